This design comes from an exercise in tuning for small area, a short achievable clock period and few clock cycles per item on the open sky130 flow, not from production work. Only simulation tests tie the RTL to the original design; equivalence was not proved. The runs stand in the order in which they began. Some may have run side by side, so a run need not build on the results above it, and the first need not be the original design. Not every run is shown, and edits may drop behaviour that the tests do not exercise. Power figures rest on the tool's default switching activity, not on a simulated workload.

**design/flow/run.sh**
```bash
#!/bin/bash
# synth_recipe.tcl (not shown) runs the flow's synth.tcl, then flattens the netlist and writes it again
# the make line also repeats each setting of config.mk as NAME=value (left out here)
make -C /OpenROAD-flow-scripts/flow DESIGN_CONFIG=/design/flow/config.mk WORK_HOME=/design/flow/orfs CLKGATE_MAP_FILE= SYNTH_SCRIPT=/design/flow/synth_recipe.tcl finish
```
**design/flow/config.mk**
```make
export PLATFORM = sky130hd
export DESIGN_NAME = rate_monotonic_tick_scheduler
export DESIGN_NICKNAME = rate_monotonic_tick_scheduler
export VERILOG_FILES = /design/flow/design.v
export SDC_FILE = /design/flow/constraint.sdc
export NUM_CORES = 4
export LEC_CHECK = 0
export CAP_MARGIN = 20
export CORE_MARGIN = 2
export CORE_UTILIZATION = 30
export SLEW_MARGIN = 20
```
**design/flow/constraint.sdc**
```tcl
create_clock -name core_clock -period 10.0 [get_ports {clk_i}]
set_input_delay 2.0000 -clock core_clock [delete_from_list [all_inputs] [get_ports {clk_i}]]
set_output_delay 2.0000 -clock core_clock [all_outputs]
set_load 0.01 [all_outputs]
```
**design/flow/design.v**
```verilog
`timescale 1ns / 1ps
package rmts_pkg;
  localparam int unsigned InDataW  = 72;
  localparam int unsigned OutDataW = 176;
  localparam int unsigned MaskW    = 8;
  localparam logic REQ_LOAD = 1'b0;
  localparam logic REQ_TICK = 1'b1;
  localparam logic [1:0] KIND_CONT   = 2'd0;
  localparam logic [1:0] KIND_START  = 2'd1;
  localparam logic [1:0] KIND_RESUME = 2'd2;
endpackage
`timescale 1ns / 1ps
module rmts_ctrl (
  input  logic clk_i,
  input  logic rst_ni,
  input  logic in_valid_i,
  output logic in_ready_o,
  output logic accept_o,
  output logic out_valid_o,
  input  logic out_ready_i
);
  logic out_valid_q;
  assign in_ready_o  = !out_valid_q || out_ready_i;
  assign accept_o    = in_valid_i && in_ready_o;
  assign out_valid_o = out_valid_q;
  always_ff @(posedge clk_i or negedge rst_ni) begin
    if (!rst_ni) begin
      out_valid_q <= 1'b0;
    end else if (accept_o) begin
      out_valid_q <= 1'b1;
    end else if (out_ready_i) begin
      out_valid_q <= 1'b0;
    end
  end
endmodule
`timescale 1ns / 1ps
module rmts_datapath (
  input  logic                          clk_i,
  input  logic                          rst_ni,
  input  logic                          accept_i,
  input  logic                          req_type_i,
  input  logic [2:0]                    slot_i,
  input  logic [15:0]                   task_id_i,
  input  logic [15:0]                   exec_time_i,
  input  logic [15:0]                   period_i,
  input  logic [15:0]                   job_count_i,
  output logic [rmts_pkg::OutDataW-1:0] out_data_o
);
  localparam int NT = 8;
  logic [15:0] id_q   [NT];
  logic [15:0] exec_q [NT];
  logic [15:0] per_q  [NT];
  logic [15:0] cnt_q  [NT];
  logic [15:0] rem_q  [NT];
  logic [15:0] jobs_q [NT];
  logic [31:0] wait_q [NT];
  logic [NT-1:0] fresh_q;
  logic [NT-1:0] beat_q [NT];
  logic [NT-1:0] act_q, rdy_q, pend_q, seen_q, cur_q, mask_q;
  logic          sw_q, fin_q, ld_q;
  logic [31:0]   time_q, done_q, miss_q, wsum_q, sub_q;
  logic        busy_q, pre_q;
  logic [15:0] run_id_q, pre_id_q, cur_id_q;
  logic [1:0]  kind_q;
  logic is_load, is_tick;
  assign is_load = accept_i && (req_type_i == rmts_pkg::REQ_LOAD);
  assign is_tick = accept_i && (req_type_i == rmts_pkg::REQ_TICK);
  logic [15:0]   ld_exec, ld_per;
  logic [NT-1:0] ld_oh, p_gt, p_eq;
  logic          ld_act;
  logic [31:0]   ld_sub;
  assign ld_exec = (exec_time_i == 16'd0) ? 16'd1 : exec_time_i;
  assign ld_per  = (period_i == 16'd0) ? 16'd1 : period_i;
  assign ld_act  = (job_count_i != 16'd0);
  always_comb begin
    for (int i = 0; i < NT; i++) begin
      ld_oh[i] = (slot_i == 3'(i));
      p_gt[i]  = (ld_per > per_q[i]);
      p_eq[i]  = (ld_per == per_q[i]);
    end
  end
  always_comb begin
    ld_sub = '0;
    for (int i = 0; i < NT; i++) begin
      if (ld_oh[i] && seen_q[i]) ld_sub = wait_q[i] + 32'(pend_q[i]);
    end
  end
  logic [NT-1:0] rone, cone, jone, sel, fin_v, miss_v, dec, rel, rdy_b, rdy_n,
                 winc, act_n, cur_n;
  logic          any, fresh_sel, pre, sw_n;
  logic [15:0]   run_id;
  logic [1:0]    kind;
  always_comb begin
    for (int i = 0; i < NT; i++) begin
      rone[i] = (rem_q[i] == 16'd1);
      cone[i] = (cnt_q[i] == 16'd1);
      jone[i] = (jobs_q[i] == 16'd1);
    end
    for (int i = 0; i < NT; i++) begin
      sel[i] = rdy_q[i];
      for (int j = 0; j < NT; j++) begin
        if (j < i) sel[i] = sel[i] && !(rdy_q[j] && beat_q[j][i]);
        if (j > i) sel[i] = sel[i] && !(rdy_q[j] && !beat_q[i][j]);
      end
    end
    any = |rdy_q;
    for (int i = 0; i < NT; i++) begin
      fin_v[i]  = sel[i] && rone[i];
      miss_v[i] = cone[i] && rdy_q[i] && !fin_v[i];
      dec[i]    = fin_v[i] || miss_v[i];
      rel[i]    = fin_v[i] ? (cone[i] && !jone[i])
                           : (cone[i] && act_q[i] && !(rdy_q[i] && jone[i]));
      rdy_b[i]  = cone[i] ? (rdy_q[i] ? !jone[i] : act_q[i]) : rdy_q[i];
      rdy_n[i]  = fin_v[i] ? (cone[i] && !jone[i]) : rdy_b[i];
      winc[i]   = any && !sel[i] && rdy_b[i];
      act_n[i]  = dec[i] ? !jone[i] : act_q[i];
      cur_n[i]  = any ? (sel[i] && !rone[i] && !cone[i]) : cur_q[i];
    end
    run_id = '0;
    for (int i = 0; i < NT; i++) begin
      if (sel[i]) run_id = run_id | id_q[i];
    end
    fresh_sel = |(sel & fresh_q);
    pre       = any && (|cur_q) && !(|(cur_q & sel));
    kind      = (any && (sw_q || pre)) ? (fresh_sel ? rmts_pkg::KIND_START
                                                    : rmts_pkg::KIND_RESUME)
                                       : rmts_pkg::KIND_CONT;
    sw_n      = any ? (|(sel & (rone | cone))) : sw_q;
  end
  logic [31:0] done_out, miss_out, wsum_out;
  logic [3:0]  miss_cnt;
  logic [2:0]  wait_cnt;
  logic [3:0]  wait_cnt4;
  always_comb begin
    miss_cnt  = '0;
    wait_cnt4 = '0;
    for (int i = 0; i < NT; i++) begin
      miss_cnt  = miss_cnt + 4'(mask_q[i]);
      wait_cnt4 = wait_cnt4 + 4'(pend_q[i]);
    end
  end
  assign wait_cnt = wait_cnt4[2:0];
  assign done_out = done_q + 32'(fin_q);
  assign miss_out = miss_q + 32'(miss_cnt);
  assign wsum_out = wsum_q + {sub_q[31:3], sub_q[2:0] | wait_cnt} + 32'(ld_q);
  assign out_data_o = {2'b00, wsum_out, miss_out, done_out, ~(|act_q), mask_q,
                       fin_q, kind_q, pre_id_q, pre_q, run_id_q, busy_q, time_q};
  always_ff @(posedge clk_i or negedge rst_ni) begin
    if (!rst_ni) begin
      act_q  <= '0;
      rdy_q  <= '0;
      pend_q <= '0;
      seen_q <= '0;
      cur_q  <= '0;
      mask_q <= '0;
      sw_q   <= 1'b1;
      fin_q  <= 1'b0;
      ld_q   <= 1'b0;
      time_q <= '0;
      done_q <= '0;
      miss_q <= '0;
      wsum_q <= '0;
      sub_q  <= '0;
    end else if (accept_i) begin
      done_q <= done_out;
      miss_q <= miss_out;
      wsum_q <= wsum_out;
      if (is_load) begin
        for (int i = 0; i < NT; i++) begin
          if (ld_oh[i]) begin
            act_q[i]  <= ld_act;
            rdy_q[i]  <= ld_act;
            seen_q[i] <= 1'b1;
          end
        end
        pend_q <= '0;
        mask_q <= '0;
        fin_q  <= 1'b0;
        ld_q   <= 1'b1;
        sub_q  <= ~ld_sub;
        cur_q  <= cur_q & ~ld_oh;
        if (|(cur_q & ld_oh)) sw_q <= 1'b1;
      end else begin
        act_q  <= act_n;
        rdy_q  <= rdy_n;
        pend_q <= winc;
        cur_q  <= cur_n;
        mask_q <= miss_v;
        fin_q  <= |fin_v;
        ld_q   <= 1'b0;
        sub_q  <= '0;
        sw_q   <= sw_n;
        time_q <= time_q + 32'd1;
      end
    end
  end
  always_ff @(posedge clk_i) begin
    if (accept_i) begin
      for (int i = 0; i < NT; i++) begin
        wait_q[i] <= wait_q[i] + 32'(pend_q[i]);
      end
      if (is_load) begin
        busy_q   <= 1'b0;
        run_id_q <= '0;
        pre_q    <= 1'b0;
        pre_id_q <= '0;
        kind_q   <= rmts_pkg::KIND_CONT;
        for (int i = 0; i < NT; i++) begin
          if (ld_oh[i]) begin
            id_q[i]    <= task_id_i;
            exec_q[i]  <= ld_exec;
            per_q[i]   <= ld_per;
            cnt_q[i]   <= ld_per;
            rem_q[i]   <= ld_exec;
            jobs_q[i]  <= job_count_i;
            wait_q[i]  <= '0;
            fresh_q[i] <= 1'b1;
          end
        end
        for (int i = 0; i < NT; i++) begin
          for (int j = i + 1; j < NT; j++) begin
            if (ld_oh[i]) beat_q[i][j] <= !p_gt[j];
            if (ld_oh[j]) beat_q[i][j] <= p_gt[i] || p_eq[i];
          end
        end
      end else begin
        busy_q   <= any;
        run_id_q <= run_id;
        pre_q    <= pre;
        pre_id_q <= pre ? cur_id_q : 16'd0;
        kind_q   <= kind;
        if (any) cur_id_q <= run_id;
        for (int i = 0; i < NT; i++) begin
          cnt_q[i] <= cone[i] ? per_q[i] : (cnt_q[i] - 16'd1);
          if (rel[i]) begin
            rem_q[i]   <= exec_q[i];
            fresh_q[i] <= 1'b1;
          end else if (sel[i]) begin
            rem_q[i]   <= rem_q[i] - 16'd1;
            fresh_q[i] <= 1'b0;
          end
          if (dec[i]) jobs_q[i] <= jobs_q[i] - 16'd1;
        end
      end
    end
  end
endmodule
`timescale 1ns / 1ps
module rate_monotonic_tick_scheduler #(
  parameter int unsigned MAX_TASKS = 8
) (
  input  logic                          clk_i,
  input  logic                          rst_ni,
  input  logic                          s_axis_tvalid_i,
  output logic                          s_axis_tready_o,
  input  logic [rmts_pkg::InDataW-1:0]  s_axis_tdata_i,
  input  logic                          s_axis_tuser_i,
  output logic                          m_axis_tvalid_o,
  input  logic                          m_axis_tready_i,
  output logic [rmts_pkg::OutDataW-1:0] m_axis_tdata_o
);
  logic accept;
  rmts_ctrl u_ctrl (
    .clk_i      (clk_i),
    .rst_ni     (rst_ni),
    .in_valid_i (s_axis_tvalid_i),
    .in_ready_o (s_axis_tready_o),
    .accept_o   (accept),
    .out_valid_o(m_axis_tvalid_o),
    .out_ready_i(m_axis_tready_i)
  );
  rmts_datapath u_datapath (
    .clk_i      (clk_i),
    .rst_ni     (rst_ni),
    .accept_i   (accept),
    .req_type_i (s_axis_tuser_i),
    .slot_i     (s_axis_tdata_i[2:0]),
    .task_id_i  (s_axis_tdata_i[18:3]),
    .exec_time_i(s_axis_tdata_i[34:19]),
    .period_i   (s_axis_tdata_i[50:35]),
    .job_count_i(s_axis_tdata_i[66:51]),
    .out_data_o (m_axis_tdata_o)
  );
endmodule
```
==> impl_metrics.env, run 1 <==
export IMPL_rr_startpoint="u_datapath.pend_q[1]"
export IMPL_hold_violations=0
export IMPL_dieWidth_um=486
export IMPL_worst_ir_drop_vdd_mv=0.181
export IMPL_overflow=0
export IMPL_crit_top_cell="fa_1"
export IMPL_grt_max_degree=156
export IMPL_synthFlopType="edfxtp_1"
export IMPL_p_per_area_mw_per_mm2=186
export IMPL_cpMaxStageDelayCell="clkdlybuf4s50_1"
export IMPL_fmax_mhz=114
export IMPL_core_mm2=0.231
export IMPL_dp_final_hpwl_um=143000
export IMPL_cp_end_kind="output port"
export IMPL_hp_start="u_datapath.time_q[31]"
export IMPL_crit_arrival_ns=6.79
export IMPL_area_growth_pct=16.2
export IMPL_ys_top_cells_by_area="edfxtp_1 48%, dfrtp_1 7.6%, xnor2_1 4.8%"
export IMPL_nets=7049
export IMPL_drt_wl_total_um=213000
export IMPL_rsz0062_at_grt="false"
export IMPL_start_util=0.302
export IMPL_setup_viol=0
export IMPL_finish_utilization=0.351
export IMPL_antenna_found_initial=18
export IMPL_final_common_cell="edfxtp_1"
export IMPL_port_buffers=247
export IMPL_ys_seq_elements=1324
export IMPL_post_drt_via_cell_ratio=5.33
export IMPL_synthCells=6504
export IMPL_synth_largest_area_cell="edfxtp_1"
export IMPL_slew_headroom=0.184
export IMPL_gp_congestion=0.892
export IMPL_ys_async_sr_fraction=0.160
export IMPL_worstSetupStartpointType="flop"
export IMPL_required_ns=8.00
export IMPL_dr_pass1_iters=6
export IMPL_tightest_slew_ns=1.22
export IMPL_cts_buffers=150
export IMPL_path_clk_slew_ns=0.06
export IMPL_clk_latency_ns=0.85
export IMPL_skew_ns=0.0840
export IMPL_synth_seq_area_share=0.555
export IMPL_crit_type="flop to output port"
export IMPL_hold_buffers=0
export IMPL_ant_nets=0
export IMPL_period_share=0.879
export IMPL_ioPinCount=255
export IMPL_mostFrequentLayoutCells="1112 x edfxtp_1, 630 x nand2_1, 627 x nor2_1"
export IMPL_worst_path_max_fanout=8
export IMPL_dr_first_iter_drc_count=5972
export IMPL_drcViolationCount=0
export IMPL_clockRootBuffer="clkbuf_16"
export IMPL_num_rows=176
export IMPL_post_cts_resized=0
export IMPL_synth_top_area_frac=0.479
export IMPL_maxCapViolations=0
export IMPL_worst_path_largest_cell_delay_ns=0.60
export IMPL_tns_ns=0
export IMPL_worstSetupStartpoint="u_datapath.pend_q[1]"
export IMPL_synth_edf_count=1112
export IMPL_crit_chain="ha_1 > inv_1 > fa_1 > fa_1 > fa_1 > inv_1 > fa_1 > or2_2 > ha_1 > a21oi_1 > nor2_1 > o21ai_0 > nand3_2 > a31oi_1 > a31o_1 > a21oi_1 > xnor2_1 > clkdlybuf4s50_1"
export IMPL_grt_pass1_vias=50600
export IMPL_wire_per_inst_um=21.6
export IMPL_grt_pass1_wl_um=319000
export IMPL_vias=52700
export IMPL_dieArea_mm2=0.236
export IMPL_postSynthAreaPerCell_um2=10.7
export IMPL_clock_sinks=1324
export IMPL_drive_gt1_frac=0.0647
export IMPL_cts_tree="done"
export IMPL_ys_types=101
export IMPL_layout_min_cycle_time_ns=8.79
export IMPL_clk_path_buf_depth=3
export IMPL_grt_use_total=0.175
export IMPL_post_cts_buffers=0
export IMPL_leakagePower_nw=28.9
export IMPL_syn_cell_area_mm2=0.0697
export IMPL_status="finished clean"
export IMPL_htree_levels=4
export IMPL_die_y_um=486
export IMPL_yosys_warnings=10
export IMPL_maxSlewViolCount=0
export IMPL_worstHoldPathType="flop to flop"
==> kinds of logic (layout without fill, tap and decap cells) <==
kind of cell | Yosys count | after routing | share of synthesized area
buffers and inverters | 552 | 897 | 0.0309
DFF | 1324 | 1324 | 0.555
xor gates and xnor gates | 702 | 702 | 0.0882
adders and majority gates | 245 | 245 | 0.0452
AOI/OAI and AO/OA | 1337 | 1337 | 0.115
and+or+nand+nor | 2319 | 2319 | 0.162
muxes | 24 | 24 | 0.00372
other | 1 | 4 | 0.0000538
==> synthesized netlist by cell type (13+ instances only) <==
cell / n
nand4_1: 126
nor4_2: 13
nor3_1: 173
o22ai_1: 63
a211oi_1: 20
nor3b_1: 22
buf_1: 19
a22oi_1: 94
o221ai_1: 28
and4_1: 39
o21a_1: 34
or3_1: 22
a31oi_1: 30
and3_1: 85
ha_1: 234
nand2b_1: 40
a21o_1: 33
edfxtp_1: 1112
or2_2: 17
a21oi_1: 352
clkbuf_1: 221
o211ai_1: 23
xor2_1: 324
o21ai_1: 97
nor4_1: 89
and2_1: 65
nor2_1: 634
o21ai_0: 403
or4_1: 40
inv_1: 272
dfrtp_1: 211
o31ai_1: 35
nand2_1: 631
nor2b_1: 44
nand3_1: 222
xnor2_1: 378
buf_2: 24
==> worst paths after layout <==
path | slack (ns) | endpoint | cells past startpoint
worst min register to register | 0.48 | u_datapath.time_q[31] | 1
max in group asynchronous | 7.30 | u_datapath.rdy_q[0] | 2
worst max-delay path | 1.21 | m_axis_tdata_o[171] | 18
worst min-delay path | 0.48 | u_datapath.time_q[31] | 1
min in group asynchronous | 1.18 | u_datapath.done_q[31] | 1
worst max register to register | 4.33 | u_datapath.wsum_q[31] | 17
==> flip-flops by register name (all words and copies together) (netlist names), 2 cells and up <==
name / count
u_datapath.wait_q: 256
u_datapath.cnt_q: 128
u_datapath.exec_q: 128
u_datapath.id_q: 128
u_datapath.jobs_q: 128
u_datapath.per_q: 128
u_datapath.rem_q: 128
u_datapath.done_q: 32
u_datapath.miss_q: 32
u_datapath.sub_q: 32
u_datapath.time_q: 32
u_datapath.wsum_q: 32
u_datapath.beat_q: 28
u_datapath.cur_id_q: 16
u_datapath.pre_id_q: 16
u_datapath.run_id_q: 16
u_datapath.act_q: 8
u_datapath.cur_q: 8
u_datapath.fresh_q: 8
u_datapath.mask_q: 8
u_datapath.pend_q: 8
u_datapath.rdy_q: 8
u_datapath.seen_q: 8
u_datapath.kind_q: 2
==> critical path, delay by kind of cell (launching register included) <==
family                   cells  cell delay (ns)
flip-flops                   1             0.41
adder cells (fa/ha/maj)      6             2.30
AND/OR/NAND/NOR              3             0.69
buffers and inverters        3             0.74
XOR/XNOR                     1             0.32
AO/OA/AOI/OAI                5             1.52
==> metal layers <==
layer / share of wire / global-route usage / routed length (um) / up-vias
met3: 0.078 / 0.0283 / 16600 / 361
met5: 0.00013 / 0 / 27 / -
met4: 0.032 / 0.0600 / 6920 / 4
met1: 0.45 / 0.248 / 95000 / 26000
li1: - / - / - / 24200
met2: 0.44 / 0.271 / 94900 / 2125
==> per-stage QoR <==
stage	power (mW)	instance area, um2	std cells	hold WS (ns)	setup WS [ns]
finish	15.0	81000	9878	0.478	1.21
global route	15.6	81000	9878	0.499	0.944
CTS	15.1	80900	9872	0.483	1.09
detailed placement	9.47	75800	9597	0.468	1.95
global placement	9.42	75800	9597	0.460	1.94
floorplan	8.23	69700	6505	0.448	2.52
==> report_power, final <==
part	internal, mW	switching, mW	leakage, nW
clock network	3.24	2.43	2.45
logic	1.10	1.63	13.5
registers	6.37	0.277	12.9
total	10.7	4.33	28.9
==> final cells by class <==
type / instances / area [um2]
Tap cell: 3026 / 3790
Clock inverter: 79 / 1000
Antenna cell: 2 / 5.00
Clock buffer: 196 / 4060
Timing Repair Buffer: 346 / 3300
Sequential cell: 1324 / 38700
Inverter: 276 / 1050
Multi-Input combinational cell: 4629 / 29100
Fill cell: 22600 / 150000
Testbench counts, summed over its fixed seeds: cycles 12,808, items 12,800.
==> run 2, diff against run 1 <==
--- a/design/flow/design.v
+++ b/design/flow/design.v
@@ -8,6 +8,70 @@
   localparam logic [1:0] KIND_CONT   = 2'd0;
   localparam logic [1:0] KIND_START  = 2'd1;
   localparam logic [1:0] KIND_RESUME = 2'd2;
+  function automatic logic [31:0] inc32(input logic [31:0] a);
+    logic [31:0] r;
+    for (int i = 0; i < 32; i++) begin
+      r[i] = a[i] ^ ((i == 0) ? 1'b1 : &(a | ~((32'd1 << i) - 32'd1)));
+    end
+    inc32 = r;
+  endfunction
+  function automatic logic [31:0] add32(input logic [31:0] a, input logic [31:0] b,
+                                        input logic ci);
+    logic [31:0] p, g, pp, gg, gn, pn;
+    p  = a ^ b;
+    g  = a & b;
+    gg = g;
+    pp = p;
+    gg[0] = g[0] | (p[0] & ci);
+    for (int d = 1; d < 32; d = d * 2) begin
+      gn = gg;
+      pn = pp;
+      for (int i = d; i < 32; i++) begin
+        gn[i] = gg[i] | (pp[i] & gg[i-d]);
+        pn[i] = pp[i] & pp[i-d];
+      end
+      gg = gn;
+      pp = pn;
+    end
+    add32 = p ^ {gg[30:0], ci};
+  endfunction
+  function automatic logic [31:0] add_small(input logic [31:0] a, input logic [3:0] b);
+    logic [4:0]  lo;
+    logic [27:0] hi;
+    logic [31:0] ia;
+    lo = {1'b0, a[3:0]} + {1'b0, b};
+    ia = inc32({4'd0, a[31:4]});
+    hi = lo[4] ? ia[27:0] : a[31:4];
+    add_small = {hi, lo[3:0]};
+  endfunction
+  function automatic logic [31:0] add_small2(input logic [31:0] a, input logic [3:0] b,
+                                             input logic sub);
+    logic [4:0]  lo0, lo1, lo;
+    logic [27:0] hi;
+    logic [31:0] ia;
+    lo0 = {1'b0, a[3:0]} + {1'b0, b};
+    lo1 = {1'b0, a[3:0]} + {1'b0, b} - 5'd1;
+    lo  = sub ? lo1 : lo0;
+    ia  = inc32({4'd0, a[31:4]});
+    hi  = lo[4] ? ia[27:0] : a[31:4];
+    add_small2 = {hi, lo[3:0]};
+  endfunction
+  function automatic logic gt16(input logic [15:0] a, input logic [15:0] b);
+    logic [15:0] gg, ee, gn, en;
+    gg = a & ~b;
+    ee = ~(a ^ b);
+    for (int d = 1; d < 16; d = d * 2) begin
+      gn = gg;
+      en = ee;
+      for (int i = d; i < 16; i++) begin
+        gn[i] = gg[i] | (ee[i] & gg[i-d]);
+        en[i] = ee[i] & ee[i-d];
+      end
+      gg = gn;
+      ee = en;
+    end
+    gt16 = gg[15];
+  endfunction
 endpackage
 `timescale 1ns / 1ps
 module rmts_ctrl (
@@ -55,48 +119,45 @@
   logic [15:0] jobs_q [NT];
   logic [31:0] wait_q [NT];
   logic [NT-1:0] fresh_q;
+  logic [NT-1:0] rone, cone, jone;
   logic [NT-1:0] beat_q [NT];
-  logic [NT-1:0] act_q, rdy_q, pend_q, seen_q, cur_q, mask_q;
-  logic          sw_q, fin_q, ld_q;
-  logic [31:0]   time_q, done_q, miss_q, wsum_q, sub_q;
+  logic [NT-1:0] act_q, rdy_q, seen_q, cur_q, mask_q;
+  logic          sw_q, fin_q;
+  logic [31:0]   time_q, done_q, miss_q, wsum_q;
   logic        busy_q, pre_q;
   logic [15:0] run_id_q, pre_id_q, cur_id_q;
   logic [1:0]  kind_q;
-  logic is_load, is_tick;
-  assign is_load = accept_i && (req_type_i == rmts_pkg::REQ_LOAD);
-  assign is_tick = accept_i && (req_type_i == rmts_pkg::REQ_TICK);
+  logic is_load;
+  assign is_load = (req_type_i == rmts_pkg::REQ_LOAD);
   logic [15:0]   ld_exec, ld_per;
   logic [NT-1:0] ld_oh, p_gt, p_eq;
   logic          ld_act;
-  logic [31:0]   ld_sub;
+  logic [31:0]   ld_sub, wsum_ld;
   assign ld_exec = (exec_time_i == 16'd0) ? 16'd1 : exec_time_i;
   assign ld_per  = (period_i == 16'd0) ? 16'd1 : period_i;
   assign ld_act  = (job_count_i != 16'd0);
   always_comb begin
     for (int i = 0; i < NT; i++) begin
       ld_oh[i] = (slot_i == 3'(i));
-      p_gt[i]  = (ld_per > per_q[i]);
+      p_gt[i]  = rmts_pkg::gt16(ld_per, per_q[i]);
       p_eq[i]  = (ld_per == per_q[i]);
     end
   end
   always_comb begin
     ld_sub = '0;
     for (int i = 0; i < NT; i++) begin
-      if (ld_oh[i] && seen_q[i]) ld_sub = wait_q[i] + 32'(pend_q[i]);
+      ld_sub = ld_sub | ((ld_oh[i] && seen_q[i]) ? wait_q[i] : 32'd0);
     end
   end
-  logic [NT-1:0] rone, cone, jone, sel, fin_v, miss_v, dec, rel, rdy_b, rdy_n,
-                 winc, act_n, cur_n;
-  logic          any, fresh_sel, pre, sw_n;
+  assign wsum_ld = rmts_pkg::add32(wsum_q, ~ld_sub, 1'b1);
+  logic [NT-1:0] rone_n, cone_n, jone_n, sel, fin_v, miss_v, dec, rel, rdy_b, rdy_n,
+                 winc, act_n, cur_n, mpre;
+  logic          any, fresh_sel, pre, sw_n, fin_any, fin_m, sel_b;
   logic [15:0]   run_id;
   logic [1:0]    kind;
+  logic [3:0]    mcnt, bcnt;
   always_comb begin
     for (int i = 0; i < NT; i++) begin
-      rone[i] = (rem_q[i] == 16'd1);
-      cone[i] = (cnt_q[i] == 16'd1);
-      jone[i] = (jobs_q[i] == 16'd1);
-    end
-    for (int i = 0; i < NT; i++) begin
       sel[i] = rdy_q[i];
       for (int j = 0; j < NT; j++) begin
         if (j < i) sel[i] = sel[i] && !(rdy_q[j] && beat_q[j][i]);
@@ -105,8 +166,9 @@
     end
     any = |rdy_q;
     for (int i = 0; i < NT; i++) begin
+      mpre[i]   = cone[i] && rdy_q[i];
       fin_v[i]  = sel[i] && rone[i];
-      miss_v[i] = cone[i] && rdy_q[i] && !fin_v[i];
+      miss_v[i] = mpre[i] && !fin_v[i];
       dec[i]    = fin_v[i] || miss_v[i];
       rel[i]    = fin_v[i] ? (cone[i] && !jone[i])
                            : (cone[i] && act_q[i] && !(rdy_q[i] && jone[i]));
@@ -115,6 +177,10 @@
       winc[i]   = any && !sel[i] && rdy_b[i];
       act_n[i]  = dec[i] ? !jone[i] : act_q[i];
       cur_n[i]  = any ? (sel[i] && !rone[i] && !cone[i]) : cur_q[i];
+      cone_n[i] = cone[i] ? (per_q[i] == 16'd1) : (cnt_q[i] == 16'd2);
+      rone_n[i] = rel[i] ? (exec_q[i] == 16'd1)
+                         : (sel[i] ? (rem_q[i] == 16'd2) : rone[i]);
+      jone_n[i] = dec[i] ? (jobs_q[i] == 16'd2) : jone[i];
     end
     run_id = '0;
     for (int i = 0; i < NT; i++) begin
@@ -126,45 +192,37 @@
                                                     : rmts_pkg::KIND_RESUME)
                                        : rmts_pkg::KIND_CONT;
     sw_n      = any ? (|(sel & (rone | cone))) : sw_q;
-  end
-  logic [31:0] done_out, miss_out, wsum_out;
-  logic [3:0]  miss_cnt;
-  logic [2:0]  wait_cnt;
-  logic [3:0]  wait_cnt4;
-  always_comb begin
-    miss_cnt  = '0;
-    wait_cnt4 = '0;
+    fin_any   = |fin_v;
+    mcnt = '0;
+    bcnt = '0;
     for (int i = 0; i < NT; i++) begin
-      miss_cnt  = miss_cnt + 4'(mask_q[i]);
-      wait_cnt4 = wait_cnt4 + 4'(pend_q[i]);
+      mcnt = mcnt + 4'(mpre[i]);
+      bcnt = bcnt + 4'(rdy_b[i]);
     end
+    fin_m = |(fin_v & mpre);
+    sel_b = |(sel & rdy_b);
   end
-  assign wait_cnt = wait_cnt4[2:0];
-  assign done_out = done_q + 32'(fin_q);
-  assign miss_out = miss_q + 32'(miss_cnt);
-  assign wsum_out = wsum_q + {sub_q[31:3], sub_q[2:0] | wait_cnt} + 32'(ld_q);
-  assign out_data_o = {2'b00, wsum_out, miss_out, done_out, ~(|act_q), mask_q,
+  logic [31:0] time_inc, done_inc, miss_add, wsum_add;
+  assign time_inc = rmts_pkg::inc32(time_q);
+  assign done_inc = rmts_pkg::inc32(done_q);
+  assign miss_add = rmts_pkg::add_small2(miss_q, mcnt, fin_m);
+  assign wsum_add = rmts_pkg::add_small2(wsum_q, bcnt, sel_b);
+  assign out_data_o = {2'b00, wsum_q, miss_q, done_q, ~(|act_q), mask_q,
                        fin_q, kind_q, pre_id_q, pre_q, run_id_q, busy_q, time_q};
   always_ff @(posedge clk_i or negedge rst_ni) begin
     if (!rst_ni) begin
       act_q  <= '0;
       rdy_q  <= '0;
-      pend_q <= '0;
       seen_q <= '0;
       cur_q  <= '0;
       mask_q <= '0;
       sw_q   <= 1'b1;
       fin_q  <= 1'b0;
-      ld_q   <= 1'b0;
       time_q <= '0;
       done_q <= '0;
       miss_q <= '0;
       wsum_q <= '0;
-      sub_q  <= '0;
     end else if (accept_i) begin
-      done_q <= done_out;
-      miss_q <= miss_out;
-      wsum_q <= wsum_out;
       if (is_load) begin
         for (int i = 0; i < NT; i++) begin
           if (ld_oh[i]) begin
@@ -173,32 +231,27 @@
             seen_q[i] <= 1'b1;
           end
         end
-        pend_q <= '0;
         mask_q <= '0;
         fin_q  <= 1'b0;
-        ld_q   <= 1'b1;
-        sub_q  <= ~ld_sub;
+        wsum_q <= wsum_ld;
         cur_q  <= cur_q & ~ld_oh;
         if (|(cur_q & ld_oh)) sw_q <= 1'b1;
       end else begin
         act_q  <= act_n;
         rdy_q  <= rdy_n;
-        pend_q <= winc;
         cur_q  <= cur_n;
         mask_q <= miss_v;
-        fin_q  <= |fin_v;
-        ld_q   <= 1'b0;
-        sub_q  <= '0;
+        fin_q  <= fin_any;
         sw_q   <= sw_n;
-        time_q <= time_q + 32'd1;
+        time_q <= time_inc;
+        if (fin_any) done_q <= done_inc;
+        miss_q <= miss_add;
+        if (any) wsum_q <= wsum_add;
       end
     end
   end
   always_ff @(posedge clk_i) begin
     if (accept_i) begin
-      for (int i = 0; i < NT; i++) begin
-        wait_q[i] <= wait_q[i] + 32'(pend_q[i]);
-      end
       if (is_load) begin
         busy_q   <= 1'b0;
         run_id_q <= '0;
@@ -215,6 +268,9 @@
             jobs_q[i]  <= job_count_i;
             wait_q[i]  <= '0;
             fresh_q[i] <= 1'b1;
+            cone[i]    <= (ld_per == 16'd1);
+            rone[i]    <= (ld_exec == 16'd1);
+            jone[i]    <= (job_count_i == 16'd1);
           end
         end
         for (int i = 0; i < NT; i++) begin
@@ -230,6 +286,9 @@
         pre_id_q <= pre ? cur_id_q : 16'd0;
         kind_q   <= kind;
         if (any) cur_id_q <= run_id;
+        cone <= cone_n;
+        rone <= rone_n;
+        jone <= jone_n;
         for (int i = 0; i < NT; i++) begin
           cnt_q[i] <= cone[i] ? per_q[i] : (cnt_q[i] - 16'd1);
           if (rel[i]) begin
@@ -240,6 +299,7 @@
             fresh_q[i] <= 1'b0;
           end
           if (dec[i]) jobs_q[i] <= jobs_q[i] - 16'd1;
+          if (winc[i]) wait_q[i] <= rmts_pkg::inc32(wait_q[i]);
         end
       end
     end
--- a/design/flow/config.mk
+++ b/design/flow/config.mk
@@ -5,7 +5,9 @@
 export SDC_FILE = /design/flow/constraint.sdc
 export NUM_CORES = 4
 export LEC_CHECK = 0
+export ABC_CLOCK_PERIOD_IN_PS = 4000
 export CAP_MARGIN = 20
 export CORE_MARGIN = 2
 export CORE_UTILIZATION = 30
+export SETUP_SLACK_MARGIN = 5
 export SLEW_MARGIN = 20
==> run 2 against run 1 <==
Synthesized area shrank 0.54%. Sequential power barely moved. Core utilization is 0.66 points higher. Via count fell by 0.56%. Critical path type is now flop to flop. Highest routed layer unchanged.
==> impl_metrics.env, run 2 <==
export IMPL_synthCells=6360
export IMPL_regArea_mm2=0.0384
export IMPL_crit_arrival_ns=6.22
export IMPL_synth_comb_area_leader="simple AND/OR/NAND/NOR gates"
export IMPL_clk_path_buf_depth=3
export IMPL_drive_gt1_frac=0.0964
export IMPL_overflow=0
export IMPL_worstSetupStartpointType="flop"
export IMPL_htree_levels=4
export IMPL_nets=7031
export IMPL_dp_final_hpwl_um=142000
export IMPL_period_share=0.555
export IMPL_dieWidth_um=485
export IMPL_worst_path_largest_cell_delay_ns=0.56
export IMPL_clk_latency_ns=0.83
export IMPL_clock_sinks=1307
export IMPL_multi_input_area_mm2=0.0298
export IMPL_fin_hold_ws_ns=0.465
export IMPL_internal_power_mw=10.8
export IMPL_synth_compound_area_frac=0.129
export IMPL_syn_cell_area_mm2=0.0693
export IMPL_slew_headroom=0.187
export IMPL_yosys_area_share_xor_xnor=0.0698
export IMPL_hold_violations=0
export IMPL_synthFlopType="edfxtp_1"
export IMPL_vias=52400
export IMPL_pwr_share_clk=0.362
export IMPL_post_synth_fa_ha_maj_area_fraction=0.0541
export IMPL_grt_pass1_vias=50700
export IMPL_fmax_mhz=180
export IMPL_dieArea_mm2=0.235
export IMPL_clockRootBuffer="clkbuf_16"
export IMPL_ys_top_cells_by_area="edfxtp_1 49%, dfrtp_1 6.1%, ha_1 5.1%"
export IMPL_synth_edf_count=1136
export IMPL_start_util=0.302
export IMPL_port_buffers=247
export IMPL_rsz0062_at_grt="true"
export IMPL_largest_reg_flops=256
export IMPL_cts_buffers=151
export IMPL_crit_type="flop to flop"
export IMPL_ys_seq_elements=1307
export IMPL_dr_pass1_iters=7
export IMPL_final_common_cell="edfxtp_1"
export IMPL_drt_wl_total_um=216000
export IMPL_p_per_area_mw_per_mm2=189
export IMPL_postSynthAreaPerCell_um2=10.9
export IMPL_num_rows=176
export IMPL_yosys_warnings=10
export IMPL_ys_async_sr_fraction=0.131
export IMPL_crit_chain="and2_4 > a21oi_4 > ha_4 > fa_1 > inv_1 > fa_1 > fa_2 > fa_1 > fa_2 > ha_2 > inv_2 > or4_4 > a31o_4 > nand3_4 > buf_12 > or3_1 > a21oi_1 > a211o_1"
export IMPL_worst_path_max_fanout=13
export IMPL_fillCellCount=22600
export IMPL_finish_utilization=0.358
export IMPL_power_frac_comb=0.212
export IMPL_crit_top_cell="fa_1"
export IMPL_cts_tree="done"
export IMPL_grt_use_total=0.177
export IMPL_post_drt_via_cell_ratio=5.33
export IMPL_ant_nets=0
export IMPL_status="finished clean"
export IMPL_maxSlewViolCount=0
export IMPL_leakagePower_nw=29.1
export IMPL_regMostFlops="u_datapath.wait_q"
export IMPL_drcViolationCount=0
export IMPL_synth_largest_area_cell="edfxtp_1"
export IMPL_total_power_mw=15.5
export IMPL_core_mm2=0.230
export IMPL_cpMaxStageDelayCell="fa_2"
export IMPL_required_ns=10.66
export IMPL_synth_top_area_frac=0.492
export IMPL_skew_ns=0.0612
export IMPL_worstHoldPathType="flop to flop"
export IMPL_grt_max_degree=204
export IMPL_grt_pass1_wl_um=318000
export IMPL_layout_min_cycle_time_ns=5.55
export IMPL_worst_ir_drop_vdd_mv=0.178
export IMPL_yosys_area_share_simple=0.157
export IMPL_wire_per_inst_um=22.0
export IMPL_power_frac_seq=0.426
export IMPL_dr_first_iter_drc_count=5104
export IMPL_tns_ns=0
export IMPL_synthMostInstantiatedCell="edfxtp_1"
export IMPL_path_clk_slew_ns=0.06
export IMPL_gp_congestion=0.930
export IMPL_ys_types=96
export IMPL_synthTopCellsByCount="1136 x edfxtp_1, 540 x nand2_1, 495 x nor2_1"
export IMPL_antenna_found_initial=9
export IMPL_synth_mux_area_frac=0.00473
export IMPL_place_ws_ns=2.43
export IMPL_hold_buffers=0
export IMPL_p_sw_mw=4.68
export IMPL_maxCapViolations=0
export IMPL_switching_share=0.301
export IMPL_area_growth_pct=18.7
export IMPL_die_y_um=485
export IMPL_synth_seq_area_share=0.554
export IMPL_setup_ws_ns=4.45
export IMPL_mostFrequentLayoutCells="1136 x edfxtp_1, 523 x nand2_1, 476 x nor2_1"
export IMPL_ioPinCount=255
export IMPL_cp_end_kind="flop"
export IMPL_tightest_slew_ns=1.21
export IMPL_setup_viol=0
run 2: changes by cell type after synthesis, moves of 51 or more:
cell     delta
nor2_1    -139
xor2_1    -145
o21ai_0    +61
nand2_1    -91
a21oi_1    +55
a21o_1     +51
o21ai_1    -87
run 2: final cells by class:
type / instances / area share
Sequential cell: 1307 / 0.467
Multi-Input combinational cell: 4486 / 0.362
Timing Repair Buffer: 424 / 0.0508
Clock buffer: 194 / 0.0485
Tap cell: 3026 / 0.0460
Inverter: 291 / 0.0134
Clock inverter: 83 / 0.0124
Antenna cell: 8 / 0.000243
run 2: logic make-up after synthesis:
kind of cell	count (synthesis)
AND/OR/NAND/NOR	2158
flip-flops	1307
buffers and inverters	574
other	1
multiplexers	30
AO/OA/AOI/OAI	1446
adder cells (fa/ha/maj)	293
XOR/XNOR	551
run 2: through the flow:
step,cell area [um2],std cells
after floorplan,69800,6361
after global placement,75800,9466
after detailed placement,75900,9468
after CTS,81600,9789
after global routing,82200,9812
final,82300,9819
run 2: power groups by stage:
stage	Combinational, mW	Sequential (mW)	Clock [mW]
CTS	3.09	6.60	5.74
global placement	2.76	6.70	0
finish	3.29	6.61	5.62
floorplan	1.89	6.61	0
global route	3.57	6.64	5.94
detailed placement	2.81	6.71	0
run 2: per-layer routing:
layer / track usage / vias up / share of wire
met1: 0.227 / 25900 / 0.41
met2: 0.294 / 1947 / 0.48
met3: 0.0281 / 414 / 0.067
li1: - / 24200 / -
met5: 0 / - / 0.000051
met4: 0.0797 / 2 / 0.045
run 2: path summary, 6_finish.rpt:
kind | end | slack (ns) | startpoint | depth (start not counted)
max in group asynchronous | u_datapath.rdy_q[0] | 7.16 | rst_ni | 3
hold reg to reg | u_datapath.seen_q[4] | 0.47 | u_datapath.seen_q[4] | 1
setup / recovery | u_datapath.wsum_q[28] | 4.45 | u_datapath.rdy_q[0] | 18
min in group asynchronous | u_datapath.wsum_q[16] | 1.12 | rst_ni | 1
setup reg to reg | u_datapath.wsum_q[28] | 4.45 | u_datapath.rdy_q[0] | 18
hold / removal | u_datapath.seen_q[4] | 0.47 | u_datapath.seen_q[4] | 1
run 2: timing repair:
action	4_1_cts	5_1_grt
pin swaps	38	48
setup buffers	39	18
endpoints found under the setup margin	111	309
gates resized for setup	96	74
cloned	5	3
run 2: worst max-delay path: cells and delay by family (launching register included):
kind,cells,cell delay [ns]
adders and majority gates,7,2.80
and+or+nand+nor,4,0.99
AOI/OAI and AO/OA,4,0.81
DFF,1,0.53
buffers and inverters,3,0.25
Testbench counts for the RTL of run 2, summed over its fixed seeds: cycles 12,808, items 12,800.
==> run 3, diff against run 2 <==
--- a/design/flow/design.v
+++ b/design/flow/design.v
@@ -79,21 +79,31 @@
   input  logic rst_ni,
   input  logic in_valid_i,
   output logic in_ready_o,
-  output logic accept_o,
+  output logic take_o,
+  output logic req_valid_o,
+  output logic proc_o,
   output logic out_valid_o,
   input  logic out_ready_i
 );
-  logic out_valid_q;
-  assign in_ready_o  = !out_valid_q || out_ready_i;
-  assign accept_o    = in_valid_i && in_ready_o;
+  logic req_valid_q, out_valid_q;
+  assign proc_o      = req_valid_q && (!out_valid_q || out_ready_i);
+  assign in_ready_o  = !req_valid_q || !out_valid_q || out_ready_i;
+  assign take_o      = in_valid_i && in_ready_o;
+  assign req_valid_o = req_valid_q;
   assign out_valid_o = out_valid_q;
   always_ff @(posedge clk_i or negedge rst_ni) begin
     if (!rst_ni) begin
+      req_valid_q <= 1'b0;
       out_valid_q <= 1'b0;
-    end else if (accept_o) begin
-      out_valid_q <= 1'b1;
-    end else if (out_ready_i) begin
-      out_valid_q <= 1'b0;
+    end else begin
+      if (in_ready_o) begin
+        req_valid_q <= in_valid_i;
+      end
+      if (proc_o) begin
+        out_valid_q <= 1'b1;
+      end else if (out_ready_i) begin
+        out_valid_q <= 1'b0;
+      end
     end
   end
 endmodule
@@ -101,7 +111,8 @@
 module rmts_datapath (
   input  logic                          clk_i,
   input  logic                          rst_ni,
-  input  logic                          accept_i,
+  input  logic                          take_i,
+  input  logic                          proc_i,
   input  logic                          req_type_i,
   input  logic [2:0]                    slot_i,
   input  logic [15:0]                   task_id_i,
@@ -127,18 +138,30 @@
   logic        busy_q, pre_q;
   logic [15:0] run_id_q, pre_id_q, cur_id_q;
   logic [1:0]  kind_q;
-  logic is_load;
-  assign is_load = (req_type_i == rmts_pkg::REQ_LOAD);
-  logic [15:0]   ld_exec, ld_per;
-  logic [NT-1:0] ld_oh, p_gt, p_eq;
-  logic          ld_act;
+  logic          is_load;
+  logic [15:0]   ld_id, ld_exec, ld_per, ld_jobs;
+  logic [NT-1:0] ld_oh;
+  logic          ld_act, ld_eone, ld_pone, ld_jone;
+  always_ff @(posedge clk_i) begin
+    if (take_i) begin
+      is_load <= (req_type_i == rmts_pkg::REQ_LOAD);
+      for (int i = 0; i < NT; i++) begin
+        ld_oh[i] <= (slot_i == 3'(i));
+      end
+      ld_id   <= task_id_i;
+      ld_exec <= (exec_time_i == 16'd0) ? 16'd1 : exec_time_i;
+      ld_per  <= (period_i == 16'd0) ? 16'd1 : period_i;
+      ld_jobs <= job_count_i;
+      ld_act  <= (job_count_i != 16'd0);
+      ld_eone <= (exec_time_i <= 16'd1);
+      ld_pone <= (period_i <= 16'd1);
+      ld_jone <= (job_count_i == 16'd1);
+    end
+  end
+  logic [NT-1:0] p_gt, p_eq;
   logic [31:0]   ld_sub, wsum_ld;
-  assign ld_exec = (exec_time_i == 16'd0) ? 16'd1 : exec_time_i;
-  assign ld_per  = (period_i == 16'd0) ? 16'd1 : period_i;
-  assign ld_act  = (job_count_i != 16'd0);
   always_comb begin
     for (int i = 0; i < NT; i++) begin
-      ld_oh[i] = (slot_i == 3'(i));
       p_gt[i]  = rmts_pkg::gt16(ld_per, per_q[i]);
       p_eq[i]  = (ld_per == per_q[i]);
     end
@@ -222,7 +245,7 @@
       done_q <= '0;
       miss_q <= '0;
       wsum_q <= '0;
-    end else if (accept_i) begin
+    end else if (proc_i) begin
       if (is_load) begin
         for (int i = 0; i < NT; i++) begin
           if (ld_oh[i]) begin
@@ -251,7 +274,7 @@
     end
   end
   always_ff @(posedge clk_i) begin
-    if (accept_i) begin
+    if (proc_i) begin
       if (is_load) begin
         busy_q   <= 1'b0;
         run_id_q <= '0;
@@ -260,17 +283,17 @@
         kind_q   <= rmts_pkg::KIND_CONT;
         for (int i = 0; i < NT; i++) begin
           if (ld_oh[i]) begin
-            id_q[i]    <= task_id_i;
+            id_q[i]    <= ld_id;
             exec_q[i]  <= ld_exec;
             per_q[i]   <= ld_per;
             cnt_q[i]   <= ld_per;
             rem_q[i]   <= ld_exec;
-            jobs_q[i]  <= job_count_i;
+            jobs_q[i]  <= ld_jobs;
             wait_q[i]  <= '0;
             fresh_q[i] <= 1'b1;
-            cone[i]    <= (ld_per == 16'd1);
-            rone[i]    <= (ld_exec == 16'd1);
-            jone[i]    <= (job_count_i == 16'd1);
+            cone[i]    <= ld_pone;
+            rone[i]    <= ld_eone;
+            jone[i]    <= ld_jone;
           end
         end
         for (int i = 0; i < NT; i++) begin
@@ -319,20 +342,23 @@
   input  logic                          m_axis_tready_i,
   output logic [rmts_pkg::OutDataW-1:0] m_axis_tdata_o
 );
-  logic accept;
+  logic take, req_valid, proc;
   rmts_ctrl u_ctrl (
     .clk_i      (clk_i),
     .rst_ni     (rst_ni),
     .in_valid_i (s_axis_tvalid_i),
     .in_ready_o (s_axis_tready_o),
-    .accept_o   (accept),
+    .take_o     (take),
+    .req_valid_o(req_valid),
+    .proc_o     (proc),
     .out_valid_o(m_axis_tvalid_o),
     .out_ready_i(m_axis_tready_i)
   );
   rmts_datapath u_datapath (
     .clk_i      (clk_i),
     .rst_ni     (rst_ni),
-    .accept_i   (accept),
+    .take_i     (take),
+    .proc_i     (proc),
     .req_type_i (s_axis_tuser_i),
     .slot_i     (s_axis_tdata_i[2:0]),
     .task_id_i  (s_axis_tdata_i[18:3]),
==> run 3 against run 2 <==
Still clean. Combinational power grew 29%. Synthesized cell count grew 1.1%. Power grew 14%. Wire length grew 0.76%. Die area grew 3.2%. Setup slack gained 0.19 ns. Core utilization shrank 0.25 points. Fmax grew 3.6%. Non-clock buffer count shrank 26. Register-to-register slack gained 0.19 ns. Clock skew shrank 0.0033 ns. Critical endpoint is now u_datapath.wsum_q[11]. Largest cell class unchanged. Highest routed layer unchanged.
==> impl_metrics.env, run 3 <==
export IMPL_drcViolationCount=0
export IMPL_postSynthAreaPerCell_um2=11.1
export IMPL_fmax_mhz=186
export IMPL_synthCells=6431
export IMPL_ys_async_sr_fraction=0.124
export IMPL_maxSlewViolCount=0
export IMPL_crit_chain="buf_12 > and2_4 > a21oi_4 > ha_4 > fa_1 > inv_1 > fa_1 > inv_2 > fa_2 > inv_2 > fa_1 > fa_2 > xor2_1 > nand3_1 > a311o_2 > nand3_4 > nor3_2 > a21o_1 > a221o_1"
export IMPL_vias=52900
export IMPL_synthFlopType="edfxtp_1"
export IMPL_clock_sinks=1385
export IMPL_tns_ns=0
export IMPL_area_growth_pct=18.0
export IMPL_worst_r2r_path_depth=19
export IMPL_period_share=0.536
export IMPL_largest_reg_flops=256
export IMPL_crit_top_cell="fa_1"
export IMPL_drt_wl_total_um=218000
export IMPL_tightest_slew_ns=1.14
export IMPL_dieArea_mm2=0.242
export IMPL_ys_top_cells_by_area="edfxtp_1 51%, dfrtp_1 6.0%, ha_1 4.9%"
export IMPL_regMostFlops="u_datapath.wait_q"
export IMPL_grt_max_degree=150
export IMPL_clockRootBuffer="clkbuf_16"
export IMPL_core_mm2=0.238
export IMPL_drive_gt1_frac=0.0883
export IMPL_slew_headroom=0.235
export IMPL_dr_pass1_iters=7
export IMPL_synthTopCellsByCount="1213 x edfxtp_1, 534 x nand2_1, 521 x nor2_1"
export IMPL_path_clk_slew_ns=0.06
export IMPL_cts_buffers=157
export IMPL_dp_final_hpwl_um=141000
export IMPL_mostFrequentLayoutCells="1213 x edfxtp_1, 518 x nand2_1, 497 x nor2_1"
export IMPL_die_y_um=492
export IMPL_ys_types=90
export IMPL_worstSetupStartpointType="flop"
export IMPL_status="finished clean"
export IMPL_dr_first_iter_drc_count=5512
export IMPL_post_drt_via_cell_ratio=5.29
export IMPL_cpMaxStageDelayCell="a311o_2"
export IMPL_hold_violations=0
export IMPL_grt_pass1_wl_um=323000
export IMPL_port_buffers=247
export IMPL_crit_end="u_datapath.wsum_q[11]"
export IMPL_grt_pass1_vias=51000
export IMPL_gp_congestion=0.875
export IMPL_htree_levels=4
export IMPL_clk_path_buf_depth=3
export IMPL_cts_tree="done"
export IMPL_finish_utilization=0.355
export IMPL_worst_path_largest_cell_delay_ns=0.53
export IMPL_worstSetupStartpoint="u_datapath.cone[0]"
export IMPL_synthMostInstantiatedCell="edfxtp_1"
export IMPL_r2r_end="u_datapath.wsum_q[11]"
export IMPL_ioPinCount=255
export IMPL_rsz0062_at_grt="true"
export IMPL_layout_min_cycle_time_ns=5.36
export IMPL_worst_path_max_fanout=6
export IMPL_skew_ns=0.0580
export IMPL_p_per_area_mw_per_mm2=210
export IMPL_clk_latency_ns=0.82
export IMPL_rr_startpoint="u_datapath.cone[0]"
export IMPL_grt_use_total=0.174
export IMPL_syn_cell_area_mm2=0.0715
export IMPL_overflow=0
export IMPL_nets=7075
export IMPL_ff2ff_setup_slack_ns=4.64
export IMPL_yosys_warnings=10
export IMPL_antenna_found_initial=8
export IMPL_fillCellCount=23200
export IMPL_cp_end_kind="flop"
export IMPL_synth_top_area_frac=0.509
export IMPL_setup_viol=0
export IMPL_final_common_cell="edfxtp_1"
export IMPL_ant_nets=0
export IMPL_maxCapViolations=0
export IMPL_ys_seq_elements=1385
export IMPL_synth_seq_area_share=0.569
export IMPL_start_util=0.301
export IMPL_required_ns=10.71
export IMPL_crit_arrival_ns=6.08
export IMPL_num_rows=179
export IMPL_worst_ir_drop_vdd_mv=0.190
export IMPL_wire_per_inst_um=21.8
export IMPL_synth_edf_count=1213
export IMPL_worstHoldPathType="flop to flop"
export IMPL_crit_type="flop to flop"
export IMPL_synth_largest_area_cell="edfxtp_1"
export IMPL_fin_hold_ws_ns=0.462
export IMPL_leakagePower_nw=29.8
export IMPL_dieWidth_um=492
-- run 3: cell types whose count changed after synthesis, moves of 21 or more --
| cell | delta |
|---|---|
| nor2b_1 | +50 |
| and2_1 | -34 |
| a22o_1 | -32 |
| nor2_1 | +26 |
| nand3_1 | -23 |
| edfxtp_1 | +77 |
| a221oi_1 | -27 |
| and4_1 | +47 |
| o21a_1 | +21 |
| a22oi_1 | +59 |
-- run 3: cells by family (layout without fill, tap and decap cells) --
| family | after synthesis | after routing | share of synthesized area |
|---|---|---|---|
| AO/OA/AOI/OAI | 1411 | 1411 | 0.120 |
| AND/OR/NAND/NOR | 2185 | 2193 | 0.154 |
| multiplexers | 23 | 23 | 0.00345 |
| XOR/XNOR | 569 | 569 | 0.0697 |
| other | 1 | 6 | 0.0000524 |
| buffers and inverters | 564 | 962 | 0.0307 |
| adder cells (fa/ha/maj) | 293 | 293 | 0.0524 |
| flip-flops | 1385 | 1385 | 0.569 |
-- run 3: stage by stage --
stage	setup WS, ns	instance area [um2]	total power [mW]	cells
2_1_floorplan	5.00	71600	9.75	6432
3_3_place_gp	3.54	77800	11.0	9650
3_5_place_dp	3.47	77800	11.1	9650
4_1_cts	4.58	84000	17.7	9987
5_1_grt	4.43	84400	18.5	10000
6_report	4.64	84400	17.8	10000
-- run 3: area by class of cell --
type | instances | area [um2] | share of cell area
inverter | 272 | 1030 | 0.0122
multi-input combinational | 4491 | 29400 | 0.348
antenna | 4 | 10.0 | 0.000119
clock buffer | 198 | 4270 | 0.0505
clock inverter | 94 | 1200 | 0.0142
timing repair buffer | 398 | 3850 | 0.0456
sequential | 1385 | 40700 | 0.483
tap | 3167 | 3960 | 0.0469
-- run 3: worst min path at each step --
stage                         startpoint                    to  cells past startpoint
floorplan           u_datapath.seen_q[7]  u_datapath.seen_q[7]                      1
global placement    u_datapath.seen_q[0]  u_datapath.seen_q[0]                      1
detailed placement  u_datapath.seen_q[5]  u_datapath.seen_q[5]                      1
CTS                 u_datapath.seen_q[5]  u_datapath.seen_q[5]                      1
global route        u_datapath.seen_q[5]  u_datapath.seen_q[5]                      1
finish              u_datapath.seen_q[7]  u_datapath.seen_q[7]                      1
-- run 3: metal layers --
metal	share of wire	global-route usage	vias to the layer above
met5	0.00015	0	-
met4	0.041	0.0721	4
met3	0.077	0.0285	381
met2	0.45	0.271	2064
met1	0.44	0.239	26200
li1	-	-	24300
-- run 3: power by group --
| part | internal [mW] | total [mW] | switching (mW) |
|---|---|---|---|
| clock network | 3.60 | 6.14 | 2.54 |
| logic | 1.72 | 4.24 | 2.52 |
| registers | 6.88 | 7.39 | 0.510 |
-- run 3: worst max-delay path: cells and delay by family, from the launching register on --
kind,cells,cell delay [ns]
buffers and inverters,4,0.33
flip-flops,1,0.43
AO/OA/AOI/OAI,4,1.15
adder cells (fa/ha/maj),6,2.44
XOR/XNOR,1,0.36
AND/OR/NAND/NOR,4,0.56
-- run 3: timing repair --
action | 4_1_cts | 5_1_grt
pin swaps | 47 | 35
resized for setup | 60 | 61
hold buffers | 0 | 0
gates cloned | 10 | 1
setup buffers | 35 | 14
endpoints found under the setup margin | 280 | 110
Testbench counts for the RTL of run 3, summed over its fixed seeds: cycles 12,816, items 12,800.
==> run 4, diff against run 3 <==
--- a/design/flow/design.v
+++ b/design/flow/design.v
@@ -56,10 +56,28 @@
     hi  = lo[4] ? ia[27:0] : a[31:4];
     add_small2 = {hi, lo[3:0]};
   endfunction
-  function automatic logic gt16(input logic [15:0] a, input logic [15:0] b);
+  function automatic logic [3:0] pc8(input logic [7:0] b);
+    logic s0, c0, s1, c1, s2, c2, t0, d0, u, e1, v, e2;
+    s0 = b[0] ^ b[1] ^ b[2];
+    c0 = (b[0] & b[1]) | (b[0] & b[2]) | (b[1] & b[2]);
+    s1 = b[3] ^ b[4] ^ b[5];
+    c1 = (b[3] & b[4]) | (b[3] & b[5]) | (b[4] & b[5]);
+    s2 = b[6] ^ b[7];
+    c2 = b[6] & b[7];
+    t0 = s0 ^ s1 ^ s2;
+    d0 = (s0 & s1) | (s0 & s2) | (s1 & s2);
+    u  = c0 ^ c1 ^ c2;
+    e1 = (c0 & c1) | (c0 & c2) | (c1 & c2);
+    v  = u ^ d0;
+    e2 = u & d0;
+    pc8 = {e1 & e2, e1 ^ e2, v, t0};
+  endfunction
+  function automatic logic gt16(input logic [15:0] a, input logic [15:0] b,
+                                input logic ge);
     logic [15:0] gg, ee, gn, en;
     gg = a & ~b;
     ee = ~(a ^ b);
+    gg[0] = gg[0] | (ee[0] & ge);
     for (int d = 1; d < 16; d = d * 2) begin
       gn = gg;
       en = ee;
@@ -158,12 +176,12 @@
       ld_jone <= (job_count_i == 16'd1);
     end
   end
-  logic [NT-1:0] p_gt, p_eq;
+  logic [NT-1:0] p_win, below;
   logic [31:0]   ld_sub, wsum_ld;
   always_comb begin
     for (int i = 0; i < NT; i++) begin
-      p_gt[i]  = rmts_pkg::gt16(ld_per, per_q[i]);
-      p_eq[i]  = (ld_per == per_q[i]);
+      below[i] = |(ld_oh >> (i + 1));
+      p_win[i] = rmts_pkg::gt16(ld_per, per_q[i], below[i]);
     end
   end
   always_comb begin
@@ -216,12 +234,8 @@
                                        : rmts_pkg::KIND_CONT;
     sw_n      = any ? (|(sel & (rone | cone))) : sw_q;
     fin_any   = |fin_v;
-    mcnt = '0;
-    bcnt = '0;
-    for (int i = 0; i < NT; i++) begin
-      mcnt = mcnt + 4'(mpre[i]);
-      bcnt = bcnt + 4'(rdy_b[i]);
-    end
+    mcnt = rmts_pkg::pc8(mpre);
+    bcnt = rmts_pkg::pc8(rdy_b);
     fin_m = |(fin_v & mpre);
     sel_b = |(sel & rdy_b);
   end
@@ -298,8 +312,8 @@
         end
         for (int i = 0; i < NT; i++) begin
           for (int j = i + 1; j < NT; j++) begin
-            if (ld_oh[i]) beat_q[i][j] <= !p_gt[j];
-            if (ld_oh[j]) beat_q[i][j] <= p_gt[i] || p_eq[i];
+            if (ld_oh[i]) beat_q[i][j] <= !p_win[j];
+            if (ld_oh[j]) beat_q[i][j] <= p_win[i];
           end
         end
       end else begin
==> run 4 against run 3 <==
Still clean. Via count down 1.3%. First-iteration DRC count down 10%. Clock-buffer cell count shrank 4.
==> impl_metrics.env, run 4 <==
export IMPL_crit_type="flop to output port"
export IMPL_rr_startpoint="u_datapath.cone[6]"
export IMPL_dieArea_mm2=0.242
export IMPL_wire_per_inst_um=21.3
export IMPL_mostFrequentLayoutCells="1213 x edfxtp_1, 551 x nor2_1, 509 x nand2_1"
export IMPL_crit_arrival_ns=2.95
export IMPL_postSynthAreaPerCell_um2=11.1
export IMPL_hold_violations=0
export IMPL_yosys_warnings=10
export IMPL_power_frac_seq=0.434
export IMPL_dr_first_iter_drc_count=4944
export IMPL_post_drt_via_cell_ratio=5.24
export IMPL_synthFlopType="edfxtp_1"
export IMPL_maxCapViolations=0
export IMPL_fillCellCount=23000
export IMPL_drt_wl_total_um=213000
export IMPL_ioPinCount=255
export IMPL_cts_tree="done"
export IMPL_drive_gt1_frac=0.0717
export IMPL_maxSlewViolCount=0
export IMPL_fin_hold_ws_ns=0.459
export IMPL_ant_nets=0
export IMPL_worst_ir_drop_vdd_mv=0.157
export IMPL_clock_sinks=1385
export IMPL_synth_edf_count=1213
export IMPL_switching_share=0.310
export IMPL_dieWidth_um=492
export IMPL_synthCells=6423
export IMPL_worst_path_max_fanout=4
export IMPL_largest_reg_flops=256
export IMPL_grt_pass1_vias=50200
export IMPL_cp_end_kind="output port"
export IMPL_vias=52200
export IMPL_regMostFlops="u_datapath.wait_q"
export IMPL_drcViolationCount=0
export IMPL_syn_cell_area_mm2=0.0713
export IMPL_rsz0062_at_grt="true"
export IMPL_clk_latency_ns=0.84
export IMPL_placed_cells=9670
export IMPL_tns_ns=0
export IMPL_final_common_cell="edfxtp_1"
export IMPL_leakagePower_nw=29.6
export IMPL_port_buffers=247
export IMPL_fmax_mhz=202
export IMPL_gp_congestion=0.903
export IMPL_r2r_end="u_datapath.wsum_q[31]"
export IMPL_ys_types=89
export IMPL_nets=7043
export IMPL_crit_end="m_axis_tdata_o[77]"
export IMPL_dr_pass1_iters=6
export IMPL_status="finished clean"
export IMPL_path_clk_slew_ns=0.06
export IMPL_p_per_area_mw_per_mm2=204
export IMPL_required_ns=8.00
export IMPL_grt_pass1_wl_um=316000
export IMPL_clockRootBuffer="clkbuf_16"
export IMPL_worst_r2r_path_depth=19
export IMPL_place_ws_ns=3.63
export IMPL_layoutNonFillerInstCount=9976
export IMPL_power_frac_comb=0.209
export IMPL_synthTopCellsByCount="1213 x edfxtp_1, 570 x nor2_1, 510 x nand2_1"
export IMPL_skew_ns=0.0794
export IMPL_worstSetupStartpointType="flop"
export IMPL_grt_max_degree=193
export IMPL_synth_seq_area_share=0.571
export IMPL_start_util=0.301
export IMPL_cts_buffers=161
export IMPL_tightest_slew_ns=1.19
export IMPL_synthMostInstantiatedCell="edfxtp_1"
export IMPL_htree_levels=4
export IMPL_num_rows=179
export IMPL_synth_largest_area_cell="edfxtp_1"
export IMPL_layout_min_cycle_time_ns=4.95
export IMPL_clk_path_buf_depth=3
export IMPL_worstSetupStartpoint="u_datapath.act_q[4]"
export IMPL_synth_top_area_frac=0.511
export IMPL_ff2ff_setup_slack_ns=5.19
export IMPL_pwr_share_clk=0.357
export IMPL_ys_top_cells_by_area="edfxtp_1 51%, dfrtp_1 6.0%, ha_1 5.0%"
export IMPL_ys_async_sr_fraction=0.124
export IMPL_internal_power_mw=11.8
export IMPL_worstHoldPathType="flop to flop"
export IMPL_dp_final_hpwl_um=143000
export IMPL_setup_ws_ns=5.05
export IMPL_setup_viol=0
export IMPL_p_sw_mw=5.28
export IMPL_area_growth_pct=17.3
export IMPL_n_antenna_cell=0
export IMPL_period_share=0.495
export IMPL_core_mm2=0.237
export IMPL_slew_headroom=0.206
export IMPL_grt_use_total=0.170
export IMPL_ys_seq_elements=1385
export IMPL_antenna_found_initial=0
export IMPL_overflow=0
export IMPL_die_y_um=492
## run 4: per-layer routing
| metal | wire length, um | track usage |
|---|---|---|
| met1 | 89500 | 0.219 |
| met2 | 101000 | 0.281 |
| met3 | 13300 | 0.0271 |
| met4 | 9460 | 0.0741 |
| met5 | 0 | 0 |
## run 4: cells by family (layout without fill, tap and decap cells)
logic type	count (synthesis)	count (layout)	share of synthesized area
fa+ha+maj	293	293	0.0523
buf+inv	577	962	0.0310
other cells	1	2	0.0000526
mux	31	31	0.00458
simple gates	2135	2135	0.148
compound gates	1430	1430	0.122
flops	1385	1385	0.571
xor+xnor	571	571	0.0702
## run 4: final cells by class
type / instances / area [um2] / area share
flip-flops and latches: 1385 / 40700 / 0.487
multi-input cells: 4462 / 28800 / 0.344
clock buffers: 194 / 4190 / 0.0501
well taps: 3167 / 3960 / 0.0474
repair buffers: 365 / 3510 / 0.0419
clock inverters: 104 / 1360 / 0.0162
inverters: 299 / 1140 / 0.0136
## run 4: critical path, stage by stage, from the launching register on
cell	delay (ns)
dfrtp_1	0.43
or4_1	0.53
nor2_1	0.54
clkdlybuf4s50_1	0.66
## run 4: through the flow
stage	power [mW]	cell area [um2]	utilization
global route	17.8	83700	0.353
global placement	10.9	77800	0.328
detailed placement	11.0	77800	0.328
finish	17.1	83700	0.353
floorplan	9.63	71400	-
CTS	17.1	83400	0.352
## run 4: power by group through the flow
stage / Combinational, mW / Clock [mW] / Sequential, mW
4_1_cts: 3.52 / 6.21 / 7.39
3_3_place_gp: 3.41 / 0 / 7.48
2_1_floorplan: 2.27 / 0 / 7.36
6_report: 3.56 / 6.10 / 7.40
5_1_grt: 3.92 / 6.43 / 7.45
3_5_place_dp: 3.48 / 0 / 7.50
## run 4: repair_timing
action | CTS | global route
setup buffers | 4 | 0
gates resized for setup | 19 | 24
hold buffers | 0 | 0
setup endpoints to repair | 129 | 74
pin swaps | 1 | 1
endpoints found under the hold margin | 0 | 0
## run 4: worst min-delay path by stage
stage	to	start	cells after the start
floorplan	u_datapath.seen_q[7]	u_datapath.seen_q[7]	1
global placement	u_datapath.seen_q[0]	u_datapath.seen_q[0]	1
detailed placement	u_datapath.seen_q[7]	u_datapath.seen_q[7]	1
CTS	u_datapath.seen_q[6]	u_datapath.seen_q[6]	1
global route	u_datapath.seen_q[7]	u_datapath.seen_q[7]	1
finish	u_datapath.seen_q[6]	u_datapath.seen_q[6]	1
Testbench counts for the RTL of run 4, summed over its fixed seeds: cycles 12,816, items 12,800.
==> run 5, diff against run 4 <==
--- a/design/flow/design.v
+++ b/design/flow/design.v
@@ -103,25 +103,26 @@
   output logic out_valid_o,
   input  logic out_ready_i
 );
-  logic req_valid_q, out_valid_q;
+  logic req_valid_q, out_valid_q, full_q;
+  logic req_valid_d, out_valid_d;
   assign proc_o      = req_valid_q && (!out_valid_q || out_ready_i);
-  assign in_ready_o  = !req_valid_q || !out_valid_q || out_ready_i;
+  assign in_ready_o  = !full_q || out_ready_i;
   assign take_o      = in_valid_i && in_ready_o;
   assign req_valid_o = req_valid_q;
   assign out_valid_o = out_valid_q;
+  always_comb begin
+    req_valid_d = in_ready_o ? in_valid_i : req_valid_q;
+    out_valid_d = proc_o ? 1'b1 : (out_ready_i ? 1'b0 : out_valid_q);
+  end
   always_ff @(posedge clk_i or negedge rst_ni) begin
     if (!rst_ni) begin
       req_valid_q <= 1'b0;
       out_valid_q <= 1'b0;
+      full_q      <= 1'b0;
     end else begin
-      if (in_ready_o) begin
-        req_valid_q <= in_valid_i;
-      end
-      if (proc_o) begin
-        out_valid_q <= 1'b1;
-      end else if (out_ready_i) begin
-        out_valid_q <= 1'b0;
-      end
+      req_valid_q <= req_valid_d;
+      out_valid_q <= out_valid_d;
+      full_q      <= req_valid_d && out_valid_d;
     end
   end
 endmodule
==> design/flow/flow/run.sh (new file) <==
#!/bin/bash
# Layout flow: the standard ORFS flow (standard.sh, unchanged synthesis),
# with three changes to how the layout is optimised:
# - timing repair aims for 6 ns of setup slack margin instead of 5;
# - clock tree synthesis inserts no dummy loads;
# - the port buffers are buf_2 cells.
# make's full output goes to flow_make.log; each ORFS step keeps its own log
# under orfs/logs/.
set -uo pipefail
export CTS_ARGS="-sink_clustering_enable -repair_clock_nets -dont_use_dummy_load -sink_clustering_size 12 -sink_clustering_max_diameter 50 -buf_list sky130_fd_sc_hd__clkbuf_8"
export BUFFER_PORTS_ARGS="-buffer_cell sky130_fd_sc_hd__buf_2"
bash standard.sh SETUP_SLACK_MARGIN=6 finish > flow_make.log 2>&1
status=$?
echo "standard.sh exited with $status"
exit $status
==> design/flow/standard.sh (new file) <==
#!/bin/bash
# synth_recipe.tcl (not shown) runs the flow's synth.tcl, then flattens the netlist and writes it again
# the make line also repeats each setting of config.mk as NAME=value (left out here)
make -C /OpenROAD-flow-scripts/flow DESIGN_CONFIG=/design/flow/config.mk WORK_HOME=/design/flow/orfs CLKGATE_MAP_FILE= SYNTH_SCRIPT=/design/flow/synth_recipe.tcl "${@:-finish}"
--- a/design/flow/config.mk
+++ b/design/flow/config.mk
@@ -8,6 +8,9 @@
 export ABC_CLOCK_PERIOD_IN_PS = 4000
 export CAP_MARGIN = 20
 export CORE_MARGIN = 2
-export CORE_UTILIZATION = 30
+export CORE_UTILIZATION = 45
+export CTS_BUF_LIST = sky130_fd_sc_hd__clkbuf_8
+export CTS_CLUSTER_DIAMETER = 50
+export CTS_CLUSTER_SIZE = 12
 export SETUP_SLACK_MARGIN = 5
 export SLEW_MARGIN = 20
removed: design/flow/run.sh
==> run 5 against run 4 <==
First-iteration DRC count grew 5.2%. Wire length fell by 0.93%. Clock power is 44% lower. Combinational power is 26% higher. Die area is 33% lower. Register-to-register slack better by 0.45 ns. Fmax increased by 14%. Clock skew up 0.015 ns. Final cell count fell by 12%. Critical path type is now flop to flop.
==> impl_metrics.env, run 5 <==
export IMPL_grt_pass1_wl_um=315000
export IMPL_fmax_mhz=230
export IMPL_min_path_cells=1
export IMPL_total_power_mw=15.3
export IMPL_synthTopCellsByCount="1213 x edfxtp_1, 553 x nor2_1, 486 x nand2_1"
export IMPL_maxCapViolations=0
export IMPL_antenna_found_initial=8
export IMPL_period_share=0.436
export IMPL_regMostFlops="u_datapath.wait_q"
export IMPL_status="finished clean"
export IMPL_worst_path_max_fanout=6
export IMPL_ys_seq_elements=1386
export IMPL_start_util=0.452
export IMPL_internal_power_mw=10.2
export IMPL_gp_congestion=0.937
export IMPL_crit_type="flop to flop"
export IMPL_dieWidth_um=402
export IMPL_largest_reg_flops=256
export IMPL_cpMaxStageDelayCell="fa_1"
export IMPL_cp_end_kind="flop"
export IMPL_hold_violations=0
export IMPL_power_frac_comb=0.293
export IMPL_worstSetupStartpointType="flop"
export IMPL_required_ns=10.76
export IMPL_ys_types=91
export IMPL_layout_min_cycle_time_ns=4.36
export IMPL_yosys_warnings=10
export IMPL_skew_ns=0.0946
export IMPL_synth_edf_count=1213
export IMPL_ioPinCount=255
export IMPL_worst_r2r_path_depth=21
export IMPL_grt_use_total=0.256
export IMPL_port_buffers=247
export IMPL_worst_ir_drop_vdd_mv=0.233
export IMPL_die_y_um=402
export IMPL_hold_buffers=0
export IMPL_pwr_share_clk=0.224
export IMPL_ff2ff_setup_slack_ns=5.64
export IMPL_leakagePower_nw=28.8
export IMPL_synth_top_area_frac=0.511
export IMPL_synthFlopType="edfxtp_1"
export IMPL_dp_final_hpwl_um=137000
export IMPL_clk_path_buf_depth=3
export IMPL_switching_share=0.333
export IMPL_vias=52200
export IMPL_wire_per_inst_um=23.9
export IMPL_power_frac_seq=0.483
export IMPL_ys_top_cells_by_area="edfxtp_1 51%, dfrtp_1 6.0%, ha_1 5.0%"
export IMPL_tightest_slew_ns=1.11
export IMPL_worst_path_largest_cell_delay_ns=0.58
export IMPL_core_mm2=0.158
export IMPL_p_per_area_mw_per_mm2=193
export IMPL_cts_buffers=165
export IMPL_synthCells=6411
export IMPL_drive_gt1_frac=0.128
export IMPL_dieArea_mm2=0.162
export IMPL_slew_headroom=0.254
export IMPL_synth_largest_area_cell="edfxtp_1"
export IMPL_crit_family="compound AO/OA/AOI/OAI gates"
export IMPL_tns_ns=0
export IMPL_nets=7114
export IMPL_ant_nets=0
export IMPL_r2r_end="u_datapath.wsum_q[29]"
export IMPL_holdPathEnd="u_datapath.seen_q[6]"
export IMPL_dr_first_iter_drc_count=5200
export IMPL_grt_util_met3=0.0474
export IMPL_synthMostInstantiatedCell="edfxtp_1"
export IMPL_htree_levels=4
export IMPL_syn_cell_area_mm2=0.0713
export IMPL_ys_async_sr_fraction=0.125
export IMPL_overflow=0
export IMPL_final_common_cell="edfxtp_1"
export IMPL_rsz0062_at_grt="true"
export IMPL_post_drt_via_cell_ratio=5.91
export IMPL_clk_latency_ns=0.95
export IMPL_path_buf_inv=7
export IMPL_crit_top_cell="buf_4"
export IMPL_path_clk_slew_ns=0.07
export IMPL_p_sw_mw=5.09
export IMPL_setup_viol=0
export IMPL_area_growth_pct=11.3
export IMPL_crit_arrival_ns=5.12
export IMPL_use_met2=0.407
export IMPL_synth_seq_area_share=0.572
export IMPL_postSynthAreaPerCell_um2=11.1
export IMPL_fillCellCount=14100
export IMPL_drcViolationCount=0
export IMPL_cts_tree="done"
export IMPL_clockRootBuffer="clkbuf_8"
export IMPL_busiest_layer="met2"
export IMPL_worstHoldPathType="flop to flop"
export IMPL_rr_startpoint="u_datapath.cone[5]"
export IMPL_hp_start="u_datapath.seen_q[6]"
export IMPL_dr_pass1_iters=6
export IMPL_num_rows=146
export IMPL_grt_max_degree=179
export IMPL_maxSlewViolCount=0
export IMPL_drt_wl_total_um=211000
export IMPL_grt_pass1_vias=50600
export IMPL_grtUsageMet1=0.349
export IMPL_clock_sinks=1386
export IMPL_crit_chain="buf_6 > a21oi_2 > a31o_4 > buf_4 > xnor2_2 > xnor2_2 > fa_1 > inv_2 > ha_4 > buf_4 > buf_4 > a21o_1 > a21oi_2 > xnor2_2 > nor2_1 > a21boi_2 > mux2i_2 > buf_4 > buf_6 > or2_4 > a221o_2"
export IMPL_mostFrequentLayoutCells="1213 x edfxtp_1, 523 x nor2_1, 461 x nand2_1"
-- run 5: cell types whose count changed in the layout (fill, tap and decap cells not counted), moves of 28 or more --
cell | previous run | this run
a21oi_1 | 461 | 430
clkbuf_16 | 161 | 3
nand2_1 | 509 | 461
nor2_1 | 551 | 523
buf_4 | 104 | 145
clkbuf_1 | 29 | 0
buf_2 | 0 | 243
clkdlybuf4s50_1 | 244 | 0
clkbuf_8 | 5 | 167
-- run 5: worst max path at each step --
stage                             from                 endpoint  slack [ns]  cells after the start
floorplan              m_axis_tready_i  u_datapath.wait_q[4][0]        5.51                      5
global placement    u_datapath.cone[0]    u_datapath.wsum_q[21]        4.13                     20
detailed placement  u_datapath.cone[0]    u_datapath.wsum_q[21]        4.09                     20
CTS                 u_datapath.cone[0]    u_datapath.wsum_q[10]        5.65                     20
global route        u_datapath.cone[0]    u_datapath.wsum_q[26]        5.55                     20
finish              u_datapath.cone[5]    u_datapath.wsum_q[29]        5.64                     21
-- run 5: power by group through the flow --
stage	Sequential (mW)	Combinational (mW)	Clock [mW]
floorplan	7.38	2.51	0
global placement	7.49	3.62	0
detailed placement	7.50	3.70	0
CTS	7.38	4.09	3.52
global route	7.45	4.88	3.73
finish	7.40	4.48	3.43
-- run 5: per-stage QoR --
stage | util | cell area [um2] | hold WS, ns | setup WS, ns | cells
6_report | 0.503 | 79400 | 0.458 | 5.64 | 8819
5_1_grt | 0.503 | 79400 | 0.463 | 5.55 | 8816
4_1_cts | 0.498 | 78600 | 0.459 | 5.65 | 8788
3_5_place_dp | 0.477 | 75300 | 0.445 | 4.09 | 8558
3_3_place_gp | 0.477 | 75200 | 0.442 | 4.13 | 8556
2_1_floorplan | - | 71600 | 0.425 | 5.51 | 6412
-- run 5: kinds of logic (layout without fill, tap and decap cells) --
family | count (synthesis) | after routing | synth area share
simple gates | 2125 | 2128 | 0.149
other cells | 1 | 6 | 0.0000526
xor+xnor | 581 | 581 | 0.0714
mux | 34 | 34 | 0.00511
compound gates | 1415 | 1415 | 0.120
flops | 1386 | 1386 | 0.572
buf+inv | 576 | 904 | 0.0310
fa+ha+maj | 293 | 293 | 0.0523
-- run 5: area by class of cell --
| cell class | instances | area, um2 | area share |
|---|---|---|---|
| Antenna cell | 4 | 10.0 | 0.000126 |
| Multi-Input combinational cell | 4453 | 29400 | 0.370 |
| Timing Repair Buffer | 444 | 3200 | 0.0403 |
| Sequential cell | 1386 | 40800 | 0.514 |
| Inverter | 295 | 1160 | 0.0146 |
| Tap cell | 2072 | 2590 | 0.0327 |
| Clock buffer | 165 | 2270 | 0.0286 |
-- run 5: layer usage --
layer  up-vias  part of all wire
met5         -          0.000047
met4         2             0.039
met3       380             0.077
met2      1973              0.46
met1     25700              0.43
li1      24100                 -
-- run 5: what timing repair did --
action | CTS | global route
setup endpoints to repair | 267 | 222
resized for setup | 115 | 118
pin swaps | 32 | 39
setup buffers | 54 | 24
gates cloned | 11 | 2
Testbench counts for the RTL of run 5, summed over its fixed seeds: cycles 12,816, items 12,800.
==> run 6, diff against run 5 <==
==> design/flow/run.sh (new file) <==
#!/bin/bash
# synth_recipe.tcl (not shown) runs the flow's synth.tcl, then flattens the netlist and writes it again
# the make line also repeats each setting of config.mk as NAME=value (left out here)
make -C /OpenROAD-flow-scripts/flow DESIGN_CONFIG=/design/flow/config.mk WORK_HOME=/design/flow/orfs CLKGATE_MAP_FILE= SYNTH_SCRIPT=/design/flow/synth_recipe.tcl finish
--- a/design/flow/config.mk
+++ b/design/flow/config.mk
@@ -9,8 +9,5 @@
 export CAP_MARGIN = 20
 export CORE_MARGIN = 2
 export CORE_UTILIZATION = 45
-export CTS_BUF_LIST = sky130_fd_sc_hd__clkbuf_8
-export CTS_CLUSTER_DIAMETER = 50
-export CTS_CLUSTER_SIZE = 12
 export SETUP_SLACK_MARGIN = 5
 export SLEW_MARGIN = 20
removed: design/flow/flow/run.sh
removed: design/flow/standard.sh
==> run 6 against run 5 <==
Register-to-register slack worse by 0.55 ns. Largest power group unchanged. Power is 11% higher. Combinational power is 14% lower. Via count is 0.58% lower. Critical endpoint is now u_datapath.wsum_q[31]. Still clean on timing, DRC and antenna. Largest cell class unchanged. Global-route usage is 0.48 points lower. Critical path depth is 6 lower.
==> impl_metrics.env, run 6 <==
export IMPL_status="finished clean"
export IMPL_ys_top_cells_by_area="edfxtp_1 51%, dfrtp_1 6.0%, ha_1 5.0%"
export IMPL_crit_top_cell="o31a_1"
export IMPL_regMostFlops="u_datapath.wait_q"
export IMPL_maxCapViolations=0
export IMPL_synthMostInstantiatedCell="edfxtp_1"
export IMPL_leakagePower_nw=29.2
export IMPL_antenna_found_initial=5
export IMPL_crit_type="flop to flop"
export IMPL_place_ws_ns=3.67
export IMPL_fmax_mhz=204
export IMPL_dr_first_iter_drc_count=5318
export IMPL_path_clk_slew_ns=0.06
export IMPL_yosys_warnings=10
export IMPL_grt_pass1_vias=49800
export IMPL_wire_per_inst_um=23.4
export IMPL_synth_largest_area_cell="edfxtp_1"
export IMPL_vias=51900
export IMPL_grt_pass1_wl_um=310000
export IMPL_final_common_cell="edfxtp_1"
export IMPL_path_buf_inv=2
export IMPL_slew_headroom=0.225
export IMPL_skew_ns=0.0318
export IMPL_required_ns=10.73
export IMPL_num_rows=146
export IMPL_mostFrequentLayoutCells="1213 x edfxtp_1, 531 x nor2_1, 482 x nand2_1"
export IMPL_synth_seq_area_share=0.572
export IMPL_dieArea_mm2=0.162
export IMPL_crit_family="compound AO/OA/AOI/OAI gates"
export IMPL_finish_instance_area_mm2=0.0818
export IMPL_hold_buffers=0
export IMPL_layout_min_cycle_time_ns=4.91
export IMPL_cts_tree="done"
export IMPL_port_buffers=247
export IMPL_synthTopCellsByCount="1213 x edfxtp_1, 553 x nor2_1, 486 x nand2_1"
export IMPL_crit_chain="and2_1 > buf_4 > a22o_1 > or4_1 > inv_1 > ha_1 > nor2b_1 > o31a_1 > o21ai_0 > a21oi_1 > o31a_1 > o21ai_1 > a21o_1 > mux2_2 > nand3_1"
export IMPL_synth_top_area_frac=0.511
export IMPL_tightest_slew_ns=1.16
export IMPL_fin_hold_ws_ns=0.464
export IMPL_worst_path_largest_cell_delay_ns=0.60
export IMPL_clk_latency_ns=0.81
export IMPL_clockRootBuffer="clkbuf_16"
export IMPL_dr_pass1_iters=6
export IMPL_ys_seq_elements=1386
export IMPL_p_per_area_mw_per_mm2=208
export IMPL_ys_types=91
export IMPL_die_y_um=402
export IMPL_synth_edf_count=1213
export IMPL_largest_reg_flops=256
export IMPL_synthCells=6411
export IMPL_worst_path_max_fanout=32
export IMPL_total_power_mw=17.0
export IMPL_dp_final_hpwl_um=135000
export IMPL_maxSlewViolCount=0
export IMPL_crit_arrival_ns=5.64
export IMPL_post_drt_via_cell_ratio=5.86
export IMPL_synthFlopType="edfxtp_1"
export IMPL_worstSetupStartpointType="flop"
export IMPL_area_growth_pct=14.7
export IMPL_cts_buffers=159
export IMPL_worstHoldPathType="flop to flop"
export IMPL_dieWidth_um=402
export IMPL_postSynthAreaPerCell_um2=11.1
export IMPL_drt_wl_total_um=207000
export IMPL_clk_path_buf_depth=3
export IMPL_htree_levels=4
export IMPL_start_util=0.452
export IMPL_syn_cell_area_mm2=0.0713
export IMPL_nets=7031
export IMPL_ant_nets=0
export IMPL_clock_sinks=1386
export IMPL_rsz0062_at_grt="true"
export IMPL_overflow=0
export IMPL_grt_max_degree=183
export IMPL_setup_ws_ns=5.09
export IMPL_cp_end_kind="flop"
export IMPL_tns_ns=0
export IMPL_placed_area_mm2=0.0763
export IMPL_ioPinCount=255
export IMPL_grt_use_total=0.251
export IMPL_ys_async_sr_fraction=0.125
export IMPL_core_mm2=0.158
export IMPL_worst_ir_drop_vdd_mv=0.190
export IMPL_drcViolationCount=0
export IMPL_gp_congestion=0.902
export IMPL_period_share=0.491
export IMPL_setup_viol=0
export IMPL_drive_gt1_frac=0.0690
export IMPL_hold_violations=0
export IMPL_cpMaxStageDelayCell="edfxtp_1"
[run 6: changes by cell type in the layout (fill, tap and decap cells not counted), moves of 14 or more]
cell,change
clkdlybuf4s50_1,+245
buf_2,-242
clkbuf_8,-164
clkbuf_16,+159
buf_4,-43
clkbuf_1,+39
clkinv_1,+30
buf_6,-28
clkinv_2,+21
nand2_1,+21
o21ai_0,+21
nand2_2,-15
o21ai_1,-14
[run 6: layer usage]
layer / vias to the layer above / track usage / share of wire
li1: 24100 / - / -
met1: 25600 / 0.345 / 0.43
met2: 1752 / 0.408 / 0.47
met3: 328 / 0.0389 / 0.068
met4: 4 / 0.0807 / 0.032
met5: - / 0 / 0.000077
[run 6: timing repair]
| action | 4_1_cts | 5_1_grt |
|---|---|---|
| resized for setup | 39 | 23 |
| setup buffers | 1 | 10 |
| pin swaps | 1 | 5 |
| hold endpoints to repair | 0 | 0 |
| cloned | 0 | 3 |
| endpoints found under the setup margin | 119 | 103 |
[run 6: logic make-up after synthesis]
family | after synthesis | synth area share
XOR/XNOR | 581 | 0.0714
buffers and inverters | 576 | 0.0310
flip-flops | 1386 | 0.572
adder cells (fa/ha/maj) | 293 | 0.0523
multiplexers | 34 | 0.00511
other | 1 | 0.0000526
AND/OR/NAND/NOR | 2125 | 0.149
AO/OA/AOI/OAI | 1415 | 0.120
[run 6: worst paths after layout]
check	startpoint	to	slack, ns	cells past startpoint
max	u_datapath.ld_oh[2]	u_datapath.wsum_q[31]	5.09	15
min	u_datapath.seen_q[2]	u_datapath.seen_q[2]	0.46	1
max reg2reg	u_datapath.ld_oh[2]	u_datapath.wsum_q[31]	5.09	15
min reg2reg	u_datapath.seen_q[2]	u_datapath.seen_q[2]	0.46	1
max in group asynchronous	rst_ni	u_datapath.wsum_q[20]	7.48	2
min in group asynchronous	rst_ni	u_datapath.done_q[11]	1.17	1
[run 6: area by class of cell]
cell class	instances	area [um2]
fillers	13900	76100
clock buffers	201	4180
inverters	295	1130
well taps	2072	2590
clock inverters	81	837
flip-flops and latches	1386	40800
multi-input cells	4450	28600
diodes	2	5.00
repair buffers	370	3610
[run 6: where the power goes]
group	switching, mW	internal (mW)
Combinational	2.32	1.54
Sequential	0.515	6.90
Clock	2.47	3.24
[run 6: through the flow]
stage | instances | util
3_5_place_dp | 8556 | 0.483
4_1_cts | 8839 | 0.516
5_1_grt | 8855 | 0.518
6_report | 8857 | 0.518
2_1_floorplan | 6412 | -
3_3_place_gp | 8555 | 0.483
==> run 7, diff against run 6 <==
--- a/design/flow/design.v
+++ b/design/flow/design.v
@@ -152,6 +152,7 @@
   logic [NT-1:0] rone, cone, jone;
   logic [NT-1:0] beat_q [NT];
   logic [NT-1:0] act_q, rdy_q, seen_q, cur_q, mask_q;
+  logic [NT-1:0] rdy_b, mpre;
   logic          sw_q, fin_q;
   logic [31:0]   time_q, done_q, miss_q, wsum_q;
   logic        busy_q, pre_q;
@@ -192,8 +193,8 @@
     end
   end
   assign wsum_ld = rmts_pkg::add32(wsum_q, ~ld_sub, 1'b1);
-  logic [NT-1:0] rone_n, cone_n, jone_n, sel, fin_v, miss_v, dec, rel, rdy_b, rdy_n,
-                 winc, act_n, cur_n, mpre;
+  logic [NT-1:0] rone_n, cone_n, jone_n, sel, fin_v, miss_v, dec, rel, rdy_n,
+                 winc, act_n, cur_n, rdy_b_n, mpre_n;
   logic          any, fresh_sel, pre, sw_n, fin_any, fin_m, sel_b;
   logic [15:0]   run_id;
   logic [1:0]    kind;
@@ -208,13 +209,11 @@
     end
     any = |rdy_q;
     for (int i = 0; i < NT; i++) begin
-      mpre[i]   = cone[i] && rdy_q[i];
       fin_v[i]  = sel[i] && rone[i];
       miss_v[i] = mpre[i] && !fin_v[i];
       dec[i]    = fin_v[i] || miss_v[i];
       rel[i]    = fin_v[i] ? (cone[i] && !jone[i])
                            : (cone[i] && act_q[i] && !(rdy_q[i] && jone[i]));
-      rdy_b[i]  = cone[i] ? (rdy_q[i] ? !jone[i] : act_q[i]) : rdy_q[i];
       rdy_n[i]  = fin_v[i] ? (cone[i] && !jone[i]) : rdy_b[i];
       winc[i]   = any && !sel[i] && rdy_b[i];
       act_n[i]  = dec[i] ? !jone[i] : act_q[i];
@@ -223,6 +222,8 @@
       rone_n[i] = rel[i] ? (exec_q[i] == 16'd1)
                          : (sel[i] ? (rem_q[i] == 16'd2) : rone[i]);
       jone_n[i] = dec[i] ? (jobs_q[i] == 16'd2) : jone[i];
+      rdy_b_n[i] = cone_n[i] ? (rdy_n[i] ? !jone_n[i] : act_n[i]) : rdy_n[i];
+      mpre_n[i]  = cone_n[i] && rdy_n[i];
     end
     run_id = '0;
     for (int i = 0; i < NT; i++) begin
@@ -251,6 +252,8 @@
     if (!rst_ni) begin
       act_q  <= '0;
       rdy_q  <= '0;
+      rdy_b  <= '0;
+      mpre   <= '0;
       seen_q <= '0;
       cur_q  <= '0;
       mask_q <= '0;
@@ -266,6 +269,8 @@
           if (ld_oh[i]) begin
             act_q[i]  <= ld_act;
             rdy_q[i]  <= ld_act;
+            rdy_b[i]  <= ld_act && !(ld_pone && ld_jone);
+            mpre[i]   <= ld_act && ld_pone;
             seen_q[i] <= 1'b1;
           end
         end
@@ -277,6 +282,8 @@
       end else begin
         act_q  <= act_n;
         rdy_q  <= rdy_n;
+        rdy_b  <= rdy_b_n;
+        mpre   <= mpre_n;
         cur_q  <= cur_n;
         mask_q <= miss_v;
         fin_q  <= fin_any;
==> design/flow/flow/run.sh (new file) <==
#!/bin/bash
# Layout flow: the standard ORFS flow (standard.sh, unchanged synthesis),
# with three changes to how the layout is optimised:
# - timing repair aims for a larger setup slack margin (5.8 ns) instead of 5;
# - clock tree synthesis inserts no dummy loads;
# - the port buffers are buf_2 cells.
# make's full output goes to flow_make.log; each ORFS step keeps its own log
# under orfs/logs/.
set -uo pipefail
export CTS_ARGS="-sink_clustering_enable -repair_clock_nets -dont_use_dummy_load -sink_clustering_size 12 -sink_clustering_max_diameter 50 -buf_list sky130_fd_sc_hd__clkbuf_8"
export BUFFER_PORTS_ARGS="-buffer_cell sky130_fd_sc_hd__buf_2"
bash standard.sh SETUP_SLACK_MARGIN=5.8 finish > flow_make.log 2>&1
status=$?
echo "standard.sh exited with $status"
exit $status
==> design/flow/standard.sh (new file) <==
#!/bin/bash
# synth_recipe.tcl (not shown) runs the flow's synth.tcl, then flattens the netlist and writes it again
# the make line also repeats each setting of config.mk as NAME=value (left out here)
make -C /OpenROAD-flow-scripts/flow DESIGN_CONFIG=/design/flow/config.mk WORK_HOME=/design/flow/orfs CLKGATE_MAP_FILE= SYNTH_SCRIPT=/design/flow/synth_recipe.tcl "${@:-finish}"
--- a/design/flow/config.mk
+++ b/design/flow/config.mk
@@ -8,6 +8,9 @@
 export ABC_CLOCK_PERIOD_IN_PS = 4000
 export CAP_MARGIN = 20
 export CORE_MARGIN = 2
-export CORE_UTILIZATION = 45
+export CORE_UTILIZATION = 55
+export CTS_BUF_LIST = sky130_fd_sc_hd__clkbuf_8
+export CTS_CLUSTER_DIAMETER = 50
+export CTS_CLUSTER_SIZE = 12
 export SETUP_SLACK_MARGIN = 5
 export SLEW_MARGIN = 20
removed: design/flow/run.sh
==> run 7 against run 6 <==
Still clean on timing, DRC and antenna. Non-clock buffer count increased by 73. Combinational power rose by 13%. Sequential share of layout area up 1.9 points. Clock-buffer cell count decreased by 37. Clock skew increased by 0.028 ns. Die area decreased by 17%. Synthesized area up 1.1%. Critical path type is now input pin to output port. Largest cell class unchanged. Largest power group unchanged. Highest routed layer unchanged.
==> impl_metrics.env, run 7 <==
export IMPL_switching_share=0.329
export IMPL_dieWidth_um=366
export IMPL_drive_gt1_frac=0.120
export IMPL_largest_reg_flops=256
export IMPL_die_y_um=366
export IMPL_maxCapViolations=0
export IMPL_cts_tree="done"
export IMPL_regMostFlops="u_datapath.wait_q"
export IMPL_placed_area_mm2=0.0755
export IMPL_vias=52900
export IMPL_leakagePower_nw=29.1
export IMPL_ff2ff_setup_slack_ns=5.74
export IMPL_ant_nets=0
export IMPL_worstSetupStartpointType="input pin"
export IMPL_start_util=0.556
export IMPL_hp_start="u_datapath.miss_q[31]"
export IMPL_grt_max_degree=174
export IMPL_crit_arrival_ns=2.35
export IMPL_synthCells=6497
export IMPL_worst_path_largest_cell_delay_ns=0.13
export IMPL_gp_congestion=0.918
export IMPL_fin_hold_ws_ns=0.459
export IMPL_fmax_mhz=230
export IMPL_synthTopCellsByCount="1213 x edfxtp_1, 535 x nand2_1, 524 x nor2_1"
export IMPL_ys_top_cells_by_area="edfxtp_1 51%, dfrtp_1 6.5%, ha_1 4.9%"
export IMPL_period_share=0.435
export IMPL_overflow=0
export IMPL_crit_chain="buf_6 > nand2b_4 > buf_6"
export IMPL_power_frac_seq=0.491
export IMPL_drt_wl_total_um=207000
export IMPL_synth_seq_area_share=0.571
export IMPL_finish_instance_area_mm2=0.0796
export IMPL_worst_r2r_path_depth=19
export IMPL_required_ns=8.00
export IMPL_layout_min_cycle_time_ns=4.35
export IMPL_rr_startpoint="u_datapath.rdy_b[0]"
export IMPL_num_rows=132
export IMPL_p_sw_mw=5.04
export IMPL_slew_headroom=0.215
export IMPL_cts_buffers=164
export IMPL_path_buf_inv=2
export IMPL_worst_path_max_fanout=2
export IMPL_dr_pass1_iters=7
export IMPL_fillCellCount=10700
export IMPL_worstHoldPathType="flop to flop"
export IMPL_yosys_warnings=10
export IMPL_antenna_found_initial=11
export IMPL_crit_top_cell="buf_6"
export IMPL_tightest_slew_ns=1.16
export IMPL_hold_buffers=0
export IMPL_ioPinCount=255
export IMPL_grt_pass1_wl_um=310000
export IMPL_syn_cell_area_mm2=0.0721
export IMPL_r2r_end="u_datapath.wsum_q[19]"
export IMPL_dp_final_hpwl_um=134000
export IMPL_nets=7200
export IMPL_ys_types=89
export IMPL_dr_first_iter_drc_count=5468
export IMPL_cp_end_kind="output port"
export IMPL_setup_viol=0
export IMPL_area_growth_pct=10.4
export IMPL_path_clk_slew_ns=0.06
export IMPL_postSynthAreaPerCell_um2=11.1
export IMPL_cpMaxStageDelayCell="nand2b_4"
export IMPL_dieArea_mm2=0.134
export IMPL_tns_ns=0
export IMPL_synthMostInstantiatedCell="edfxtp_1"
export IMPL_ys_seq_elements=1402
export IMPL_grt_pass1_vias=50400
export IMPL_clk_path_buf_depth=3
export IMPL_crit_family="buffers and inverters"
export IMPL_clockRootBuffer="clkbuf_8"
export IMPL_holdPathEnd="u_datapath.miss_q[31]"
export IMPL_worst_ir_drop_vdd_mv=0.189
export IMPL_power_frac_comb=0.286
export IMPL_placed_cells=8316
export IMPL_final_common_cell="edfxtp_1"
export IMPL_synth_largest_area_cell="edfxtp_1"
export IMPL_rsz0062_at_grt="true"
export IMPL_cp_depth=3
export IMPL_synth_top_area_frac=0.505
export IMPL_clock_sinks=1402
export IMPL_wire_per_inst_um=24.2
export IMPL_p_per_area_mw_per_mm2=192
export IMPL_skew_ns=0.0600
export IMPL_maxSlewViolCount=0
export IMPL_mostFrequentLayoutCells="1213 x edfxtp_1, 530 x nand2_1, 511 x nor2_1"
export IMPL_grt_use_total=0.303
export IMPL_synthFlopType="edfxtp_1"
export IMPL_port_buffers=247
export IMPL_synth_edf_count=1213
export IMPL_status="finished clean"
export IMPL_ys_async_sr_fraction=0.135
export IMPL_core_mm2=0.130
export IMPL_hold_violations=0
export IMPL_drcViolationCount=0
export IMPL_clk_latency_ns=0.89
export IMPL_min_path_cells=1
export IMPL_htree_levels=4
export IMPL_pwr_share_clk=0.223
export IMPL_crit_type="input pin to output port"
export IMPL_layoutNonFillerInstCount=8577
export IMPL_internal_power_mw=10.3
export IMPL_post_drt_via_cell_ratio=6.17
-- run 7: worst reg2reg max path: stages, from the launching register on --
cell and delay (ns):
dfrtp_1 0.45, fa_1 0.58, inv_2 0.05, fa_1 0.37, inv_2 0.08, ha_4 0.20, ha_1 0.29, a21o_1 0.21
a21oi_2 0.15, buf_4 0.14, nor3b_2 0.04, o21ai_1 0.17, a31oi_1 0.08, xor2_1 0.17, buf_4 0.16, a21o_4 0.23
buf_12 0.15, or4_1 0.40, a21oi_1 0.13, a221o_1 0.12
-- run 7: worst max path at each step --
stage,start,to,slack (ns)
after global routing,u_datapath.ld_oh[2],u_datapath.wsum_q[29],5.62
final,m_axis_tready_i,s_axis_tready_o,5.65
after global placement,m_axis_tready_i,u_datapath.rem_q[0][6],4.02
after CTS,m_axis_tready_i,s_axis_tready_o,5.66
after floorplan,m_axis_tready_i,u_datapath.jobs_q[5][0],5.45
after detailed placement,m_axis_tready_i,u_datapath.rem_q[0][8],3.93
-- run 7: cell families after synthesis --
| family | after synthesis | share of synthesized area |
|---|---|---|
| buffers and inverters | 571 | 0.0302 |
| other | 1 | 0.0000520 |
| xor gates and xnor gates | 580 | 0.0705 |
| AOI/OAI and AO/OA | 1468 | 0.123 |
| adders and majority gates | 293 | 0.0520 |
| DFF | 1402 | 0.571 |
| muxes | 41 | 0.00607 |
| and+or+nand+nor | 2141 | 0.148 |
-- run 7: metrics by stage --
step                utilization  power [mW]  setup slack [ns]
global placement          0.582        11.1              4.02
floorplan                     -        9.89              5.45
CTS                       0.607        15.0              5.66
finish                    0.613        15.3              5.65
detailed placement        0.582        11.1              3.93
global route              0.613        16.1              5.62
-- run 7: per-layer routing --
| metal | global-route usage | wire (um) | up-vias |
|---|---|---|---|
| met1 | 0.418 | 87900 | 26100 |
| met3 | 0.0486 | 15300 | 311 |
| li1 | - | - | 24400 |
| met2 | 0.499 | 98800 | 2045 |
| met5 | 0 | 10 | - |
| met4 | 0.0822 | 5290 | 2 |
-- run 7: power groups by stage --
stage	sequential (mW)	combinational (mW)	clock, mW
6_report	7.52	4.38	3.42
5_1_grt	7.58	4.77	3.71
4_1_cts	7.50	3.97	3.50
3_5_place_dp	7.63	3.51	0
3_3_place_gp	7.61	3.46	0
2_1_floorplan	7.47	2.42	0
-- run 7: cell type report --
type	instances	area, um2	share of cell area
Antenna cell	7	17.5	0.000220
Multi-Input combinational cell	4525	29600	0.372
Tap cell	1742	2180	0.0274
Sequential cell	1402	41200	0.517
Inverter	294	1160	0.0146
Timing Repair Buffer	443	3210	0.0404
Clock buffer	164	2260	0.0284
-- run 7: timing repair --
| item | in CTS | in global routing |
|---|---|---|
| cloned | 6 | 4 |
| pin swaps | 37 | 70 |
| setup buffers | 46 | 32 |
| resized for setup | 101 | 106 |
| setup endpoints to repair | 286 | 110 |
Testbench counts for the RTL of run 7, summed over its fixed seeds: cycles 12,816, items 12,800.
==> run 8, diff against run 7 <==
==> design/flow/flow/run.sh (replaced) <==
#!/bin/bash
# Layout flow: the standard ORFS flow (standard.sh, unchanged synthesis),
# with three changes to how the layout is optimised:
# - timing repair aims for 6 ns of setup slack margin instead of 5;
# - clock tree synthesis inserts no dummy loads;
# - the port buffers are buf_2 cells.
# make's full output goes to flow_make.log; each ORFS step keeps its own log
# under orfs/logs/.
set -uo pipefail
export CTS_ARGS="-sink_clustering_enable -repair_clock_nets -dont_use_dummy_load -sink_clustering_size 12 -sink_clustering_max_diameter 50 -buf_list sky130_fd_sc_hd__clkbuf_8"
export BUFFER_PORTS_ARGS="-buffer_cell sky130_fd_sc_hd__buf_2"
bash standard.sh SETUP_SLACK_MARGIN=6 finish > flow_make.log 2>&1
status=$?
echo "standard.sh exited with $status"
exit $status
--- a/design/flow/config.mk
+++ b/design/flow/config.mk
@@ -8,7 +8,7 @@
 export ABC_CLOCK_PERIOD_IN_PS = 4000
 export CAP_MARGIN = 20
 export CORE_MARGIN = 2
-export CORE_UTILIZATION = 55
+export CORE_UTILIZATION = 45
 export CTS_BUF_LIST = sky130_fd_sc_hd__clkbuf_8
 export CTS_CLUSTER_DIAMETER = 50
 export CTS_CLUSTER_SIZE = 12
==> run 8 against run 7 <==
Register-to-register slack got worse by 0.05 ns. Largest power group unchanged. First-iteration DRC count is 1.1% lower. Sequential share of layout area shrank 0.53 points. Critical path type unchanged. Highest routed layer unchanged. Largest cell class unchanged.
==> impl_metrics.env, run 8 <==
export IMPL_nets=7212
export IMPL_grt_pass1_wl_um=312000
export IMPL_worstSetupStartpointType="input pin"
export IMPL_fin_hold_ws_ns=0.463
export IMPL_ys_top_cells_by_area="edfxtp_1 51%, dfrtp_1 6.5%, ha_1 4.9%"
export IMPL_internal_power_mw=10.4
export IMPL_dieWidth_um=404
export IMPL_clock_sinks=1402
export IMPL_ys_seq_elements=1402
export IMPL_dieArea_mm2=0.163
export IMPL_gp_congestion=0.897
export IMPL_vias=52600
export IMPL_synth_edf_count=1213
export IMPL_fmax_mhz=230
export IMPL_regMostFlops="u_datapath.wait_q"
export IMPL_skew_ns=0.0822
export IMPL_required_ns=8.00
export IMPL_synthMostInstantiatedCell="edfxtp_1"
export IMPL_drcViolationCount=0
export IMPL_synth_largest_area_cell="edfxtp_1"
export IMPL_ant_nets=0
export IMPL_layoutNonFillerInstCount=8916
export IMPL_clk_latency_ns=0.92
export IMPL_core_mm2=0.159
export IMPL_drt_wl_total_um=207000
export IMPL_area_growth_pct=11.5
export IMPL_dr_pass1_iters=6
export IMPL_hold_violations=0
export IMPL_postSynthAreaPerCell_um2=11.1
export IMPL_leakagePower_nw=29.2
export IMPL_place_ws_ns=4.59
export IMPL_setup_viol=0
export IMPL_synthCells=6497
export IMPL_synthFlopType="edfxtp_1"
export IMPL_tightest_slew_ns=1.18
export IMPL_clockRootBuffer="clkbuf_8"
export IMPL_drive_gt1_frac=0.129
export IMPL_tns_ns=0
export IMPL_rsz0062_at_grt="true"
export IMPL_syn_cell_area_mm2=0.0721
export IMPL_cts_tree="done"
export IMPL_post_drt_via_cell_ratio=5.90
export IMPL_pwr_share_clk=0.225
export IMPL_worst_path_max_fanout=2
export IMPL_cp_end_kind="output port"
export IMPL_overflow=0
export IMPL_power_frac_comb=0.289
export IMPL_die_y_um=404
export IMPL_crit_arrival_ns=2.36
export IMPL_slew_headroom=0.209
export IMPL_wire_per_inst_um=23.2
export IMPL_status="finished clean"
export IMPL_total_power_mw=15.5
export IMPL_num_rows=146
export IMPL_placed_cells=8648
export IMPL_start_util=0.454
export IMPL_period_share=0.436
export IMPL_ys_async_sr_fraction=0.135
export IMPL_final_common_cell="edfxtp_1"
export IMPL_maxCapViolations=0
export IMPL_finish_instance_area_mm2=0.0804
export IMPL_p_per_area_mw_per_mm2=192
export IMPL_mostFrequentLayoutCells="1213 x edfxtp_1, 524 x nand2_1, 508 x nor2_1"
export IMPL_power_frac_seq=0.486
export IMPL_setup_ws_ns=5.64
export IMPL_use_met2=0.406
export IMPL_grt_pass1_vias=51000
export IMPL_port_buffers=247
export IMPL_layout_min_cycle_time_ns=4.36
export IMPL_worstHoldPathType="flop to flop"
export IMPL_finish_utilization=0.507
export IMPL_htree_levels=4
export IMPL_hold_buffers=0
export IMPL_grt_util_met3=0.0436
export IMPL_synth_top_area_frac=0.505
export IMPL_yosys_warnings=10
export IMPL_cts_buffers=170
export IMPL_ioPinCount=255
export IMPL_largest_reg_flops=256
export IMPL_placed_area_mm2=0.0761
export IMPL_grt_max_degree=227
export IMPL_antenna_found_initial=11
export IMPL_switching_share=0.328
export IMPL_synth_seq_area_share=0.571
export IMPL_grt_use_total=0.249
export IMPL_grtUsageMet1=0.340
export IMPL_clk_path_buf_depth=3
export IMPL_busiest_layer="met2"
export IMPL_ys_types=89
export IMPL_p_sw_mw=5.07
export IMPL_maxSlewViolCount=0
export IMPL_path_clk_slew_ns=0.08
export IMPL_dr_first_iter_drc_count=5408
export IMPL_dp_final_hpwl_um=135000
export IMPL_crit_type="input pin to output port"
export IMPL_worst_ir_drop_vdd_mv=0.167
export IMPL_synthTopCellsByCount="1213 x edfxtp_1, 535 x nand2_1, 524 x nor2_1"
## run 8: cell types whose count changed in the layout (fill, tap and decap cells not counted), sizes merged
cell,change
bufbuf,+2
diode,-3
clkinv,+1
buf,+5
clkinvlp,+3
clkbuf,+4
inv,-3
## run 8: critical path: stages
cell and delay (ns):
buf_6 0.09, nand2b_4 0.14, buf_6 0.12
## run 8: kinds of logic (layout without fill, tap and decap cells)
group | Yosys count | after routing | synth area share
and+or+nand+nor | 2141 | 2141 | 0.148
AOI/OAI and AO/OA | 1468 | 1468 | 0.123
DFF | 1402 | 1402 | 0.571
xor gates and xnor gates | 580 | 580 | 0.0705
buffers and inverters | 571 | 913 | 0.0302
adders and majority gates | 293 | 293 | 0.0520
muxes | 41 | 41 | 0.00607
other | 1 | 6 | 0.0000520
## run 8: metal layers
layer / share of wire / up-vias / routed length, um
met4: 0.029 / 6 / 5920
met1: 0.43 / 25800 / 88500
met3: 0.077 / 355 / 15900
li1: - / 24400 / -
met5: 0.00020 / - / 41
met2: 0.47 / 1993 / 96800
## run 8: power by group through the flow
| stage | registers [mW] | clock network [mW] | logic [mW] |
|---|---|---|---|
| 6_report | 7.52 | 3.49 | 4.48 |
| 5_1_grt | 7.58 | 3.78 | 4.88 |
| 4_1_cts | 7.49 | 3.59 | 4.15 |
| 3_5_place_dp | 7.62 | 0 | 3.56 |
| 3_3_place_gp | 7.60 | 0 | 3.49 |
| 2_1_floorplan | 7.47 | 0 | 2.45 |
## run 8: final timing paths
kind | start | to | slack (ns) | cells after the start
max | m_axis_tready_i | s_axis_tready_o | 5.64 | 3
min | u_datapath.done_q[31] | u_datapath.done_q[31] | 0.46 | 1
max reg2reg | u_datapath.ld_oh[7] | u_datapath.wsum_q[29] | 5.69 | 17
min reg2reg | u_datapath.done_q[31] | u_datapath.done_q[31] | 0.46 | 1
max in group asynchronous | rst_ni | u_datapath.wsum_q[25] | 7.56 | 2
min in group asynchronous | rst_ni | u_datapath.miss_q[4] | 1.15 | 1
## run 8: layout make-up
type / count / area, um2
inverter: 294 / 1160
clock buffer: 170 / 2340
multi-input combinational: 4525 / 29800
sequential: 1402 / 41200
timing repair buffer: 448 / 3320
tap: 2072 / 2590
antenna: 4 / 10.0
timing repair inverter: 1 / 5.00
fill: 14100 / 78300
## run 8: timing repair
item / 4_1_cts / 5_1_grt
gates cloned: 12 / 0
setup endpoints to repair: 581 / 192
resized for setup: 151 / 103
setup buffers: 56 / 25
pin swaps: 55 / 62
==> run 9, diff against run 8 <==
--- a/design/flow/design.v
+++ b/design/flow/design.v
@@ -74,21 +74,12 @@
   endfunction
   function automatic logic gt16(input logic [15:0] a, input logic [15:0] b,
                                 input logic ge);
-    logic [15:0] gg, ee, gn, en;
-    gg = a & ~b;
-    ee = ~(a ^ b);
-    gg[0] = gg[0] | (ee[0] & ge);
-    for (int d = 1; d < 16; d = d * 2) begin
-      gn = gg;
-      en = ee;
-      for (int i = d; i < 16; i++) begin
-        gn[i] = gg[i] | (ee[i] & gg[i-d]);
-        en[i] = ee[i] & ee[i-d];
-      end
-      gg = gn;
-      ee = en;
+    logic c;
+    c = ge;
+    for (int i = 0; i < 16; i++) begin
+      c = (a[i] & ~b[i]) | (a[i] & c) | (~b[i] & c);
     end
-    gt16 = gg[15];
+    gt16 = c;
   endfunction
 endpackage
 `timescale 1ns / 1ps
@@ -152,12 +143,10 @@
   logic [NT-1:0] rone, cone, jone;
   logic [NT-1:0] beat_q [NT];
   logic [NT-1:0] act_q, rdy_q, seen_q, cur_q, mask_q;
-  logic [NT-1:0] rdy_b, mpre;
   logic          sw_q, fin_q;
   logic [31:0]   time_q, done_q, miss_q, wsum_q;
-  logic        busy_q, pre_q;
-  logic [15:0] run_id_q, pre_id_q, cur_id_q;
-  logic [1:0]  kind_q;
+  logic [NT-1:0] run_oh_q, pre_oh_q;
+  logic [1:0]    kind_q;
   logic          is_load;
   logic [15:0]   ld_id, ld_exec, ld_per, ld_jobs;
   logic [NT-1:0] ld_oh;
@@ -193,10 +182,9 @@
     end
   end
   assign wsum_ld = rmts_pkg::add32(wsum_q, ~ld_sub, 1'b1);
-  logic [NT-1:0] rone_n, cone_n, jone_n, sel, fin_v, miss_v, dec, rel, rdy_n,
-                 winc, act_n, cur_n, rdy_b_n, mpre_n;
+  logic [NT-1:0] rone_n, cone_n, jone_n, sel, fin_v, miss_v, dec, rel, rdy_b, rdy_n,
+                 winc, act_n, cur_n, mpre;
   logic          any, fresh_sel, pre, sw_n, fin_any, fin_m, sel_b;
-  logic [15:0]   run_id;
   logic [1:0]    kind;
   logic [3:0]    mcnt, bcnt;
   always_comb begin
@@ -209,11 +197,13 @@
     end
     any = |rdy_q;
     for (int i = 0; i < NT; i++) begin
+      mpre[i]   = cone[i] && rdy_q[i];
       fin_v[i]  = sel[i] && rone[i];
       miss_v[i] = mpre[i] && !fin_v[i];
       dec[i]    = fin_v[i] || miss_v[i];
       rel[i]    = fin_v[i] ? (cone[i] && !jone[i])
                            : (cone[i] && act_q[i] && !(rdy_q[i] && jone[i]));
+      rdy_b[i]  = cone[i] ? (rdy_q[i] ? !jone[i] : act_q[i]) : rdy_q[i];
       rdy_n[i]  = fin_v[i] ? (cone[i] && !jone[i]) : rdy_b[i];
       winc[i]   = any && !sel[i] && rdy_b[i];
       act_n[i]  = dec[i] ? !jone[i] : act_q[i];
@@ -222,12 +212,6 @@
       rone_n[i] = rel[i] ? (exec_q[i] == 16'd1)
                          : (sel[i] ? (rem_q[i] == 16'd2) : rone[i]);
       jone_n[i] = dec[i] ? (jobs_q[i] == 16'd2) : jone[i];
-      rdy_b_n[i] = cone_n[i] ? (rdy_n[i] ? !jone_n[i] : act_n[i]) : rdy_n[i];
-      mpre_n[i]  = cone_n[i] && rdy_n[i];
-    end
-    run_id = '0;
-    for (int i = 0; i < NT; i++) begin
-      if (sel[i]) run_id = run_id | id_q[i];
     end
     fresh_sel = |(sel & fresh_q);
     pre       = any && (|cur_q) && !(|(cur_q & sel));
@@ -246,14 +230,22 @@
   assign done_inc = rmts_pkg::inc32(done_q);
   assign miss_add = rmts_pkg::add_small2(miss_q, mcnt, fin_m);
   assign wsum_add = rmts_pkg::add_small2(wsum_q, bcnt, sel_b);
+  logic [15:0] run_id_o, pre_id_o;
+  always_comb begin
+    run_id_o = '0;
+    pre_id_o = '0;
+    for (int i = 0; i < NT; i++) begin
+      if (run_oh_q[i]) run_id_o = run_id_o | id_q[i];
+      if (pre_oh_q[i]) pre_id_o = pre_id_o | id_q[i];
+    end
+  end
   assign out_data_o = {2'b00, wsum_q, miss_q, done_q, ~(|act_q), mask_q,
-                       fin_q, kind_q, pre_id_q, pre_q, run_id_q, busy_q, time_q};
+                       fin_q, kind_q, pre_id_o, |pre_oh_q, run_id_o, |run_oh_q,
+                       time_q};
   always_ff @(posedge clk_i or negedge rst_ni) begin
     if (!rst_ni) begin
       act_q  <= '0;
       rdy_q  <= '0;
-      rdy_b  <= '0;
-      mpre   <= '0;
       seen_q <= '0;
       cur_q  <= '0;
       mask_q <= '0;
@@ -269,8 +261,6 @@
           if (ld_oh[i]) begin
             act_q[i]  <= ld_act;
             rdy_q[i]  <= ld_act;
-            rdy_b[i]  <= ld_act && !(ld_pone && ld_jone);
-            mpre[i]   <= ld_act && ld_pone;
             seen_q[i] <= 1'b1;
           end
         end
@@ -282,8 +272,6 @@
       end else begin
         act_q  <= act_n;
         rdy_q  <= rdy_n;
-        rdy_b  <= rdy_b_n;
-        mpre   <= mpre_n;
         cur_q  <= cur_n;
         mask_q <= miss_v;
         fin_q  <= fin_any;
@@ -298,10 +286,8 @@
   always_ff @(posedge clk_i) begin
     if (proc_i) begin
       if (is_load) begin
-        busy_q   <= 1'b0;
-        run_id_q <= '0;
-        pre_q    <= 1'b0;
-        pre_id_q <= '0;
+        run_oh_q <= '0;
+        pre_oh_q <= '0;
         kind_q   <= rmts_pkg::KIND_CONT;
         for (int i = 0; i < NT; i++) begin
           if (ld_oh[i]) begin
@@ -325,12 +311,9 @@
           end
         end
       end else begin
-        busy_q   <= any;
-        run_id_q <= run_id;
-        pre_q    <= pre;
-        pre_id_q <= pre ? cur_id_q : 16'd0;
+        run_oh_q <= sel;
+        pre_oh_q <= pre ? cur_q : '0;
         kind_q   <= kind;
-        if (any) cur_id_q <= run_id;
         cone <= cone_n;
         rone <= rone_n;
         jone <= jone_n;
==> run 9 against run 8 <==
Sequential cell count is 50 lower. Core utilization increased by 0.28 points. Wire length grew 3.6%. Synthesized cell count down 2.1%. Critical path depth rose by 16. Final area decreased by 2.1%. Sequential power down 3.6%. Non-clock buffer count grew 33. Synthesized area decreased by 2.6%. Final cell count fell by 1.8%. Sequential share of layout area fell by 0.72 points. Critical endpoint is now u_datapath.wsum_q[16].
==> impl_metrics.env, run 9 <==
export IMPL_status="finished clean"
export IMPL_fmax_mhz=210
export IMPL_ant_nets=0
export IMPL_path_clk_slew_ns=0.08
export IMPL_grt_max_degree=140
export IMPL_cts_tree="done"
export IMPL_fillCellCount=13700
export IMPL_leakagePower_nw=27.6
export IMPL_clockRootBuffer="clkbuf_8"
export IMPL_postSynthAreaPerCell_um2=11.0
export IMPL_dr_first_iter_drc_count=5504
export IMPL_drt_wl_total_um=215000
export IMPL_maxCapViolations=0
export IMPL_crit_chain="buf_4 > a21oi_2 > a31oi_2 > inv_2 > fa_1 > inv_2 > fa_2 > ha_4 > inv_2 > fa_2 > ha_2 > inv_2 > a311oi_4 > xnor2_4 > nor2_4 > buf_6 > and3_4 > mux2i_1 > a21oi_1"
export IMPL_cp_end_kind="flop"
export IMPL_skew_ns=0.129
export IMPL_ys_types=104
export IMPL_ys_seq_elements=1352
export IMPL_ys_top_cells_by_area="edfxtp_1 50%, dfrtp_1 6.1%, xnor2_1 4.7%"
export IMPL_dp_final_hpwl_um=138000
export IMPL_drive_gt1_frac=0.145
export IMPL_hold_violations=0
export IMPL_clk_path_buf_depth=3
export IMPL_final_common_cell="edfxtp_1"
export IMPL_tightest_slew_ns=1.15
export IMPL_dieWidth_um=399
export IMPL_setup_viol=0
export IMPL_setup_ws_ns=5.24
export IMPL_antenna_found_initial=5
export IMPL_syn_cell_area_mm2=0.0702
export IMPL_hp_start="u_datapath.miss_q[31]"
export IMPL_synthTopCellsByCount="1179 x edfxtp_1, 580 x nor2_1, 510 x nand2_1"
export IMPL_path_buf_inv=6
export IMPL_regArea_mm2=0.0397
export IMPL_synthMostInstantiatedCell="edfxtp_1"
export IMPL_crit_type="flop to flop"
export IMPL_tns_ns=0
export IMPL_required_ns=10.74
export IMPL_post_drt_via_cell_ratio=6.07
export IMPL_crit_family="adder cells"
export IMPL_synthFlopType="edfxtp_1"
export IMPL_area_growth_pct=12.2
export IMPL_die_y_um=399
export IMPL_maxSlewViolCount=0
export IMPL_largest_reg_flops=256
export IMPL_p_per_area_mw_per_mm2=191
export IMPL_worstSetupStartpoint="u_datapath.cone[0]"
export IMPL_synth_edf_count=1179
export IMPL_worst_ir_drop_vdd_mv=0.247
export IMPL_dr_pass1_iters=9
export IMPL_synth_seq_area_share=0.566
export IMPL_rr_startpoint="u_datapath.cone[0]"
export IMPL_grt_pass1_wl_um=317000
export IMPL_slew_headroom=0.228
export IMPL_overflow=0
export IMPL_synthCells=6358
export IMPL_yosys_warnings=10
export IMPL_ioPinCount=255
export IMPL_synth_top_area_frac=0.504
export IMPL_ys_async_sr_fraction=0.128
export IMPL_worstHoldPathType="flop to flop"
export IMPL_layout_min_cycle_time_ns=4.76
export IMPL_cpMaxStageDelayCell="edfxtp_1"
export IMPL_grt_use_total=0.262
export IMPL_clk_latency_ns=0.97
export IMPL_cts_buffers=165
export IMPL_place_ws_ns=3.95
export IMPL_gp_congestion=0.898
export IMPL_dieArea_mm2=0.159
export IMPL_clock_sinks=1352
export IMPL_mostFrequentLayoutCells="1179 x edfxtp_1, 563 x nor2_1, 497 x nand2_1"
export IMPL_port_buffers=247
export IMPL_drcViolationCount=0
export IMPL_multi_input_area_mm2=0.0297
export IMPL_regMostFlops="u_datapath.wait_q"
export IMPL_core_mm2=0.155
export IMPL_crit_arrival_ns=5.49
export IMPL_worst_path_max_fanout=7
export IMPL_wire_per_inst_um=24.5
export IMPL_rsz0062_at_grt="true"
export IMPL_synth_largest_area_cell="edfxtp_1"
export IMPL_worst_path_largest_cell_delay_ns=0.58
export IMPL_crit_top_cell="inv_2"
export IMPL_worstSetupStartpointType="flop"
export IMPL_htree_levels=4
export IMPL_nets=6954
export IMPL_vias=53100
export IMPL_num_rows=144
export IMPL_start_util=0.454
export IMPL_period_share=0.476
export IMPL_grt_pass1_vias=50700
## run 9: changes by cell type in the layout (fill, tap and decap cells not counted), moves of 28 or more
cell / delta
nand4_1: +28
o21ai_0: -59
buf_6: +34
a22oi_2: +67
edfxtp_1: -34
ha_1: -113
maj3_1: +43
inv_1: -94
nor2_1: +55
a22oi_1: +40
a21oi_1: -40
## run 9: area by class of cell
type	instances	area share
Tap cell	2044	0.0325
Sequential cell	1352	0.505
Antenna cell	4	0.000127
Timing Repair Buffer	481	0.0465
Inverter	200	0.0102
Clock buffer	165	0.0288
Multi-Input combinational cell	4511	0.377
## run 9: metrics by stage
stage	hold WS, ns	area [um2]	power (mW)	util	cells
2_1_floorplan	0.425	70600	9.80	-	6359
3_3_place_gp	0.443	74000	11.0	0.479	8446
3_5_place_dp	0.445	74000	11.1	0.479	8447
4_1_cts	0.468	77900	14.8	0.504	8713
5_1_grt	0.480	78800	15.7	0.509	8755
6_report	0.458	78800	15.0	0.510	8757
## run 9: logic make-up (layout without fill, tap and decap cells)
logic type,Yosys count,after routing,share of synthesized area
compound gates,1484,1486,0.132
xor+xnor,576,576,0.0719
fa+ha+maj,213,213,0.0375
buf+inv,498,846,0.0277
flops,1352,1352,0.566
mux,34,34,0.00529
other cells,1,6,0.0000534
simple gates,2200,2200,0.160
## run 9: routing by layer
| layer | part of all wire | vias to the layer above | track usage |
|---|---|---|---|
| met1 | 0.42 | 26100 | 0.354 |
| met3 | 0.081 | 457 | 0.0496 |
| met4 | 0.040 | 0 | 0.0998 |
| met2 | 0.46 | 2274 | 0.420 |
| met5 | 0 | - | 0 |
| li1 | - | 24300 | - |
## run 9: worst paths after layout
kind	endpoint	slack, ns	cells past startpoint
hold reg to reg	u_datapath.miss_q[31]	0.46	1
max in group asynchronous	u_datapath.wsum_q[11]	6.89	3
setup / recovery	u_datapath.wsum_q[16]	5.24	19
hold / removal	u_datapath.miss_q[31]	0.46	1
min in group asynchronous	u_datapath.done_q[20]	1.17	1
setup reg to reg	u_datapath.wsum_q[16]	5.24	19
## run 9: repair_timing
action / 4_1_cts / 5_1_grt
pin swaps: 77 / 80
setup buffers: 95 / 33
hold buffers: 0 / 0
endpoints found under the setup margin: 243 / 128
gates resized for setup: 139 / 93
cloned: 6 / 3
## run 9: worst reg2reg max path: cells and delay by family, from the launching register on
kind                       cells  cell delay (ns)
adders and majority gates      5             1.95
AOI/OAI and AO/OA              4             0.68
DFF                            1             0.58
buffers and inverters          6             0.54
and+or+nand+nor                2             0.42
xor gates and xnor gates       1             0.22
muxes                          1             0.18
## run 9: where the power goes
group	internal (mW)	total [mW]	switching, mW	leakage [nW]
Clock	1.46	3.41	1.95	1.19
Sequential	6.71	7.25	0.536	13.2
Combinational	1.80	4.36	2.55	13.2
Total	9.97	15.0	5.04	27.6
Testbench counts for the RTL of run 9, summed over its fixed seeds: cycles 12,816, items 12,800.
==> run 10, diff against run 9 <==
--- a/design/flow/design.v
+++ b/design/flow/design.v
@@ -143,6 +143,7 @@
   logic [NT-1:0] rone, cone, jone;
   logic [NT-1:0] beat_q [NT];
   logic [NT-1:0] act_q, rdy_q, seen_q, cur_q, mask_q;
+  logic [NT-1:0] rdy_b, mpre;
   logic          sw_q, fin_q;
   logic [31:0]   time_q, done_q, miss_q, wsum_q;
   logic [NT-1:0] run_oh_q, pre_oh_q;
@@ -182,8 +183,8 @@
     end
   end
   assign wsum_ld = rmts_pkg::add32(wsum_q, ~ld_sub, 1'b1);
-  logic [NT-1:0] rone_n, cone_n, jone_n, sel, fin_v, miss_v, dec, rel, rdy_b, rdy_n,
-                 winc, act_n, cur_n, mpre;
+  logic [NT-1:0] rone_n, cone_n, jone_n, sel, fin_v, miss_v, dec, rel, rdy_n,
+                 winc, act_n, cur_n, rdy_b_n, mpre_n;
   logic          any, fresh_sel, pre, sw_n, fin_any, fin_m, sel_b;
   logic [1:0]    kind;
   logic [3:0]    mcnt, bcnt;
@@ -197,13 +198,11 @@
     end
     any = |rdy_q;
     for (int i = 0; i < NT; i++) begin
-      mpre[i]   = cone[i] && rdy_q[i];
       fin_v[i]  = sel[i] && rone[i];
       miss_v[i] = mpre[i] && !fin_v[i];
       dec[i]    = fin_v[i] || miss_v[i];
       rel[i]    = fin_v[i] ? (cone[i] && !jone[i])
                            : (cone[i] && act_q[i] && !(rdy_q[i] && jone[i]));
-      rdy_b[i]  = cone[i] ? (rdy_q[i] ? !jone[i] : act_q[i]) : rdy_q[i];
       rdy_n[i]  = fin_v[i] ? (cone[i] && !jone[i]) : rdy_b[i];
       winc[i]   = any && !sel[i] && rdy_b[i];
       act_n[i]  = dec[i] ? !jone[i] : act_q[i];
@@ -212,6 +211,8 @@
       rone_n[i] = rel[i] ? (exec_q[i] == 16'd1)
                          : (sel[i] ? (rem_q[i] == 16'd2) : rone[i]);
       jone_n[i] = dec[i] ? (jobs_q[i] == 16'd2) : jone[i];
+      rdy_b_n[i] = cone_n[i] ? (rdy_n[i] ? !jone_n[i] : act_n[i]) : rdy_n[i];
+      mpre_n[i]  = cone_n[i] && rdy_n[i];
     end
     fresh_sel = |(sel & fresh_q);
     pre       = any && (|cur_q) && !(|(cur_q & sel));
@@ -246,6 +247,8 @@
     if (!rst_ni) begin
       act_q  <= '0;
       rdy_q  <= '0;
+      rdy_b  <= '0;
+      mpre   <= '0;
       seen_q <= '0;
       cur_q  <= '0;
       mask_q <= '0;
@@ -261,6 +264,8 @@
           if (ld_oh[i]) begin
             act_q[i]  <= ld_act;
             rdy_q[i]  <= ld_act;
+            rdy_b[i]  <= ld_act && !(ld_pone && ld_jone);
+            mpre[i]   <= ld_act && ld_pone;
             seen_q[i] <= 1'b1;
           end
         end
@@ -272,6 +277,8 @@
       end else begin
         act_q  <= act_n;
         rdy_q  <= rdy_n;
+        rdy_b  <= rdy_b_n;
+        mpre   <= mpre_n;
         cur_q  <= cur_n;
         mask_q <= miss_v;
         fin_q  <= fin_any;
==> design/flow/flow/run.sh (replaced) <==
#!/bin/bash
# Layout flow: the standard ORFS flow (standard.sh, unchanged synthesis),
# with three changes to how the layout is optimised:
# - timing repair aims for a larger setup slack margin (5.8 ns) instead of 5;
# - clock tree synthesis inserts no dummy loads;
# - the port buffers are buf_2 cells.
# make's full output goes to flow_make.log; each ORFS step keeps its own log
# under orfs/logs/.
set -uo pipefail
export CTS_ARGS="-sink_clustering_enable -repair_clock_nets -dont_use_dummy_load -sink_clustering_size 12 -sink_clustering_max_diameter 50 -buf_list sky130_fd_sc_hd__clkbuf_8"
export BUFFER_PORTS_ARGS="-buffer_cell sky130_fd_sc_hd__buf_2"
bash standard.sh SETUP_SLACK_MARGIN=5.8 finish > flow_make.log 2>&1
status=$?
echo "standard.sh exited with $status"
exit $status
--- a/design/flow/config.mk
+++ b/design/flow/config.mk
@@ -8,7 +8,7 @@
 export ABC_CLOCK_PERIOD_IN_PS = 4000
 export CAP_MARGIN = 20
 export CORE_MARGIN = 2
-export CORE_UTILIZATION = 45
+export CORE_UTILIZATION = 55
 export CTS_BUF_LIST = sky130_fd_sc_hd__clkbuf_8
 export CTS_CLUSTER_DIAMETER = 50
 export CTS_CLUSTER_SIZE = 12
==> run 10 against run 9 <==
Final cell count decreased by 3.0%. Core utilization up 11 points. Die area shrank 18%. Fmax increased by 8.2%. Worst hold slack better by 0.0013 ns. Critical path type unchanged. Largest power group unchanged.
==> impl_metrics.env, run 10 <==
export IMPL_status="finished clean"
export IMPL_crit_arrival_ns=5.16
export IMPL_cts_tree="done"
export IMPL_worstHoldPathType="flop to flop"
export IMPL_yosys_warnings=10
export IMPL_maxCapViolations=0
export IMPL_setup_ws_ns=5.60
export IMPL_final_common_cell="edfxtp_1"
export IMPL_start_util=0.554
export IMPL_grt_use_total=0.327
export IMPL_tns_ns=0
export IMPL_internal_power_mw=10.1
export IMPL_skew_ns=0.0641
export IMPL_dieArea_mm2=0.131
export IMPL_hold_violations=0
export IMPL_drive_gt1_frac=0.136
export IMPL_worst_r2r_path_depth=17
export IMPL_leakagePower_nw=28.0
export IMPL_required_ns=10.76
export IMPL_place_ws_ns=4.55
export IMPL_wire_per_inst_um=25.9
export IMPL_ys_async_sr_fraction=0.138
export IMPL_post_drt_via_cell_ratio=6.36
export IMPL_cts_buffers=165
export IMPL_clockRootBuffer="clkbuf_8"
export IMPL_port_buffers=247
export IMPL_synthCells=6471
export IMPL_synth_top_area_frac=0.502
export IMPL_worstSetupStartpoint="u_datapath.ld_oh[1]"
export IMPL_synthTopCellsByCount="1179 x edfxtp_1, 593 x nor2_1, 531 x nand2_1"
export IMPL_largest_reg_flops=256
export IMPL_synth_largest_area_cell="edfxtp_1"
export IMPL_p_per_area_mw_per_mm2=192
export IMPL_dr_pass1_iters=7
export IMPL_rsz0062_at_grt="true"
export IMPL_cp_end_kind="flop"
export IMPL_switching_share=0.331
export IMPL_mostFrequentLayoutCells="1179 x edfxtp_1, 580 x nor2_1, 526 x nand2_1"
export IMPL_synthFlopType="edfxtp_1"
export IMPL_power_frac_comb=0.291
export IMPL_postSynthAreaPerCell_um2=10.9
export IMPL_path_clk_slew_ns=0.08
export IMPL_ys_top_cells_by_area="edfxtp_1 50%, dfrtp_1 6.7%, xnor2_1 4.6%"
export IMPL_die_y_um=362
export IMPL_grt_pass1_vias=50800
export IMPL_grt_pass1_wl_um=321000
export IMPL_clk_latency_ns=0.93
export IMPL_synth_seq_area_share=0.569
export IMPL_synthMostInstantiatedCell="edfxtp_1"
export IMPL_min_path_cells=1
export IMPL_overflow=0
export IMPL_layoutNonFillerInstCount=8491
export IMPL_worst_path_max_fanout=8
export IMPL_layout_min_cycle_time_ns=4.40
export IMPL_ff2ff_setup_slack_ns=5.60
export IMPL_fmax_mhz=227
export IMPL_core_mm2=0.127
export IMPL_area_growth_pct=11.7
export IMPL_pwr_share_clk=0.226
export IMPL_worstSetupStartpointType="flop"
export IMPL_worst_ir_drop_vdd_mv=0.271
export IMPL_tightest_slew_ns=1.29
export IMPL_gp_congestion=0.930
export IMPL_hp_start="u_datapath.miss_q[31]"
export IMPL_dieWidth_um=362
export IMPL_grt_max_degree=171
export IMPL_ys_types=98
export IMPL_maxSlewViolCount=0
export IMPL_placed_cells=8195
export IMPL_slew_headroom=0.141
export IMPL_p_sw_mw=5.00
export IMPL_r2r_end="u_datapath.wsum_q[31]"
export IMPL_dr_first_iter_drc_count=6652
export IMPL_period_share=0.440
export IMPL_ant_nets=0
export IMPL_dp_final_hpwl_um=141000
export IMPL_drt_wl_total_um=220000
export IMPL_nets=7067
export IMPL_holdPathEnd="u_datapath.miss_q[31]"
export IMPL_clk_path_buf_depth=3
export IMPL_num_rows=131
export IMPL_rr_startpoint="u_datapath.ld_oh[1]"
export IMPL_htree_levels=4
export IMPL_antenna_found_initial=12
export IMPL_clock_sinks=1368
export IMPL_ys_seq_elements=1368
export IMPL_synth_edf_count=1179
export IMPL_setup_viol=0
export IMPL_vias=54000
export IMPL_syn_cell_area_mm2=0.0706
export IMPL_regMostFlops="u_datapath.wait_q"
export IMPL_power_frac_seq=0.483
export IMPL_drcViolationCount=0
export IMPL_ioPinCount=255
export IMPL_crit_type="flop to flop"
[run 10: cell count changes in the layout (fill, tap and decap cells not counted), moves of 29 or more]
cell and change:
nand2_1 +29, a21oi_1 +46, inv_1 +36, buf_6 -37, a22oi_2 -37, a22oi_1 +41
o21ai_0 +43
[run 10: power groups by stage]
stage | clock [mW] | sequential, mW | combinational, mW
6_report | 3.41 | 7.29 | 4.38
5_1_grt | 3.66 | 7.35 | 4.73
4_1_cts | 3.48 | 7.26 | 3.93
3_5_place_dp | 0 | 7.44 | 3.45
3_3_place_gp | 0 | 7.43 | 3.40
2_1_floorplan | 0 | 7.25 | 2.43
[run 10: final cells by class]
| type | count | area (um2) |
|---|---|---|
| Clock buffer | 165 | 2270 |
| Tap cell | 1662 | 2080 |
| Timing Repair Buffer | 491 | 3980 |
| Fill cell | 10400 | 48600 |
| Multi-Input combinational cell | 4564 | 29400 |
| Sequential cell | 1368 | 40100 |
| Antenna cell | 7 | 17.5 |
| Inverter | 234 | 931 |
[run 10: repair_timing]
action | 4_1_cts | 5_1_grt
cloned | 11 | 5
setup buffers | 68 | 39
pin swaps | 35 | 76
hold buffers | 0 | 0
resized for setup | 113 | 136
setup endpoints to repair | 199 | 219
[run 10: how the worst max path moves through the flow]
stage                              end  slack (ns)  depth (start not counted)
2_1_floorplan  u_datapath.jobs_q[1][0]        5.53                          7
3_3_place_gp      u_datapath.wsum_q[9]        4.55                         18
3_5_place_dp      u_datapath.wsum_q[9]        4.55                         18
4_1_cts          u_datapath.wsum_q[31]        5.54                         17
5_1_grt          u_datapath.wsum_q[31]        5.48                         17
6_report         u_datapath.wsum_q[31]        5.60                         17
[run 10: cells by family (layout without fill, tap and decap cells)]
logic type / after synthesis / count (layout) / synth area share
XOR/XNOR: 581 / 581 / 0.0721
AO/OA/AOI/OAI: 1543 / 1543 / 0.134
AND/OR/NAND/NOR: 2195 / 2195 / 0.154
multiplexers: 32 / 32 / 0.00481
buffers and inverters: 540 / 890 / 0.0295
adder cells (fa/ha/maj): 211 / 211 / 0.0370
other: 1 / 9 / 0.0000531
flip-flops: 1368 / 1368 / 0.569
[run 10: critical path, cell delays in order (launching register included)]
cell and delay [ns]:
edfxtp_1 0.42, and2_4 0.19, buf_12 0.15, buf_12 0.15, buf_4 0.15, a22oi_2 0.18
and4_4 0.25, ha_4 0.21, a21o_1 0.17, a21o_1 0.19, a21oi_2 0.15, nand2_1 0.09
o41a_1 0.42, a2111o_1 0.43, and3_4 0.17, or4_4 0.49, nand4_1 0.08, or3b_1 0.35
[run 10: per-stage QoR]
| step | util | total power, mW | hold slack, ns | instance area, um2 |
|---|---|---|---|---|
| finish | 0.619 | 15.1 | 0.459 | 78800 |
| global route | 0.619 | 15.7 | 0.481 | 78800 |
| CTS | 0.610 | 14.7 | 0.470 | 77700 |
| detailed placement | 0.580 | 10.9 | 0.445 | 73900 |
| global placement | 0.580 | 10.8 | 0.441 | 73800 |
| floorplan | - | 9.68 | 0.425 | 70800 |
[run 10: routing by layer]
metal  global-route usage  vias to the layer above  wire [um]
met5                    0                        -         47
met4                0.118                        8       8210
met3               0.0576                      452      18200
met2                0.523                     2323     102000
met1                0.450                    26700      91300
li1                     -                    24500          -
Testbench counts for the RTL of run 10, summed over its fixed seeds: cycles 12,816, items 12,800.
==> run 11, diff against run 10 <==
==> design/flow/flow/run.sh (replaced) <==
#!/bin/bash
# Layout flow: the standard ORFS flow (standard.sh, unchanged synthesis),
# with three changes to how the layout is optimised:
# - timing repair aims for a larger setup slack margin (5.7 ns) instead of 5;
# - clock tree synthesis inserts no dummy loads;
# - the port buffers are buf_2 cells.
# make's full output goes to flow_make.log; each ORFS step keeps its own log
# under orfs/logs/.
set -uo pipefail
export CTS_ARGS="-sink_clustering_enable -repair_clock_nets -dont_use_dummy_load -sink_clustering_size 12 -sink_clustering_max_diameter 50 -buf_list sky130_fd_sc_hd__clkbuf_8"
export BUFFER_PORTS_ARGS="-buffer_cell sky130_fd_sc_hd__buf_2"
bash standard.sh SETUP_SLACK_MARGIN=5.7 finish > flow_make.log 2>&1
status=$?
echo "standard.sh exited with $status"
exit $status
--- a/design/flow/config.mk
+++ b/design/flow/config.mk
@@ -8,7 +8,7 @@
 export ABC_CLOCK_PERIOD_IN_PS = 4000
 export CAP_MARGIN = 20
 export CORE_MARGIN = 2
-export CORE_UTILIZATION = 55
+export CORE_UTILIZATION = 65
 export CTS_BUF_LIST = sky130_fd_sc_hd__clkbuf_8
 export CTS_CLUSTER_DIAMETER = 50
 export CTS_CLUSTER_SIZE = 12
==> run 11 against run 10 <==
Critical path type unchanged. Power fell by 1.8%. Critical path depth fell by 2. First-iteration DRC count rose by 12%. Worst hold slack improved by 0.013 ns. Register-to-register slack got worse by 0.02 ns. Synthesized area did not move. Synthesized cell count did not move. Setup slack got worse by 0.022 ns. Non-clock buffer count fell by 56. Sequential share of layout area rose by 0.96 points. Clock power fell by 6%. Sequential power barely moved.
==> impl_metrics.env, run 11 <==
export IMPL_status="finished clean"
export IMPL_cp_end_kind="flop"
export IMPL_crit_type="flop to flop"
export IMPL_gp_congestion=0.956
export IMPL_leakagePower_nw=27.4
export IMPL_layout_min_cycle_time_ns=4.42
export IMPL_wire_per_inst_um=25.7
export IMPL_grt_pass1_vias=51700
export IMPL_tightest_slew_ns=1.20
export IMPL_crit_arrival_ns=5.17
export IMPL_dieWidth_um=333
export IMPL_dp_final_hpwl_um=136000
export IMPL_cts_tree="done"
export IMPL_htree_levels=4
export IMPL_period_share=0.442
export IMPL_required_ns=10.75
export IMPL_hold_violations=0
export IMPL_synthTopCellsByCount="1179 x edfxtp_1, 593 x nor2_1, 531 x nand2_1"
export IMPL_antenna_found_initial=11
export IMPL_grt_max_degree=203
export IMPL_dieArea_mm2=0.111
export IMPL_post_drt_via_cell_ratio=6.70
export IMPL_cts_buffers=150
export IMPL_rr_startpoint="u_datapath.ld_oh[5]"
export IMPL_vias=54700
export IMPL_worst_path_max_fanout=8
export IMPL_clk_path_buf_depth=3
export IMPL_setup_viol=0
export IMPL_setup_ws_ns=5.58
export IMPL_drive_gt1_frac=0.119
export IMPL_area_growth_pct=9.57
export IMPL_min_path_cells=1
export IMPL_grt_pass1_wl_um=312000
export IMPL_clock_sinks=1368
export IMPL_worst_ir_drop_vdd_mv=0.225
export IMPL_mostFrequentLayoutCells="1179 x edfxtp_1, 577 x nor2_1, 531 x nand2_1"
export IMPL_hold_buffers=0
export IMPL_worst_r2r_path_depth=15
export IMPL_postSynthAreaPerCell_um2=10.9
export IMPL_dr_pass1_iters=6
export IMPL_worstHoldPathType="flop to flop"
export IMPL_nets=6998
export IMPL_synth_edf_count=1179
export IMPL_p_per_area_mw_per_mm2=192
export IMPL_yosys_warnings=10
export IMPL_regMostFlops="u_datapath.wait_q"
export IMPL_slew_headroom=0.198
export IMPL_die_y_um=333
export IMPL_skew_ns=0.0935
export IMPL_place_ws_ns=4.58
export IMPL_drt_wl_total_um=210000
export IMPL_synth_largest_area_cell="edfxtp_1"
export IMPL_path_clk_slew_ns=0.09
export IMPL_synth_seq_area_share=0.569
export IMPL_clockRootBuffer="clkbuf_8"
export IMPL_fillCellCount=7662
export IMPL_core_mm2=0.107
export IMPL_finish_utilization=0.720
export IMPL_ys_top_cells_by_area="edfxtp_1 50%, dfrtp_1 6.7%, xnor2_1 4.6%"
export IMPL_start_util=0.657
export IMPL_largest_reg_flops=256
export IMPL_ys_types=98
export IMPL_clk_latency_ns=0.89
export IMPL_synthFlopType="edfxtp_1"
export IMPL_syn_cell_area_mm2=0.0706
export IMPL_regArea_mm2=0.0401
export IMPL_ys_seq_elements=1368
export IMPL_port_buffers=247
export IMPL_holdPathEnd="u_datapath.seen_q[2]"
export IMPL_synthMostInstantiatedCell="edfxtp_1"
export IMPL_maxCapViolations=0
export IMPL_multi_input_area_mm2=0.0291
export IMPL_rsz0062_at_grt="true"
export IMPL_num_rows=120
export IMPL_overflow=0
export IMPL_ant_nets=0
export IMPL_maxSlewViolCount=0
export IMPL_hp_start="u_datapath.seen_q[2]"
export IMPL_worstSetupStartpointType="flop"
export IMPL_synth_top_area_frac=0.502
export IMPL_grt_use_total=0.371
export IMPL_r2r_end="u_datapath.wsum_q[31]"
export IMPL_ioPinCount=255
export IMPL_final_common_cell="edfxtp_1"
export IMPL_fmax_mhz=226
export IMPL_total_power_mw=14.8
export IMPL_synthCells=6471
export IMPL_drcViolationCount=0
export IMPL_ys_async_sr_fraction=0.138
export IMPL_dr_first_iter_drc_count=7465
export IMPL_tns_ns=0
export IMPL_ff2ff_setup_slack_ns=5.58
run 11: cell types whose count changed in the layout (fill, tap and decap cells not counted), sizes merged:
cell and delta:
diode -3, bufbuf -3, o21bai +1, clkinvlp +1
clkbuf -20, inv +2, clkinv -2, buf -48
run 11: repair_timing:
action / in CTS / in global routing
cloned: 7 / 1
hold endpoints to repair: 0 / 0
setup buffers: 68 / 16
resized for setup: 117 / 51
setup endpoints to repair: 421 / 72
pin swaps: 39 / 38
run 11: layer usage:
metal  routed length (um)  global-route usage  share of wire  vias up
met5                   60                   0        0.00029        -
met4                 9580               0.163          0.046        8
met3                22200              0.0677           0.11      568
met2                97200               0.589           0.46     3157
met1                80800               0.503           0.39    26600
li1                     -                   -              -    24400
run 11: layout make-up:
type / instances / area share
sequential: 1368 / 0.519
timing repair buffer: 435 / 0.0431
tap: 1403 / 0.0227
antenna: 4 / 0.000129
clock buffer: 150 / 0.0267
timing repair inverter: 1 / 0.0000647
inverter: 234 / 0.0118
multi-input combinational: 4565 / 0.376
run 11: critical path, cell delays in order, from the launching register on:
cell and delay (ns):
edfxtp_1 0.43, and2_4 0.22, buf_12 0.15, a22oi_2 0.22
and4_1 0.25, ha_1 0.29, a21o_1 0.20, a21o_1 0.18
a21oi_1 0.17, o21ai_1 0.14, a311o_2 0.42, a2111o_1 0.49
and3_4 0.21, or4_4 0.48, nand4_1 0.08, or3b_1 0.35
run 11: logic make-up after synthesis:
kind of cell | count (synthesis) | synth area share
adders and majority gates | 211 | 0.0370
xor gates and xnor gates | 581 | 0.0721
other | 1 | 0.0000531
AOI/OAI and AO/OA | 1543 | 0.134
DFF | 1368 | 0.569
muxes | 32 | 0.00481
buffers and inverters | 540 | 0.0295
and+or+nand+nor | 2195 | 0.154
run 11: stage by stage:
step	instances	hold slack, ns	instance area [um2]
4_1_cts	8132	0.469	76800
2_1_floorplan	6472	0.425	70700
6_report	8160	0.473	77300
3_5_place_dp	7907	0.446	73300
3_3_place_gp	7904	0.443	73200
5_1_grt	8159	0.488	77300
run 11: worst max-delay path by stage:
stage	start	to	slack (ns)	cells past startpoint
after detailed placement	m_axis_tready_i	u_datapath.wsum_q[31]	4.58	12
after global routing	u_datapath.ld_oh[2]	u_datapath.wsum_q[31]	5.43	16
final	u_datapath.ld_oh[5]	u_datapath.wsum_q[31]	5.58	15
after global placement	m_axis_tready_i	u_datapath.wsum_q[9]	4.71	12
after CTS	u_datapath.rdy_b[2]	u_datapath.wsum_q[31]	5.65	16
after floorplan	m_axis_tready_i	u_datapath.jobs_q[1][0]	5.53	7
run 11: power by group:
| part | leakage [nW] | internal [mW] | switching (mW) |
|---|---|---|---|
| Combinational | 13.0 | 1.82 | 2.48 |
| Sequential | 13.3 | 6.77 | 0.529 |
| Clock | 1.08 | 1.33 | 1.89 |
==> run 12, diff against run 11 <==
==> design/flow/design.v: back to that of run 7 <==
==> run 12 against run 11 <==
Sequential share of layout area is 0.48 points higher. Non-clock buffer count is 23 lower. Critical endpoint is now u_datapath.wsum_q[29]. Core utilization is 0.84 points lower. Register-to-register slack better by 0.06 ns. Final cell count is 1.6% higher.
==> impl_metrics.env, run 12 <==
export IMPL_grt_max_degree=178
export IMPL_synth_seq_area_share=0.571
export IMPL_setup_viol=0
export IMPL_cts_tree="done"
export IMPL_synthFlopType="edfxtp_1"
export IMPL_antenna_found_initial=9
export IMPL_area_growth_pct=8.92
export IMPL_leakagePower_nw=28.8
export IMPL_dr_first_iter_drc_count=6507
export IMPL_worst_r2r_path_depth=17
export IMPL_setup_ws_ns=5.65
export IMPL_worst_path_largest_cell_delay_ns=0.57
export IMPL_cpMaxStageDelayCell="or4_4"
export IMPL_hold_violations=0
export IMPL_post_drt_via_cell_ratio=6.43
export IMPL_ys_top_cells_by_area="edfxtp_1 51%, dfrtp_1 6.5%, ha_1 4.9%"
export IMPL_crit_top_cell="a221o_1"
export IMPL_yosys_warnings=10
export IMPL_synthCells=6497
export IMPL_wire_per_inst_um=24.0
export IMPL_maxSlewViolCount=0
export IMPL_clk_path_buf_depth=3
export IMPL_min_path_cells=1
export IMPL_crit_arrival_ns=5.06
export IMPL_grt_pass1_wl_um=295000
export IMPL_num_rows=122
export IMPL_status="finished clean"
export IMPL_die_y_um=337
export IMPL_cts_buffers=158
export IMPL_synth_top_area_frac=0.505
export IMPL_final_common_cell="edfxtp_1"
export IMPL_crit_chain="and2_4 > buf_12 > a22o_1 > or4_4 > inv_4 > ha_4 > nor2b_4 > o31ai_2 > buf_4 > a21oi_4 > a41oi_2 > o211ai_1 > a221o_1 > a311oi_2 > o21ai_1 > xor2_1 > a221o_1"
export IMPL_nets=7166
export IMPL_fmax_mhz=230
export IMPL_port_buffers=247
export IMPL_worstHoldPathType="flop to flop"
export IMPL_synth_largest_area_cell="edfxtp_1"
export IMPL_drive_gt1_frac=0.108
export IMPL_dp_final_hpwl_um=129000
export IMPL_grt_pass1_vias=50600
export IMPL_drt_wl_total_um=199000
export IMPL_postSynthAreaPerCell_um2=11.1
export IMPL_clock_sinks=1402
export IMPL_place_ws_ns=4.45
export IMPL_syn_cell_area_mm2=0.0721
export IMPL_ant_nets=0
export IMPL_vias=53300
export IMPL_p_per_area_mw_per_mm2=189
export IMPL_worstSetupStartpointType="flop"
export IMPL_required_ns=10.71
export IMPL_core_mm2=0.110
export IMPL_path_clk_slew_ns=0.07
export IMPL_gp_congestion=0.934
export IMPL_start_util=0.653
export IMPL_dr_pass1_iters=6
export IMPL_dieArea_mm2=0.114
export IMPL_dieWidth_um=337
export IMPL_ff2ff_setup_slack_ns=5.65
export IMPL_ys_async_sr_fraction=0.135
export IMPL_largest_reg_flops=256
export IMPL_worst_path_max_fanout=6
export IMPL_clockRootBuffer="clkbuf_8"
export IMPL_ys_seq_elements=1402
export IMPL_worst_ir_drop_vdd_mv=0.206
export IMPL_synthTopCellsByCount="1213 x edfxtp_1, 535 x nand2_1, 524 x nor2_1"
export IMPL_slew_headroom=0.168
export IMPL_hold_buffers=0
export IMPL_crit_type="flop to flop"
export IMPL_tns_ns=0
export IMPL_skew_ns=0.0763
export IMPL_clk_latency_ns=0.88
export IMPL_rsz0062_at_grt="true"
export IMPL_period_share=0.435
export IMPL_regMostFlops="u_datapath.wait_q"
export IMPL_tightest_slew_ns=1.24
export IMPL_synthMostInstantiatedCell="edfxtp_1"
export IMPL_grt_use_total=0.342
export IMPL_synth_edf_count=1213
export IMPL_ioPinCount=255
export IMPL_maxCapViolations=0
export IMPL_ys_types=89
export IMPL_overflow=0
export IMPL_htree_levels=4
export IMPL_mostFrequentLayoutCells="1213 x edfxtp_1, 534 x nand2_1, 511 x nor2_1"
export IMPL_cp_end_kind="flop"
export IMPL_drcViolationCount=0
export IMPL_layout_min_cycle_time_ns=4.35
==> run 12: cell count changes in the layout (fill, tap and decap cells not counted), moves of 19 or more <==
cell,change
nor4_1,+19
a22oi_1,-102
inv_1,+69
a22o_1,+19
and2_1,+33
nand4_1,-23
ha_1,+135
and3_1,+23
o21ai_0,+19
maj3_1,-45
buf_12,-19
nor2_1,-66
edfxtp_1,+34
==> run 12: metal layers <==
metal,wire [um],vias up,GRT usage
met5,42,-,0
met4,7590,6,0.136
met3,19100,431,0.0661
met2,92200,2513,0.546
met1,79900,26000,0.465
li1,-,24400,-
==> run 12: kinds of logic (layout without fill, tap and decap cells) <==
group                      count (synthesis)  count (layout)  synth area share
muxes                                     41              41           0.00607
adders and majority gates                293             293            0.0520
DFF                                     1402            1402             0.571
and+or+nand+nor                         2141            2142             0.148
buffers and inverters                    571             865            0.0302
other                                      1              10         0.0000520
xor gates and xnor gates                 580             580            0.0705
AOI/OAI and AO/OA                       1468            1469             0.123
==> run 12: stage by stage <==
step / cell area [um2] / hold WS, ns / utilization / total power, mW / instances
final: 78600 / 0.471 / 0.712 / 14.8 / 8290
after global routing: 78500 / 0.483 / 0.712 / 15.5 / 8285
after CTS: 77800 / 0.465 / 0.705 / 14.5 / 8247
after detailed placement: 75100 / 0.449 / 0.681 / 11.1 / 8059
after global placement: 75100 / 0.444 / 0.681 / 11.0 / 8059
after floorplan: 72200 / 0.425 / - / 9.89 / 6498
==> run 12: repair_timing <==
action	in CTS	in global routing
endpoints found under the setup margin	230	101
gates resized for setup	53	64
pin swaps	13	36
setup buffers	28	23
cloned	2	8
==> run 12: final timing paths <==
kind | from | end
worst min-delay path | u_datapath.seen_q[3] | u_datapath.seen_q[3]
worst max-delay path | u_datapath.ld_oh[1] | u_datapath.wsum_q[29]
min in group asynchronous | rst_ni | u_datapath.miss_q[7]
worst min register to register | u_datapath.seen_q[3] | u_datapath.seen_q[3]
max in group asynchronous | rst_ni | u_datapath.seen_q[7]
worst max register to register | u_datapath.ld_oh[1] | u_datapath.wsum_q[29]
==> run 12: area by class of cell <==
cell class	count	area, um2
flip-flops and latches	1402	41200
fillers	8204	31800
multi-input cells	4527	29300
repair buffers	412	2870
clock buffers	158	2170
well taps	1488	1860
inverters	294	1140
diodes	8	20.0
repair inverters	1	5.00
==> run 12: critical path: cells and delay by family, from the launching register on <==
family	cells	cell delay (ns)
and+or+nand+nor	3	0.91
DFF	1	0.46
adders and majority gates	1	0.18
xor gates and xnor gates	1	0.16
buffers and inverters	3	0.39
AOI/OAI and AO/OA	9	2.11
==> run 12: where the power goes <==
group / internal [mW] / total, mW / switching, mW / leakage [nW]
Clock: 1.40 / 3.32 / 1.92 / 1.14
Combinational: 1.62 / 4.01 / 2.39 / 14.0
Sequential: 6.98 / 7.51 / 0.532 / 13.7
Testbench counts for the RTL of run 12, summed over its fixed seeds: cycles 12,816, items 12,800.

[afterwards: timing with drivers on the ports]
The results above use ideal ports. As a check the final layouts listed here were re-extracted and re-timed, cells and wires unchanged.
Step 1: set_driving_cell puts a clkbuf_16 on clk_i and a buf_2 on each other input, an assumption about the parent block.
Step 2 times the ports against the registers' clock, not the clock port: input delays grow and output delays shrink by t, the midpoint of the rising clock arrivals with the driver on.
a / b / c = no drivers / after step 1 / after step 2; a / b = the first two.
run	t (ns)	setup slack, ns	clock arrival spread, ns	slew at the worst register clock pin (ns)
run 1	0.891	1.206 / 1.127 / 2.018	0.084 / 0.084	0.07 / 0.07
run 2	0.883	4.446 / 4.383 / 3.500	0.069 / 0.069	0.06 / 0.06
run 3	0.893	4.637 / 4.637 / 4.637	0.074 / 0.073	0.07 / 0.07
run 4	0.883	5.048 / 4.970 / 4.605	0.087 / 0.088	0.06 / 0.06
run 5	0.978	5.644 / 5.612 / 5.116	0.098 / 0.098	0.09 / 0.09
run 6	0.879	5.090 / 5.090 / 4.465	0.034 / 0.034	0.06 / 0.06
run 7	0.952	5.650 / 5.588 / 4.957	0.070 / 0.070	0.09 / 0.09
run 8	0.958	5.644 / 5.590 / 5.183	0.109 / 0.109	0.09 / 0.09
run 9	0.979	5.243 / 5.243 / 5.161	0.142 / 0.143	0.09 / 0.09
run 10	0.973	5.603 / 5.603 / 4.925	0.071 / 0.072	0.09 / 0.09
run 11	0.915	5.581 / 5.581 / 4.842	0.094 / 0.093	0.10 / 0.10
run 12	0.920	5.645 / 5.606 / 4.777	0.081 / 0.081	0.09 / 0.09
After both steps every run listed still meets setup and hold. The setup slack of run 2, which loses most, moves by -0.063 ns with the drivers and by -0.946 ns with both steps.
